Background: an optimization exercise with open tools, aiming at a short achievable clock period and few clock cycles per item. Do not read the settings as production practice.
Function was checked by simulation only, so behaviour that the tests miss may differ from the original.
Order is by start time. A run may have started before the one above it ended, and the first run may already hold edits.
Some runs may be left out. An edit can pass the tests and still lose a function that they never use.
Power and IR drop assume default switching activity.

[flow/config.mk]
export PLATFORM = sky130hd
export DESIGN_NAME = mips_core
export DESIGN_NICKNAME = mips_core
export VERILOG_FILES = /design/flow/design.v
export SDC_FILE = /design/flow/constraint.sdc
export NUM_CORES = 4
export LEC_CHECK = 0
export ABC_CLOCK_PERIOD_IN_PS = 2500
export CAP_MARGIN = 20
export CORE_MARGIN = 2
export CORE_UTILIZATION = 40
export SETUP_SLACK_MARGIN = 4.0
export SLEW_MARGIN = 20
export TNS_END_PERCENT = 100
[flow/constraint.sdc]
create_clock -name core_clock -period 7.0 [get_ports {clock}]
set_input_delay 1.4000 -clock core_clock [delete_from_list [all_inputs] [get_ports {clock}]]
set_output_delay 1.4000 -clock core_clock [all_outputs]
set_load 0.01 [all_outputs]
[flow/design.v]
package mips_pkg;
    typedef logic [31:0] word_t;                     
    typedef logic [4:0]  reg_addr_t;                 
    localparam logic [5:0] OP_RTYPE = 6'h00;
    localparam logic [5:0] OP_BEQ   = 6'h04;
    localparam logic [5:0] OP_BNE   = 6'h05;
    localparam logic [5:0] OP_ADDIU = 6'h09;
    localparam logic [5:0] OP_SLTI  = 6'h0a;
    localparam logic [5:0] OP_ANDI  = 6'h0c;
    localparam logic [5:0] OP_ORI   = 6'h0d;
    localparam logic [5:0] OP_LW    = 6'h23;
    localparam logic [5:0] OP_SW    = 6'h2b;
    localparam logic [5:0] FN_ADDU = 6'h21;
    localparam logic [5:0] FN_SUBU = 6'h23;
    localparam logic [5:0] FN_AND  = 6'h24;
    localparam logic [5:0] FN_OR   = 6'h25;
    localparam logic [5:0] FN_SLT  = 6'h2a;
    function automatic word_t add32(input word_t a, input word_t b, input logic cin);
        word_t g, p, gg, pp, gn, pn;
        g  = a & b;
        p  = a ^ b;
        gg = g;
        pp = p;
        gg[0] = g[0] | (p[0] & cin);
        for (int d = 1; d < 32; d = d * 2) begin
            gn = gg;
            pn = pp;
            for (int i = d; i < 32; i++) begin
                gn[i] = gg[i] | (pp[i] & gg[i-d]);
                pn[i] = pp[i] & pp[i-d];
            end
            gg = gn;
            pp = pn;
        end
        add32 = p ^ {gg[30:0], cin};
    endfunction
    function automatic logic sum_eq(input word_t a, input word_t b, input word_t k,
                                    input logic cin);
        word_t r, c;
        r = a ^ b ^ k;
        c = {(a[30:0] & b[30:0]) | ((a[30:0] ^ b[30:0]) & ~k[30:0]), cin};
        sum_eq = (r == c);
    endfunction
endpackage
`timescale 1ns/1ps
module register_file (
    input  logic                clock,
    input  mips_pkg::reg_addr_t rs,
    input  mips_pkg::reg_addr_t rt,
    output mips_pkg::word_t     rs_data,
    output mips_pkg::word_t     rt_data,
    input  logic                wb_write,      
    input  mips_pkg::reg_addr_t wb_reg,
    input  mips_pkg::word_t     wb_data
);
    mips_pkg::word_t regs [31:1];
    always_ff @(posedge clock) begin
        if (wb_write) begin
            regs[wb_reg] <= wb_data;
        end
    end
    assign rs_data = (rs == 5'd0) ? '0 : regs[rs];
    assign rt_data = (rt == 5'd0) ? '0 : regs[rt];
endmodule
`timescale 1ns/1ps
module mips_core #(
    parameter mips_pkg::word_t RESET_PC = '0
) (
    input  logic                clock,
    input  logic                rst_n,
    output mips_pkg::word_t     imem_addr,
    input  mips_pkg::word_t     imem_data,
    output mips_pkg::word_t     dmem_addr,
    output mips_pkg::word_t     dmem_write_data,
    output logic                dmem_read,
    output logic                dmem_write,
    input  mips_pkg::word_t     dmem_read_data,
    output logic                wb_write,
    output mips_pkg::reg_addr_t wb_reg,
    output mips_pkg::word_t     wb_data
);
    logic stall;                                     
    logic redirect;                                  
    logic                d_wr, d_lw, d_sw, d_br, d_bne, d_same, d_pred, d_use_imm;
    logic                d_add, d_sub, d_and, d_or, d_slt;
    mips_pkg::reg_addr_t d_dest;
    mips_pkg::word_t     d_imm, d_pc4, d_rs_snap, d_rt_snap;
    logic                d_fe_rs, d_fm_rs, d_fw_rs, d_fw2_rs, d_fs_rs;
    logic                d_fe_rt, d_fm_rt, d_fw_rt, d_fw2_rt, d_fs_rt;
    logic                e_wr, e_lw, e_sw, e_chk, e_bne, e_pred;
    logic                e_add, e_sub, e_and, e_or, e_slt, e_fa, e_fb, e_fst;
    mips_pkg::reg_addr_t e_dest;
    mips_pkg::word_t     e_a, e_b, e_st, e_alt;
    logic                m_wr, m_lw, m_sw;
    mips_pkg::reg_addr_t m_dest;
    mips_pkg::word_t     m_res, m_st;
    logic                w_wr, w2_wr;
    mips_pkg::reg_addr_t w_reg, w2_reg;
    mips_pkg::word_t     w_data, w2_data;
    mips_pkg::word_t pc, pc4, br_target;
    logic            d_taken;
    assign imem_addr = pc;
    assign pc4       = mips_pkg::add32(pc, 32'd4, 1'b0);
    always_ff @(posedge clock) begin
        if (!rst_n)         pc <= RESET_PC;
        else if (redirect)  pc <= e_alt;
        else if (!stall)    pc <= d_taken ? br_target : pc4;
    end
    logic [5:0]          f_op, f_fn;
    mips_pkg::reg_addr_t f_rs, f_rt, f_rd, f_dest;
    logic                f_rtype_ok, f_imm_alu, f_lw, f_sw, f_br;
    logic                f_use_rs, f_use_rt, f_wr, f_use_imm, f_sext;
    logic                f_add, f_sub, f_and, f_or, f_slt;
    assign f_op = imem_data[31:26];
    assign f_rs = imem_data[25:21];
    assign f_rt = imem_data[20:16];
    assign f_rd = imem_data[15:11];
    assign f_fn = imem_data[5:0];
    always_comb begin
        f_rtype_ok = f_op == mips_pkg::OP_RTYPE &&
                     (f_fn == mips_pkg::FN_ADDU || f_fn == mips_pkg::FN_SUBU ||
                      f_fn == mips_pkg::FN_AND || f_fn == mips_pkg::FN_OR ||
                      f_fn == mips_pkg::FN_SLT);
        f_imm_alu  = f_op == mips_pkg::OP_ADDIU || f_op == mips_pkg::OP_SLTI ||
                     f_op == mips_pkg::OP_ANDI || f_op == mips_pkg::OP_ORI;
        f_lw       = f_op == mips_pkg::OP_LW;
        f_sw       = f_op == mips_pkg::OP_SW;
        f_br       = f_op == mips_pkg::OP_BEQ || f_op == mips_pkg::OP_BNE;
        f_use_rs   = (f_rtype_ok || f_imm_alu || f_lw || f_sw || f_br) && f_rs != 5'd0;
        f_use_rt   = (f_rtype_ok || f_sw || f_br) && f_rt != 5'd0;
        f_dest     = f_rtype_ok ? f_rd : f_rt;
        f_wr       = (f_rtype_ok || f_imm_alu || f_lw) && f_dest != 5'd0;
        f_use_imm  = f_imm_alu || f_lw || f_sw;
        f_sext     = !(f_op == mips_pkg::OP_ANDI || f_op == mips_pkg::OP_ORI);
        f_add      = (f_rtype_ok && f_fn == mips_pkg::FN_ADDU) || f_op == mips_pkg::OP_ADDIU ||
                     f_lw || f_sw;
        f_sub      = f_rtype_ok && f_fn == mips_pkg::FN_SUBU;
        f_and      = (f_rtype_ok && f_fn == mips_pkg::FN_AND) || f_op == mips_pkg::OP_ANDI;
        f_or       = (f_rtype_ok && f_fn == mips_pkg::FN_OR) || f_op == mips_pkg::OP_ORI;
        f_slt      = (f_rtype_ok && f_fn == mips_pkg::FN_SLT) || f_op == mips_pkg::OP_SLTI;
    end
    logic f_he_rs, f_hm_rs, f_hw_rs, f_hw2_rs, f_he_rt, f_hm_rt, f_hw_rt, f_hw2_rt;
    assign f_he_rs  = f_use_rs && d_wr && d_dest == f_rs;
    assign f_hm_rs  = f_use_rs && e_wr && e_dest == f_rs;
    assign f_hw_rs  = f_use_rs && m_wr && m_dest == f_rs;
    assign f_hw2_rs = f_use_rs && w_wr && w_reg  == f_rs;
    assign f_he_rt  = f_use_rt && d_wr && d_dest == f_rt;
    assign f_hm_rt  = f_use_rt && e_wr && e_dest == f_rt;
    assign f_hw_rt  = f_use_rt && m_wr && m_dest == f_rt;
    assign f_hw2_rt = f_use_rt && w_wr && w_reg  == f_rt;
    mips_pkg::word_t f_rs_val, f_rt_val;
    register_file i_regs (
        .clock,
        .rs(f_rs), .rt(f_rt), .rs_data(f_rs_val), .rt_data(f_rt_val),
        .wb_write(w_wr), .wb_reg(w_reg), .wb_data(w_data)
    );
    mips_pkg::word_t ld_fwd, rv_rs, rv_rt;
    logic            needpred, br_eq;
    assign ld_fwd = m_lw ? dmem_read_data : m_res;
    assign rv_rs = ({32{d_fm_rs}} & ld_fwd) | ({32{d_fw_rs}} & w_data)
                 | ({32{d_fw2_rs}} & w2_data) | ({32{d_fs_rs}} & d_rs_snap);
    assign rv_rt = ({32{d_fm_rt}} & ld_fwd) | ({32{d_fw_rt}} & w_data)
                 | ({32{d_fw2_rt}} & w2_data) | ({32{d_fs_rt}} & d_rt_snap);
    assign stall    = e_lw && (d_fe_rs || d_fe_rt);
    assign needpred = d_fe_rs || d_fe_rt || (m_lw && (d_fm_rs || d_fm_rt));
    assign br_eq    = rv_rs == rv_rt;
    assign d_taken  = d_br && ((d_same || needpred) ? d_pred : (br_eq != d_bne));
    assign br_target = mips_pkg::add32(d_pc4, {d_imm[29:0], 2'b00}, 1'b0);
    always_ff @(posedge clock) begin
        if (!rst_n || redirect) begin                
            d_wr     <= 1'b0;
            d_lw     <= 1'b0;
            d_sw     <= 1'b0;
            d_br     <= 1'b0;
            d_fe_rs  <= 1'b0;
            d_fm_rs  <= 1'b0;
            d_fw_rs  <= 1'b0;
            d_fw2_rs <= 1'b0;
            d_fs_rs  <= 1'b0;
            d_fe_rt  <= 1'b0;
            d_fm_rt  <= 1'b0;
            d_fw_rt  <= 1'b0;
            d_fw2_rt <= 1'b0;
            d_fs_rt  <= 1'b0;
        end else if (!stall) begin
            d_wr     <= f_wr;
            d_lw     <= f_lw;
            d_sw     <= f_sw;
            d_br     <= f_br;
            d_fe_rs  <= f_he_rs;
            d_fm_rs  <= f_hm_rs && !f_he_rs;
            d_fw_rs  <= f_hw_rs && !f_he_rs && !f_hm_rs;
            d_fw2_rs <= f_hw2_rs && !f_he_rs && !f_hm_rs && !f_hw_rs;
            d_fs_rs  <= !f_he_rs && !f_hm_rs && !f_hw_rs && !f_hw2_rs;
            d_fe_rt  <= f_he_rt;
            d_fm_rt  <= f_hm_rt && !f_he_rt;
            d_fw_rt  <= f_hw_rt && !f_he_rt && !f_hm_rt;
            d_fw2_rt <= f_hw2_rt && !f_he_rt && !f_hm_rt && !f_hw_rt;
            d_fs_rt  <= !f_he_rt && !f_hm_rt && !f_hw_rt && !f_hw2_rt;
        end else begin                               
            d_fe_rs  <= 1'b0;                        
            d_fm_rs  <= d_fe_rs;
            d_fw_rs  <= 1'b0;
            d_fw2_rs <= 1'b0;
            d_fs_rs  <= !d_fe_rs;
            d_fe_rt  <= 1'b0;
            d_fm_rt  <= d_fe_rt;
            d_fw_rt  <= 1'b0;
            d_fw2_rt <= 1'b0;
            d_fs_rt  <= !d_fe_rt;
        end
    end
    always_ff @(posedge clock) begin
        if (!stall) begin
            d_dest    <= f_dest;
            d_use_imm <= f_use_imm;
            d_bne     <= f_op[0];
            d_same    <= f_rs == f_rt;
            d_pred    <= (f_rs == f_rt) ? !f_op[0] : f_op[0];
            d_add     <= f_add;
            d_sub     <= f_sub;
            d_and     <= f_and;
            d_or      <= f_or;
            d_slt     <= f_slt;
            d_imm     <= {{16{f_sext & imem_data[15]}}, imem_data[15:0]};
            d_pc4     <= pc4;
            d_rs_snap <= f_rs_val;
            d_rt_snap <= f_rt_val;
        end else begin
            d_rs_snap <= rv_rs;
            d_rt_snap <= rv_rt;
        end
    end
    always_ff @(posedge clock) begin
        if (!rst_n || stall) begin
            e_wr  <= 1'b0;
            e_lw  <= 1'b0;
            e_sw  <= 1'b0;
            e_chk <= 1'b0;
        end else begin
            e_wr  <= d_wr;
            e_lw  <= d_lw;
            e_sw  <= d_sw;
            e_chk <= d_br && !d_same && needpred;
        end
    end
    always_ff @(posedge clock) begin
        e_dest <= d_dest;
        e_add  <= d_add;
        e_sub  <= d_sub;
        e_and  <= d_and;
        e_or   <= d_or;
        e_slt  <= d_slt;
        e_bne  <= d_bne;
        e_pred <= d_pred;
        e_alt  <= d_pred ? pc4 : br_target;
        e_fa   <= d_fe_rs;
        e_fb   <= d_fe_rt && !d_use_imm;
        e_fst  <= d_fe_rt;
        e_a    <= rv_rs;
        e_b    <= d_use_imm ? d_imm : rv_rt;
        e_st   <= rv_rt;
    end
    mips_pkg::word_t x_a, x_b, x_st, sum, diff, res;
    logic            lt;
    assign x_a  = e_fa  ? m_res : e_a;
    assign x_b  = e_fb  ? m_res : e_b;
    assign x_st = e_fst ? m_res : e_st;
    assign sum  = mips_pkg::add32(x_a, x_b, 1'b0);
    assign diff = mips_pkg::add32(x_a, ~x_b, 1'b1);
    assign lt   = (x_a[31] != x_b[31]) ? x_a[31] : diff[31];
    assign res  = ({32{e_add}} & sum) | ({32{e_sub}} & diff) | ({32{e_and}} & (x_a & x_b))
                | ({32{e_or}} & (x_a | x_b)) | {31'd0, e_slt & lt};
    assign redirect = e_chk && (((x_a == x_st) != e_bne) != e_pred);
    always_ff @(posedge clock) begin
        if (!rst_n) begin
            m_wr <= 1'b0;
            m_lw <= 1'b0;
            m_sw <= 1'b0;
        end else begin
            m_wr <= e_wr;
            m_lw <= e_lw;
            m_sw <= e_sw;
        end
    end
    always_ff @(posedge clock) begin
        m_dest <= e_dest;
        m_res  <= res;
        m_st   <= x_st;
    end
    assign dmem_addr       = m_res;
    assign dmem_write_data = m_st;
    assign dmem_read       = m_lw;
    assign dmem_write      = m_sw;
    always_ff @(posedge clock) begin
        if (!rst_n) begin
            w_wr  <= 1'b0;
            w2_wr <= 1'b0;
        end else begin
            w_wr  <= m_wr;
            w2_wr <= w_wr;
        end
    end
    always_ff @(posedge clock) begin
        w_reg   <= m_dest;
        w_data  <= ld_fwd;
        w2_reg  <= w_reg;
        w2_data <= w_data;
    end
    assign wb_write = w_wr;
    assign wb_reg   = w_reg;
    assign wb_data  = w_data;
endmodule
[flow/run.sh]
#!/bin/bash
# synth_recipe.tcl (not shown) runs the flow's synth.tcl, then flattens the netlist and writes it again
# the make line also repeats each setting of config.mk as NAME=value (left out here)
make -C /OpenROAD-flow-scripts/flow DESIGN_CONFIG=/design/flow/config.mk WORK_HOME=/design/flow/orfs CLKGATE_MAP_FILE= SYNTH_SCRIPT=/design/flow/synth_recipe.tcl finish
==> results.txt, run 1 <==
RSZ-0062 raised after global routing yes; fillers 14743; Syn Nets 5459; setup_tns 0 ns; min Tclk post-route 4.36 ns; f_max 229 MHz; hold crit path type register to register; Vias/cell 6.39; register area share after synthesis 56.3%; Final Hold Viols 0; Site Rows 154; worst skew pair latency 0.83 ns; first-pass GRT wire length 366000 um; detailed-route DRC error count 0; setup ws final 2.64 ns; total power 0.0218 W; total I/O pin count 202; Port Buffer Count 201; final setup vio count 0; die footprint 180000 um^2; multi-input logic area 31100 um^2; worst slack at placement 1.45 ns; pwr/cell area 247 nW/um^2; post-detailed-routing wire length 262000 um; Worst slew margin 32.8%; yosys warns 2; Nets 5932; outcome no timing/DRC/antenna violations; Synth Register Bits 1454; wire length per cell 32.0 um; CTS tree done; remaining global-route overflow 0; Pins Over Slew Limit 0; Max clock buf depth 3; core area 176000 um^2; vias in the first global route 49872; antenna violations before repair 34; critical path class register to register; CP Capture Type register; Layout Utilization 50.1%; clock skew 0.0340 ns; final cell count without fillers 8214; Syn Std Cell Area 70500 um^2; leakage power 31.7 nW; Num CTS Buffers 159; period utilisation layout 62.3%; # Max-Cap Violations 0; maximum fanout count along the critical path 11; post-placement cell count 7589; crit path DAT 5.06 ns; asr flop ratio synth 0%; max reg flops 992; flip-flop and latch area 40000 um^2; top_reg_cell synth edfxtp_1; RD Place Congestion 0.892; Slew @ Worst Pin 0.998 ns; Largest Register i_regs.regs; CTS Root Cell clkbuf_16; Avg Cell Area, Syn 13.4 um^2; largest net degree at the start of global routing 84; Yosys cell types 79; via count 52527; # clock sinks 1454; Worst IR Drop VDD 0.268 mV; DRT iter0 DRCs 7858; overall routing resource usage 28.2%; remaining antenna violation count 0; Initial Util 40.1%; CP startpoint kind register; die height 424 um; drt first pass iters 7; Die X 424 um; Mapped Cells 5264; HPWL after DPL 149000 um; H-Tree Depth 4; number of synthesized flops with an enable pin 1055; share of layout cells above drive strength 1 28.6%; clock slew seen by the registers of the worst setup and hold paths 0.06 ns; Worst EP required 7.70 ns; area grow syn2layout 24.8%
[routing by layer]
layer	track usage [%]	share of wire, %
met1	38.1	38
met2	43.2	45
met3	7.07	12
met4	11.9	4.5
met5	0	0.046
[cells by family (layout without fill, tap and decap cells)]
kind of cell	count (synthesis)	after routing	synth area share, %
buf+inv	545	1141	2.98
fa+ha+maj	129	129	2.33
simple gates	802	805	5.28
mux	884	884	19.0
compound gates	1295	1295	12.1
flops	1454	1454	56.3
other cells	0	11	0
xor+xnor	155	155	1.93
[cells in the final DEF, fill, tap and decap left out, types with 33 or more instances in the layout]
master | synthesis | layout
edfxtp_1 | 1055 | 1055
mux4_2 | 353 | 353
mux2i_1 | 408 | 348
a21oi_1 | 373 | 326
dfxtp_1 | 399 | 294
buf_4 | 6 | 292
o21ai_0 | 283 | 248
nor2_1 | 269 | 230
nand2_1 | 197 | 188
clkbuf_16 | 0 | 172
inv_1 | 169 | 167
o221ai_1 | 120 | 118
mux2_2 | 123 | 115
o22ai_1 | 111 | 110
ha_1 | 125 | 105
dlygate4sd2_1 | 0 | 105
xnor2_1 | 85 | 85
nor3_1 | 103 | 81
buf_12 | 0 | 74
dfxtp_4 | 0 | 73
xor2_1 | 70 | 66
a222oi_1 | 64 | 64
buf_6 | 1 | 64
mux2i_4 | 0 | 48
nand3_1 | 51 | 43
clkbuf_1 | 269 | 42
a21oi_2 | 0 | 41
nor2_4 | 0 | 36
bufbuf_16 | 0 | 35
a211oi_1 | 38 | 33
[cells in the mapped netlist (9+ instances only)]
cell | instances | share of area (%)
a311oi_1 | 9 | 0.11
buf_2 | 19 | 0.13
xor2_1 | 70 | 0.87
nor2_1 | 269 | 1.4
nand2b_1 | 17 | 0.15
mux2_2 | 123 | 2.0
a21oi_1 | 373 | 2.6
a221o_1 | 30 | 0.43
mux4_2 | 353 | 11
o21a_1 | 31 | 0.33
a22o_1 | 13 | 0.16
nand3_1 | 51 | 0.36
a221oi_1 | 29 | 0.36
inv_1 | 169 | 0.90
o31ai_1 | 18 | 0.19
a22oi_1 | 11 | 0.12
edfxtp_1 | 1055 | 45
a222oi_1 | 64 | 0.91
nand4_1 | 19 | 0.17
nor2b_1 | 12 | 0.11
o21ai_0 | 283 | 2.0
a211oi_1 | 38 | 0.40
and3_1 | 29 | 0.26
nand2_1 | 197 | 1.0
or3_1 | 11 | 0.098
nor4_1 | 43 | 0.38
o221ai_1 | 120 | 1.5
o21bai_1 | 24 | 0.26
ha_1 | 125 | 2.2
o22ai_1 | 111 | 0.99
dfxtp_1 | 399 | 11
buf_1 | 74 | 0.39
o211a_1 | 24 | 0.34
mux2i_1 | 408 | 5.8
a21o_1 | 23 | 0.25
xnor2_1 | 85 | 1.1
o211ai_1 | 15 | 0.16
nand3b_1 | 10 | 0.11
a21boi_0 | 13 | 0.14
clkbuf_1 | 269 | 1.4
nor3_1 | 103 | 0.73
or2_2 | 9 | 0.080
[final cells by class]
type | count | share of cell area, %
clock inverter | 67 | 0.864
multi-input combinational | 3268 | 35.3
timing repair buffer | 678 | 9.16
inverter | 176 | 0.770
tap | 2340 | 3.33
clock buffer | 220 | 5.05
antenna | 11 | 0.0313
sequential | 1454 | 45.5
[stage by stage]
| step | cell area [um^2] | hold WS, ns |
|---|---|---|
| after global placement | 75700 | 0.329 |
| final | 87900 | 0.344 |
| after global routing | 87900 | 0.356 |
| after detailed placement | 75700 | 0.331 |
| after CTS | 86700 | 0.344 |
| after floorplan | 71600 | 0.323 |
[worst paths after layout]
path	startpoint	to	slack (ns)	depth (start not counted)
hold / removal	d_sub	e_sub	0.34	0
setup / recovery	e_fa	m_res[31]	2.64	16
hold reg to reg	d_sub	e_sub	0.34	0
setup reg to reg	e_fa	m_res[31]	2.64	16
[critical path, stage by stage, from the launching register on]
cell and delay [ns]:
dfxtp_4 0.37, buf_8 0.17, mux2i_4 0.30, ha_4 0.24, or3_4 0.36, o211a_1 0.25
a2111o_1 0.45, o21a_4 0.24, o21a_4 0.22, o41ai_4 0.34, o41ai_4 0.11, o21bai_1 0.15
a21oi_1 0.11, fa_2 0.52, o22ai_1 0.08, a221oi_2 0.19, o211ai_1 0.10
[where the power goes]
part / internal (W) / leakage, nW / switching [W] / total, W
clock: 0.00483 / 2.54 / 0.00362 / 0.00845
sequential: 0.00960 / 13.2 / 0.000228 / 0.00983
combinational: 0.00150 / 15.9 / 0.00198 / 0.00348
[timing repair]
item	4_1_cts	5_1_grt
setup buffers	214	58
pin swaps	100	77
cloned	47	8
hold buffers	0	0
resized for setup	1033	120
endpoints found under the setup margin	473	152
Testbench counts, summed over its fixed seeds: cycles 44,530, instrs 43,169.
==> run 2, diff against run 1 <==
--- a/flow/design.v
+++ b/flow/design.v
@@ -36,2 +36,21 @@
     endfunction
+    function automatic logic carry31(input word_t a, input word_t b, input logic cin);
+        word_t g, p, gg, pp, gn, pn;
+        g  = a & b;
+        p  = a ^ b;
+        gg = g;
+        pp = p;
+        gg[0] = g[0] | (p[0] & cin);
+        for (int d = 1; d < 32; d = d * 2) begin
+            gn = gg;
+            pn = pp;
+            for (int i = d; i < 32; i++) begin
+                gn[i] = gg[i] | (pp[i] & gg[i-d]);
+                pn[i] = pp[i] & pp[i-d];
+            end
+            gg = gn;
+            pp = pn;
+        end
+        carry31 = gg[30];
+    endfunction
     function automatic logic sum_eq(input word_t a, input word_t b, input word_t k,
@@ -90,8 +109,10 @@
     logic                e_wr, e_lw, e_sw, e_chk, e_bne, e_pred;
-    logic                e_add, e_sub, e_and, e_or, e_slt, e_fa, e_fb, e_fst;
+    logic                e_add, e_sub, e_and, e_or, e_slt;
     mips_pkg::reg_addr_t e_dest;
     mips_pkg::word_t     e_a, e_b, e_st, e_alt;
+    mips_pkg::word_t     sum, diff, res;           
+    logic                lt;
     logic                m_wr, m_lw, m_sw;
     mips_pkg::reg_addr_t m_dest;
-    mips_pkg::word_t     m_res, m_st;
+    mips_pkg::word_t     m_res, m_addr, m_st;
     logic                w_wr, w2_wr;
@@ -165,3 +186,17 @@
     assign needpred = d_fe_rs || d_fe_rt || (m_lw && (d_fm_rs || d_fm_rt));
-    assign br_eq    = rv_rs == rv_rt;
+    logic eq_mw, eq_mw2, eq_mt, eq_ww2, eq_wt, eq_w2t, eq_sm, eq_sw, eq_sw2, eq_st;
+    assign eq_mw  = m_res   == w_data;
+    assign eq_mw2 = m_res   == w2_data;
+    assign eq_mt  = m_res   == d_rt_snap;
+    assign eq_ww2 = w_data  == w2_data;
+    assign eq_wt  = w_data  == d_rt_snap;
+    assign eq_w2t = w2_data == d_rt_snap;
+    assign eq_sm  = d_rs_snap == m_res;
+    assign eq_sw  = d_rs_snap == w_data;
+    assign eq_sw2 = d_rs_snap == w2_data;
+    assign eq_st  = d_rs_snap == d_rt_snap;
+    assign br_eq  = (d_fm_rs  && (d_fm_rt || (d_fw_rt && eq_mw) || (d_fw2_rt && eq_mw2) || (d_fs_rt && eq_mt)))
+                 || (d_fw_rs  && ((d_fm_rt && eq_mw) || d_fw_rt || (d_fw2_rt && eq_ww2) || (d_fs_rt && eq_wt)))
+                 || (d_fw2_rs && ((d_fm_rt && eq_mw2) || (d_fw_rt && eq_ww2) || d_fw2_rt || (d_fs_rt && eq_w2t)))
+                 || (d_fs_rs  && ((d_fm_rt && eq_sm) || (d_fw_rt && eq_sw) || (d_fw2_rt && eq_sw2) || (d_fs_rt && eq_st)));
     assign d_taken  = d_br && ((d_same || needpred) ? d_pred : (br_eq != d_bne));
@@ -256,20 +291,12 @@
         e_alt  <= d_pred ? pc4 : br_target;
-        e_fa   <= d_fe_rs;
-        e_fb   <= d_fe_rt && !d_use_imm;
-        e_fst  <= d_fe_rt;
-        e_a    <= rv_rs;
-        e_b    <= d_use_imm ? d_imm : rv_rt;
-        e_st   <= rv_rt;
+        e_a    <= d_fe_rs ? res : rv_rs;
+        e_b    <= (d_fe_rt && !d_use_imm) ? res : d_use_imm ? d_imm : rv_rt;
+        e_st   <= d_fe_rt ? res : rv_rt;
     end
-    mips_pkg::word_t x_a, x_b, x_st, sum, diff, res;
-    logic            lt;
-    assign x_a  = e_fa  ? m_res : e_a;
-    assign x_b  = e_fb  ? m_res : e_b;
-    assign x_st = e_fst ? m_res : e_st;
-    assign sum  = mips_pkg::add32(x_a, x_b, 1'b0);
-    assign diff = mips_pkg::add32(x_a, ~x_b, 1'b1);
-    assign lt   = (x_a[31] != x_b[31]) ? x_a[31] : diff[31];
-    assign res  = ({32{e_add}} & sum) | ({32{e_sub}} & diff) | ({32{e_and}} & (x_a & x_b))
-                | ({32{e_or}} & (x_a | x_b)) | {31'd0, e_slt & lt};
-    assign redirect = e_chk && (((x_a == x_st) != e_bne) != e_pred);
+    assign sum  = mips_pkg::add32(e_a, e_b, 1'b0);
+    assign diff = mips_pkg::add32(e_a, ~e_b, 1'b1);
+    assign lt   = (e_a[31] != e_b[31]) ? e_a[31] : !mips_pkg::carry31(e_a, ~e_b, 1'b1);
+    assign res  = ({32{e_add}} & sum) | ({32{e_sub}} & diff) | ({32{e_and}} & (e_a & e_b))
+                | ({32{e_or}} & (e_a | e_b)) | {31'd0, e_slt & lt};
+    assign redirect = e_chk && (((e_a == e_st) != e_bne) != e_pred);
     always_ff @(posedge clock) begin
@@ -288,5 +315,6 @@
         m_res  <= res;
-        m_st   <= x_st;
+        m_addr <= sum;                               
+        m_st   <= e_st;
     end
-    assign dmem_addr       = m_res;
+    assign dmem_addr       = m_addr;
     assign dmem_write_data = m_st;
==> run 2 against run 1 <==
Die area up 3.9%. Combinational power up 17%. Non-clock buffer count increased by 39. Synthesized area rose by 3.9%. Sequential share of layout area is 0.76 points lower. Largest cell class unchanged. Fmax increased by 28%.
==> results.txt, run 2 <==
total I/O pin count 202; Bufs and invs on worst path 1; Worst EP required 7.71 ns; worst skew pair latency 0.84 ns; CP startpoint kind register; vias in the first global route 51987; wire length per cell 34.4 um; Largest Register i_regs.regs; top cell type's share of synthesized area 43.3%; Layout Utilization 49.8%; Crit path max-delay family compound AO/OA/AOI/OAI gates; Reg2Reg Depth 12; most frequent cells in the layout edfxtp_1, mux4_2, buf_4; first-pass GRT wire length 399000 um; final setup vio count 0; hold crit path type register to register; flip-flop and latch area 40700 um^2; remaining antenna violation count 0; Max clock buf depth 3; post-placement cell count 7754; metal3 WL 39000 um; Final Hold Viols 0; # Max-Cap Violations 0; RSZ-0062 raised after global routing yes; area leader, netlist edfxtp_1; DR top layer met5; Crit. Startpoint e_b[12]; antenna violations before repair 31; multi-input logic area 33300 um^2; total power 0.0230 W; Mapped Cells 5548; CP cell instances inv_1 > ha_4 > nor2_4 > nand4_1 > or4_4 > a31oi_4 > o21ba_4 > nor3_4 > o41a_1 > a31oi_4 > mux2i_2 > mux2_4; leakage power 32.8 nW; top_reg_cell synth edfxtp_1; top post-synthesis cells by area edfxtp_1, dfxtp_1, mux4_2; Worst slew margin 11.6%; critical path class register to register; Most common cell on crit path a31oi_4; synth cell count leaders edfxtp_1, dfxtp_1, mux4_2; Syn Nets 5742; crit path DAT 4.12 ns; die height 432 um; Avg Cell Area, Syn 13.2 um^2; hold path start d_and; Hold Buf Count CTS 0; share of layout cells above drive strength 1 31.7%; min Tclk post-route 3.41 ns; fillers 15372; asr flop ratio synth 0%; clock skew 0.0498 ns; pwr/cell area 253 nW/um^2; Slew @ Worst Pin 1.31 ns; final cell count without fillers 8454; Vias/cell 6.45; r2r setup slk 3.59 ns; metal2 WL 125000 um; die footprint 186000 um^2; core area 182000 um^2; RD Place Congestion 1.02; most common cell in the netlist edfxtp_1; maximum fanout count along the critical path 9; f_max 293 MHz; Num CTS Buffers 160; # clock sinks 1483; CP peak stage delay 0.60 ns; Synth Register Bits 1483; outcome no timing/DRC/antenna violations; CP Capture Type register; DRT iter0 DRCs 8378; CP Depth 12; setup_tns 0 ns; period utilisation layout 48.7%; Initial Util 40.1%; clock slew seen by the registers of the worst setup and hold paths 0.06 ns; max reg flops 992; CP max-delay cell o41a_1; via count 54521; number of synthesized flops with an enable pin 1055; H-Tree Depth 4; area grow syn2layout 24.2%; R2R Path End e_b[0]; most common cell after layout, fill and taps aside edfxtp_1; remaining global-route overflow 0; register area share after synthesis 55.0%; detailed-route DRC error count 0; Yosys cell types 89; CTS tree done; overall routing resource usage 30.2%; Routed met1 length 109000 um; Critical Path Sink e_b[0]; Syn Std Cell Area 73200 um^2; largest net degree at the start of global routing 96; Nets 6118; worst reg2reg startpoint e_b[12]; yosys warns 2; Port Buffer Count 201; Hold WS 0.342 ns; CTS Root Cell clkbuf_16; Site Rows 157; Worst IR Drop VDD 0.213 mV; drt first pass iters 13; Die X 432 um; HPWL after DPL 166000 um; post-detailed-routing wire length 291000 um; Pins Over Slew Limit 0
[run 2: power by group]
group / internal [W] / leakage (nW) / switching [W]
clock: 0.00489 / 2.60 / 0.00382
combinational: 0.00173 / 16.6 / 0.00233
sequential: 0.00976 / 13.5 / 0.000468
total: 0.0164 / 32.8 / 0.00661
[run 2: layout make-up]
type,count,area share [%]
clock inverter,86,1.06
tap,2385,3.28
sequential,1483,44.7
multi-input combinational,3395,36.7
clock buffer,212,4.87
antenna,9,0.0248
timing repair buffer,717,8.66
inverter,167,0.725
[run 2: how the worst min path moves through the flow]
stage                       end  slack [ns]  cells past startpoint
after floorplan           e_add        0.32                      0
after global placement    e_sub        0.33                      0
after global routing      e_sub        0.35                      0
after detailed placement  e_sub        0.33                      0
after CTS                 e_sub        0.34                      0
final                     e_and        0.34                      0
[run 2: repair_timing]
| action | CTS | global route |
|---|---|---|
| setup buffers | 265 | 85 |
| pin swaps | 178 | 123 |
| cloned | 38 | 5 |
| resized for setup | 966 | 215 |
| endpoints found under the setup margin | 551 | 230 |
[run 2: through the flow]
step,worst slack [ns],area [um^2]
4_1_cts,3.61,89200
3_5_place_dp,2.24,77700
3_3_place_gp,2.23,77700
6_report,3.59,90900
2_1_floorplan,3.85,74100
5_1_grt,3.53,90900
[run 2: layer usage]
| metal | up-vias | global-route usage, % |
|---|---|---|
| li1 | 22214 | - |
| met1 | 27628 | 40.3 |
| met2 | 3854 | 44.7 |
| met3 | 809 | 9.41 |
| met4 | 16 | 14.3 |
| met5 | - | 0 |
[run 2: cells by family after synthesis]
kind of cell	synth area share (%)
AND/OR/NAND/NOR	5.33
adder cells (fa/ha/maj)	2.22
multiplexers	17.8
AO/OA/AOI/OAI	10.2
XOR/XNOR	5.91
flip-flops	55.0
buffers and inverters	3.59
Testbench counts for the RTL of run 2, summed over its fixed seeds: cycles 44,530, instrs 43,169.
==> run 3, diff against run 2 <==
--- a/flow/design.v
+++ b/flow/design.v
@@ -105,3 +105,7 @@
     mips_pkg::reg_addr_t d_dest;
-    mips_pkg::word_t     d_imm, d_pc4, d_rs_snap, d_rt_snap;
+    mips_pkg::word_t     d_imm, d_rs_snap, d_rt_snap;
+    logic [7:0]          d_pcw;                      
+    logic [8:0]          d_tlo;                      
+    logic [13:0]         d_hi, d_hi_inc, d_hi_dec;   
+    logic [1:0]          d_pcb;
     logic                d_fe_rs, d_fm_rs, d_fw_rs, d_fw2_rs, d_fs_rs;
@@ -112,3 +116,3 @@
     mips_pkg::word_t     e_a, e_b, e_st, e_alt;
-    mips_pkg::word_t     sum, diff, res;           
+    mips_pkg::word_t     sum, diff, logic_res, res;    
     logic                lt;
@@ -120,3 +124,3 @@
     mips_pkg::word_t     w_data, w2_data;
-    mips_pkg::word_t pc, pc4, br_target;
+    mips_pkg::word_t pc, pc4, d_target;
     logic            d_taken;
@@ -127,3 +131,3 @@
         else if (redirect)  pc <= e_alt;
-        else if (!stall)    pc <= d_taken ? br_target : pc4;
+        else if (!stall)    pc <= d_taken ? d_target : pc4;
     end
@@ -162,2 +166,6 @@
     end
+    mips_pkg::word_t f_tlo, f_hi_inc, f_hi_dec;
+    assign f_tlo    = mips_pkg::add32({24'd0, pc[9:2]}, {24'd0, imem_data[7:0]}, 1'b1);
+    assign f_hi_inc = mips_pkg::add32({18'd0, pc[31:18]}, 32'd1, 1'b0);
+    assign f_hi_dec = mips_pkg::add32({18'd0, pc[31:18]}, 32'hffff_ffff, 1'b0);
     logic f_he_rs, f_hm_rs, f_hw_rs, f_hw2_rs, f_he_rt, f_hm_rt, f_hw_rt, f_hw2_rt;
@@ -184,2 +192,7 @@
                  | ({32{d_fw2_rt}} & w2_data) | ({32{d_fs_rt}} & d_rt_snap);
+    mips_pkg::word_t d_tmid;
+    logic [13:0]     d_thi;
+    assign d_tmid   = mips_pkg::add32({24'd0, d_pcw}, {24'd0, d_imm[15:8]}, d_tlo[8]);
+    assign d_thi    = (d_tmid[8] == d_imm[15]) ? d_hi : d_tmid[8] ? d_hi_inc : d_hi_dec;
+    assign d_target = {d_thi, d_tmid[7:0], d_tlo[7:0], d_pcb};
     assign stall    = e_lw && (d_fe_rs || d_fe_rt);
@@ -202,3 +215,2 @@
     assign d_taken  = d_br && ((d_same || needpred) ? d_pred : (br_eq != d_bne));
-    assign br_target = mips_pkg::add32(d_pc4, {d_imm[29:0], 2'b00}, 1'b0);
     always_ff @(posedge clock) begin
@@ -260,3 +272,8 @@
             d_imm     <= {{16{f_sext & imem_data[15]}}, imem_data[15:0]};
-            d_pc4     <= pc4;
+            d_pcw     <= pc[17:10];
+            d_tlo     <= f_tlo[8:0];
+            d_pcb     <= pc[1:0];
+            d_hi      <= pc[31:18];
+            d_hi_inc  <= f_hi_inc[13:0];
+            d_hi_dec  <= f_hi_dec[13:0];
             d_rs_snap <= f_rs_val;
@@ -290,6 +307,6 @@
         e_pred <= d_pred;
-        e_alt  <= d_pred ? pc4 : br_target;
-        e_a    <= d_fe_rs ? res : rv_rs;
-        e_b    <= (d_fe_rt && !d_use_imm) ? res : d_use_imm ? d_imm : rv_rt;
-        e_st   <= d_fe_rt ? res : rv_rt;
+        e_alt  <= d_pred ? pc4 : d_target;
+        e_a    <= fwd_pick(d_fe_rs, rv_rs);
+        e_b    <= fwd_pick(d_fe_rt && !d_use_imm, d_use_imm ? d_imm : rv_rt);
+        e_st   <= fwd_pick(d_fe_rt, rv_rt);
     end
@@ -298,4 +315,9 @@
     assign lt   = (e_a[31] != e_b[31]) ? e_a[31] : !mips_pkg::carry31(e_a, ~e_b, 1'b1);
-    assign res  = ({32{e_add}} & sum) | ({32{e_sub}} & diff) | ({32{e_and}} & (e_a & e_b))
-                | ({32{e_or}} & (e_a | e_b)) | {31'd0, e_slt & lt};
+    assign logic_res = ({32{e_and}} & (e_a & e_b)) | ({32{e_or}} & (e_a | e_b))
+                     | {31'd0, e_slt & lt};
+    assign res       = ({32{e_add}} & sum) | ({32{e_sub}} & diff) | logic_res;
+    function automatic mips_pkg::word_t fwd_pick(input logic fwd, input mips_pkg::word_t v);
+        fwd_pick = ({32{fwd && e_add}} & sum) | ({32{fwd && e_sub}} & diff)
+                 | ({32{fwd && !e_add && !e_sub}} & logic_res) | ({32{!fwd}} & v);
+    endfunction
     assign redirect = e_chk && (((e_a == e_st) != e_bne) != e_pred);
==> run 3 against run 2 <==
Combinational power is 13% lower. Global-route usage is 0.40 points higher. Sequential power hardly changed. Sequential share of layout area is 0.17 points higher. Non-clock buffer count is 52 lower. Clock power hardly changed. Final cell count is 0.90% higher. Via count is 0.29% higher. Largest cell class unchanged. Count of clock-buffer cells in the layout is 10 higher. First-iteration DRC count is 2.5% lower. Sequential cell count is 28 higher.
==> results.txt, run 3 <==
flip-flop and latch area 41500 um^2; top_reg_cell synth edfxtp_1; post-detailed-routing wire length 300000 um; Site Rows 158; Most common cell on crit path buf_12; pwr/cell area 242 nW/um^2; CP Capture Type register; remaining global-route overflow 0; Avg Cell Area, Syn 13.4 um^2; CP max-delay cell nor4_4; fillers 15692; Num CTS Buffers 162; share of layout cells above drive strength 1 30.9%; setup_tns 0 ns; final setup vio count 0; most frequent cells in the layout edfxtp_1, mux4_2, mux2i_1; most common cell in the netlist edfxtp_1; worst reg2reg startpoint w_data[17]; Synth Register Bits 1511; clock slew seen by the registers of the worst setup and hold paths 0.06 ns; CTS Root Cell clkbuf_16; die height 436 um; CP startpoint kind register; Max clock buf depth 3; Mapped Cells 5597; area grow syn2layout 23.6%; largest net degree at the start of global routing 81; remaining antenna violation count 0; Hold Crit Depth 0; register area share after synthesis 54.9%; vias in the first global route 52075; synth cell count leaders edfxtp_1, dfxtp_1, mux4_2; total power 0.0224 W; r2r setup slk 3.43 ns; outcome no timing/DRC/antenna violations; CTS tree done; detailed-route DRC error count 0; Slew @ Worst Pin 1.25 ns; # Max-Cap Violations 0; Worst EP required 7.72 ns; H-Tree Depth 4; period utilisation layout 51.0%; maximum fanout count along the critical path 6; Pins Over Slew Limit 0; most common cell after layout, fill and taps aside edfxtp_1; Nets 6085; Vias/cell 6.41; RD Place Congestion 1.07; R2R Path End pc[30]; Die X 436 um; Final Hold Viols 0; Initial Util 40.3%; # clock sinks 1511; antenna violations before repair 35; area leader, netlist edfxtp_1; Reg2Reg Depth 16; crit path DAT 4.29 ns; CP cell instances buf_12 > xor2_4 > nor4_4 > nand3_1 > nor3_2 > o41ai_2 > nand4_1 > mux2i_2 > o21ai_4 > buf_12 > buf_12 > buf_12 > buf_16 > mux2i_1 > a211oi_1 > a21o_1; clock skew 0.0355 ns; core area 186000 um^2; RSZ-0062 raised after global routing yes; critical path class register to register; via count 54678; yosys warns 2; number of synthesized flops with an enable pin 1083; asr flop ratio synth 0%; hold path start d_add; die footprint 191000 um^2; first-pass GRT wire length 412000 um; top cell type's share of synthesized area 43.5%; Bufs and invs on worst path 5; drt first pass iters 10; Hold Buf Count CTS 0; f_max 280 MHz; Yosys cell types 88; worst skew pair latency 0.84 ns; DRT iter0 DRCs 8171; Port Buffer Count 201; max reg flops 992; hold crit path type register to register; overall routing resource usage 30.6%; total I/O pin count 202; CP peak stage delay 0.57 ns; Hold EP e_add; Crit path max-delay family simple AND/OR/NAND/NOR gates; min Tclk post-route 3.57 ns; wire length per cell 35.2 um; top post-synthesis cells by area edfxtp_1, mux4_2, dfxtp_1; Syn Std Cell Area 74800 um^2; Worst IR Drop VDD 0.260 mV; Syn Nets 5781; Largest Register i_regs.regs; Worst slew margin 15.7%; leakage power 34.1 nW; multi-input logic area 33800 um^2; HPWL after DPL 172000 um
## run 3: logic make-up after synthesis
kind of cell             count (synthesis)  synth area share, %
multiplexers                           846                 18.0
AND/OR/NAND/NOR                        857                 5.58
XOR/XNOR                               510                 5.97
AO/OA/AOI/OAI                         1099                 9.74
buffers and inverters                  656                 3.74
flip-flops                            1511                 54.9
adder cells (fa/ha/maj)                118                 2.02
## run 3: through the flow
stage                     setup WS [ns]  instances  hold slack, ns  instance area [um^2]  util [%]
after floorplan                    3.62       5597           0.323                 75600         -
after global placement             2.04       7897           0.329                 79200      42.7
after detailed placement           2.02       7900           0.333                 79300      42.7
after CTS                          3.63       8452           0.347                 91000      49.0
after global routing               3.43       8521           0.352                 92500      49.8
final                              3.43       8530           0.348                 92500      49.8
## run 3: per-layer routing
metal	vias up	GRT usage, %	wire length (um)
li1	22159	-	-
met3	829	6.92	33600
met2	3735	46.9	135000
met4	10	16.5	19300
met5	-	0	58
met1	27945	40.4	113000
## run 3: worst max path at each step
stage	from	to	slack [ns]	cells past startpoint
global placement	imem_data[21]	d_rs_snap[16]	2.04	7
global route	w_data[17]	pc[30]	3.43	16
CTS	w_data[5]	pc[11]	3.63	16
floorplan	imem_data[29]	d_wr	3.62	10
finish	w_data[17]	pc[30]	3.43	16
detailed placement	imem_data[21]	d_rs_snap[16]	2.02	7
## run 3: what timing repair did
action / CTS / global route
pin swaps: 136 / 111
endpoints found under the setup margin: 427 / 171
cloned: 65 / 5
gates resized for setup: 1055 / 204
setup buffers: 190 / 56
## run 3: area by class of cell
cell class | count | share of cell area (%)
inverter | 129 | 0.555
multi-input combinational | 3432 | 36.5
tap | 2480 | 3.35
clock inverter | 75 | 0.802
timing repair buffer | 665 | 8.91
clock buffer | 222 | 4.93
antenna | 16 | 0.0433
sequential | 1511 | 44.9
## run 3: where the power goes
| part | internal [W] | switching, W | leakage [nW] |
|---|---|---|---|
| combinational | 0.00150 | 0.00202 | 17.3 |
| sequential | 0.00981 | 0.000350 | 14.2 |
| clock | 0.00498 | 0.00371 | 2.60 |
Testbench counts for the RTL of run 3, summed over its fixed seeds: cycles 44,530, instrs 43,169.
==> run 4, diff against run 3 <==
--- a/flow/config.mk
+++ b/flow/config.mk
@@ -10,3 +10,4 @@
 export CORE_MARGIN = 2
-export CORE_UTILIZATION = 40
+export CORE_UTILIZATION = 55
+export PLACE_DENSITY = 0.7
 export SETUP_SLACK_MARGIN = 4.0
==> run 4 against run 3 <==
Still clean. Sequential share of layout area rose by 0.61 points. First-iteration DRC count rose by 8.5%. Die area fell by 27%. Clock power fell by 0.7%. Critical endpoint is now pc[11]. Largest power group unchanged.
==> results.txt, run 4 <==
hold path start d_sub; total I/O pin count 202; area leader, netlist edfxtp_1; Worst IR Drop VDD 0.212 mV; outcome no timing/DRC/antenna violations; # Max-Cap Violations 0; HPWL after DPL 163000 um; Worst slew margin 15.1%; vias in the first global route 53284; CP peak stage delay 0.48 ns; Nets 6076; leakage power 34.0 nW; Mapped Cells 5597; Max clock buf depth 3; most common cell in the netlist edfxtp_1; setup_tns 0 ns; final cell count without fillers 7815; die height 373 um; min Tclk post-route 3.42 ns; synth cell count leaders edfxtp_1, dfxtp_1, mux4_2; CP Capture Type register; # clock sinks 1511; Hold Buf Count CTS 0; first-pass GRT wire length 399000 um; Largest Register i_regs.regs; Reg2Reg Depth 14; multi-input logic area 33900 um^2; flip-flop and latch area 41600 um^2; critical path class register to register; detailed-route DRC error count 0; top post-synthesis cells by area edfxtp_1, mux4_2, dfxtp_1; Initial Util 55.3%; worst reg2reg startpoint d_rs_snap[26]; Num CTS Buffers 158; most common cell after layout, fill and taps aside edfxtp_1; fillers 9299; area grow syn2layout 22.1%; DRT iter0 DRCs 8864; CP startpoint kind register; Vias/cell 7.10; share of layout cells above drive strength 1 31.2%; post-detailed-routing wire length 290000 um; RD Place Congestion 1.05; Port Buffer Count 201; Avg Cell Area, Syn 13.4 um^2; period utilisation layout 48.9%; Final Hold Viols 0; antenna violations before repair 29; post-placement cell count 7193; clock slew seen by the registers of the worst setup and hold paths 0.06 ns; r2r setup slk 3.58 ns; Hold WS 0.345 ns; top cell type's share of synthesized area 43.5%; Slew @ Worst Pin 1.26 ns; hold crit path type register to register; CP cell instances xor2_1 > nor4_2 > nand4_1 > nor3_2 > o41ai_2 > nand4_1 > mux2i_4 > o21ai_4 > buf_12 > buf_12 > buf_4 > nor2_1 > o311a_1 > nor2_1; Syn Std Cell Area 74800 um^2; RSZ-0062 raised after global routing yes; R2R Path End pc[11]; top_reg_cell synth edfxtp_1; CP max-delay cell xor2_1; crit path DAT 4.17 ns; remaining antenna violation count 0; Synth Register Bits 1511; Pins Over Slew Limit 0; register area share after synthesis 54.9%; total power 0.0222 W; Worst EP required 7.75 ns; Syn Nets 5781; Hold Crit Depth 0; Site Rows 135; f_max 292 MHz; pwr/cell area 243 nW/um^2; asr flop ratio synth 0%; clock skew 0.0292 ns; Hold EP e_sub; die footprint 139000 um^2; core area 135000 um^2; most frequent cells in the layout edfxtp_1, mux4_2, mux2i_1; overall routing resource usage 40.5%; yosys warns 2; maximum fanout count along the critical path 7; remaining global-route overflow 0; final setup vio count 0; CTS tree done; H-Tree Depth 4; Yosys cell types 88; number of synthesized flops with an enable pin 1083; Die X 373 um; worst skew pair latency 0.83 ns; largest net degree at the start of global routing 79; CTS Root Cell clkbuf_16; max reg flops 992; via count 55518; wire length per cell 37.1 um; drt first pass iters 10
-- run 4: worst max path at each step --
stage / start / end / slack (ns) / cells after the start
floorplan: imem_data[29] / d_wr / 3.62 / 10
global placement: imem_data[21] / d_rs_snap[3] / 1.96 / 9
detailed placement: imem_data[21] / d_rs_snap[3] / 1.95 / 9
CTS: e_a[0] / e_a[30] / 3.66 / 15
global route: d_imm[8] / pc[23] / 3.51 / 19
finish: d_rs_snap[26] / pc[11] / 3.58 / 14
-- run 4: logic make-up after synthesis --
group | Yosys count | synth area share [%]
muxes | 846 | 18.0
AOI/OAI and AO/OA | 1099 | 9.74
and+or+nand+nor | 857 | 5.58
adders and majority gates | 118 | 2.02
DFF | 1511 | 54.9
xor gates and xnor gates | 510 | 5.97
buffers and inverters | 656 | 3.74
-- run 4: what timing repair did --
action / CTS / global route
setup endpoints to repair: 451 / 205
gates cloned: 57 / 7
pin swaps: 122 / 151
setup buffers: 180 / 76
resized for setup: 955 / 291
-- run 4: routing by layer --
layer / GRT usage (%) / share of wire [%] / wire length, um
met4: 24.5 / 7.4 / 21400
met3: 12.6 / 14 / 41500
met5: 0 / 0.065 / 189
met2: 60.1 / 44 / 127000
met1: 52.4 / 34 / 99800
-- run 4: layout make-up --
type	instances	area share [%]
clock buffer	204	4.71
tap	1781	2.44
clock inverter	91	1.02
timing repair buffer	659	8.65
inverter	129	0.573
antenna	7	0.0192
sequential	1511	45.5
multi-input combinational	3433	37.1
-- run 4: metrics by stage --
stage	cell area (um^2)	util [%]	setup slack, ns
2_1_floorplan	75600	-	3.62
3_5_place_dp	78300	57.8	1.95
4_1_cts	89300	66.0	3.66
5_1_grt	91300	67.5	3.51
6_report	91300	67.5	3.58
3_3_place_gp	78200	57.8	1.96
-- run 4: worst max-delay path: cells and delay by family (launching register included) --
family / cells / cell delay, ns
multiplexers: 1 / 0.34
XOR/XNOR: 1 / 0.48
AO/OA/AOI/OAI: 3 / 0.79
flip-flops: 1 / 0.44
AND/OR/NAND/NOR: 6 / 0.85
buffers and inverters: 3 / 0.44
-- run 4: where the power goes --
| group | switching (W) | total (W) | internal [W] |
|---|---|---|---|
| clock | 0.00371 | 0.00863 | 0.00492 |
| combinational | 0.00196 | 0.00343 | 0.00147 |
| sequential | 0.000374 | 0.0102 | 0.00980 |
| total | 0.00604 | 0.0222 | 0.0162 |
==> run 5, diff against run 4 <==
--- a/flow/design.v
+++ b/flow/design.v
@@ -103,2 +103,3 @@
     logic                d_wr, d_lw, d_sw, d_br, d_bne, d_same, d_pred, d_use_imm;
+    logic                d_rs_zero, d_rt_zero;       
     logic                d_add, d_sub, d_and, d_or, d_slt;
@@ -113,2 +114,3 @@
     logic                e_wr, e_lw, e_sw, e_chk, e_bne, e_pred;
+    logic                e_lda, e_ldst;              
     logic                e_add, e_sub, e_and, e_or, e_slt;
@@ -197,3 +199,3 @@
     assign d_target = {d_thi, d_tmid[7:0], d_tlo[7:0], d_pcb};
-    assign stall    = e_lw && (d_fe_rs || d_fe_rt);
+    assign stall    = e_lw && !d_br && (d_fe_rs || (d_fe_rt && !d_sw));
     assign needpred = d_fe_rs || d_fe_rt || (m_lw && (d_fm_rs || d_fm_rt));
@@ -214,3 +216,10 @@
                  || (d_fs_rs  && ((d_fm_rt && eq_sm) || (d_fw_rt && eq_sw) || (d_fw2_rt && eq_sw2) || (d_fs_rt && eq_st)));
-    assign d_taken  = d_br && ((d_same || needpred) ? d_pred : (br_eq != d_bne));
+    logic zk, ex_zero;
+    mips_pkg::word_t zx;
+    assign zk      = ((d_fe_rs && d_rt_zero) || (d_fe_rt && d_rs_zero)) && !e_lw && !e_slt;
+    assign zx      = (e_a ^ e_b) ^ {e_a[30:0] | e_b[30:0], 1'b0};    
+    assign ex_zero = (e_add && zx == '0) || (e_sub && e_a == e_b)
+                  || (e_and && (e_a & e_b) == '0) || (e_or && (e_a | e_b) == '0);
+    assign d_taken = d_br && (d_same ? d_pred : zk ? (ex_zero != d_bne)
+                                     : needpred ? d_pred : (br_eq != d_bne));
     always_ff @(posedge clock) begin
@@ -265,2 +274,4 @@
             d_same    <= f_rs == f_rt;
+            d_rs_zero <= f_rs == 5'd0;
+            d_rt_zero <= f_rt == 5'd0;
             d_pred    <= (f_rs == f_rt) ? !f_op[0] : f_op[0];
@@ -295,3 +306,3 @@
             e_sw  <= d_sw;
-            e_chk <= d_br && !d_same && needpred;
+            e_chk <= d_br && !d_same && needpred && !zk;
         end
@@ -308,2 +319,4 @@
         e_alt  <= d_pred ? pc4 : d_target;
+        e_lda  <= d_fe_rs && e_lw;
+        e_ldst <= d_fe_rt && e_lw;
         e_a    <= fwd_pick(d_fe_rs, rv_rs);
@@ -322,3 +335,6 @@
     endfunction
-    assign redirect = e_chk && (((e_a == e_st) != e_bne) != e_pred);
+    mips_pkg::word_t cmp_a, cmp_b;
+    assign cmp_a    = e_lda  ? dmem_read_data : e_a;
+    assign cmp_b    = e_ldst ? dmem_read_data : e_st;
+    assign redirect = e_chk && (((cmp_a == cmp_b) != e_bne) != e_pred);
     always_ff @(posedge clock) begin
@@ -338,3 +354,3 @@
         m_addr <= sum;                               
-        m_st   <= e_st;
+        m_st   <= cmp_b;
     end
--- a/flow/config.mk
+++ b/flow/config.mk
@@ -10,4 +10,3 @@
 export CORE_MARGIN = 2
-export CORE_UTILIZATION = 55
-export PLACE_DENSITY = 0.7
+export CORE_UTILIZATION = 40
 export SETUP_SLACK_MARGIN = 4.0
==> run 5 against run 4 <==
Still clean on timing, DRC and antenna. Sequential power hardly changed. Non-clock buffer count is 62 higher. Via count is 3.1% lower. Fmax is 2.2% lower. Clock skew is 0.020 ns higher. Total power is 4.1% higher. Global-route usage is 9.7 points lower. Register-to-register slack worse by 0.02 ns. First-iteration DRC count is 7.1% lower.
==> results.txt, run 5 <==
outcome no timing/DRC/antenna violations; total I/O pin count 202; crit path DAT 4.24 ns; RD Place Congestion 1.05; critical path class input port to register; Vias/cell 6.38; remaining global-route overflow 0; Pins Over Slew Limit 0; setup ws final 3.50 ns; wire length per cell 36.2 um; setup_tns 0 ns; Max clock buf depth 3; leakage power 34.3 nW; H-Tree Depth 4; area grow syn2layout 25.9%; Worst EP required 7.74 ns; hold crit path type register to register; die footprint 194000 um^2; CP Capture Type register; vias in the first global route 52524; Worst slew margin 4.87%; Slew @ Worst Pin 1.41 ns; top cell type's share of synthesized area 42.7%; worst reg2reg startpoint e_a[7]; sequential share of power 44.0%; clock slew seen by the registers of the worst setup and hold paths 0.06 ns; first-pass GRT wire length 417000 um; Avg Cell Area, Syn 14.2 um^2; share of layout cells above drive strength 1 37.9%; post-detailed-routing wire length 305000 um; Syn Std Cell Area 76200 um^2; synth cell count leaders edfxtp_1, mux4_2, dfxtp_1; # clock sinks 1515; CTS Root Cell clkbuf_16; clock share of power 38.7%; CP peak stage delay 1.18 ns; CP max-delay cell clkdlybuf4s50_1; Crit path max-delay family buffers and inverters; Worst IR Drop VDD 0.195 mV; min Tclk post-route 3.50 ns; largest net degree at the start of global routing 78; Num CTS Buffers 168; most common cell after layout, fill and taps aside edfxtp_1; antenna violations before repair 29; overall routing resource usage 30.8%; Largest Register i_regs.regs; number of synthesized flops with an enable pin 1085; top_reg_cell synth edfxtp_1; remaining antenna violation count 0; CTS tree done; clock skew 0.0497 ns; Nets 5957; core area 190000 um^2; asr flop ratio synth 0%; Bufs and invs on worst path 2; flip-flop and latch area 41700 um^2; HPWL after DPL 177000 um; maximum fanout count along the critical path 24; Yosys cell types 92; via count 53817; # Max-Cap Violations 0; worst skew pair latency 0.88 ns; Syn Nets 5559; DRT iter0 DRCs 8232; CP startpoint kind input port; RSZ-0062 raised after global routing yes; area leader, netlist edfxtp_1; CP cell instances clkdlybuf4s50_1 > inv_1 > nor2_2 > nand2_1 > o311ai_1; Die X 441 um; yosys warns 2; Site Rows 160; Pint 0.0167 W; Crit. Startpoint rst_n; top post-synthesis cells by area edfxtp_1, mux4_2, dfxtp_1; most common cell in the netlist edfxtp_1; fillers 15816; Hold WS 0.343 ns; Mapped Cells 5375; hold path start d_slt; pwr/cell area 241 nW/um^2; Comb power frac 17.3%; worst slack at placement 1.11 ns; most frequent cells in the layout edfxtp_1, mux4_2, buf_4; Synth Register Bits 1515; Initial Util 40.2%; f_max 286 MHz; multi-input logic area 36100 um^2; final setup vio count 0; Final Hold Viols 0; period utilisation layout 50.0%; drt first pass iters 7; die height 441 um; Switching Fraction 28.0%; max reg flops 992; detailed-route DRC error count 0; register area share after synthesis 54.0%; Port Buffer Count 201; NetSw 0.00648 W
[run 5: cell count changes after synthesis, sizes merged, moves of 86 or more]
cell and change:
a21oi -176, mux2i -120, mux4 +184, o221ai -86, xnor2 +147, xor2 -109
[run 5: kinds of logic after synthesis]
logic type	count (synthesis)	share of synthesized area (%)
DFF	1515	54.0
muxes	925	21.8
and+or+nand+nor	922	5.92
AOI/OAI and AO/OA	701	6.41
buffers and inverters	646	3.57
xor gates and xnor gates	548	6.30
adders and majority gates	118	1.99
[run 5: path summary, 6_finish.rpt]
kind / slack, ns / to / cells after the start
worst max register to register: 3.56 / pc[26] / 14
worst max-delay path: 3.50 / pc[27] / 5
worst min-delay path: 0.34 / e_slt / 0
worst min register to register: 0.34 / e_slt / 0
[run 5: power by group through the flow]
stage,logic (W),clock network [W],registers (W)
after floorplan,0.00199,0,0.0101
after global routing,0.00415,0.00938,0.0102
after detailed placement,0.00292,0,0.0104
after global placement,0.00292,0,0.0104
after CTS,0.00363,0.00903,0.0101
final,0.00401,0.00895,0.0102
[run 5: repair_timing]
item | 4_1_cts | 5_1_grt
setup buffers | 227 | 97
cloned | 76 | 5
hold buffers | 0 | 0
pin swaps | 163 | 151
resized for setup | 1139 | 414
endpoints found under the setup margin | 640 | 231
[run 5: final cells by class]
cell class	count	share of cell area, %
sequential	1515	43.5
inverter	144	0.606
multi-input combinational	3223	37.6
clock inverter	95	1.00
tap	2511	3.27
clock buffer	216	4.73
antenna	14	0.0365
timing repair buffer	721	9.22
[run 5: through the flow]
step | power [W] | cells | utilization (%) | cell area, um^2
6_report | 0.0231 | 8439 | 50.6 | 96000
5_1_grt | 0.0237 | 8430 | 50.6 | 95900
4_1_cts | 0.0228 | 8322 | 49.2 | 93400
3_5_place_dp | 0.0133 | 7708 | 42.5 | 80700
3_3_place_gp | 0.0133 | 7708 | 42.5 | 80700
2_1_floorplan | 0.0121 | 5375 | - | 77100
[run 5: per-layer routing]
layer / GRT usage (%) / part of all wire (%) / routed length [um]
met5: 0 / 0.016 / 48
met4: 14.7 / 5.6 / 17200
met2: 47.1 / 45 / 138000
met1: 40.9 / 38 / 116000
met3: 8.04 / 11 / 34300
Testbench counts for the RTL of run 5, summed over its fixed seeds: cycles 43,815, instrs 43,169.
==> run 6, diff against run 5 <==
--- a/flow/design.v
+++ b/flow/design.v
@@ -62,2 +62,42 @@
     endfunction
+    function automatic logic [16:0] add16(input logic [15:0] a, input logic [15:0] b,
+                                         input logic cin);
+        logic [15:0] g, p, gg, pp, gn, pn;
+        g  = a & b;
+        p  = a ^ b;
+        gg = g;
+        pp = p;
+        gg[0] = g[0] | (p[0] & cin);
+        for (int d = 1; d < 16; d = d * 2) begin
+            gn = gg;
+            pn = pp;
+            for (int i = d; i < 16; i++) begin
+                gn[i] = gg[i] | (pp[i] & gg[i-d]);
+                pn[i] = pp[i] & pp[i-d];
+            end
+            gg = gn;
+            pp = pn;
+        end
+        add16 = {gg[15], p ^ {gg[14:0], cin}};
+    endfunction
+    function automatic logic carry15(input logic [15:0] a, input logic [15:0] b,
+                                     input logic cin);
+        logic [15:0] g, p, gg, pp, gn, pn;
+        g  = a & b;
+        p  = a ^ b;
+        gg = g;
+        pp = p;
+        gg[0] = g[0] | (p[0] & cin);
+        for (int d = 1; d < 16; d = d * 2) begin
+            gn = gg;
+            pn = pp;
+            for (int i = d; i < 16; i++) begin
+                gn[i] = gg[i] | (pp[i] & gg[i-d]);
+                pn[i] = pp[i] & pp[i-d];
+            end
+            gg = gn;
+            pp = pn;
+        end
+        carry15 = gg[14];
+    endfunction
 endpackage
@@ -100,2 +140,4 @@
 );
+    logic rst_q;
+    always_ff @(posedge clock) rst_q <= rst_n;
     logic stall;                                     
@@ -104,3 +146,3 @@
     logic                d_rs_zero, d_rt_zero;       
-    logic                d_add, d_sub, d_and, d_or, d_slt;
+    logic                d_add, d_sub, d_and, d_or, d_slt, d_inv;
     mips_pkg::reg_addr_t d_dest;
@@ -114,7 +156,7 @@
     logic                e_wr, e_lw, e_sw, e_chk, e_bne, e_pred;
-    logic                e_lda, e_ldst;              
-    logic                e_add, e_sub, e_and, e_or, e_slt;
+    logic                e_ldst;                     
+    logic                e_add, e_sub, e_and, e_or, e_slt, e_cin, e_fix;
     mips_pkg::reg_addr_t e_dest;
-    mips_pkg::word_t     e_a, e_b, e_st, e_alt;
-    mips_pkg::word_t     sum, diff, logic_res, res;    
+    mips_pkg::word_t     e_a, e_b, e_st, e_alt, e_pc4, e_tgt;
+    mips_pkg::word_t     sum, logic_res, res;      
     logic                lt;
@@ -128,8 +170,18 @@
     logic            d_taken;
-    assign imem_addr = pc;
+    mips_pkg::word_t     pc_n, wb_data_n;
+    mips_pkg::reg_addr_t wb_reg_n;
+    logic                wb_write_n, dmem_read_n;
+    assign imem_addr = ~pc_n;
     assign pc4       = mips_pkg::add32(pc, 32'd4, 1'b0);
+    logic d_cross, d_jump;                           
+    assign d_jump = d_taken && !d_cross;
     always_ff @(posedge clock) begin
-        if (!rst_n)         pc <= RESET_PC;
+        if (!rst_q)         pc <= RESET_PC;
         else if (redirect)  pc <= e_alt;
-        else if (!stall)    pc <= d_taken ? d_target : pc4;
+        else if (!stall)    pc <= {pc4[31:12], d_jump ? d_target[11:0] : pc4[11:0]};
+    end
+    always_ff @(posedge clock) begin
+        if (!rst_q)         pc_n <= ~RESET_PC;
+        else if (redirect)  pc_n <= ~e_alt;
+        else if (!stall)    pc_n <= ~{pc4[31:12], d_jump ? d_target[11:0] : pc4[11:0]};
     end
@@ -139,3 +191,3 @@
     logic                f_use_rs, f_use_rt, f_wr, f_use_imm, f_sext;
-    logic                f_add, f_sub, f_and, f_or, f_slt;
+    logic                f_add, f_sub, f_and, f_or, f_slt, f_inv;
     assign f_op = imem_data[31:26];
@@ -167,2 +219,3 @@
         f_slt      = (f_rtype_ok && f_fn == mips_pkg::FN_SLT) || f_op == mips_pkg::OP_SLTI;
+        f_inv      = f_sub || f_slt;                 
     end
@@ -170,2 +223,11 @@
     assign f_tlo    = mips_pkg::add32({24'd0, pc[9:2]}, {24'd0, imem_data[7:0]}, 1'b1);
+    mips_pkg::word_t f_tc;
+    logic            f_ct, f_cp, f_cross;
+    logic [5:0]      f_s;
+    assign f_tc    = mips_pkg::add32({22'd0, pc[11:2]}, {22'd0, imem_data[9:0]}, 1'b1);
+    assign f_ct    = f_tc[10];
+    assign f_cp    = &pc[11:3];
+    assign f_s     = imem_data[15:10];
+    assign f_cross = !((f_s == 6'd0 && f_ct == f_cp) || (f_s == 6'd1 && !f_ct && f_cp)
+                       || (f_s == 6'h3f && f_ct && !f_cp));
     assign f_hi_inc = mips_pkg::add32({18'd0, pc[31:18]}, 32'd1, 1'b0);
@@ -199,3 +261,3 @@
     assign d_target = {d_thi, d_tmid[7:0], d_tlo[7:0], d_pcb};
-    assign stall    = e_lw && !d_br && (d_fe_rs || (d_fe_rt && !d_sw));
+    assign stall    = e_lw && (d_fe_rs || (d_fe_rt && !d_sw));
     assign needpred = d_fe_rs || d_fe_rt || (m_lw && (d_fm_rs || d_fm_rt));
@@ -218,10 +280,12 @@
     mips_pkg::word_t zx;
+    logic pe;                                        
     assign zk      = ((d_fe_rs && d_rt_zero) || (d_fe_rt && d_rs_zero)) && !e_lw && !e_slt;
-    assign zx      = (e_a ^ e_b) ^ {e_a[30:0] | e_b[30:0], 1'b0};    
-    assign ex_zero = (e_add && zx == '0) || (e_sub && e_a == e_b)
+    assign zx      = (e_a ^ e_b) ^ {e_a[30:0] | e_b[30:0], e_cin};   
+    assign ex_zero = ((e_add || e_sub) && zx == '0)
                   || (e_and && (e_a & e_b) == '0) || (e_or && (e_a | e_b) == '0);
+    assign pe      = d_pred && !d_cross;
     assign d_taken = d_br && (d_same ? d_pred : zk ? (ex_zero != d_bne)
-                                     : needpred ? d_pred : (br_eq != d_bne));
+                                     : needpred ? pe : (br_eq != d_bne));
     always_ff @(posedge clock) begin
-        if (!rst_n || redirect) begin                
+        if (!rst_q || redirect) begin                
             d_wr     <= 1'b0;
@@ -275,2 +339,3 @@
             d_rs_zero <= f_rs == 5'd0;
+            d_cross   <= f_cross;
             d_rt_zero <= f_rt == 5'd0;
@@ -282,2 +347,3 @@
             d_slt     <= f_slt;
+            d_inv     <= f_inv;
             d_imm     <= {{16{f_sext & imem_data[15]}}, imem_data[15:0]};
@@ -297,3 +363,3 @@
     always_ff @(posedge clock) begin
-        if (!rst_n || stall) begin
+        if (!rst_q || stall) begin
             e_wr  <= 1'b0;
@@ -302,2 +368,3 @@
             e_chk <= 1'b0;
+            e_fix <= 1'b0;
         end else begin
@@ -307,2 +374,3 @@
             e_chk <= d_br && !d_same && needpred && !zk;
+            e_fix <= d_taken && d_cross;
         end
@@ -317,24 +385,22 @@
         e_bne  <= d_bne;
-        e_pred <= d_pred;
-        e_alt  <= d_pred ? pc4 : d_target;
-        e_lda  <= d_fe_rs && e_lw;
+        e_pred <= pe;
+        e_cin  <= d_inv;
+        e_pc4  <= pc4;
+        e_tgt  <= d_target;
         e_ldst <= d_fe_rt && e_lw;
         e_a    <= fwd_pick(d_fe_rs, rv_rs);
-        e_b    <= fwd_pick(d_fe_rt && !d_use_imm, d_use_imm ? d_imm : rv_rt);
+        e_b    <= {32{d_inv}} ^ fwd_pick(d_fe_rt && !d_use_imm, d_use_imm ? d_imm : rv_rt);
         e_st   <= fwd_pick(d_fe_rt, rv_rt);
     end
-    assign sum  = mips_pkg::add32(e_a, e_b, 1'b0);
-    assign diff = mips_pkg::add32(e_a, ~e_b, 1'b1);
-    assign lt   = (e_a[31] != e_b[31]) ? e_a[31] : !mips_pkg::carry31(e_a, ~e_b, 1'b1);
+    assign sum  = mips_pkg::add32(e_a, e_b, e_cin);    
+    assign lt   = (e_a[31] == e_b[31]) ? e_a[31] : !mips_pkg::carry31(e_a, e_b, e_cin);
     assign logic_res = ({32{e_and}} & (e_a & e_b)) | ({32{e_or}} & (e_a | e_b))
                      | {31'd0, e_slt & lt};
-    assign res       = ({32{e_add}} & sum) | ({32{e_sub}} & diff) | logic_res;
+    assign res       = ({32{e_add || e_sub}} & sum) | logic_res;
     function automatic mips_pkg::word_t fwd_pick(input logic fwd, input mips_pkg::word_t v);
-        fwd_pick = ({32{fwd && e_add}} & sum) | ({32{fwd && e_sub}} & diff)
+        fwd_pick = ({32{fwd && (e_add || e_sub)}} & sum)
                  | ({32{fwd && !e_add && !e_sub}} & logic_res) | ({32{!fwd}} & v);
     endfunction
-    mips_pkg::word_t cmp_a, cmp_b;
-    assign cmp_a    = e_lda  ? dmem_read_data : e_a;
-    assign cmp_b    = e_ldst ? dmem_read_data : e_st;
-    assign redirect = e_chk && (((cmp_a == cmp_b) != e_bne) != e_pred);
+    assign e_alt    = e_pred ? e_pc4 : e_tgt;        
+    assign redirect = e_fix || (e_chk && (((e_a == e_st) != e_bne) != e_pred));
     always_ff @(posedge clock) begin
@@ -343,2 +409,3 @@
             m_lw <= 1'b0;
+            dmem_read_n <= 1'b1;
             m_sw <= 1'b0;
@@ -347,2 +414,3 @@
             m_lw <= e_lw;
+            dmem_read_n <= !e_lw;
             m_sw <= e_sw;
@@ -354,3 +422,3 @@
         m_addr <= sum;                               
-        m_st   <= cmp_b;
+        m_st   <= e_ldst ? dmem_read_data : e_st;
     end
@@ -358,3 +426,3 @@
     assign dmem_write_data = m_st;
-    assign dmem_read       = m_lw;
+    assign dmem_read       = !dmem_read_n;
     assign dmem_write      = m_sw;
@@ -364,2 +432,3 @@
             w2_wr <= 1'b0;
+            wb_write_n <= 1'b1;
         end else begin
@@ -367,2 +436,3 @@
             w2_wr <= w_wr;
+            wb_write_n <= !m_wr;
         end
@@ -372,2 +442,4 @@
         w_data  <= ld_fwd;
+        wb_reg_n  <= ~m_dest;
+        wb_data_n <= ~ld_fwd;
         w2_reg  <= w_reg;
@@ -375,5 +447,5 @@
     end
-    assign wb_write = w_wr;
-    assign wb_reg   = w_reg;
-    assign wb_data  = w_data;
+    assign wb_write = !wb_write_n;
+    assign wb_reg   = ~wb_reg_n;
+    assign wb_data  = ~wb_data_n;
 endmodule
--- a/flow/config.mk
+++ b/flow/config.mk
@@ -10,3 +10,4 @@
 export CORE_MARGIN = 2
-export CORE_UTILIZATION = 40
+export CORE_UTILIZATION = 55
+export PLACE_DENSITY = 0.7
 export SETUP_SLACK_MARGIN = 4.0
==> run 6 against run 5 <==
Synthesized area rose by 0.40%. Critical path depth rose by 7. First-iteration DRC count is 1.4% lower. Count of clock-buffer cells in the layout grew 24. Clock skew is 0.013 ns lower. Final area decreased by 5.6%. Critical path type is now register to register. Critical endpoint is now pc_n[8].
==> results.txt, run 6 <==
f_max 302 MHz; min Tclk post-route 3.31 ns; metal3 WL 39200 um; yosys warns 2; setup_tns 0 ns; top post-synthesis cells by area edfxtp_1, mux4_2, dfxtp_1; wire length per cell 36.4 um; DRT iter0 DRCs 8117; Yosys cell types 76; leakage power 31.9 nW; Worst slew margin 14.6%; post-placement cell count 6920; Hold WS 0.339 ns; CTS Root Cell clkbuf_16; die height 377 um; area leader, netlist edfxtp_1; DR top layer met5; Routed met1 length 95800 um; vias in the first global route 49449; CP cell instances xor2_1 > nor4_2 > nand4_1 > nor3_1 > o41ai_2 > nand4_1 > mux2i_2 > nor3_4 > buf_12 > buf_12 > mux2i_4 > a221o_1; most common cell in the netlist edfxtp_1; Syn Std Cell Area 76500 um^2; CP max-delay cell dfxtp_1; Largest Register i_regs.regs; Worst IR Drop VDD 0.229 mV; fillers 9580; share of layout cells above drive strength 1 30.6%; # clock sinks 1622; Final Hold Viols 0; most frequent cells in the layout edfxtp_1, mux4_2, dfxtp_1; via count 51791; remaining antenna violation count 0; RSZ-0062 raised after global routing yes; Reg2Reg Depth 12; Worst EP required 7.70 ns; Synth Register Bits 1622; pwr/cell area 250 nW/um^2; Hold Crit Depth 0; most common cell after layout, fill and taps aside edfxtp_1; Avg Cell Area, Syn 14.4 um^2; post-detailed-routing wire length 269000 um; H-Tree Depth 4; setup ws final 3.69 ns; CP startpoint kind register; maximum fanout count along the critical path 6; hold crit path type register to register; CP peak stage delay 0.58 ns; Nets 5626; top cell type's share of synthesized area 42.7%; Max clock buf depth 3; number of synthesized flops with an enable pin 1087; total I/O pin count 202; Port Buffer Count 201; period utilisation layout 47.3%; Syn Nets 5458; die footprint 142000 um^2; crit path DAT 4.01 ns; worst reg2reg startpoint w2_data[17]; Mapped Cells 5303; detailed-route DRC error count 0; max reg flops 992; asr flop ratio synth 0%; overall routing resource usage 36.8%; final setup vio count 0; R2R Path End pc_n[8]; antenna violations before repair 23; clock skew 0.0365 ns; top_reg_cell synth edfxtp_1; CP Capture Type register; clock slew seen by the registers of the worst setup and hold paths 0.06 ns; first-pass GRT wire length 367000 um; r2r setup slk 3.69 ns; core area 138000 um^2; CTS tree done; register area share after synthesis 56.6%; worst slack at placement 2.36 ns; remaining global-route overflow 0; Slew @ Worst Pin 1.28 ns; critical path class register to register; outcome no timing/DRC/antenna violations; RD Place Congestion 0.984; Num CTS Buffers 166; Site Rows 136; synth cell count leaders edfxtp_1, mux4_2, dfxtp_1; # Max-Cap Violations 0; drt first pass iters 10; Die X 377 um; hold path start d_add; worst skew pair latency 0.81 ns; largest net degree at the start of global routing 124; Pins Over Slew Limit 0; area grow syn2layout 18.3%; total power 0.0227 W; Vias/cell 6.99; Initial Util 55.5%; HPWL after DPL 154000 um; final cell count without fillers 7407; metal2 WL 118000 um; Hold EP e_add
## run 6: cell types whose count changed in the layout (fill, tap and decap cells not counted), moves of 38 or more
cell,change
dlygate4sd2_1,+47
bufbuf_16,-55
buf_6,-57
xnor2_1,-62
mux2_4,-38
dfxtp_1,+156
nor2_1,-88
o22ai_1,+41
dfxtp_4,-49
inv_1,+92
xor2_1,+61
buf_4,-135
## run 6: worst max path at each step
stage / from / end / slack (ns) / depth (start not counted)
after floorplan: imem_data[0] / d_cross / 3.38 / 14
after global placement: imem_data[16] / d_rt_snap[9] / 2.36 / 6
after detailed placement: imem_data[16] / d_rt_snap[9] / 2.36 / 6
after CTS: e_a[17] / pc_n[3] / 3.77 / 13
after global routing: e_a[4] / e_b[29] / 3.63 / 14
final: w2_data[17] / pc_n[8] / 3.69 / 12
## run 6: area by class of cell
type,count,area (um^2),share of cell area (%)
multi-input cells,2971,33100,36.5
diodes,6,15.0,0.0166
flip-flops and latches,1622,43700,48.3
clock inverters,64,619,0.684
inverters,223,863,0.953
clock buffers,240,4780,5.28
well taps,1794,2240,2.48
repair buffers,487,5280,5.83
## run 6: critical path, delay by kind of cell (launching register included)
kind,cells,cell delay [ns]
xor+xnor,1,0.14
mux,2,0.54
simple gates,5,1.21
compound gates,2,0.44
flops,1,0.58
buf+inv,2,0.28
## run 6: layer usage
layer	GRT usage, %	vias up
li1	-	20681
met1	49.5	26224
met2	54.9	4066
met3	11.2	806
met4	17.6	14
met5	1.20	-
## run 6: stage by stage
stage                     cell area (um^2)  utilization [%]
after floorplan                      77300                -
after global placement               80200             58.2
after detailed placement             80200             58.2
after CTS                            88600             64.3
after global routing                 90500             65.7
final                                90600             65.7
## run 6: power breakdown
part	switching, W	leakage, nW	total, W	internal [W]
clock network	0.00379	2.63	0.00886	0.00507
logic	0.00164	15.4	0.00298	0.00134
registers	0.000392	13.9	0.0108	0.0104
## run 6: logic make-up (layout without fill, tap and decap cells)
family	count (synthesis)	in the layout	share of synthesized area [%]
AOI/OAI and AO/OA	689	692	6.29
xor gates and xnor gates	552	552	6.32
adders and majority gates	89	89	1.50
buffers and inverters	714	1014	3.54
DFF	1622	1622	56.6
muxes	842	842	20.6
other	0	6	0
and+or+nand+nor	795	796	5.15
## run 6: repair_timing
item,4_1_cts,5_1_grt
gates resized for setup,633,234
pin swaps,121,120
endpoints found under the setup margin,377,210
cloned,13,12
hold buffers,0,0
setup buffers,81,69
Testbench counts for the RTL of run 6, summed over its fixed seeds: cycles 44,083, instrs 43,169.
==> run 7, diff against run 6 <==
--- a/flow/config.mk
+++ b/flow/config.mk
@@ -10,4 +10,3 @@
 export CORE_MARGIN = 2
-export CORE_UTILIZATION = 55
-export PLACE_DENSITY = 0.7
+export CORE_UTILIZATION = 40
 export SETUP_SLACK_MARGIN = 4.0
==> run 7 against run 6 <==
Total power rose by 1.5%. Synthesized cell count unchanged. Via count fell by 2.9%. Global-route usage shrank 9.9 points. First-iteration DRC count decreased by 21%. Still clean.
==> results.txt, run 7 <==
most common cell after layout, fill and taps aside edfxtp_1; critical path class register to register; RSZ-0062 raised after global routing yes; detailed-route DRC error count 0; outcome no timing/DRC/antenna violations; Nets 5628; DR top layer met5; total power 0.0230 W; Pins Over Slew Limit 0; Syn Std Cell Area 76500 um^2; setup_tns 0 ns; hold path start d_sub; final setup vio count 0; Area after DPL 81100 um^2; Avg Cell Area, Syn 14.4 um^2; Routed met1 length 105000 um; r2r setup slk 3.63 ns; most common cell in the netlist edfxtp_1; period utilisation layout 48.1%; Synth Register Bits 1622; yosys warns 2; top cell type's share of synthesized area 42.7%; Port Buffer Count 201; Yosys cell types 76; Die X 441 um; asr flop ratio synth 0%; top post-synthesis cells by area edfxtp_1, mux4_2, dfxtp_1; metal2 WL 127000 um; worst reg2reg startpoint m_res[5]; largest net degree at the start of global routing 87; metal3 WL 29700 um; core area 190000 um^2; Worst slew margin 17.2%; remaining global-route overflow 0; drt first pass iters 9; Max clock buf depth 3; Largest Register i_regs.regs; via count 50294; Vias/cell 6.18; Hold Buf Count CTS 0; post-detailed-routing wire length 277000 um; RD Place Congestion 0.976; worst skew pair latency 0.84 ns; DRT iter0 DRCs 6424; max reg flops 992; die height 441 um; Num CTS Buffers 170; Initial Util 40.2%; Site Rows 160; # Max-Cap Violations 0; clock skew 0.0351 ns; number of synthesized flops with an enable pin 1087; maximum fanout count along the critical path 12; # clock sinks 1622; Hold Crit Depth 0; remaining antenna violation count 0; pwr/cell area 252 nW/um^2; CTS Root Cell clkbuf_16; H-Tree Depth 4; area grow syn2layout 19.5%; Reg2Reg Depth 11; leakage power 32.0 nW; area leader, netlist edfxtp_1; clock slew seen by the registers of the worst setup and hold paths 0.07 ns; overall routing resource usage 26.9%; Hold WS 0.343 ns; crit path DAT 4.08 ns; Mapped Cells 5303; total I/O pin count 202; share of layout cells above drive strength 1 30.6%; most frequent cells in the layout edfxtp_1, mux4_2, dfxtp_1; CP Capture Type register; hold crit path type register to register; Hold EP e_sub; Layout Utilization 48.1%; Worst EP required 7.71 ns; synth cell count leaders edfxtp_1, mux4_2, dfxtp_1; CP startpoint kind register; die footprint 195000 um^2; antenna violations before repair 14; Slew @ Worst Pin 1.23 ns; first-pass GRT wire length 370000 um; f_max 297 MHz; Syn Nets 5458; wire length per cell 34.1 um; register area share after synthesis 56.6%; CTS tree done; R2R Path End pc_n[11]; Final Hold Viols 0; top_reg_cell synth edfxtp_1; vias in the first global route 48656; Worst IR Drop VDD 0.210 mV; min Tclk post-route 3.37 ns; HPWL after DPL 162000 um; Finished Cell Area 91400 um^2
## run 7: critical path, cell delays in order (launching register included)
cell and delay, ns:
dfxtp_4 0.39, xnor2_2 0.36, nand4_1 0.31, nor4_2 0.38
and3_1 0.22, o41ai_2 0.08, nand4_1 0.35, mux2i_2 0.39
nor3_4 0.07, buf_12 0.17, mux2i_4 0.19, a221o_1 0.33
## run 7: what timing repair did
action	4_1_cts	5_1_grt
gates resized for setup	449	390
gates cloned	9	15
setup endpoints to repair	382	212
setup buffers	61	95
pin swaps	68	95
## run 7: how the worst max path moves through the flow
stage                  start             to  cells past startpoint
2_1_floorplan   imem_data[0]        d_cross                     14
3_3_place_gp    imem_data[0]        d_cross                     15
3_5_place_dp   imem_data[16]  d_rt_snap[28]                      7
4_1_cts             m_res[5]       pc_n[11]                     11
5_1_grt        d_rs_snap[18]       pc_n[11]                     11
6_report            m_res[5]       pc_n[11]                     11
## run 7: kinds of logic (layout without fill, tap and decap cells)
kind of cell,after synthesis,count (layout),synth area share (%)
flops,1622,1622,56.6
mux,842,842,20.6
simple gates,795,795,5.15
buf+inv,714,1028,3.54
compound gates,689,692,6.29
xor+xnor,552,552,6.32
fa+ha+maj,89,89,1.50
other cells,0,1,0
## run 7: metal layers
metal  global-route usage (%)  vias up
met3                     5.39      639
met5                        0        -
li1                         -    20690
met2                     43.0     2938
met4                     13.1        6
met1                     35.3    26021
## run 7: cell type report
cell class,instances,area (um^2)
Antenna cell,1,2.50
Clock buffer,239,4740
Clock inverter,80,923
Fill cell,16242,98800
Inverter,223,857
Multi-Input combinational cell,2970,32800
Sequential cell,1622,43700
Tap cell,2511,3140
Timing Repair Buffer,486,5310
## run 7: metrics by stage
| stage | instances | setup WS [ns] |
|---|---|---|
| 3_3_place_gp | 7632 | 2.41 |
| 2_1_floorplan | 5303 | 3.38 |
| 4_1_cts | 8021 | 3.58 |
| 5_1_grt | 8131 | 3.64 |
| 3_5_place_dp | 7632 | 2.40 |
| 6_report | 8132 | 3.63 |
## run 7: power by group
part	total, W	switching, W	internal, W	leakage [nW]
combinational	0.00295	0.00161	0.00133	15.4
clock	0.00923	0.00395	0.00528	2.76
sequential	0.0108	0.000390	0.0104	13.9
total	0.0230	0.00595	0.0170	32.0
==> run 8, diff against run 7 <==
--- a/flow/design.v
+++ b/flow/design.v
@@ -159,4 +159,8 @@
     mips_pkg::reg_addr_t e_dest;
+    logic [15:0]         e_a_lo, e_a_h0, e_a_h1, e_b_lo, e_b_h0, e_b_h1;
+    logic                e_a_c, e_b_c;
+    logic                e_a_cn, e_b_cn;             
     mips_pkg::word_t     e_a, e_b, e_st, e_alt, e_pc4, e_tgt;
     mips_pkg::word_t     sum, logic_res, res;      
+    logic [16:0]         s_lo, s_h0, s_h1;           
     logic                lt;
@@ -279,8 +283,25 @@
     logic zk, ex_zero;
-    mips_pkg::word_t zx;
+    logic [15:0]     zx_lo;
+    logic [3:0]      zh_add, zh_and;                 
+    logic [1:0]      zh_a, zh_b;
     logic pe;                                        
     assign zk      = ((d_fe_rs && d_rt_zero) || (d_fe_rt && d_rs_zero)) && !e_lw && !e_slt;
-    assign zx      = (e_a ^ e_b) ^ {e_a[30:0] | e_b[30:0], e_cin};   
-    assign ex_zero = ((e_add || e_sub) && zx == '0)
-                  || (e_and && (e_a & e_b) == '0) || (e_or && (e_a | e_b) == '0);
+    function automatic logic hi_sum_zero(input logic [15:0] a, input logic [15:0] b,
+                                         input logic c);
+        hi_sum_zero = ((a ^ b) ^ {a[14:0] | b[14:0], c}) == 16'd0;
+    endfunction
+    assign zx_lo     = (e_a_lo ^ e_b_lo) ^ {e_a_lo[14:0] | e_b_lo[14:0], e_cin};
+    assign zh_add[0] = hi_sum_zero(e_a_h0, e_b_h0, e_a_lo[15] | e_b_lo[15]);
+    assign zh_add[1] = hi_sum_zero(e_a_h1, e_b_h0, e_a_lo[15] | e_b_lo[15]);
+    assign zh_add[2] = hi_sum_zero(e_a_h0, e_b_h1, e_a_lo[15] | e_b_lo[15]);
+    assign zh_add[3] = hi_sum_zero(e_a_h1, e_b_h1, e_a_lo[15] | e_b_lo[15]);
+    assign zh_and[0] = (e_a_h0 & e_b_h0) == 16'd0;
+    assign zh_and[1] = (e_a_h1 & e_b_h0) == 16'd0;
+    assign zh_and[2] = (e_a_h0 & e_b_h1) == 16'd0;
+    assign zh_and[3] = (e_a_h1 & e_b_h1) == 16'd0;
+    assign zh_a      = {e_a_h1 == 16'd0, e_a_h0 == 16'd0};
+    assign zh_b      = {e_b_h1 == 16'd0, e_b_h0 == 16'd0};
+    assign ex_zero = ((e_add || e_sub) && zx_lo == 16'd0 && zh_add[{e_b_c, e_a_c}])
+                  || (e_and && (e_a_lo & e_b_lo) == 16'd0 && zh_and[{e_b_c, e_a_c}])
+                  || (e_or && e_a_lo == 16'd0 && e_b_lo == 16'd0 && zh_a[e_a_c] && zh_b[e_b_c]);
     assign pe      = d_pred && !d_cross;
@@ -390,8 +411,19 @@
         e_ldst <= d_fe_rt && e_lw;
-        e_a    <= fwd_pick(d_fe_rs, rv_rs);
-        e_b    <= {32{d_inv}} ^ fwd_pick(d_fe_rt && !d_use_imm, d_use_imm ? d_imm : rv_rt);
+        {e_a_c, e_a_h1, e_a_h0, e_a_lo} <= fwd_split(d_fe_rs, rv_rs, 1'b0);
+        e_a_cn <= !(d_fe_rs && (e_add || e_sub) && s_lo[16]);
+        e_b_cn <= !(d_fe_rt && !d_use_imm && (e_add || e_sub) && s_lo[16]);
+        {e_b_c, e_b_h1, e_b_h0, e_b_lo} <= fwd_split(d_fe_rt && !d_use_imm,
+                                                     d_use_imm ? d_imm : rv_rt, d_inv);
         e_st   <= fwd_pick(d_fe_rt, rv_rt);
     end
-    assign sum  = mips_pkg::add32(e_a, e_b, e_cin);    
-    assign lt   = (e_a[31] == e_b[31]) ? e_a[31] : !mips_pkg::carry31(e_a, e_b, e_cin);
+    assign e_a  = {e_a_cn ? e_a_h0[15:8] : e_a_h1[15:8], e_a_c ? e_a_h1[7:0] : e_a_h0[7:0], e_a_lo};
+    assign e_b  = {e_b_cn ? e_b_h0[15:8] : e_b_h1[15:8], e_b_c ? e_b_h1[7:0] : e_b_h0[7:0],
+                   e_b_lo};                          
+    assign s_lo = mips_pkg::add16(e_a_lo, e_b_lo, e_cin);
+    assign s_h0 = mips_pkg::add16(e_a[31:16], e_b[31:16], 1'b0);
+    assign s_h1 = mips_pkg::add16(e_a[31:16], e_b[31:16], 1'b1);
+    assign sum  = {s_lo[16] ? s_h1[15:0] : s_h0[15:0], s_lo[15:0]};
+    assign lt   = (e_a[31] == e_b[31]) ? e_a[31]
+                : !(s_lo[16] ? mips_pkg::carry15(e_a[31:16], e_b[31:16], 1'b1)
+                             : mips_pkg::carry15(e_a[31:16], e_b[31:16], 1'b0));
     assign logic_res = ({32{e_and}} & (e_a & e_b)) | ({32{e_or}} & (e_a | e_b))
@@ -403,4 +435,20 @@
     endfunction
+    function automatic logic [48:0] fwd_split(input logic fwd, input mips_pkg::word_t v,
+                                              input logic inv);
+        logic [15:0] lo, h0, h1;
+        logic        c;
+        lo = ({16{fwd && (e_add || e_sub)}} & s_lo[15:0])
+           | ({16{fwd && !e_add && !e_sub}} & logic_res[15:0]) | ({16{!fwd}} & v[15:0]);
+        h0 = ({16{fwd && (e_add || e_sub)}} & s_h0[15:0])
+           | ({16{fwd && !e_add && !e_sub}} & logic_res[31:16]) | ({16{!fwd}} & v[31:16]);
+        h1 = ({16{fwd && (e_add || e_sub)}} & s_h1[15:0])
+           | ({16{fwd && !e_add && !e_sub}} & logic_res[31:16]) | ({16{!fwd}} & v[31:16]);
+        c  = fwd && (e_add || e_sub) && s_lo[16];
+        fwd_split = {c, h1 ^ {16{inv}}, h0 ^ {16{inv}}, lo ^ {16{inv}}};
+    endfunction
     assign e_alt    = e_pred ? e_pc4 : e_tgt;        
-    assign redirect = e_fix || (e_chk && (((e_a == e_st) != e_bne) != e_pred));
+    logic br_ok;
+    assign br_ok    = e_a_lo == e_st[15:0]
+                   && (e_a_c ? e_a_h1 == e_st[31:16] : e_a_h0 == e_st[31:16]);
+    assign redirect = e_fix || (e_chk && ((br_ok != e_bne) != e_pred));
     always_ff @(posedge clock) begin
--- a/flow/config.mk
+++ b/flow/config.mk
@@ -10,3 +10,4 @@
 export CORE_MARGIN = 2
-export CORE_UTILIZATION = 40
+export CORE_UTILIZATION = 55
+export PLACE_DENSITY = 0.7
 export SETUP_SLACK_MARGIN = 4.0
==> run 8 against run 7 <==
Clock power increased by 1%. Hold slack improved by 0.0047 ns. Global-route usage increased by 9.3 points. Synthesized cell count increased by 12%. Wire length increased by 0.65%. Final area increased by 4.5%. Largest cell class unchanged. Largest power group unchanged.
==> results.txt, run 8 <==
synth cell count leaders edfxtp_1, mux4_2, dfxtp_1; remaining antenna violation count 0; setup_tns 0 ns; Crit path max-delay family compound AO/OA/AOI/OAI gates; Vias/cell 6.74; antenna violations before repair 24; largest family of logic cells by synthesized area multiplexers; maximum fanout count along the critical path 7; overall routing resource usage 36.2%; register area share after synthesis 53.9%; most common cell in the netlist edfxtp_1; DRT iter0 DRCs 7873; Yosys cell types 79; Avg Cell Area, Syn 13.7 um^2; Worst slew margin 18.4%; fraction of the mapped netlist area in adder cells 3.36%; hold path start d_slt; RD Place Congestion 1.01; max reg flops 992; top cell type's share of synthesized area 39.9%; Compound-Gate Fraction of Synth Area 6.71%; drt first pass iters 9; final setup vio count 0; CP startpoint kind register; first-pass GRT wire length 391000 um; min Tclk post-route 3.64 ns; # clock sinks 1658; worst reg2reg startpoint w2_data[7]; leakage power 34.9 nW; Syn Std Cell Area 81700 um^2; Slew @ Worst Pin 1.21 ns; Num CTS Buffers 173; Syn Nets 6245; Initial Util 55.4%; pwr/cell area 248 nW/um^2; via count 55256; CP cell instances xnor2_1 > nand4_1 > nor4_2 > nand4_1 > a31oi_1 > a2111oi_4 > mux2i_1 > a311oi_4 > buf_12 > mux2_4 > o21a_1; Most common cell on crit path nand4_1; wire length per cell 34.1 um; area grow syn2layout 16.8%; vias in the first global route 54236; post-synthesis simple-gate area fraction 5.68%; asr flop ratio synth 0%; number of synthesized flops with an enable pin 1087; CP Capture Type register; Final Hold Viols 0; Nets 6387; outcome no timing/DRC/antenna violations; r2r setup slk 3.36 ns; detailed-route DRC error count 0; die footprint 152000 um^2; Reg2Reg Depth 11; Finished Cell Area 95500 um^2; worst slack at placement 1.96 ns; # Max-Cap Violations 0; worst skew pair latency 0.83 ns; fillers 10680; post-detailed-routing wire length 279000 um; Max clock buf depth 3; yosys warns 2; Worst EP required 7.73 ns; core area 148000 um^2; total power 0.0237 W; H-Tree Depth 4; total I/O pin count 202; multi-input logic area 36600 um^2; xor/xnor share of the synthesized area 6.73%; most common cell after layout, fill and taps aside edfxtp_1; f_max 275 MHz; Bufs and invs on worst path 1; Port Buffer Count 201; flip-flop and latch area 44400 um^2; period utilisation layout 52.0%; CTS tree done; hold crit path type register to register; clock skew 0.0495 ns; crit path DAT 4.37 ns; remaining global-route overflow 0; Largest Register i_regs.regs; Worst IR Drop VDD 0.277 mV; most frequent cells in the layout edfxtp_1, mux4_2, dfxtp_1; mux contribution to synthesized area 19.4%; CP max-delay cell dfxtp_1; Die X 390 um; critical path class register to register; CP peak stage delay 0.44 ns; Mapped Cells 5964; CTS Root Cell clkbuf_16; setup ws final 3.36 ns; Hold EP e_slt; largest net degree at the start of global routing 76; top post-synthesis cells by area edfxtp_1, mux4_2, dfxtp_1; area leader, netlist edfxtp_1; R2R Path End pc[11]; RSZ-0062 raised after global routing yes; Hold WS 0.347 ns; share of layout cells above drive strength 1 27.5%; HPWL after DPL 168000 um; Site Rows 141; top_reg_cell synth edfxtp_1; Synth Register Bits 1658; Area after DPL 85500 um^2; Pins Over Slew Limit 0; die height 390 um; Hold Crit Depth 0; clock slew seen by the registers of the worst setup and hold paths 0.06 ns
-- run 8: cell count changes after synthesis, moves of 36 or more --
cell and change:
buf_2 +152, ha_1 +124, inv_1 +118, clkbuf_1 -102, xnor2_1 +84, nor2_1 +81
o21ai_0 +64, a21oi_1 +49, buf_1 -40, dfxtp_1 +36
-- run 8: power by group --
group          total (W)  internal (W)  switching (W)
Clock            0.00936       0.00530        0.00405
Sequential        0.0111        0.0106       0.000483
Combinational    0.00322       0.00145        0.00177
-- run 8: cell type report --
type                    count  share of cell area, %
diodes                      8                 0.0210
well taps                1930                   2.53
clock inverters            97                   1.01
repair buffers            472                   5.16
clock buffers             228                   5.04
flip-flops and latches   1658                   46.5
inverters                 342                   1.38
multi-input cells        3458                   38.3
repair inverters            1                0.00786
-- run 8: worst reg2reg max path: stages, from the launching register on --
cell	delay, ns
dfxtp_1	0.44
xnor2_1	0.45
nand4_1	0.18
nor4_2	0.41
nand4_1	0.26
a31oi_1	0.35
a2111oi_4	0.13
mux2i_1	0.24
a311oi_4	0.42
buf_12	0.19
mux2_4	0.32
o21a_1	0.16
-- run 8: through the flow --
stage	std cells	util, %
global route	8192	64.7
CTS	8121	63.6
detailed placement	7691	57.9
finish	8194	64.7
floorplan	5964	-
global placement	7691	57.9
-- run 8: worst max-delay path by stage --
stage                     depth (start not counted)  endpoint    startpoint  slack [ns]
final                                            11    pc[11]    w2_data[7]        3.36
after global routing                             14    pc[11]    e_a_h1[10]        3.32
after CTS                                        14    pc[11]     e_a_h0[7]        3.51
after detailed placement                         11   pc_n[0]         e_a_c        1.96
after global placement                           11   pc_n[0]         e_a_c        2.01
after floorplan                                  14   d_cross  imem_data[0]        3.38
-- run 8: logic make-up after synthesis --
kind of cell | after synthesis
adders and majority gates | 215
buffers and inverters | 850
xor gates and xnor gates | 628
muxes | 853
AOI/OAI and AO/OA | 807
DFF | 1658
and+or+nand+nor | 953
-- run 8: layer usage --
| layer | GRT usage (%) | share of wire, % | vias up | routed length [um] |
|---|---|---|---|---|
| li1 | - | - | 22777 | - |
| met1 | 49.3 | 37 | 27972 | 103000 |
| met2 | 55.3 | 46 | 3755 | 128000 |
| met3 | 8.05 | 12 | 748 | 33400 |
| met4 | 17.9 | 5.5 | 4 | 15400 |
| met5 | 0 | 0.0090 | - | 25 |
-- run 8: repair_timing --
action                                  4_1_cts  5_1_grt
hold endpoints to repair                      0        0
pin swaps                                    64       97
hold buffers                                  0        0
endpoints found under the setup margin      490      294
gates cloned                                 16        5
setup buffers                                89       59
resized for setup                           559      226
Testbench counts for the RTL of run 8, summed over its fixed seeds: cycles 44,083, instrs 43,169.
==> run 9, diff against run 8 <==
--- a/flow/design.v
+++ b/flow/design.v
@@ -145,3 +145,2 @@
     logic                d_wr, d_lw, d_sw, d_br, d_bne, d_same, d_pred, d_use_imm;
-    logic                d_rs_zero, d_rt_zero;       
     logic                d_add, d_sub, d_and, d_or, d_slt, d_inv;
@@ -282,29 +281,5 @@
                  || (d_fs_rs  && ((d_fm_rt && eq_sm) || (d_fw_rt && eq_sw) || (d_fw2_rt && eq_sw2) || (d_fs_rt && eq_st)));
-    logic zk, ex_zero;
-    logic [15:0]     zx_lo;
-    logic [3:0]      zh_add, zh_and;                 
-    logic [1:0]      zh_a, zh_b;
     logic pe;                                        
-    assign zk      = ((d_fe_rs && d_rt_zero) || (d_fe_rt && d_rs_zero)) && !e_lw && !e_slt;
-    function automatic logic hi_sum_zero(input logic [15:0] a, input logic [15:0] b,
-                                         input logic c);
-        hi_sum_zero = ((a ^ b) ^ {a[14:0] | b[14:0], c}) == 16'd0;
-    endfunction
-    assign zx_lo     = (e_a_lo ^ e_b_lo) ^ {e_a_lo[14:0] | e_b_lo[14:0], e_cin};
-    assign zh_add[0] = hi_sum_zero(e_a_h0, e_b_h0, e_a_lo[15] | e_b_lo[15]);
-    assign zh_add[1] = hi_sum_zero(e_a_h1, e_b_h0, e_a_lo[15] | e_b_lo[15]);
-    assign zh_add[2] = hi_sum_zero(e_a_h0, e_b_h1, e_a_lo[15] | e_b_lo[15]);
-    assign zh_add[3] = hi_sum_zero(e_a_h1, e_b_h1, e_a_lo[15] | e_b_lo[15]);
-    assign zh_and[0] = (e_a_h0 & e_b_h0) == 16'd0;
-    assign zh_and[1] = (e_a_h1 & e_b_h0) == 16'd0;
-    assign zh_and[2] = (e_a_h0 & e_b_h1) == 16'd0;
-    assign zh_and[3] = (e_a_h1 & e_b_h1) == 16'd0;
-    assign zh_a      = {e_a_h1 == 16'd0, e_a_h0 == 16'd0};
-    assign zh_b      = {e_b_h1 == 16'd0, e_b_h0 == 16'd0};
-    assign ex_zero = ((e_add || e_sub) && zx_lo == 16'd0 && zh_add[{e_b_c, e_a_c}])
-                  || (e_and && (e_a_lo & e_b_lo) == 16'd0 && zh_and[{e_b_c, e_a_c}])
-                  || (e_or && e_a_lo == 16'd0 && e_b_lo == 16'd0 && zh_a[e_a_c] && zh_b[e_b_c]);
     assign pe      = d_pred && !d_cross;
-    assign d_taken = d_br && (d_same ? d_pred : zk ? (ex_zero != d_bne)
-                                     : needpred ? pe : (br_eq != d_bne));
+    assign d_taken = d_br && (d_same ? d_pred : needpred ? pe : (br_eq != d_bne));
     always_ff @(posedge clock) begin
@@ -359,5 +334,3 @@
             d_same    <= f_rs == f_rt;
-            d_rs_zero <= f_rs == 5'd0;
             d_cross   <= f_cross;
-            d_rt_zero <= f_rt == 5'd0;
             d_pred    <= (f_rs == f_rt) ? !f_op[0] : f_op[0];
@@ -394,3 +367,3 @@
             e_sw  <= d_sw;
-            e_chk <= d_br && !d_same && needpred && !zk;
+            e_chk <= d_br && !d_same && needpred;
             e_fix <= d_taken && d_cross;
==> run 9 against run 8 <==
Clock skew is 0.012 ns lower. Non-clock buffer count is 64 higher. Critical path depth is 6 higher. Die area is 4.1% lower. Sequential power hardly changed. Combinational power is 7.8% lower. Final area is 2.4% lower. Final cell count is 1.7% lower.
==> results.txt, run 9 <==
outcome no timing/DRC/antenna violations; xor/xnor share of the synthesized area 6.23%; Max clock buf depth 3; CP max-delay cell dfxtp_4; f_max 300 MHz; maximum fanout count along the critical path 6; die height 381 um; max reg flops 992; hold crit path type register to register; CP peak stage delay 0.39 ns; CP cell instances buf_12 > buf_12 > mux2i_4 > xnor2_2 > nor4_4 > nand3_2 > buf_6 > or3_4 > a31oi_4 > buf_12 > buf_16 > buf_12 > buf_12 > buf_16 > nand2_2 > o21ai_1 > and2_1; DR top layer met5; top post-synthesis cells by area edfxtp_1, dfxtp_1, mux4_2; Largest Register i_regs.regs; overall routing resource usage 36.2%; Routed met1 length 98900 um; Critical Path Sink pc[18]; number of synthesized flops with an enable pin 1085; Comb power frac 12.7%; total I/O pin count 202; detailed-route DRC error count 0; Die X 381 um; Synth Register Bits 1656; crit path DAT 4.12 ns; drt first pass iters 11; DRT iter0 DRCs 8364; top_reg_cell synth edfxtp_1; Syn Nets 5976; Site Rows 138; period utilisation layout 47.7%; most common cell after layout, fill and taps aside edfxtp_1; leakage power 34.8 nW; synth cell count leaders edfxtp_1, dfxtp_1, mux4_2; Worst slew margin 30.2%; Pins Over Slew Limit 0; CP Capture Type register; Yosys cell types 78; Compound-Gate Fraction of Synth Area 8.66%; Syn Std Cell Area 78300 um^2; critical path class register to register; Mapped Cells 5819; R2R Path End pc[18]; Initial Util 55.4%; RSZ-0062 raised after global routing yes; area grow syn2layout 19.0%; antenna violations before repair 18; area leader, netlist edfxtp_1; total power 0.0233 W; post-synthesis simple-gate area fraction 5.15%; min Tclk post-route 3.34 ns; H-Tree Depth 4; first-pass GRT wire length 378000 um; Reg2Reg Depth 17; r2r setup slk 3.66 ns; Nets 6164; worst skew pair latency 0.84 ns; register area share after synthesis 56.2%; # clock sinks 1656; fraction of the mapped netlist area in adder cells 1.52%; fillers 9889; RD Place Congestion 1.02; Slew @ Worst Pin 1.04 ns; sequential share of power 47.2%; share of layout cells above drive strength 1 27.0%; clock share of power 40.1%; Worst IR Drop VDD 0.240 mV; Final Hold Viols 0; pwr/cell area 250 nW/um^2; remaining antenna violation count 0; CTS tree done; Pint 0.0173 W; setup_tns 0 ns; largest net degree at the start of global routing 99; Hold Buf Count CTS 0; final setup vio count 0; Crit. Startpoint e_a_c; clock slew seen by the registers of the worst setup and hold paths 0.06 ns; HPWL after DPL 163000 um; Num CTS Buffers 171; Most common cell on crit path buf_12; CP startpoint kind register; CTS Root Cell clkbuf_16; wire length per cell 33.9 um; asr flop ratio synth 0%; most common cell in the netlist edfxtp_1; # Max-Cap Violations 0; via count 54976; most frequent cells in the layout edfxtp_1, dfxtp_1, mux4_2; Hold Crit Depth 0; core area 141000 um^2; top cell type's share of synthesized area 41.6%; largest family of logic cells by synthesized area multiplexers; Port Buffer Count 201; NetSw 0.00606 W; remaining global-route overflow 0; clock skew 0.0378 ns; post-detailed-routing wire length 273000 um; Vias/cell 6.83; Worst EP required 7.78 ns; metal3 WL 37300 um; metal2 WL 120000 um; vias in the first global route 52725; Switching Fraction 26.0%; mux contribution to synthesized area 18.3%; die footprint 145000 um^2; yosys warns 2; Avg Cell Area, Syn 13.5 um^2; worst reg2reg startpoint e_a_c
## run 9: cell count changes in the layout (fill, tap and decap cells not counted), sizes merged, moves of 75 or more
cell   before  now
mux2i     193  349
inv       348  243
ha        208   84
xor2      291  216
a21oi     190  296
mux4      576  429
## run 9: power by group through the flow
stage	Sequential (W)	Clock (W)	Combinational, W
2_1_floorplan	0.0110	0	0.00172
3_3_place_gp	0.0112	0	0.00248
3_5_place_dp	0.0112	0	0.00251
4_1_cts	0.0110	0.00937	0.00269
5_1_grt	0.0110	0.00975	0.00310
6_report	0.0110	0.00934	0.00297
## run 9: cell families after synthesis
family,Yosys count
compound gates,1039
fa+ha+maj,91
mux,879
simple gates,831
buf+inv,766
xor+xnor,557
flops,1656
## run 9: cell type report
cell class	instances	area, um^2	area share [%]
Multi-Input combinational cell	3405	33900	36.3
Tap cell	1890	2360	2.54
Clock inverter	84	992	1.06
Timing Repair Buffer	536	6090	6.53
Clock buffer	236	4730	5.07
Sequential cell	1656	44200	47.5
Antenna cell	9	22.5	0.0242
Inverter	237	921	0.988
## run 9: what timing repair did
action	4_1_cts	5_1_grt
cloned	25	17
setup buffers	85	62
resized for setup	692	249
setup endpoints to repair	629	240
hold endpoints to repair	0	0
pin swaps	62	95
## run 9: worst min-delay path by stage
stage / start / to
after global placement: d_sub / e_sub
after detailed placement: d_or / e_or
after floorplan: d_add / e_add
after global routing: d_or / e_or
after CTS: d_or / e_or
final: d_or / e_or
## run 9: metal layers
metal	GRT usage, %	vias to the layer above
li1	-	22430
met1	48.9	27606
met2	54.0	4110
met3	10.0	822
met4	18.3	8
met5	0	-
## run 9: stage by stage
step                utilization, %  cell area, um^2  setup WS (ns)  instances  hold slack (ns)
floorplan                        -            79200           3.41       5819            0.323
global placement              58.0            82000           1.59       7532            0.324
detailed placement            58.0            82100           1.50       7534            0.329
CTS                           64.5            91200           3.76       7964            0.337
global route                  65.9            93200           3.60       8050            0.336
finish                        65.9            93200           3.66       8053            0.333
## run 9: worst max-delay path, delay by kind of cell (launching register included)
family | cells | cell delay (ns)
compound gates | 2 | 0.37
buf+inv | 8 | 1.07
mux | 1 | 0.24
flops | 1 | 0.39
xor+xnor | 1 | 0.12
simple gates | 5 | 1.08
Testbench counts for the RTL of run 9, summed over its fixed seeds: cycles 44,473, instrs 43,169.
==> run 10, diff against run 9 <==
--- a/flow/design.v
+++ b/flow/design.v
@@ -145,2 +145,3 @@
     logic                d_wr, d_lw, d_sw, d_br, d_bne, d_same, d_pred, d_use_imm;
+    logic                d_rs_zero, d_rt_zero;       
     logic                d_add, d_sub, d_and, d_or, d_slt, d_inv;
@@ -158,8 +159,4 @@
     mips_pkg::reg_addr_t e_dest;
-    logic [15:0]         e_a_lo, e_a_h0, e_a_h1, e_b_lo, e_b_h0, e_b_h1;
-    logic                e_a_c, e_b_c;
-    logic                e_a_cn, e_b_cn;             
     mips_pkg::word_t     e_a, e_b, e_st, e_alt, e_pc4, e_tgt;
     mips_pkg::word_t     sum, logic_res, res;      
-    logic [16:0]         s_lo, s_h0, s_h1;           
     logic                lt;
@@ -173,6 +170,6 @@
     logic            d_taken;
-    mips_pkg::word_t     pc_n, wb_data_n;
+    mips_pkg::word_t     wb_data_n;
     mips_pkg::reg_addr_t wb_reg_n;
     logic                wb_write_n, dmem_read_n;
-    assign imem_addr = ~pc_n;
+    assign imem_addr = pc;
     assign pc4       = mips_pkg::add32(pc, 32'd4, 1'b0);
@@ -185,7 +182,2 @@
     end
-    always_ff @(posedge clock) begin
-        if (!rst_q)         pc_n <= ~RESET_PC;
-        else if (redirect)  pc_n <= ~e_alt;
-        else if (!stall)    pc_n <= ~{pc4[31:12], d_jump ? d_target[11:0] : pc4[11:0]};
-    end
     logic [5:0]          f_op, f_fn;
@@ -281,5 +273,12 @@
                  || (d_fs_rs  && ((d_fm_rt && eq_sm) || (d_fw_rt && eq_sw) || (d_fw2_rt && eq_sw2) || (d_fs_rt && eq_st)));
+    logic zk, ex_zero;
+    mips_pkg::word_t zx;
     logic pe;                                        
+    assign zk      = ((d_fe_rs && d_rt_zero) || (d_fe_rt && d_rs_zero)) && !e_lw && !e_slt;
+    assign zx      = (e_a ^ e_b) ^ {e_a[30:0] | e_b[30:0], e_cin};   
+    assign ex_zero = ((e_add || e_sub) && zx == '0)
+                  || (e_and && (e_a & e_b) == '0) || (e_or && (e_a | e_b) == '0);
     assign pe      = d_pred && !d_cross;
-    assign d_taken = d_br && (d_same ? d_pred : needpred ? pe : (br_eq != d_bne));
+    assign d_taken = d_br && (d_same ? d_pred : zk ? (ex_zero != d_bne)
+                                     : needpred ? pe : (br_eq != d_bne));
     always_ff @(posedge clock) begin
@@ -334,3 +333,5 @@
             d_same    <= f_rs == f_rt;
+            d_rs_zero <= f_rs == 5'd0;
             d_cross   <= f_cross;
+            d_rt_zero <= f_rt == 5'd0;
             d_pred    <= (f_rs == f_rt) ? !f_op[0] : f_op[0];
@@ -367,3 +368,3 @@
             e_sw  <= d_sw;
-            e_chk <= d_br && !d_same && needpred;
+            e_chk <= d_br && !d_same && needpred && !zk;
             e_fix <= d_taken && d_cross;
@@ -384,19 +385,8 @@
         e_ldst <= d_fe_rt && e_lw;
-        {e_a_c, e_a_h1, e_a_h0, e_a_lo} <= fwd_split(d_fe_rs, rv_rs, 1'b0);
-        e_a_cn <= !(d_fe_rs && (e_add || e_sub) && s_lo[16]);
-        e_b_cn <= !(d_fe_rt && !d_use_imm && (e_add || e_sub) && s_lo[16]);
-        {e_b_c, e_b_h1, e_b_h0, e_b_lo} <= fwd_split(d_fe_rt && !d_use_imm,
-                                                     d_use_imm ? d_imm : rv_rt, d_inv);
+        e_a    <= fwd_pick(d_fe_rs, rv_rs);
+        e_b    <= {32{d_inv}} ^ fwd_pick(d_fe_rt && !d_use_imm, d_use_imm ? d_imm : rv_rt);
         e_st   <= fwd_pick(d_fe_rt, rv_rt);
     end
-    assign e_a  = {e_a_cn ? e_a_h0[15:8] : e_a_h1[15:8], e_a_c ? e_a_h1[7:0] : e_a_h0[7:0], e_a_lo};
-    assign e_b  = {e_b_cn ? e_b_h0[15:8] : e_b_h1[15:8], e_b_c ? e_b_h1[7:0] : e_b_h0[7:0],
-                   e_b_lo};                          
-    assign s_lo = mips_pkg::add16(e_a_lo, e_b_lo, e_cin);
-    assign s_h0 = mips_pkg::add16(e_a[31:16], e_b[31:16], 1'b0);
-    assign s_h1 = mips_pkg::add16(e_a[31:16], e_b[31:16], 1'b1);
-    assign sum  = {s_lo[16] ? s_h1[15:0] : s_h0[15:0], s_lo[15:0]};
-    assign lt   = (e_a[31] == e_b[31]) ? e_a[31]
-                : !(s_lo[16] ? mips_pkg::carry15(e_a[31:16], e_b[31:16], 1'b1)
-                             : mips_pkg::carry15(e_a[31:16], e_b[31:16], 1'b0));
+    assign sum  = mips_pkg::add32(e_a, e_b, e_cin);    
+    assign lt   = (e_a[31] == e_b[31]) ? e_a[31] : !mips_pkg::carry31(e_a, e_b, e_cin);
     assign logic_res = ({32{e_and}} & (e_a & e_b)) | ({32{e_or}} & (e_a | e_b))
@@ -408,20 +398,4 @@
     endfunction
-    function automatic logic [48:0] fwd_split(input logic fwd, input mips_pkg::word_t v,
-                                              input logic inv);
-        logic [15:0] lo, h0, h1;
-        logic        c;
-        lo = ({16{fwd && (e_add || e_sub)}} & s_lo[15:0])
-           | ({16{fwd && !e_add && !e_sub}} & logic_res[15:0]) | ({16{!fwd}} & v[15:0]);
-        h0 = ({16{fwd && (e_add || e_sub)}} & s_h0[15:0])
-           | ({16{fwd && !e_add && !e_sub}} & logic_res[31:16]) | ({16{!fwd}} & v[31:16]);
-        h1 = ({16{fwd && (e_add || e_sub)}} & s_h1[15:0])
-           | ({16{fwd && !e_add && !e_sub}} & logic_res[31:16]) | ({16{!fwd}} & v[31:16]);
-        c  = fwd && (e_add || e_sub) && s_lo[16];
-        fwd_split = {c, h1 ^ {16{inv}}, h0 ^ {16{inv}}, lo ^ {16{inv}}};
-    endfunction
     assign e_alt    = e_pred ? e_pc4 : e_tgt;        
-    logic br_ok;
-    assign br_ok    = e_a_lo == e_st[15:0]
-                   && (e_a_c ? e_a_h1 == e_st[31:16] : e_a_h0 == e_st[31:16]);
-    assign redirect = e_fix || (e_chk && ((br_ok != e_bne) != e_pred));
+    assign redirect = e_fix || (e_chk && (((e_a == e_st) != e_bne) != e_pred));
     always_ff @(posedge clock) begin
--- a/flow/config.mk
+++ b/flow/config.mk
@@ -10,4 +10,3 @@
 export CORE_MARGIN = 2
-export CORE_UTILIZATION = 55
-export PLACE_DENSITY = 0.7
+export CORE_UTILIZATION = 40
 export SETUP_SLACK_MARGIN = 4.0
==> run 10 against run 9 <==
Die area rose by 32%. Hold slack better by 0.0056 ns. Worst setup slack worse by 0.12 ns. Still clean on timing, DRC and antenna.
==> results.txt, run 10 <==
remaining global-route overflow 0; # Max-Cap Violations 0; max reg flops 992; r2r setup slk 3.54 ns; Largest Register i_regs.regs; worst skew pair latency 0.85 ns; Worst EP required 7.70 ns; Pins Over Slew Limit 0; Max clock buf depth 3; f_max 289 MHz; pwr/cell area 256 nW/um^2; Nets 5477; drt first pass iters 10; most common cell after layout, fill and taps aside edfxtp_1; Worst IR Drop VDD 0.323 mV; Hold Crit Depth 0; total power 0.0229 W; Crit path max-delay family compound AO/OA/AOI/OAI gates; core area 188000 um^2; CTS Root Cell clkbuf_16; outcome no timing/DRC/antenna violations; yosys warns 2; post-placement cell count 7524; wire length per cell 32.7 um; top cell type's share of synthesized area 43.3%; Hold WS 0.339 ns; Avg Cell Area, Syn 14.6 um^2; DRT iter0 DRCs 6521; min Tclk post-route 3.46 ns; Syn Std Cell Area 75500 um^2; die footprint 192000 um^2; remaining antenna violation count 0; H-Tree Depth 4; detailed-route DRC error count 0; leakage power 32.3 nW; HPWL after DPL 161000 um; worst slack at placement 2.33 ns; Die X 438 um; RSZ-0062 raised after global routing yes; critical path class register to register; overall routing resource usage 26.6%; setup_tns 0 ns; Slew @ Worst Pin 1.34 ns; Num CTS Buffers 168; post-detailed-routing wire length 261000 um; Hold Buf Count CTS 0; total I/O pin count 202; most common cell in the netlist edfxtp_1; Yosys cell types 73; Initial Util 40.2%; via count 48756; area grow syn2layout 18.2%; maximum fanout count along the critical path 5; vias in the first global route 48121; Final Hold Viols 0; final cell count without fillers 7971; synth cell count leaders edfxtp_1, mux4_2, dfxtp_1; top_reg_cell synth edfxtp_1; Syn Nets 5333; Bufs and invs on worst path 2; CP cell instances inv_2 > fa_2 > inv_2 > fa_2 > a21o_1 > and4_1 > o211ai_1 > a21o_2 > o211ai_1 > a31o_2 > a21oi_4 > xnor2_4 > nand2b_4 > a31o_4 > o21ai_2 > xnor2_1; setup ws final 3.54 ns; hold path start d_add; final setup vio count 0; Reg2Reg Depth 16; number of synthesized flops with an enable pin 1087; die height 438 um; R2R Path End e_b[20]; RD Place Congestion 0.990; first-pass GRT wire length 364000 um; largest net degree at the start of global routing 107; Site Rows 159; top post-synthesis cells by area edfxtp_1, mux4_2, dfxtp_1; crit path DAT 4.16 ns; clock skew 0.0513 ns; share of layout cells above drive strength 1 29.0%; clock slew seen by the registers of the worst setup and hold paths 0.06 ns; register area share after synthesis 56.6%; CTS tree done; Worst slew margin 9.92%; period utilisation layout 49.4%; antenna violations before repair 22; CP peak stage delay 0.35 ns; CP Capture Type register; Port Buffer Count 201; Vias/cell 6.12; worst reg2reg startpoint e_b[0]; asr flop ratio synth 0%; hold crit path type register to register; Mapped Cells 5178; CP max-delay cell fa_2; area leader, netlist edfxtp_1; most frequent cells in the layout edfxtp_1, mux4_2, dfxtp_1; # clock sinks 1590; Synth Register Bits 1590; CP startpoint kind register; Hold EP e_add
run 10: cell types whose count changed in the layout (fill, tap and decap cells not counted), moves of 50 or more:
cell     before  now
a21oi_1     232  118
buf_4       209  159
dfxtp_1     441  387
mux2i_1     316  177
mux4_2      429  576
o21ai_0     157   74
xnor2_1     297  211
xor2_1      184  317
run 10: per-stage QoR:
step / area, um^2 / utilization, %
final: 89200 / 47.5
after global routing: 89200 / 47.5
after CTS: 87900 / 46.9
after detailed placement: 80100 / 42.7
after global placement: 80100 / 42.7
after floorplan: 76300 / -
run 10: layout make-up:
| cell class | instances | area [um^2] |
|---|---|---|
| Fill cell | 16193 | 98400 |
| Clock buffer | 214 | 4540 |
| Tap cell | 2495 | 3120 |
| Sequential cell | 1590 | 42900 |
| Antenna cell | 13 | 32.5 |
| Multi-Input combinational cell | 2910 | 32000 |
| Inverter | 197 | 767 |
| Timing Repair Buffer | 455 | 4710 |
| Clock inverter | 97 | 1120 |
run 10: kinds of logic after synthesis:
family | synth area share (%)
xor gates and xnor gates | 6.58
AOI/OAI and AO/OA | 5.97
adders and majority gates | 1.53
DFF | 56.6
and+or+nand+nor | 5.03
muxes | 20.8
buffers and inverters | 3.51
run 10: worst max-delay path by stage:
stage,from,to,slack (ns),depth (start not counted)
after floorplan,imem_data[0],d_cross,3.35,15
after CTS,e_cin,e_b[14],3.58,16
after detailed placement,imem_data[16],d_rt_snap[12],2.33,6
after global placement,imem_data[16],d_rt_snap[12],2.39,6
after global routing,e_cin,e_b[14],3.45,16
final,e_b[0],e_b[20],3.54,16
run 10: per-layer routing:
metal  share of wire [%]  up-vias  global-route usage, %
met5               0.021        -                      0
met1                  40    25283                   36.1
li1                    -    20203                      -
met4                 4.4        8                   11.0
met2                  46     2738                   41.9
met3                 9.5      524                   5.31
run 10: report_power, final:
group          total, W  switching (W)  internal, W  leakage (nW)
registers        0.0106       0.000365       0.0102          14.6
logic           0.00298        0.00166      0.00132          14.9
clock network   0.00926        0.00393      0.00533          2.77
total            0.0229        0.00596       0.0169          32.3
run 10: repair_timing:
action                                  CTS  global route
setup buffers                            59            49
endpoints found under the setup margin  412           171
gates resized for setup                 589           150
gates cloned                              6             7
pin swaps                                82            66
run 10: worst register-to-register path, cell delays in order (launching register included):
cell	delay, ns
dfxtp_2	0.32
inv_2	0.06
fa_2	0.23
inv_2	0.05
fa_2	0.35
a21o_1	0.17
and4_1	0.21
o211ai_1	0.23
a21o_2	0.31
o211ai_1	0.18
a31o_2	0.29
a21oi_4	0.21
xnor2_4	0.11
nand2b_4	0.16
a31o_4	0.25
o21ai_2	0.12
xnor2_1	0.07
Testbench counts for the RTL of run 10, summed over its fixed seeds: cycles 44,083, instrs 43,169.
==> run 11, diff against run 10 <==
--- a/flow/config.mk
+++ b/flow/config.mk
@@ -11,3 +11,3 @@
 export CORE_UTILIZATION = 40
-export SETUP_SLACK_MARGIN = 4.0
+export SETUP_SLACK_MARGIN = 3.8
 export SLEW_MARGIN = 20
==> run 11 against run 10 <==
Still clean. Clock skew decreased by 0.015 ns. Fmax down 0.39%. Die area did not move. Final cell count down 0.59%. Register-to-register slack is essentially flat. Sequential power hardly changed. Critical path type unchanged. Largest power group unchanged. Highest routed layer unchanged.
==> results.txt, run 11 <==
yosys warns 2; maximum fanout count along the critical path 4; die height 438 um; Max clock buf depth 3; fillers 16064; # Max-Cap Violations 0; asr flop ratio synth 0%; Synth Register Bits 1590; most common cell in the netlist edfxtp_1; overall routing resource usage 26.8%; detailed-route DRC error count 0; most frequent cells in the layout edfxtp_1, mux4_2, dfxtp_1; period utilisation layout 49.6%; CTS Root Cell clkbuf_16; Reg2Reg Depth 16; hold crit path type register to register; Bufs and invs on worst path 2; Avg Cell Area, Syn 14.6 um^2; drt first pass iters 10; CP peak stage delay 0.33 ns; Die X 438 um; Mapped Cells 5178; # clock sinks 1590; top_reg_cell synth edfxtp_1; Syn Std Cell Area 75500 um^2; most common cell after layout, fill and taps aside edfxtp_1; r2r setup slk 3.53 ns; Yosys cell types 73; Nets 5429; Syn Nets 5333; RD Place Congestion 0.994; R2R Path End e_b[30]; Critical Path Sink e_b[30]; area leader, netlist edfxtp_1; critical path class register to register; clock skew 0.0358 ns; die footprint 192000 um^2; worst skew pair latency 0.86 ns; pwr/cell area 257 nW/um^2; HPWL after DPL 161000 um; worst reg2reg startpoint e_b[0]; number of synthesized flops with an enable pin 1087; outcome no timing/DRC/antenna violations; Port Buffer Count 201; Area after DPL 80100 um^2; setup_tns 0 ns; CP max-delay cell dfxtp_2; Worst IR Drop VDD 0.260 mV; remaining antenna violation count 0; vias in the first global route 47793; remaining global-route overflow 0; via count 48401; Slew @ Worst Pin 1.25 ns; wire length per cell 33.1 um; H-Tree Depth 4; area grow syn2layout 17.6%; Hold WS 0.337 ns; post-detailed-routing wire length 262000 um; Crit. Startpoint e_b[0]; clock slew seen by the registers of the worst setup and hold paths 0.06 ns; Largest Register i_regs.regs; Worst EP required 7.71 ns; max reg flops 992; final cell count without fillers 7924; Crit path max-delay family compound AO/OA/AOI/OAI gates; top cell type's share of synthesized area 43.3%; Num CTS Buffers 169; Site Rows 159; RSZ-0062 raised after global routing yes; share of layout cells above drive strength 1 28.1%; leakage power 31.7 nW; post-placement cell count 7524; CP Capture Type register; Initial Util 40.2%; worst slack at placement 2.36 ns; final setup vio count 0; Vias/cell 6.11; Finished Cell Area 88700 um^2; first-pass GRT wire length 363000 um; CP cell instances inv_2 > fa_2 > inv_2 > fa_2 > a21o_1 > and4_1 > o211ai_1 > a21o_2 > o21bai_4 > a211o_1 > a21oi_2 > o21bai_1 > a21oi_2 > xnor2_2 > o21ai_1 > xnor2_1; top post-synthesis cells by area edfxtp_1, mux4_2, dfxtp_1; min Tclk post-route 3.47 ns; Worst slew margin 16.2%; setup ws final 3.53 ns; CTS tree done; CP Depth 16; f_max 288 MHz; DRT iter0 DRCs 5795; antenna violations before repair 18; CP startpoint kind register; register area share after synthesis 56.6%; largest net degree at the start of global routing 102; crit path DAT 4.18 ns; core area 188000 um^2; Final Hold Viols 0; total I/O pin count 202; synth cell count leaders edfxtp_1, mux4_2, dfxtp_1; Pins Over Slew Limit 0
-- run 11: cell count changes in the layout (fill, tap and decap cells not counted), moves of 7 or more --
cell             delta
clkdlybuf4s50_1    +95
dlygate4sd2_1      -94
dfxtp_1            -22
buf_4              -20
buf_6              -17
dfxtp_2            +13
o21ai_0            +10
dfxtp_4             +9
nand2_1             +8
nor4_2              -8
o21ai_2             -7
xnor2_1             +7
-- run 11: how the worst min path moves through the flow --
stage | from | end | slack, ns | cells past startpoint
2_1_floorplan | d_add | e_add | 0.32 | 0
3_3_place_gp | d_slt | e_slt | 0.33 | 0
3_5_place_dp | d_add | e_add | 0.33 | 0
4_1_cts | d_sub | e_sub | 0.33 | 0
5_1_grt | d_sub | e_sub | 0.34 | 0
6_report | d_sub | e_sub | 0.34 | 0
-- run 11: power breakdown --
| group | total (W) | internal [W] | switching [W] |
|---|---|---|---|
| Sequential | 0.0106 | 0.0103 | 0.000371 |
| Clock | 0.00918 | 0.00523 | 0.00395 |
| Combinational | 0.00296 | 0.00134 | 0.00163 |
-- run 11: metrics by stage --
stage / total power [W] / utilization, %
finish: 0.0228 / 47.3
global route: 0.0234 / 47.3
detailed placement: 0.0133 / 42.7
floorplan: 0.0123 / -
global placement: 0.0133 / 42.7
CTS: 0.0227 / 46.8
-- run 11: cells by family after synthesis --
group,count (synthesis),synth area share (%)
flip-flops,1590,56.6
multiplexers,838,20.8
AND/OR/NAND/NOR,757,5.03
buffers and inverters,678,3.51
AO/OA/AOI/OAI,659,5.97
adder cells (fa/ha/maj),89,1.53
XOR/XNOR,567,6.58
-- run 11: area by class of cell --
type / count / area (um^2) / area share [%]
multi-input cells: 2910 / 31900 / 35.9
clock inverters: 95 / 1100 / 1.24
diodes: 10 / 25.0 / 0.0282
repair buffers: 406 / 4290 / 4.83
clock buffers: 221 / 4590 / 5.17
inverters: 197 / 767 / 0.864
well taps: 2495 / 3120 / 3.52
flip-flops and latches: 1590 / 43000 / 48.4
-- run 11: routing by layer --
metal  track usage [%]  wire, um
met4              11.9     12800
met3              5.51     23400
met2              43.2    124000
met1              34.8    101000
met5             0.546       204
-- run 11: timing repair --
| action | CTS | global route |
|---|---|---|
| pin swaps | 60 | 57 |
| hold buffers | 0 | 0 |
| endpoints found under the setup margin | 226 | 127 |
| cloned | 7 | 3 |
| gates resized for setup | 446 | 145 |
| setup buffers | 36 | 28 |
| hold endpoints to repair | 0 | 0 |
==> run 12, diff against run 11 <==
--- a/flow/design.v
+++ b/flow/design.v
@@ -144,2 +144,4 @@
     logic redirect;                                  
+    logic wrong;                                     
+    mips_pkg::word_t r_alt;
     logic                d_wr, d_lw, d_sw, d_br, d_bne, d_same, d_pred, d_use_imm;
@@ -179,3 +181,3 @@
         if (!rst_q)         pc <= RESET_PC;
-        else if (redirect)  pc <= e_alt;
+        else if (redirect)  pc <= r_alt;
         else if (!stall)    pc <= {pc4[31:12], d_jump ? d_target[11:0] : pc4[11:0]};
@@ -358,3 +360,3 @@
     always_ff @(posedge clock) begin
-        if (!rst_q || stall) begin
+        if (!rst_q || stall || redirect) begin       
             e_wr  <= 1'b0;
@@ -399,3 +401,8 @@
     assign e_alt    = e_pred ? e_pc4 : e_tgt;        
-    assign redirect = e_fix || (e_chk && (((e_a == e_st) != e_bne) != e_pred));
+    assign wrong    = e_fix || (e_chk && (((e_a == e_st) != e_bne) != e_pred));
+    always_ff @(posedge clock) begin
+        if (!rst_q) redirect <= 1'b0;
+        else        redirect <= wrong;
+        r_alt <= e_alt;
+    end
     always_ff @(posedge clock) begin
--- a/flow/config.mk
+++ b/flow/config.mk
@@ -11,3 +11,3 @@
 export CORE_UTILIZATION = 40
-export SETUP_SLACK_MARGIN = 3.8
+export SETUP_SLACK_MARGIN = 4.0
 export SLEW_MARGIN = 20
==> run 12 against run 11 <==
Still clean on timing, DRC and antenna. Wire length is 6.1% higher. Final area increased by 3.7%. Hold slack gained 0.0057 ns. Non-clock buffer count is 138 higher. Die area rose by 0.85%. Critical endpoint unchanged.
==> results.txt, run 12 <==
outcome no timing/DRC/antenna violations; most frequent cells in the layout edfxtp_1, mux4_2, dfxtp_1; Avg Cell Area, Syn 14.6 um^2; Syn Nets 5374; f_max 285 MHz; Worst EP required 7.71 ns; most common cell in the netlist edfxtp_1; Num CTS Buffers 173; maximum fanout count along the critical path 3; DRT iter0 DRCs 6450; CP Capture Type register; register area share after synthesis 57.0%; final setup vio count 0; overall routing resource usage 28.1%; Mapped Cells 5219; via count 49873; Initial Util 40.1%; Worst slew margin 13.0%; Pins Over Slew Limit 0; largest net degree at the start of global routing 55; post-detailed-routing wire length 278000 um; Layout Utilization 48.5%; crit path DAT 4.22 ns; Site Rows 160; share of layout cells above drive strength 1 32.9%; asr flop ratio synth 0%; most common cell after layout, fill and taps aside edfxtp_1; Syn Std Cell Area 76100 um^2; remaining global-route overflow 0; first-pass GRT wire length 380000 um; Largest Register i_regs.regs; vias in the first global route 49108; hold crit path type register to register; HPWL after DPL 164000 um; period utilisation layout 50.1%; Final Hold Viols 0; Max clock buf depth 3; wire length per cell 34.2 um; # clock sinks 1623; Die X 440 um; CP startpoint kind register; Worst IR Drop VDD 0.218 mV; # Max-Cap Violations 0; CP cell instances inv_2 > fa_2 > inv_2 > fa_2 > a21o_1 > nand4_1 > a211oi_4 > o2111a_2 > nor2_4 > o21ai_4 > and4_1 > nor3_2 > xnor2_2 > o211a_1 > o31ai_2 > xnor2_1; min Tclk post-route 3.50 ns; leakage power 31.7 nW; worst skew pair latency 0.86 ns; Yosys cell types 75; drt first pass iters 9; synth cell count leaders edfxtp_1, mux4_2, dfxtp_1; pwr/cell area 253 nW/um^2; Vias/cell 6.13; Area after DPL 80800 um^2; area leader, netlist edfxtp_1; Synth Register Bits 1623; clock slew seen by the registers of the worst setup and hold paths 0.06 ns; CTS tree done; Slew @ Worst Pin 1.29 ns; max reg flops 992; setup_tns 0 ns; top post-synthesis cells by area edfxtp_1, mux4_2, dfxtp_1; total I/O pin count 202; top cell type's share of synthesized area 42.9%; Nets 5612; antenna violations before repair 22; clock skew 0.0527 ns; Port Buffer Count 201; die height 440 um; critical path class register to register; RD Place Congestion 1.01; CTS Root Cell clkbuf_16; Hold Buf Count CTS 0; top_reg_cell synth edfxtp_1; remaining antenna violation count 0; H-Tree Depth 4; yosys warns 2; core area 190000 um^2; CP max-delay cell fa_2; Finished Cell Area 92000 um^2; CP peak stage delay 0.38 ns; die footprint 194000 um^2; detailed-route DRC error count 0; area grow syn2layout 20.9%; number of synthesized flops with an enable pin 1087; RSZ-0062 raised after global routing yes
[run 12: through the flow]
stage	worst slack [ns]	std cells	hold slack, ns	total power (W)
3_5_place_dp	2.09	7534	0.328	0.0134
2_1_floorplan	3.25	5219	0.323	0.0124
6_report	3.50	8132	0.342	0.0233
5_1_grt	3.38	8128	0.349	0.0239
4_1_cts	3.45	8034	0.343	0.0232
3_3_place_gp	1.98	7534	0.324	0.0134
[run 12: critical path: cells and delay by family, from the launching register on]
| kind | cells | cell delay [ns] |
|---|---|---|
| compound gates | 6 | 1.48 |
| xor+xnor | 2 | 0.29 |
| fa+ha+maj | 2 | 0.58 |
| buf+inv | 2 | 0.12 |
| flops | 1 | 0.33 |
| simple gates | 4 | 0.56 |
[run 12: timing repair]
action | 4_1_cts | 5_1_grt
gates cloned | 18 | 3
pin swaps | 132 | 96
setup buffers | 155 | 83
resized for setup | 644 | 205
setup endpoints to repair | 493 | 205
[run 12: area by class of cell]
cell class | instances | area [um^2]
timing repair buffer | 544 | 5880
timing repair inverter | 2 | 17.5
clock buffer | 230 | 4790
tap | 2511 | 3140
fill | 16023 | 97600
clock inverter | 97 | 1140
multi-input combinational | 2926 | 32500
sequential | 1623 | 43800
antenna | 12 | 30.0
inverter | 187 | 743
[run 12: routing by layer]
layer  share of wire (%)  track usage (%)  up-vias
li1                    -                -    20479
met3                  10             5.62      558
met5               0.027                0        -
met1                  39             37.6    25834
met2                  46             44.1     2990
met4                 5.0             12.6       12
[run 12: kinds of logic after synthesis]
family,synth area share [%]
flops,57.0
mux,20.8
buf+inv,3.43
simple gates,5.03
xor+xnor,6.60
fa+ha+maj,1.51
compound gates,5.59
[run 12: final timing paths]
| check | startpoint | to | slack [ns] | depth (start not counted) |
|---|---|---|---|---|
| max reg2reg | e_b[0] | e_b[30] | 3.50 | 16 |
| min | d_slt | e_slt | 0.34 | 0 |
| max | e_b[0] | e_b[30] | 3.50 | 16 |
| min reg2reg | d_slt | e_slt | 0.34 | 0 |
[run 12: where the power goes]
part / internal [W] / total (W) / leakage, nW / switching, W
combinational: 0.00140 / 0.00306 / 15.1 / 0.00166
clock: 0.00544 / 0.00949 / 2.89 / 0.00405
sequential: 0.0104 / 0.0108 / 13.8 / 0.000350
total: 0.0173 / 0.0233 / 31.7 / 0.00606
Testbench counts for the RTL of run 12, summed over its fixed seeds: cycles 44,136, instrs 43,169.
==> run 13, diff against run 12 <==
--- a/flow/design.v
+++ b/flow/design.v
@@ -147,3 +147,2 @@
     logic                d_wr, d_lw, d_sw, d_br, d_bne, d_same, d_pred, d_use_imm;
-    logic                d_rs_zero, d_rt_zero;       
     logic                d_add, d_sub, d_and, d_or, d_slt, d_inv;
@@ -161,4 +160,8 @@
     mips_pkg::reg_addr_t e_dest;
+    logic [15:0]         e_a_lo, e_a_h0, e_a_h1, e_b_lo, e_b_h0, e_b_h1;
+    logic                e_a_c, e_b_c;
+    logic                e_a_cn, e_b_cn;             
     mips_pkg::word_t     e_a, e_b, e_st, e_alt, e_pc4, e_tgt;
     mips_pkg::word_t     sum, logic_res, res;      
+    logic [16:0]         s_lo, s_h0, s_h1;           
     logic                lt;
@@ -275,12 +278,5 @@
                  || (d_fs_rs  && ((d_fm_rt && eq_sm) || (d_fw_rt && eq_sw) || (d_fw2_rt && eq_sw2) || (d_fs_rt && eq_st)));
-    logic zk, ex_zero;
-    mips_pkg::word_t zx;
     logic pe;                                        
-    assign zk      = ((d_fe_rs && d_rt_zero) || (d_fe_rt && d_rs_zero)) && !e_lw && !e_slt;
-    assign zx      = (e_a ^ e_b) ^ {e_a[30:0] | e_b[30:0], e_cin};   
-    assign ex_zero = ((e_add || e_sub) && zx == '0)
-                  || (e_and && (e_a & e_b) == '0) || (e_or && (e_a | e_b) == '0);
     assign pe      = d_pred && !d_cross;
-    assign d_taken = d_br && (d_same ? d_pred : zk ? (ex_zero != d_bne)
-                                     : needpred ? pe : (br_eq != d_bne));
+    assign d_taken = d_br && (d_same ? d_pred : needpred ? pe : (br_eq != d_bne));
     always_ff @(posedge clock) begin
@@ -335,5 +331,3 @@
             d_same    <= f_rs == f_rt;
-            d_rs_zero <= f_rs == 5'd0;
             d_cross   <= f_cross;
-            d_rt_zero <= f_rt == 5'd0;
             d_pred    <= (f_rs == f_rt) ? !f_op[0] : f_op[0];
@@ -370,3 +364,3 @@
             e_sw  <= d_sw;
-            e_chk <= d_br && !d_same && needpred && !zk;
+            e_chk <= d_br && !d_same && needpred;
             e_fix <= d_taken && d_cross;
@@ -387,8 +381,19 @@
         e_ldst <= d_fe_rt && e_lw;
-        e_a    <= fwd_pick(d_fe_rs, rv_rs);
-        e_b    <= {32{d_inv}} ^ fwd_pick(d_fe_rt && !d_use_imm, d_use_imm ? d_imm : rv_rt);
+        {e_a_c, e_a_h1, e_a_h0, e_a_lo} <= fwd_split(d_fe_rs, rv_rs, 1'b0);
+        e_a_cn <= !(d_fe_rs && (e_add || e_sub) && s_lo[16]);
+        e_b_cn <= !(d_fe_rt && !d_use_imm && (e_add || e_sub) && s_lo[16]);
+        {e_b_c, e_b_h1, e_b_h0, e_b_lo} <= fwd_split(d_fe_rt && !d_use_imm,
+                                                     d_use_imm ? d_imm : rv_rt, d_inv);
         e_st   <= fwd_pick(d_fe_rt, rv_rt);
     end
-    assign sum  = mips_pkg::add32(e_a, e_b, e_cin);    
-    assign lt   = (e_a[31] == e_b[31]) ? e_a[31] : !mips_pkg::carry31(e_a, e_b, e_cin);
+    assign e_a  = {e_a_cn ? e_a_h0[15:8] : e_a_h1[15:8], e_a_c ? e_a_h1[7:0] : e_a_h0[7:0], e_a_lo};
+    assign e_b  = {e_b_cn ? e_b_h0[15:8] : e_b_h1[15:8], e_b_c ? e_b_h1[7:0] : e_b_h0[7:0],
+                   e_b_lo};                          
+    assign s_lo = mips_pkg::add16(e_a_lo, e_b_lo, e_cin);
+    assign s_h0 = mips_pkg::add16(e_a[31:16], e_b[31:16], 1'b0);
+    assign s_h1 = mips_pkg::add16(e_a[31:16], e_b[31:16], 1'b1);
+    assign sum  = {s_lo[16] ? s_h1[15:0] : s_h0[15:0], s_lo[15:0]};
+    assign lt   = (e_a[31] == e_b[31]) ? e_a[31]
+                : !(s_lo[16] ? mips_pkg::carry15(e_a[31:16], e_b[31:16], 1'b1)
+                             : mips_pkg::carry15(e_a[31:16], e_b[31:16], 1'b0));
     assign logic_res = ({32{e_and}} & (e_a & e_b)) | ({32{e_or}} & (e_a | e_b))
@@ -400,4 +405,20 @@
     endfunction
+    function automatic logic [48:0] fwd_split(input logic fwd, input mips_pkg::word_t v,
+                                              input logic inv);
+        logic [15:0] lo, h0, h1;
+        logic        c;
+        lo = ({16{fwd && (e_add || e_sub)}} & s_lo[15:0])
+           | ({16{fwd && !e_add && !e_sub}} & logic_res[15:0]) | ({16{!fwd}} & v[15:0]);
+        h0 = ({16{fwd && (e_add || e_sub)}} & s_h0[15:0])
+           | ({16{fwd && !e_add && !e_sub}} & logic_res[31:16]) | ({16{!fwd}} & v[31:16]);
+        h1 = ({16{fwd && (e_add || e_sub)}} & s_h1[15:0])
+           | ({16{fwd && !e_add && !e_sub}} & logic_res[31:16]) | ({16{!fwd}} & v[31:16]);
+        c  = fwd && (e_add || e_sub) && s_lo[16];
+        fwd_split = {c, h1 ^ {16{inv}}, h0 ^ {16{inv}}, lo ^ {16{inv}}};
+    endfunction
     assign e_alt    = e_pred ? e_pc4 : e_tgt;        
-    assign wrong    = e_fix || (e_chk && (((e_a == e_st) != e_bne) != e_pred));
+    logic br_ok;
+    assign br_ok    = e_a_lo == e_st[15:0]
+                   && (e_a_c ? e_a_h1 == e_st[31:16] : e_a_h0 == e_st[31:16]);
+    assign wrong    = e_fix || (e_chk && ((br_ok != e_bne) != e_pred));
     always_ff @(posedge clock) begin
--- a/flow/config.mk
+++ b/flow/config.mk
@@ -10,3 +10,4 @@
 export CORE_MARGIN = 2
-export CORE_UTILIZATION = 40
+export CORE_UTILIZATION = 55
+export PLACE_DENSITY = 0.7
 export SETUP_SLACK_MARGIN = 4.0
==> run 13 against run 12 <==
Die area decreased by 25%. Via count increased by 9.2%. Fmax increased by 7.6%. Highest routed layer unchanged. Critical endpoint is now e_b_lo[12]. Count of clock-buffer cells in the layout unchanged. Critical path type unchanged. Critical path depth decreased by 9. Still clean on timing, DRC and antenna. Combinational power decreased by 6%. Non-clock buffer count decreased by 19. Sequential cell count increased by 34. Total power decreased by 0.90%. First-iteration DRC count increased by 21%.
==> results.txt, run 13 <==
outcome no timing/DRC/antenna violations; CP cell instances buf_4 > mux2_2 > a21boi_0 > mux2_2 > o21a_1 > a21oi_2 > xor2_1; Syn Std Cell Area 78200 um^2; Hold Buf Count CTS 0; top cell type's share of synthesized area 41.7%; pwr/cell area 251 nW/um^2; NetSw 0.00603 W; synth cell count leaders edfxtp_1, dfxtp_1, mux4_2; CP peak stage delay 1.02 ns; CP Capture Type register; DRT iter0 DRCs 7801; drt first pass iters 10; area leader, netlist edfxtp_1; Max clock buf depth 3; overall routing resource usage 35.9%; Site Rows 138; core area 141000 um^2; Nets 6141; Pins Over Slew Limit 0; R2R Path End e_b_lo[12]; Final Hold Viols 0; H-Tree Depth 4; detailed-route DRC error count 0; Switching Fraction 26.1%; Hold WS 0.341 ns; worst reg2reg startpoint m_lw; asr flop ratio synth 0%; final setup vio count 0; wire length per cell 33.8 um; Yosys cell types 75; yosys warns 2; maximum fanout count along the critical path 25; critical path class register to register; Largest Register i_regs.regs; period utilisation layout 46.5%; Hold EP e_and; Comb power frac 12.4%; max reg flops 992; most frequent cells in the layout edfxtp_1, mux4_2, dfxtp_1; sequential share of power 47.6%; most common cell after layout, fill and taps aside edfxtp_1; Bufs and invs on worst path 1; crit path DAT 3.94 ns; share of layout cells above drive strength 1 26.8%; min Tclk post-route 3.26 ns; antenna violations before repair 14; Slew @ Worst Pin 1.30 ns; Synth Register Bits 1657; Num CTS Buffers 172; # Max-Cap Violations 0; multi-input logic area 33000 um^2; r2r setup slk 3.74 ns; # clock sinks 1657; Worst slew margin 12.8%; Initial Util 55.3%; fillers 10077; RD Place Congestion 0.968; HPWL after DPL 162000 um; remaining antenna violation count 0; Worst IR Drop VDD 0.234 mV; worst skew pair latency 0.84 ns; CTS Root Cell clkbuf_16; area grow syn2layout 17.7%; Hold Crit Depth 0; top_reg_cell synth edfxtp_1; register area share after synthesis 56.3%; CP max-delay cell a21boi_0; number of synthesized flops with an enable pin 1085; Most common cell on crit path mux2_2; Vias/cell 6.78; remaining global-route overflow 0; f_max 307 MHz; clock slew seen by the registers of the worst setup and hold paths 0.06 ns; CP startpoint kind register; first-pass GRT wire length 373000 um; post-detailed-routing wire length 271000 um; largest net degree at the start of global routing 83; clock skew 0.0352 ns; most common cell in the netlist edfxtp_1; Worst EP required 7.68 ns; Reg2Reg Depth 7; flip-flop and latch area 44400 um^2; Pint 0.0171 W; via count 54441; hold crit path type register to register; die height 381 um; total I/O pin count 202; hold path start d_and; clock share of power 40.0%; Crit. Startpoint m_lw; leakage power 34.1 nW; RSZ-0062 raised after global routing yes; CTS tree done; Mapped Cells 5817; vias in the first global route 52303; Port Buffer Count 201; Avg Cell Area, Syn 13.4 um^2; top post-synthesis cells by area edfxtp_1, dfxtp_1, mux4_2; Die X 381 um; Syn Nets 5974; Crit path max-delay family compound AO/OA/AOI/OAI gates; setup_tns 0 ns; die footprint 145000 um^2
[run 13: cell count changes after synthesis, moves of 34 or more]
cell | previous run | this run
a21oi_1 | 161 | 313
buf_2 | 26 | 145
clkbuf_1 | 360 | 311
dfxtp_1 | 536 | 572
inv_1 | 186 | 235
mux2_2 | 98 | 136
mux2i_1 | 178 | 365
mux4_2 | 576 | 410
nor4_1 | 86 | 52
o21ai_0 | 97 | 193
o221ai_1 | 3 | 66
o22ai_1 | 67 | 129
xnor2_1 | 267 | 377
xor2_1 | 306 | 199
[run 13: layout make-up]
| type | instances | share of cell area, % |
|---|---|---|
| inverters | 237 | 0.992 |
| clock inverters | 94 | 0.961 |
| well taps | 1890 | 2.57 |
| repair buffers | 525 | 6.06 |
| flip-flops and latches | 1657 | 48.3 |
| clock buffers | 230 | 5.29 |
| multi-input cells | 3391 | 35.9 |
| diodes | 9 | 0.0245 |
[run 13: how the worst max path moves through the flow]
stage | depth (start not counted) | to
after global placement | 7 | d_rt_snap[17]
after floorplan | 14 | d_cross
final | 7 | e_b_lo[12]
after global routing | 14 | e_b_lo[14]
after CTS | 13 | e_st[0]
after detailed placement | 7 | d_rt_snap[17]
[run 13: power by group through the flow]
stage / clock network, W / logic, W / registers (W)
2_1_floorplan: 0 / 0.00169 / 0.0110
3_3_place_gp: 0 / 0.00240 / 0.0112
3_5_place_dp: 0 / 0.00242 / 0.0112
4_1_cts: 0.00930 / 0.00261 / 0.0110
5_1_grt: 0.00970 / 0.00301 / 0.0110
6_report: 0.00925 / 0.00288 / 0.0110
[run 13: cell families (layout without fill, tap and decap cells)]
| logic type | count (synthesis) | count (layout) | synth area share, % |
|---|---|---|---|
| compound gates | 1011 | 1012 | 8.24 |
| xor+xnor | 576 | 576 | 6.45 |
| fa+ha+maj | 91 | 91 | 1.52 |
| buf+inv | 772 | 1086 | 4.08 |
| flops | 1657 | 1657 | 56.3 |
| mux | 911 | 911 | 18.4 |
| other cells | 0 | 9 | 0 |
| simple gates | 799 | 801 | 4.97 |
[run 13: layer usage]
metal  vias to the layer above  wire (um)  global-route usage [%]
li1                      22346          -                       -
met1                     27435      99800                    47.6
met2                      3779     121000                    54.9
met3                       871      33900                    8.93
met4                        10      16400                    18.7
met5                         -        162                       0
[run 13: per-stage QoR]
| step | setup WS [ns] | instance area [um^2] | instances | power, W | utilization (%) |
|---|---|---|---|---|---|
| 2_1_floorplan | 3.45 | 79100 | 5817 | 0.0127 | - |
| 3_3_place_gp | 2.34 | 81800 | 7506 | 0.0136 | 57.8 |
| 3_5_place_dp | 2.33 | 81800 | 7507 | 0.0136 | 57.8 |
| 4_1_cts | 3.74 | 89900 | 7911 | 0.0229 | 63.5 |
| 5_1_grt | 3.74 | 92100 | 8028 | 0.0237 | 65.1 |
| 6_report | 3.74 | 92100 | 8033 | 0.0231 | 65.1 |
[run 13: repair_timing]
item	CTS	global route
setup buffers	65	97
gates resized for setup	575	267
endpoints found under the hold margin	0	0
endpoints found under the setup margin	462	232
cloned	15	16
pin swaps	63	76
Testbench counts for the RTL of run 13, summed over its fixed seeds: cycles 44,930, instrs 43,169.
==> run 14, diff against run 13 <==
--- a/flow/config.mk
+++ b/flow/config.mk
@@ -10,4 +10,3 @@
 export CORE_MARGIN = 2
-export CORE_UTILIZATION = 55
-export PLACE_DENSITY = 0.7
+export CORE_UTILIZATION = 40
 export SETUP_SLACK_MARGIN = 4.0
==> run 14 against run 13 <==
Still clean. Clock power up 2.8%. Synthesized area unchanged. Die area up 37%. Worst setup slack better by 0.031 ns. Fmax up 0.97%. Sequential cell count unchanged. Critical endpoint is now e_b_lo[0]. Highest routed layer unchanged.
==> results.txt, run 14 <==
fillers 16756; Hold WS 0.339 ns; final setup vio count 0; # clock sinks 1657; clock skew 0.0543 ns; die height 446 um; hold path start d_and; largest net degree at the start of global routing 84; CP startpoint kind register; min Tclk post-route 3.23 ns; Die X 446 um; Avg Cell Area, Syn 13.4 um^2; drt first pass iters 13; DRT iter0 DRCs 7682; HPWL after DPL 172000 um; clock slew seen by the registers of the worst setup and hold paths 0.06 ns; area leader, netlist edfxtp_1; Layout Utilization 47.8%; worst slack at placement 2.24 ns; crit path DAT 3.91 ns; max reg flops 992; overall routing resource usage 27.5%; synth cell count leaders edfxtp_1, dfxtp_1, mux4_2; Initial Util 40.2%; critical path class register to register; CTS Root Cell clkbuf_16; Worst EP required 7.68 ns; most common cell after layout, fill and taps aside edfxtp_1; pwr/cell area 252 nW/um^2; most frequent cells in the layout edfxtp_1, mux4_2, dfxtp_1; period utilisation layout 46.1%; Reg2Reg Depth 13; Yosys cell types 75; CP Capture Type register; Vias/cell 6.21; first-pass GRT wire length 389000 um; r2r setup slk 3.77 ns; Hold Crit Depth 0; Mapped Cells 5817; yosys warns 2; top post-synthesis cells by area edfxtp_1, dfxtp_1, mux4_2; setup ws final 3.77 ns; RD Place Congestion 0.975; detailed-route DRC error count 0; Port Buffer Count 201; f_max 310 MHz; leakage power 34.1 nW; outcome no timing/DRC/antenna violations; Hold Buf Count CTS 0; register area share after synthesis 56.3%; top cell type's share of synthesized area 41.7%; die footprint 199000 um^2; R2R Path End e_b_lo[0]; post-placement cell count 8171; number of synthesized flops with an enable pin 1085; Final Hold Viols 0; vias in the first global route 51677; Worst IR Drop VDD 0.194 mV; area grow syn2layout 18.8%; share of layout cells above drive strength 1 26.4%; CTS tree done; Nets 6140; Crit. Startpoint e_cin; core area 195000 um^2; post-detailed-routing wire length 286000 um; worst skew pair latency 0.87 ns; Syn Nets 5974; total I/O pin count 202; Max clock buf depth 3; antenna violations before repair 24; setup_tns 0 ns; via count 53922; worst reg2reg startpoint e_cin; RSZ-0062 raised after global routing yes; top_reg_cell synth edfxtp_1; Syn Std Cell Area 78200 um^2; Hold EP e_and; maximum fanout count along the critical path 4; Largest Register i_regs.regs; Synth Register Bits 1657; wire length per cell 33.0 um; final cell count without fillers 8679; asr flop ratio synth 0%; Worst slew margin 20.6%; # Max-Cap Violations 0; H-Tree Depth 4; most common cell in the netlist edfxtp_1; Pins Over Slew Limit 0; remaining antenna violation count 0; remaining global-route overflow 0; Slew @ Worst Pin 1.18 ns; Site Rows 162; Num CTS Buffers 174; hold crit path type register to register
## run 14: cell families (layout without fill, tap and decap cells)
group,Yosys count,after routing,synth area share (%)
buf+inv,772,1084,4.08
mux,911,911,18.4
xor+xnor,576,576,6.45
fa+ha+maj,91,91,1.52
compound gates,1011,1012,8.24
simple gates,799,802,4.97
other cells,0,4,0
flops,1657,1657,56.3
## run 14: final cells by class
type / instances / area, um^2 / share of cell area (%)
repair buffers: 521 / 5690 / 6.12
clock buffers: 238 / 4800 / 5.16
clock inverters: 88 / 1030 / 1.10
flip-flops and latches: 1657 / 44400 / 47.8
multi-input cells: 3392 / 32900 / 35.4
diodes: 4 / 10.0 / 0.0108
inverters: 237 / 913 / 0.983
well taps: 2542 / 3180 / 3.42
## run 14: critical path: stages (launching register included)
cell and delay [ns]:
dfxtp_2 0.32, fa_2 0.44, inv_2 0.09, fa_2 0.21
nor2b_2 0.05, o21ai_2 0.16, a21boi_2 0.08, o41a_1 0.42
o211ai_4 0.38, and3_4 0.25, o311a_4 0.24, nor2_2 0.05
o41ai_2 0.25, xor2_1 0.10
## run 14: metal layers
layer | track usage [%] | vias up | wire length (um)
met5 | 0 | - | 63
met4 | 13.3 | 8 | 14600
met3 | 5.41 | 706 | 31100
met2 | 43.6 | 3249 | 131000
met1 | 36.2 | 27625 | 110000
li1 | - | 22334 | -
## run 14: worst max-delay path by stage
stage / slack [ns] / endpoint
final: 3.77 / e_b_lo[0]
after global placement: 2.23 / d_rt_snap[10]
after detailed placement: 2.24 / d_rt_snap[10]
after floorplan: 3.45 / d_cross
after CTS: 3.69 / e_b_lo[0]
after global routing: 3.72 / e_b_lo[0]
## run 14: report_power, final
group          switching (W)  internal [W]
clock network        0.00408       0.00543
registers           0.000363        0.0106
logic                0.00163       0.00125
## run 14: through the flow
step / power [W] / instance area, um^2
final: 0.0234 / 92900
after floorplan: 0.0127 / 79100
after CTS: 0.0232 / 90800
after global placement: 0.0136 / 82700
after global routing: 0.0240 / 92900
after detailed placement: 0.0137 / 82700
## run 14: timing repair
item / CTS / global route
setup buffers: 76 / 71
pin swaps: 68 / 80
resized for setup: 576 / 306
gates cloned: 14 / 17
endpoints found under the setup margin: 525 / 222

==> afterwards: timing with drivers on the ports <==
Ports are ideal in the flow. The routed layouts listed here were re-timed in OpenROAD. Step 1 sets driving cells, clkbuf_16 on the clock port and buf_2 on the other inputs (assumed; they add their load-dependent delay and slew). Step 2 also shifts input and output timing later by t, the mid clock arrival at the registers, as if the neighbouring blocks saw the same clock. Slacks: ideal / step 1 / step 2; pairs: ideal / step 1.
| run | t (ns) | setup slack, ns | hold WS [ns] | worst data-port slew with drivers (ns) |
|---|---|---|---|---|
| run 1 | 0.897 | 2.642 / 2.642 / 2.271 | 0.344 / 0.344 / 0.344 | 0.32 |
| run 2 | 0.895 | 3.590 / 3.590 / 2.914 | 0.342 / 0.342 / 0.342 | 0.26 |
| run 3 | 0.907 | 3.433 / 3.433 / 2.950 | 0.348 / 0.348 / 0.348 | 0.23 |
| run 4 | 0.895 | 3.578 / 3.578 / 2.842 | 0.345 / 0.345 / 0.345 | 0.30 |
| run 5 | 0.933 | 3.501 / 3.562 / 2.629 | 0.343 / 0.343 / 0.343 | 0.24 |
| run 6 | 0.883 | 3.690 / 3.690 / 2.973 | 0.339 / 0.339 / 0.339 | 0.27 |
| run 7 | 0.917 | 3.632 / 3.632 / 2.927 | 0.343 / 0.343 / 0.343 | 0.31 |
| run 8 | 0.887 | 3.358 / 3.358 / 2.913 | 0.347 / 0.347 / 0.347 | 0.28 |
| run 9 | 0.905 | 3.664 / 3.664 / 2.917 | 0.333 / 0.333 / 0.333 | 0.36 |
| run 10 | 0.907 | 3.540 / 3.540 / 2.955 | 0.339 / 0.339 / 0.339 | 0.22 |
| run 11 | 0.913 | 3.526 / 3.526 / 2.761 | 0.337 / 0.337 / 0.337 | 0.27 |
| run 12 | 0.917 | 3.496 / 3.496 / 2.899 | 0.342 / 0.342 / 0.342 | 0.30 |
| run 13 | 0.909 | 3.742 / 3.742 / 2.978 | 0.341 / 0.341 / 0.341 | 0.22 |
| run 14 | 0.927 | 3.774 / 3.774 / 3.040 | 0.339 / 0.339 / 0.339 | 0.18 |
After both steps setup and hold are still met in every run listed. For run 5, which loses most, drivers alone change the setup slack by +0.061 ns; drivers and shift together by -0.872 ns.
